What follows belongs to an exercise in optimizing a design on an open flow for small area; a production flow would make more cautious choices. Where RTL was checked, it was by simulation tests only, not by an equivalence proof against the original. Order is by start time. A run may have started before the one above it ended, and the first run may already hold edits. Some runs may be left out. An edit can pass the tests and still lose a function that they never use. No functional check of the RTL was part of runs 5 to 11. No driver is modelled on the clock port, so clocking that relies on it looks cheaper here than on a real chip.

## flow/run.sh

```bash
#!/bin/bash
# synth_recipe.tcl (not shown) runs the flow's synth.tcl, then flattens the netlist and writes it again
# the make line also repeats each setting of config.mk as NAME=value (left out here)
make -C /OpenROAD-flow-scripts/flow DESIGN_CONFIG=/design/flow/config.mk WORK_HOME=/design/flow/orfs CLKGATE_MAP_FILE= SYNTH_SCRIPT=/design/flow/synth_recipe.tcl finish
```

## flow/config.mk

```make
export PLATFORM = sky130hd
export DESIGN_NAME = frame_uart_top
export DESIGN_NICKNAME = frame_uart_top
export VERILOG_FILES = /design/flow/design.v
export SDC_FILE = /design/flow/constraint.sdc
export NUM_CORES = 4
export LEC_CHECK = 0
export CAP_MARGIN = 20
export CORE_MARGIN = 2
export CORE_UTILIZATION = 40
export SLEW_MARGIN = 20
```

## flow/constraint.sdc

```tcl
create_clock -name core_clock -period 10.0 [get_ports {clk}]
set_input_delay 2.0000 -clock core_clock [delete_from_list [all_inputs] [get_ports {clk}]]
set_output_delay 2.0000 -clock core_clock [all_outputs]
set_load 0.01 [all_outputs]
```

## flow/design.v

```verilog
package capture_pkg;
  localparam int FRAME_W      = 16;
  localparam int FRAME_H      = 8;
  localparam int FRAME_PIXELS = FRAME_W * FRAME_H;
  localparam int ADDR_W = $clog2(FRAME_PIXELS);
  typedef logic [7:0] pixel_t;
  typedef logic [ADDR_W-1:0] pixel_addr_t;
  typedef enum logic [1:0] {
    CAP_IDLE  = 2'd0,
    CAP_STORE = 2'd1,
    CAP_SEND  = 2'd2,
    CAP_DRAIN = 2'd3
  } capture_state_e;
endpackage
package uart_pkg;
  localparam int CLKS_PER_BIT = 4;
  localparam int DATA_BITS    = 8;
  localparam int FRAME_BITS = DATA_BITS + 2;
  localparam int BAUD_CNT_W = $clog2(CLKS_PER_BIT);
  localparam int BIT_IDX_W  = $clog2(FRAME_BITS);
  typedef logic [DATA_BITS-1:0] uart_byte_t;
  typedef enum logic [1:0] {
    CH_GREEN = 2'd0,
    CH_BLUE  = 2'd1,
    CH_RED   = 2'd2
  } tx_channel_e;
endpackage
`timescale 1ns/100ps
module capture_fsm (
  input  logic           clk,
  input  logic           uart_reset,
  input  logic           store_req,
  input  logic           send_req,
  input  logic           pixel_valid,
  input  logic           frame_last,
  input  logic           pixel_advance,
  input  logic           tx_busy,
  output capture_pkg::capture_state_e state,
  output logic           count_clear,
  output logic           store_write,
  output logic           send_done,
  output logic           capture_busy
);
  capture_pkg::capture_state_e state_next;
  always_ff @(posedge clk) begin
    if (uart_reset) begin
      state <= capture_pkg::CAP_IDLE;
    end else begin
      state <= state_next;
    end
  end
  always_comb begin
    state_next = state;
    case (state)
      capture_pkg::CAP_IDLE: begin
        if (store_req) begin
          state_next = capture_pkg::CAP_STORE;
        end else if (send_req) begin
          state_next = capture_pkg::CAP_SEND;
        end
      end
      capture_pkg::CAP_STORE: begin
        if (store_write && frame_last) begin
          state_next = capture_pkg::CAP_IDLE;
        end
      end
      capture_pkg::CAP_SEND: begin
        if (pixel_advance && frame_last) begin
          state_next = capture_pkg::CAP_DRAIN;
        end
      end
      capture_pkg::CAP_DRAIN: begin
        if (!tx_busy) begin
          state_next = capture_pkg::CAP_IDLE;
        end
      end
      default: state_next = capture_pkg::CAP_IDLE;
    endcase
  end
  assign count_clear  = (state == capture_pkg::CAP_IDLE) && (store_req || send_req);
  assign store_write  = (state == capture_pkg::CAP_STORE) && pixel_valid;
  assign send_done    = (state == capture_pkg::CAP_DRAIN) && !tx_busy;
  assign capture_busy = (state != capture_pkg::CAP_IDLE);
endmodule
`timescale 1ns/100ps
module pixel_counter (
  input  logic        clk,
  input  logic        uart_reset,
  input  logic        count_clear,
  input  logic        store_write,
  input  logic        pixel_advance,
  output capture_pkg::pixel_addr_t addr,
  output logic        frame_last
);
  localparam capture_pkg::pixel_addr_t LAST_ADDR = capture_pkg::pixel_addr_t'(capture_pkg::FRAME_PIXELS - 1);
  always_ff @(posedge clk) begin
    if (uart_reset) begin
      addr <= '0;
    end else if (count_clear) begin
      addr <= '0;
    end else if (store_write || pixel_advance) begin
      addr <= addr + 1'b1;
    end
  end
  assign frame_last = (addr == LAST_ADDR);
endmodule
`timescale 1ns/100ps
module frame_buffer (
  input  logic        clk,
  input  logic        store_write,
  input  capture_pkg::pixel_addr_t addr,
  input  capture_pkg::pixel_t      pixel_in,
  output capture_pkg::pixel_t      pixel_out
);
  capture_pkg::pixel_t mem [capture_pkg::FRAME_PIXELS];
  always_ff @(posedge clk) begin
    if (store_write) begin
      mem[addr] <= pixel_in;
    end
  end
  always_ff @(posedge clk) begin
    pixel_out <= mem[addr];
  end
endmodule
`timescale 1ns/100ps
module rgb_byte_sequencer (
  input  logic           clk,
  input  logic           uart_reset,
  input  capture_pkg::capture_state_e state,
  input  logic           count_clear,
  input  logic           tx_busy,
  input  capture_pkg::pixel_t         pixel_out,
  output logic           tx_start,
  output logic           pixel_advance,
  output uart_pkg::uart_byte_t     tx_data
);
  uart_pkg::tx_channel_e channel;
  logic read_wait;
  logic start_q;
  assign tx_start = (state == capture_pkg::CAP_SEND) && !read_wait && !tx_busy && !start_q;
  assign pixel_advance = tx_start && (channel == uart_pkg::CH_RED);
  always_ff @(posedge clk) begin
    if (uart_reset) begin
      read_wait <= 1'b0;
      start_q   <= 1'b0;
    end else begin
      read_wait <= count_clear || pixel_advance;
      start_q   <= tx_start;
    end
  end
  always_ff @(posedge clk) begin
    if (uart_reset) begin
      channel <= uart_pkg::CH_GREEN;
    end else if (count_clear) begin
      channel <= uart_pkg::CH_GREEN;
    end else if (tx_start) begin
      case (channel)
        uart_pkg::CH_GREEN: channel <= uart_pkg::CH_BLUE;
        uart_pkg::CH_BLUE:  channel <= uart_pkg::CH_RED;
        default:  channel <= uart_pkg::CH_GREEN;
      endcase
    end
  end
  always_comb begin
    case (channel)
      uart_pkg::CH_GREEN: tx_data = {pixel_out[4:2], 5'b0};
      uart_pkg::CH_BLUE:  tx_data = {pixel_out[1:0], 6'b0};
      uart_pkg::CH_RED:   tx_data = {pixel_out[7:5], 5'b0};
      default:  tx_data = '0;
    endcase
  end
endmodule
`timescale 1ns/100ps
module uart_tx (
  input  logic       clk,
  input  logic       uart_reset,
  input  logic       tx_start,
  input  uart_pkg::uart_byte_t tx_data,
  output logic       txd,
  output logic       tx_busy
);
  localparam logic [uart_pkg::BAUD_CNT_W-1:0] BAUD_LAST = uart_pkg::BAUD_CNT_W'(uart_pkg::CLKS_PER_BIT - 1);
  localparam logic [uart_pkg::BIT_IDX_W-1:0]  STOP_IDX  = uart_pkg::BIT_IDX_W'(uart_pkg::DATA_BITS);
  localparam logic [uart_pkg::BIT_IDX_W-1:0]  LAST_IDX  = uart_pkg::BIT_IDX_W'(uart_pkg::FRAME_BITS - 1);
  logic [uart_pkg::BAUD_CNT_W-1:0] baud_cnt;
  logic [uart_pkg::BIT_IDX_W-1:0]  bit_idx;
  uart_pkg::uart_byte_t shift_q;
  logic accept;
  logic bit_end;
  assign accept  = tx_start && !tx_busy;
  assign bit_end = tx_busy && (baud_cnt == BAUD_LAST);
  always_ff @(posedge clk) begin
    if (uart_reset) begin
      txd      <= 1'b1;
      tx_busy  <= 1'b0;
      baud_cnt <= '0;
      bit_idx  <= '0;
    end else if (accept) begin
      txd      <= 1'b0;
      tx_busy  <= 1'b1;
      baud_cnt <= '0;
      bit_idx  <= '0;
    end else if (tx_busy) begin
      baud_cnt <= baud_cnt + 1'b1;
      if (bit_end) begin
        baud_cnt <= '0;
        bit_idx  <= bit_idx + 1'b1;
        if (bit_idx == LAST_IDX) begin
          tx_busy <= 1'b0;
          bit_idx <= '0;
        end else if (bit_idx == STOP_IDX) begin
          txd <= 1'b1;
        end else begin
          txd <= shift_q[0];
        end
      end
    end
  end
  always_ff @(posedge clk) begin
    if (accept) begin
      shift_q <= tx_data;
    end else if (bit_end && (bit_idx < STOP_IDX)) begin
      shift_q <= shift_q >> 1;
    end
  end
endmodule
`timescale 1ns/100ps
module frame_uart_top (
  input  logic   clk,
  input  logic   uart_reset,
  input  logic   store_req,
  input  logic   send_req,
  input  capture_pkg::pixel_t pixel_in,
  input  logic   pixel_valid,
  output logic   txd,
  output logic   capture_busy,
  output logic   send_done
);
  capture_pkg::capture_state_e state;
  logic           count_clear;
  logic           store_write;
  logic           pixel_advance;
  logic           frame_last;
  logic           tx_start;
  logic           tx_busy;
  capture_pkg::pixel_addr_t    addr;
  capture_pkg::pixel_t         pixel_out;
  uart_pkg::uart_byte_t     tx_data;
  capture_fsm u_capture_fsm (
    .clk           (clk),
    .uart_reset    (uart_reset),
    .store_req     (store_req),
    .send_req      (send_req),
    .pixel_valid   (pixel_valid),
    .frame_last    (frame_last),
    .pixel_advance (pixel_advance),
    .tx_busy       (tx_busy),
    .state         (state),
    .count_clear   (count_clear),
    .store_write   (store_write),
    .send_done     (send_done),
    .capture_busy  (capture_busy)
  );
  pixel_counter u_pixel_counter (
    .clk           (clk),
    .uart_reset    (uart_reset),
    .count_clear   (count_clear),
    .store_write   (store_write),
    .pixel_advance (pixel_advance),
    .addr          (addr),
    .frame_last    (frame_last)
  );
  frame_buffer u_frame_buffer (
    .clk         (clk),
    .store_write (store_write),
    .addr        (addr),
    .pixel_in    (pixel_in),
    .pixel_out   (pixel_out)
  );
  rgb_byte_sequencer u_rgb_byte_sequencer (
    .clk           (clk),
    .uart_reset    (uart_reset),
    .state         (state),
    .count_clear   (count_clear),
    .tx_busy       (tx_busy),
    .pixel_out     (pixel_out),
    .tx_start      (tx_start),
    .pixel_advance (pixel_advance),
    .tx_data       (tx_data)
  );
  uart_tx u_uart_tx (
    .clk        (clk),
    .uart_reset (uart_reset),
    .tx_start   (tx_start),
    .tx_data    (tx_data),
    .txd        (txd),
    .tx_busy    (tx_busy)
  );
endmodule
```

==> out/results.txt, run 1 <==
wl on met1: 40.5 mm
Max-slew headroom: 0.251
DP Wirelength: 56.7 mm
most used cell, CP: mux4_2
clock latency (worst-skew pair): 0.65 ns
hold endpoint: u_uart_tx.baud_cnt[1]
reg2reg path depth: 6
Mapped Cells: 1778
initial antenna violation count: 1
Site Rows: 117
Yosys warning total: 5
die area: 105000 um2
vias: 18600
skew final: 0.0206 ns
GRT Total Usage: 0.187
Seq/Total Area, Yosys: 0.770
DRT Pass-1 Iters: 5
flop-to-flop setup slack: 5.21 ns
final period utilization: 0.479
met3 routed WL: 7.26 mm
vias in the first global route: 18900
Die X-Extent: 324 um
synthesized flop and latch total: 1061
most frequent cells in the layout: 1032 x edfxtp_1, 336 x mux4_2, 152 x nor2_1, 104 x clkbuf_16, 30 x buf_4
proportion of layout cells with a drive suffix above 1: 0.283
Max Clock Freq: 0.209 GHz
DR iter-0 viols: 2247
slowest CP cell: dfxtp_4
highest metal used: met4
Buf/Inv on CP: 2
Ports: 16
Netlist cell types: 40
commonest non-fill, non-tap cell in the layout: edfxtp_1
die height: 324 um
critical path type: reg -> reg
Initial Util: 0.403
Max-cap violations: 0
synthesis-to-layout area growth: 12.3%
CTS tree: built
drt via density: 5.68
ANT nets after route: 0
number of remaining DRC errors: 0
htree depth: 3
clock slew at the register clock pins of the worst setup and hold paths: 0.07 ns
Arrival @ worst endpoint: 5.33 ns
average cell area after synthesis: 23.0 um2
slowest stage delay, CP: 0.87 ns
Setup TNS: 0 ns
Hold WC Path Type: reg -> reg
setup repair after global routing missed its margin: false
Final Slew Violations: 0
fin crit period: 4.79 ns
endpoints failing hold: 0
Post-CTS Resized: 0
CP delay by family, top: multiplexers
min-delay src: u_uart_tx.baud_cnt[1]
Worst Max-Slew Pin Slew: 1.12 ns
met2 routed WL: 46.4 mm
Worst setup SP type: flip-flop
run status: no timing/DRC/antenna violations
GPL Wtd Cong: 0.828
Finish-stage setup viols: 0
crit path cell chain: buf_4 -> buf_4 -> mux4_2 -> mux4_2 -> mux4_2 -> mux2_2
Longest Clk Path Bufs: 3
critical-path maximum fanout: 46
r2r endpoint: u_frame_buffer.pixel_out[5]
reg2reg start: u_pixel_counter.addr[0]
worst hold stages: 2
hold-fix buffer count after cts: 0
postcts setup bufs: 0
gr ovfl total: 0
cts bufs inserted: 103
routed len/inst: 29.6 um
global-route wire length before repair: 140 mm
pin count of the biggest net entering global routing: 165
worst path required time: 10.54 ns
Port Buffer Count: 15
clk root buf: clkbuf_16
CP endpoint kind: flip-flop
total wire length: 96.9 mm
Core ar.: 102000 um2
clk sink count: 1061
synthesized area: 41000 um2
syn_nets: 1793
final net count: 1836
origin of the worst setup path: u_pixel_counter.addr[0]
## worst register-to-register path, stage by stage, from the launching register on
cell,delay [ns]
dfxtp_4,0.87
buf_4,0.82
buf_4,0.87
mux4_2,0.70
mux4_2,0.51
mux4_2,0.58
mux2_2,0.31
## worst max path at each step
stage / slack [ns] / to / cells after the start
floorplan: 6.49 / u_frame_buffer.mem[111][0] / 5
global placement: 4.85 / u_frame_buffer.mem[94][2] / 5
detailed placement: 4.75 / u_frame_buffer.mem[102][5] / 5
CTS: 5.11 / u_frame_buffer.pixel_out[5] / 6
global route: 4.81 / u_frame_buffer.pixel_out[1] / 6
finish: 5.21 / u_frame_buffer.pixel_out[5] / 6
## layout make-up
cell class / count / area [um2]
timing repair buffer: 38 / 315
fill: 8322 / 55700
clock buffer: 124 / 2680
inverter: 6 / 22.5
clock inverter: 68 / 732
antenna: 1 / 2.50
tap: 1368 / 1710
sequential: 1061 / 31600
multi-input combinational: 611 / 8960
## layer usage
layer / track usage / vias to the layer above
met3: 0.0431 / 145
met1: 0.263 / 10000
met2: 0.292 / 866
met4: 0.0559 / 0
li1: - / 7610
met5: 0 / -
## per-stage QoR
| step | utilization | worst slack [ns] | hold slack (ns) | cells | instance area, um2 |
|---|---|---|---|---|---|
| after floorplan | - | 6.49 | 0.465 | 1778 | 41000 |
| after global placement | 0.419 | 4.85 | 0.481 | 3084 | 42600 |
| after detailed placement | 0.419 | 4.75 | 0.495 | 3084 | 42600 |
| after CTS | 0.452 | 5.11 | 0.510 | 3276 | 46000 |
| after global routing | 0.452 | 4.81 | 0.533 | 3276 | 46000 |
| final | 0.452 | 5.21 | 0.501 | 3277 | 46000 |
## kinds of logic after synthesis
kind of cell,synth area share
flip-flops,0.770
multiplexers,0.188
AND/OR/NAND/NOR,0.0233
buffers and inverters,0.0115
AO/OA/AOI/OAI,0.00492
XOR/XNOR,0.000855
adder cells (fa/ha/maj),0.000611
## sequential cells by signal (all words and copies together) (netlist names)
| signal | count |
|---|---|
| u_uart_tx.shift_q | 8 |
| u_frame_buffer.mem | 1024 |
| u_uart_tx.tx_busy | 1 |
| u_uart_tx.bit_idx | 4 |
| u_pixel_counter.addr | 7 |
| u_uart_tx.baud_cnt | 2 |
| u_rgb_byte_sequencer.read_wait | 1 |
| u_rgb_byte_sequencer.channel | 2 |
| u_frame_buffer.pixel_out | 8 |
| u_rgb_byte_sequencer.start_q | 1 |
| u_capture_fsm.state | 2 |
| u_uart_tx.txd | 1 |
## cell usage after synthesis
cell	count	share of area
ha_1	2	0.00061
o32a_1	1	0.00024
a21oi_1	13	0.0016
or3_1	5	0.00076
nor2_1	152	0.014
nand4_1	2	0.00031
and2_1	5	0.00076
nand2_1	22	0.0020
o41ai_1	1	0.00021
inv_1	6	0.00055
o21a_1	1	0.00018
mux2_2	8	0.0022
nand3_1	11	0.0013
and2_0	1	0.00015
o31ai_1	4	0.00073
clkbuf_1	64	0.0059
or4_1	2	0.00037
nand2b_1	4	0.00061
buf_2	12	0.0015
mux4_2	336	0.18
mux2i_1	6	0.0015
buf_4	11	0.0020
or4b_2	1	0.00024
nand3b_1	1	0.00018
dfxtp_1	29	0.014
edfxtp_1	1032	0.76
buf_6	2	0.00055
o41a_1	1	0.00027
o21ba_2	1	0.00024
buf_1	11	0.0010
nor3b_1	2	0.00037
nor4b_1	1	0.00021
nor3_1	2	0.00024
o31a_1	1	0.00021
o21ai_0	7	0.00085
or2_2	3	0.00046
xor2_1	3	0.00064
o21bai_1	2	0.00037
nor2b_1	9	0.0014
xnor2_1	1	0.00021
Power of run 1 is not shown: the default activity estimate is doubtful for this run.
==> inputs of run 2 (changes only) <==
==> flow/design.v (replaced) <==
package capture_pkg;
  localparam int FRAME_W      = 16;
  localparam int FRAME_H      = 8;
  localparam int FRAME_PIXELS = FRAME_W * FRAME_H;
  localparam int ADDR_W = $clog2(FRAME_PIXELS);
  typedef logic [7:0] pixel_t;
  typedef logic [ADDR_W-1:0] pixel_addr_t;
  typedef enum logic [1:0] {
    CAP_IDLE  = 2'd0,
    CAP_STORE = 2'd1,
    CAP_SEND  = 2'd2,
    CAP_DRAIN = 2'd3
  } capture_state_e;
endpackage
package uart_pkg;
  localparam int CLKS_PER_BIT = 4;
  localparam int DATA_BITS    = 8;
  localparam int FRAME_BITS = DATA_BITS + 2;
  localparam int BAUD_CNT_W = $clog2(CLKS_PER_BIT);
  localparam int BIT_IDX_W  = $clog2(FRAME_BITS);
  typedef logic [DATA_BITS-1:0] uart_byte_t;
  typedef enum logic [1:0] {
    CH_GREEN = 2'd0,
    CH_BLUE  = 2'd1,
    CH_RED   = 2'd2
  } tx_channel_e;
endpackage
`timescale 1ns/100ps
module frame_uart_top (
  input  logic   clk,
  input  logic   uart_reset,
  input  logic   store_req,
  input  logic   send_req,
  input  capture_pkg::pixel_t pixel_in,
  input  logic   pixel_valid,
  output logic   txd,
  output logic   capture_busy,
  output logic   send_done
);
  localparam int NPIX = 128;
  localparam int WP   = 8;             
  localparam int NWP  = NPIX / WP;     
  localparam int DL   = WP - 1;        
  typedef enum logic [2:0] {
    S_IDLE  = 3'd0,
    S_STORE = 3'd1,
    S_ALIGN = 3'd2,
    S_LOAD  = 3'd3,
    S_TX    = 3'd4,
    S_DONE  = 3'd5
  } state_e;
  state_e state;
  logic [7:0] ring [NPIX];
  logic [6:0] ring_pos;
  logic [6:0] pix_idx;
  logic [7:0] dl_data [1:DL];
  logic       dl_pend [1:DL];
  logic [7:0] pix;
  logic [5:0] cnt;
  logic [1:0] chan;
  logic       store_start;
  logic       arrive;
  logic       have;
  logic       aligned;
  logic       wr;
  logic [7:0] wdata;
  logic [DL:0] take;     
  assign store_start = (state == S_IDLE) && !uart_reset && store_req;
  assign arrive      = (state == S_STORE) && !uart_reset && pixel_valid;
  assign aligned     = (ring_pos[2:0] == 3'd0);
  always_comb begin
    take  = '0;
    wdata = pixel_in;
    have  = arrive;
    for (int k = 1; k <= DL; k++) begin
      if (dl_pend[k]) begin
        take  = '0;
        take[k] = 1'b1;
        wdata = dl_data[k];
        have  = 1'b1;
      end
    end
    if (!take[DL:1]) take[0] = arrive;
  end
  assign wr = aligned && have;
  always_ff @(posedge clk) begin
    dl_data[1] <= pixel_in;
    dl_pend[1] <= arrive && !(wr && take[0]) && !store_start;
    for (int k = 1; k < DL; k++) begin
      dl_data[k+1] <= dl_data[k];
      dl_pend[k+1] <= dl_pend[k] && !(wr && take[k]) && !store_start;
    end
  end
  always_ff @(posedge clk) begin
    for (int s = 0; s < NPIX; s++) begin
      if ((s % WP) == 0 && wr && ring_pos[6:3] == 4'(s / WP)) begin
        ring[s] <= wdata;
      end else begin
        ring[s] <= ring[(s + NPIX - 1) % NPIX];
      end
    end
  end
  logic realign;
  logic cap;
  logic hold;
  assign realign = (state == S_ALIGN) && !have && (pix_idx != 7'd0);
  assign cap     = (state == S_LOAD) && (ring_pos == 7'd0);
  assign hold    = wr || realign || cap;
  always_ff @(posedge clk) begin
    if (!hold) begin
      ring_pos <= ring_pos + 7'd1;
    end
    if (store_start) begin
      pix_idx <= '0;
    end else if (arrive || realign || cap) begin
      pix_idx <= pix_idx + 7'd1;
    end
  end
  always_ff @(posedge clk) begin
    if (uart_reset) begin
      state <= S_IDLE;
    end else begin
      case (state)
        S_IDLE: begin
          if (store_req)     state <= S_STORE;
          else if (send_req) state <= S_ALIGN;
        end
        S_STORE: begin
          if (arrive && pix_idx == 7'd127) state <= S_IDLE;
        end
        S_ALIGN: begin
          if (!have && pix_idx == 7'd0) state <= S_LOAD;
        end
        S_LOAD: begin
          if (cap) state <= S_TX;
        end
        S_TX: begin
          if (cnt == 6'd39 && chan == 2'd2) begin
            state <= (pix_idx == 7'd0) ? S_DONE : S_LOAD;
          end
        end
        default: state <= S_IDLE;
      endcase
    end
  end
  always_ff @(posedge clk) begin
    if (cap) begin
      pix <= ring[NPIX-1];
    end
  end
  always_ff @(posedge clk) begin
    if (state != S_TX) begin
      cnt  <= '0;
      chan <= '0;
    end else if (cnt == 6'd39) begin
      cnt  <= '0;
      chan <= chan + 2'd1;
    end else begin
      cnt  <= cnt + 6'd1;
    end
  end
  logic [7:0] tx_byte;
  logic       tx_bit;
  always_comb begin
    case (chan)
      2'd0:    tx_byte = {pix[4:2], 5'b0};
      2'd1:    tx_byte = {pix[1:0], 6'b0};
      default: tx_byte = {pix[7:5], 5'b0};
    endcase
    case (cnt[5:2])
      4'd0:    tx_bit = 1'b0;
      4'd1, 4'd2, 4'd3, 4'd4, 4'd5, 4'd6, 4'd7, 4'd8:
               tx_bit = tx_byte[cnt[5:2] - 4'd1];
      default: tx_bit = 1'b1;
    endcase
  end
  assign txd          = (state != S_TX) || tx_bit;
  assign capture_busy = (state != S_IDLE);
  assign send_done    = (state == S_DONE);
endmodule
==> run 2 against run 1 <==
Against the previous run:
- still clean on timing, DRC and antenna
- register-to-register slack better by 1.8 ns
- synthesized cell count is 4.0% lower
- non-clock buffer count is 15 lower
- final cell count is 17% lower
- count of clock-buffer cells in the layout is 18 higher
- utilization is 2.4 points higher
- via count is 38% lower
- clock skew is 0.032 ns higher
- worst setup slack better by 0.14 ns
- first-iteration DRC count is 74% lower
- sequential share of layout area is 5.0 points higher
- worst hold slack worse by 0.23 ns
- critical path type is now reg -> out
- critical endpoint is now txd
- highest routed layer unchanged
==> out/results.txt, run 2 <==
run status: no timing/DRC/antenna violations
htree depth: 3
cts bufs inserted: 98
hold endpoint: ring[46][1]
clock latency (worst-skew pair): 0.65 ns
synthesized area: 25900 um2
area share of the largest cell type after synthesis: 0.853
pin count of the biggest net entering global routing: 26
endpoints failing hold: 0
synthesis-to-layout area growth: 18.0%
worst path required time: 8.00 ns
Final Slew Violations: 0
Max-slew headroom: 0.370
global-route wire length before repair: 61.2 mm
reg2reg start: dl_pend[7]
clk root buf: clkbuf_16
critical path type: reg -> out
r2r endpoint: ring_pos[5]
slowest CP cell: clkdlybuf4s50_1
Core ar.: 64300 um2
Fillers: 5455
Largest regs: ring x1024, dl_data x56, pix x8
met2 routed WL: 16.1 mm
highest metal used: met4
commonest cells in the netlist: 1105 x dfxtp_1, 116 x nor2_1, 107 x a21oi_1, 71 x nand2_1, 45 x o21ai_1
final period utilization: 0.465
Finish-stage setup viols: 0
commonest non-fill, non-tap cell in the layout: dfxtp_1
drt via density: 4.22
register cell area after layout: 22600 um2
die height: 259 um
clk sink count: 1120
area leader, netlist: dfxtp_1
DP Wirelength: 20.8 mm
Ports: 16
clock slew at the register clock pins of the worst setup and hold paths: 0.06 ns
number of flops mapped to enable cells by yosys: 15
flop-to-flop setup slack: 6.99 ns
Die X-Extent: 259 um
max FFs per register: 1024
n_diodes: 0
DR iter-0 viols: 577
CP endpoint kind: output port
Seq/Total Area, Yosys: 0.870
Reg with most FFs: ring
skew final: 0.0529 ns
Port Buffer Count: 15
routed len/inst: 13.6 um
min-delay src: ring[45][1]
GPL Wtd Cong: 0.750
average cell area after synthesis: 15.2 um2
Hold WC Path Type: reg -> reg
most used cell, CP: o21ai_0
largest cells by area after synthesis: dfxtp_1 85%, a21oi_1 2.1%, edfxtp_1 1.7%, nor2_1 1.7%, nand2_1 1.0%
Netlist cell types: 66
Worst setup SP type: flip-flop
ANT nets after route: 0
die area: 66900 um2
critical-path maximum fanout: 4
postcts setup bufs: 0
fin crit period: 4.65 ns
Mapped Cells: 1706
vias: 11500
Main synth FF type: dfxtp_1
worst hold stages: 0
met3 routed WL: 1.40 mm
gr ovfl total: 0
Final Util: 0.476
asr flop ratio synth: 0
most frequent cells in the layout: 1105 x dfxtp_1, 116 x nor2_1, 106 x a21oi_1, 100 x clkbuf_16, 71 x nand2_1
slowest stage delay, CP: 0.58 ns
top-count cell post-synth: dfxtp_1
Yosys warning total: 4
Initial Util: 0.403
number of remaining DRC errors: 0
Arrival @ worst endpoint: 2.65 ns
Longest Clk Path Bufs: 3
proportion of layout cells with a drive suffix above 1: 0.113
final net count: 1824
crit path cell chain: inv_1 -> ha_1 -> nor2_1 -> a22oi_1 -> a21oi_1 -> o21ai_0 -> o21ai_0 -> clkdlybuf4s50_1
total wire length: 37.1 mm
reg2reg path depth: 5
synthesized flop and latch total: 1120
Max Clock Freq: 0.215 GHz
Post-CTS Resized: 0
footprint of the multi-input gates: 3180 um2
wl on met1: 18.9 mm
GRT Total Usage: 0.114
syn_nets: 1732
DRT Pass-1 Iters: 4
hold-fix buffer count after cts: 0
setup repair after global routing missed its margin: false
vias in the first global route: 11800
Max-cap violations: 0
initial antenna violation count: 0
Worst Max-Slew Pin Slew: 0.941 ns
CTS tree: built
Setup TNS: 0 ns
Site Rows: 93
## run 2: worst max-delay path: cells and delay by family (launching register included)
| family | cells | cell delay [ns] |
|---|---|---|
| adders and majority gates | 1 | 0.25 |
| buffers and inverters | 2 | 0.67 |
| DFF | 1 | 0.36 |
| and+or+nand+nor | 1 | 0.17 |
| AOI/OAI and AO/OA | 4 | 0.54 |
## run 2: worst max-delay path by stage
stage               startpoint           to  slack, ns  cells past startpoint
finish                 chan[0]          txd       5.35                      8
global route            cnt[2]          txd       5.15                      7
CTS                    chan[0]          txd       5.29                      8
detailed placement  uart_reset  ring_pos[5]       5.47                      6
global placement    uart_reset  ring_pos[6]       5.55                      6
floorplan           uart_reset  ring_pos[0]       6.46                      6
## run 2: logic make-up after synthesis
group	count (synthesis)	share of synthesized area
simple gates	253	0.0451
fa+ha+maj	13	0.00627
flops	1120	0.870
mux	13	0.00545
xor+xnor	9	0.00304
compound gates	246	0.0616
buf+inv	52	0.00858
## run 2: final cells by class
class	instances	share of cell area
multi-input combinational	534	0.104
timing repair buffer	23	0.00686
clock buffer	142	0.0957
clock inverter	37	0.0192
tap	855	0.0349
inverter	21	0.00257
sequential	1120	0.737
## run 2: per-stage QoR
stage / setup slack, ns / hold slack, ns / cell area, um2 / cells
floorplan: 6.46 / 0.310 / 25900 / 1706
global placement: 5.55 / 0.310 / 27100 / 2553
detailed placement: 5.47 / 0.312 / 27100 / 2553
CTS: 5.29 / 0.263 / 30600 / 2732
global route: 5.15 / 0.276 / 30600 / 2732
finish: 5.35 / 0.275 / 30600 / 2732
## run 2: metal layers
layer	vias to the layer above	global-route usage
li1	5786	-
met1	5512	0.159
met2	154	0.170
met3	66	0.0309
met4	0	0.0403
met5	-	0
Power of run 2 is not shown: the default activity estimate is doubtful for this run.
==> inputs of run 3 (changes only) <==
--- a/flow/design.v
+++ b/flow/design.v
@@ -57,5 +57,3 @@
   logic       dl_pend [1:DL];
-  logic [7:0] pix;
-  logic [5:0] cnt;
-  logic [1:0] chan;
+  logic       txd_q;
   logic       store_start;
@@ -137,3 +135,3 @@
         S_TX: begin
-          if (cnt == 6'd39 && chan == 2'd2) begin
+          if (ring_pos == 7'd127) begin
             state <= (pix_idx == 7'd0) ? S_DONE : S_LOAD;
@@ -145,34 +143,32 @@
   end
+  logic       slot_last;
+  logic       next_bit;
+  logic [4:0] slot;
+  assign slot      = ring_pos[6:2];
+  assign slot_last = (ring_pos[1:0] == 2'd3);
+  always_comb begin
+    case (slot)
+      5'd5:    next_bit = ring[23][2];
+      5'd6:    next_bit = ring[27][3];
+      5'd7:    next_bit = ring[31][4];
+      5'd16:   next_bit = ring[67][0];
+      5'd17:   next_bit = ring[71][1];
+      5'd25:   next_bit = ring[103][5];
+      5'd26:   next_bit = ring[107][6];
+      5'd27:   next_bit = ring[111][7];
+      5'd8, 5'd18, 5'd28, 5'd29, 5'd30, 5'd31:
+               next_bit = 1'b1;
+      default: next_bit = 1'b0;
+    endcase
+  end
   always_ff @(posedge clk) begin
-    if (cap) begin
-      pix <= ring[NPIX-1];
+    if (uart_reset) begin
+      txd_q <= 1'b1;
+    end else if (state == S_TX) begin
+      if (slot_last) txd_q <= next_bit;
+    end else begin
+      txd_q <= !cap;
     end
   end
-  always_ff @(posedge clk) begin
-    if (state != S_TX) begin
-      cnt  <= '0;
-      chan <= '0;
-    end else if (cnt == 6'd39) begin
-      cnt  <= '0;
-      chan <= chan + 2'd1;
-    end else begin
-      cnt  <= cnt + 6'd1;
-    end
-  end
-  logic [7:0] tx_byte;
-  logic       tx_bit;
-  always_comb begin
-    case (chan)
-      2'd0:    tx_byte = {pix[4:2], 5'b0};
-      2'd1:    tx_byte = {pix[1:0], 6'b0};
-      default: tx_byte = {pix[7:5], 5'b0};
-    endcase
-    case (cnt[5:2])
-      4'd0:    tx_bit = 1'b0;
-      4'd1, 4'd2, 4'd3, 4'd4, 4'd5, 4'd6, 4'd7, 4'd8:
-               tx_bit = tx_byte[cnt[5:2] - 4'd1];
-      default: tx_bit = 1'b1;
-    endcase
-  end
-  assign txd          = (state != S_TX) || tx_bit;
+  assign txd          = txd_q;
   assign capture_busy = (state != S_IDLE);
==> run 3 against run 2 <==
Against the previous run:
- sequential share of layout area grew 0.83 points
- die area shrank 2.5%
- global-route usage shrank 0.088 points
- critical path type is now in -> reg
- critical path depth shrank 2
- worst setup slack gained 0.24 ns
- synthesized area shrank 2.6%
- non-clock buffer count shrank 1
- utilization shrank 0.13 points
- still clean on timing, DRC and antenna
==> out/results.txt, run 3 <==
DR iter-0 viols: 596
synthesis-to-layout area growth: 17.8%
endpoints failing hold: 0
Worst setup SP type: input port
slowest CP cell: clkdlybuf4s50_1
setup repair after global routing missed its margin: false
Port Buffer Count: 15
global-route wire length before repair: 58.6 mm
fin cells: 2491
synthesized area: 25300 um2
Netlist cell types: 55
max FFs per register: 1024
die height: 255 um
Seq/Total Area, Yosys: 0.878
Largest regs: ring x1024, dl_data x56
Finish-stage setup viols: 0
Final Util: 0.475
worst path required time: 10.51 ns
Hold WC Path Type: reg -> reg
Site Rows: 92
vias in the first global route: 10900
average cell area after synthesis: 17.1 um2
syn_nets: 1494
drt via density: 4.12
gr ovfl total: 0
Longest Clk Path Bufs: 3
final period utilization: 0.441
Arrival @ worst endpoint: 4.91 ns
htree depth: 3
clk sink count: 1105
DP Wirelength: 18.9 mm
Initial Util: 0.403
CP delay by family, top: simple AND/OR/NAND/NOR gates
Max-cap violations: 0
final net count: 1587
asr flop ratio synth: 0
Max-slew headroom: 0.360
most frequent cells in the layout: 1098 x dfxtp_1, 130 x mux2_2, 99 x clkbuf_16, 29 x nand2_1, 29 x clkbuf_8
DRT Pass-1 Iters: 4
Mapped Cells: 1477
fin crit period: 4.41 ns
Die X-Extent: 255 um
Main synth FF type: dfxtp_1
postcts setup bufs: 0
commonest cells in the netlist: 1098 x dfxtp_1, 130 x mux2_2, 29 x nand2_1, 20 x clkbuf_1, 16 x a211oi_1
Setup TNS: 0 ns
register cell area after layout: 22200 um2
cts bufs inserted: 97
GRT Total Usage: 0.113
proportion of layout cells with a drive suffix above 1: 0.191
run status: no timing/DRC/antenna violations
vias: 10300
Post-CTS Resized: 0
footprint of the multi-input gates: 2980 um2
pin count of the biggest net entering global routing: 21
Core ar.: 62700 um2
CP endpoint kind: flip-flop
n_diodes: 0
commonest non-fill, non-tap cell in the layout: dfxtp_1
skew final: 0.0189 ns
Yosys warning total: 4
number of remaining DRC errors: 0
crit path cell chain: clkdlybuf4s50_1 -> or3b_4 -> o211a_1 -> nor4b_4 -> and3_1 -> mux2_2
clk root buf: clkbuf_16
Buf/Inv on CP: 1
die area: 65200 um2
ANT nets after route: 0
CTS tree: built
slowest stage delay, CP: 0.56 ns
Worst Max-Slew Pin Slew: 0.960 ns
Fillers: 5262
clock latency (worst-skew pair): 0.62 ns
synthesized flop and latch total: 1105
hold-fix buffer count after cts: 0
number of flops mapped to enable cells by yosys: 7
Ports: 16
critical path type: in -> reg
GPL Wtd Cong: 0.791
top-count cell post-synth: dfxtp_1
Final Slew Violations: 0
critical-path maximum fanout: 10
Max Clock Freq: 0.227 GHz
Reg with most FFs: ring
clock slew at the register clock pins of the worst setup and hold paths: 0.06 ns
dpl cells: 2317
area share of the largest cell type after synthesis: 0.869
initial antenna violation count: 1
largest cells by area after synthesis: dfxtp_1 87%, mux2_2 5.8%, edfxtp_1 0.83%, a211oi_1 0.48%, nand2_1 0.43%
routed len/inst: 14.3 um
area leader, netlist: dfxtp_1
total wire length: 35.5 mm
==> run 3: cell count changes after synthesis, sizes merged, moves of 7 or more <==
cell	previous run	this run
nand2b	14	2
mux2	9	131
nor2b	5	15
a221oi	8	0
dfxtp	1105	1098
o221ai	0	12
nand2	71	32
edfxtp	15	7
ha	13	4
inv	21	11
a21boi	10	0
a21oi	108	7
nor2	117	12
o21ai	74	6
==> run 3: logic make-up after synthesis <==
logic type                 Yosys count  share of synthesized area
AOI/OAI and AO/OA                   76                     0.0225
xor gates and xnor gates             6                    0.00208
adders and majority gates            4                    0.00198
buffers and inverters               40                    0.00668
DFF                               1105                      0.878
muxes                              140                     0.0619
and+or+nand+nor                    106                     0.0271
==> run 3: worst paths after layout <==
path / from / end / slack (ns) / cells past startpoint
max: uart_reset / ring[112][3] / 5.59 / 6
min: ring[104][6] / ring[105][6] / 0.32 / 0
max reg2reg: dl_pend[7] / pix_idx[6] / 6.54 / 6
min reg2reg: ring[104][6] / ring[105][6] / 0.32 / 0
==> run 3: through the flow <==
stage	hold slack (ns)	area [um2]	setup WS [ns]
CTS	0.319	29800	5.48
detailed placement	0.312	26500	4.81
finish	0.315	29800	5.59
global placement	0.310	26500	4.96
floorplan	0.310	25300	6.12
global route	0.322	29800	5.52
==> run 3: layout make-up <==
type / count / area share
clock buffers: 144 / 0.0986
repair buffers: 22 / 0.00681
multi-input cells: 332 / 0.100
clock inverters: 30 / 0.0122
inverters: 12 / 0.00151
well taps: 846 / 0.0355
flip-flops and latches: 1105 / 0.745
==> run 3: layer usage <==
layer	wire length (um)	vias up	track usage
met4	878	0	0.0453
met1	17800	4964	0.158
met5	0	-	0
met3	1580	71	0.0295
li1	-	5074	-
met2	15200	149	0.167
Power of run 3 is not shown: the default activity estimate is doubtful for this run.
==> inputs of run 4 (changes only) <==
--- a/flow/config.mk
+++ b/flow/config.mk
@@ -9,3 +9,5 @@
 export CORE_MARGIN = 2
-export CORE_UTILIZATION = 40
+export CORE_UTILIZATION = 70
+export CTS_BUF_LIST = sky130_fd_sc_hd__clkbuf_4
+export PLACE_DENSITY = 0.8
 export SLEW_MARGIN = 20
==> run 4 against run 3 <==
Against the previous run:
- still clean
- first-iteration DRC count down 1.2%
- critical path depth down 3
- fmax down 9.2%
- via count up 9.7%
- sequential share of layout area up 2.0 points
- register-to-register slack better by 0.08 ns
==> out/results.txt, run 4 <==
run status: no timing/DRC/antenna violations
Post-DP Area: 26000 um2
Reg with most FFs: ring
Worst path depth: 3
Finish-stage setup viols: 0
total wire length: 41.5 mm
GRT Total Usage: 0.231
Max-cap violations: 0
htree depth: 4
min-delay src: ring[46][3]
routed len/inst: 17.7 um
r2r endpoint: ring[8][0]
max FFs per register: 1024
Core ar.: 35600 um2
Port Buffer Count: 15
Seq/Total Area, Yosys: 0.878
fin crit period: 4.86 ns
Setup TNS: 0 ns
Largest regs: ring x1024, dl_data x56
most frequent cells in the layout: 1098 x dfxtp_1, 362 x clkbuf_4, 130 x mux2_2, 29 x nand2_1, 28 x clkinv_1
global-route wire length before repair: 67.0 mm
Arrival @ worst endpoint: 2.86 ns
area share of the largest cell type after synthesis: 0.869
clock latency (worst-skew pair): 0.92 ns
flop-to-flop setup slack: 6.62 ns
setup repair after global routing missed its margin: false
Yosys warning total: 4
Netlist cell types: 55
Final Util: 0.815
critical-path maximum fanout: 8
postcts setup bufs: 0
clk sink count: 1105
Critical Path Sink: send_done
Buf/Inv on CP: 2
Worst setup SP type: flip-flop
slowest stage delay, CP: 0.70 ns
footprint of the multi-input gates: 2970 um2
vias in the first global route: 12700
register cell area after layout: 22200 um2
endpoints failing hold: 0
ANT nets after route: 0
WHS: 0.285 ns
final period utilization: 0.486
DRT Pass-1 Iters: 5
Ports: 16
Hold WC Path Type: reg -> reg
initial antenna violation count: 4
slowest CP cell: clkdlybuf4s50_1
die area: 37700 um2
Die X-Extent: 194 um
commonest cells in the netlist: 1098 x dfxtp_1, 130 x mux2_2, 29 x nand2_1, 20 x clkbuf_1, 16 x a211oi_1
hold-fix buffer count after cts: 0
synthesized flop and latch total: 1105
Post-CTS Resized: 0
crit path cell chain: inv_1 -> nor3b_1 -> clkdlybuf4s50_1
Main synth FF type: dfxtp_1
Final Slew Violations: 0
Worst Max-Slew Pin Slew: 1.03 ns
largest cells by area after synthesis: dfxtp_1 87%, mux2_2 5.8%, edfxtp_1 0.83%, a211oi_1 0.48%, nand2_1 0.43%
proportion of layout cells with a drive suffix above 1: 0.285
synthesis-to-layout area growth: 14.7%
critical path type: reg -> out
Initial Util: 0.711
skew final: 0.0653 ns
CP endpoint kind: output port
area leader, netlist: dfxtp_1
Max-slew headroom: 0.296
pin count of the biggest net entering global routing: 21
asr flop ratio synth: 0
CTS tree: built
final net count: 1723
reg2reg path depth: 5
number of flops mapped to enable cells by yosys: 7
drt via density: 4.81
worst hold stages: 0
origin of the worst setup path: state[2]
die height: 194 um
clock slew at the register clock pins of the worst setup and hold paths: 0.08 ns
GPL Wtd Cong: 0.812
reg2reg start: dl_pend[7]
synthesized area: 25300 um2
average cell area after synthesis: 17.1 um2
DR iter-0 viols: 589
worst path required time: 8.00 ns
DP Wirelength: 20.1 mm
vias: 11300
Longest Clk Path Bufs: 3
clk root buf: clkbuf_4
CP delay by family, top: buffers and inverters
top-count cell post-synth: dfxtp_1
cts bufs inserted: 232
number of remaining DRC errors: 0
Final Cell Area: 29000 um2
Max Clock Freq: 0.206 GHz
Fillers: 1744
Mapped Cells: 1477
Site Rows: 69
commonest non-fill, non-tap cell in the layout: dfxtp_1
syn_nets: 1494
gr ovfl total: 0
run 4: cell counts after synthesis:
Identical to the previous run, type by type.
run 4: worst min path at each step:
stage / to / slack (ns)
floorplan: ring[100][0] / 0.31
global placement: ring[94][6] / 0.31
global route: ring[9][4] / 0.28
finish: ring[47][3] / 0.29
CTS: ring[9][4] / 0.28
detailed placement: ring[122][1] / 0.31
run 4: per-layer routing:
metal / GRT usage / routed length, um / up-vias
met5: 0 / 23 / -
li1: - / - / 5480
met1: 0.293 / 18800 / 5456
met3: 0.0602 / 1480 / 73
met4: 0.105 / 801 / 4
met2: 0.374 / 20400 / 241
run 4: area by class of cell:
cell class              instances  share of cell area
clock inverters                44             0.00954
flip-flops and latches       1105               0.766
diodes                          1           0.0000863
inverters                      12             0.00155
well taps                     461              0.0199
multi-input cells             332               0.102
clock buffers                 362              0.0938
repair buffers                 23             0.00725
run 4: stage by stage:
stage               cells  setup WS (ns)
floorplan            1477           6.12
global placement     1933           4.91
detailed placement   1933           5.00
CTS                  2339           5.17
global route         2340           5.07
finish               2340           5.14
run 4: logic make-up after synthesis:
family,Yosys count,share of synthesized area
muxes,140,0.0619
adders and majority gates,4,0.00198
AOI/OAI and AO/OA,76,0.0225
xor gates and xnor gates,6,0.00208
DFF,1105,0.878
and+or+nand+nor,106,0.0271
buffers and inverters,40,0.00668
run 4: worst reg2reg max path, cell delays in order, from the launching register on:
cell	delay, ns
dfxtp_1	0.57
nor3_1	0.81
o211a_1	0.80
nor3_2	0.17
nand2_1	0.46
mux2_2	0.41
Power of run 4 is not shown: the default activity estimate is doubtful for this run.
==> inputs of run 5 (changes only) <==
--- a/flow/design.v
+++ b/flow/design.v
@@ -68,15 +68,18 @@
   assign aligned     = (ring_pos[2:0] == 3'd0);
+  logic [DL:1] older;    
   always_comb begin
-    take  = '0;
-    wdata = pixel_in;
-    have  = arrive;
+    older[DL] = 1'b0;
+    for (int k = DL - 1; k >= 1; k--) begin
+      older[k] = older[k+1] || dl_pend[k+1];
+    end
+    have = arrive;
     for (int k = 1; k <= DL; k++) begin
-      if (dl_pend[k]) begin
-        take  = '0;
-        take[k] = 1'b1;
-        wdata = dl_data[k];
-        have  = 1'b1;
-      end
+      take[k] = dl_pend[k] && !older[k];
+      have    = have || dl_pend[k];
     end
-    if (!take[DL:1]) take[0] = arrive;
+    take[0] = arrive && !older[1] && !dl_pend[1];
+    wdata = {8{take[0]}} & pixel_in;
+    for (int k = 1; k <= DL; k++) begin
+      wdata = wdata | ({8{take[k]}} & dl_data[k]);
+    end
   end
@@ -94,3 +97,5 @@
       if ((s % WP) == 0 && wr && ring_pos[6:3] == 4'(s / WP)) begin
-        ring[s] <= wdata;
+        ring[s] <= ((s / WP) % 2 == 1) ? ~wdata : wdata;
+      end else if ((s % WP) == 0) begin
+        ring[s] <= ~ring[(s + NPIX - 1) % NPIX];
       end else begin
@@ -151,4 +156,4 @@
       5'd5:    next_bit = ring[23][2];
-      5'd6:    next_bit = ring[27][3];
-      5'd7:    next_bit = ring[31][4];
+      5'd6:    next_bit = !ring[27][3];
+      5'd7:    next_bit = !ring[31][4];
       5'd16:   next_bit = ring[67][0];
@@ -156,4 +161,4 @@
       5'd25:   next_bit = ring[103][5];
-      5'd26:   next_bit = ring[107][6];
-      5'd27:   next_bit = ring[111][7];
+      5'd26:   next_bit = !ring[107][6];
+      5'd27:   next_bit = !ring[111][7];
       5'd8, 5'd18, 5'd28, 5'd29, 5'd30, 5'd31:
--- a/flow/config.mk
+++ b/flow/config.mk
@@ -10,3 +10,5 @@
 export CORE_UTILIZATION = 70
-export CTS_BUF_LIST = sky130_fd_sc_hd__clkbuf_4
+export CTS_BUF_LIST = sky130_fd_sc_hd__clkbuf_16
+export CTS_CLUSTER_DIAMETER = 60
+export CTS_CLUSTER_SIZE = 28
 export PLACE_DENSITY = 0.8
==> run 5 against run 4 <==
Against the previous run:
- critical path type is now in -> reg
- non-clock buffer count down 4
- routed wire length up 0.27%
- global-route usage down 0.64 points
==> out/results.txt, run 5 <==
post-synthesis simple-gate area fraction: 0.0364
synthesized area: 25200 um2
reg2reg start: dl_pend[7]
GPL Wtd Cong: 0.823
flop-to-flop setup slack: 6.51 ns
Initial Util: 0.710
Max-cap violations: 0
fin crit period: 4.67 ns
routed len/inst: 20.6 um
Post-CTS Resized: 0
CP delay by family, top: simple AND/OR/NAND/NOR gates
largest family of logic cells by synthesized area: multiplexers
Finish-stage setup viols: 0
reg2reg path depth: 5
worst hold stages: 0
global-route wire length before repair: 62.8 mm
Final Cell Area: 27200 um2
Largest regs: ring x1024, dl_data x56
area leader, netlist: dfxtp_1
max FFs per register: 1024
post-synthesis adder-cell area fraction: 0.00198
n_diodes: 0
multiplexer area fraction after synthesis: 0.0520
final period utilization: 0.467
Buf/Inv on CP: 1
Worst path depth: 6
DP Wirelength: 22.8 mm
clock latency (worst-skew pair): 0.59 ns
compound-gate portion of the synthesized area: 0.0210
DRT Pass-1 Iters: 5
Die X-Extent: 194 um
most used cell, CP: nor3b_2
Arrival @ worst endpoint: 5.18 ns
Worst Max-Slew Pin Slew: 1.02 ns
Hold WC Path Type: reg -> reg
number of remaining DRC errors: 0
average cell area after synthesis: 16.6 um2
vias: 10300
XOR/XNOR Fraction of Synth Area: 0.00208
total wire length: 41.6 mm
skew final: 0.0191 ns
critical path type: in -> reg
crit path cell chain: clkdlybuf4s50_1 -> nor3b_2 -> a211oi_4 -> nor3b_1 -> nor3b_2 -> mux2i_1
drt via density: 5.11
endpoints failing hold: 0
r2r endpoint: ring[88][4]
run status: no timing/DRC/antenna violations
most frequent cells in the layout: 1098 x dfxtp_1, 130 x mux2i_1, 49 x clkbuf_16, 28 x nand2_1
Site Rows: 69
Main synth FF type: dfxtp_1
DR iter-0 viols: 534
Critical Path Sink: ring[88][4]
Seq/Total Area, Yosys: 0.879
Final Util: 0.764
top-count cell post-synth: dfxtp_1
pin count of the biggest net entering global routing: 30
asr flop ratio synth: 0
GRT Total Usage: 0.224
origin of the worst setup path: uart_reset
slowest CP cell: nor3b_2
largest cells by area after synthesis: dfxtp_1 87%, mux2i_1 5.2%, edfxtp_1 0.83%, a22oi_1 0.48%, a21oi_1 0.46%
Setup TNS: 0 ns
Ports: 16
synthesis-to-layout area growth: 7.64%
proportion of layout cells with a drive suffix above 1: 0.0589
slowest stage delay, CP: 0.77 ns
cts bufs inserted: 46
clock slew at the register clock pins of the worst setup and hold paths: 0.10 ns
syn_nets: 1540
Max Clock Freq: 0.214 GHz
Fillers: 1957
worst path required time: 10.51 ns
Port Buffer Count: 15
Mapped Cells: 1523
htree depth: 2
Worst setup SP type: input port
commonest non-fill, non-tap cell in the layout: dfxtp_1
clk sink count: 1105
setup repair after global routing missed its margin: false
clk root buf: clkbuf_16
ANT nets after route: 0
initial antenna violation count: 0
Longest Clk Path Bufs: 3
final net count: 1568
die height: 194 um
synthesized flop and latch total: 1105
Reg with most FFs: ring
vias in the first global route: 10500
Yosys warning total: 4
Core ar.: 35600 um2
number of flops mapped to enable cells by yosys: 7
postcts setup bufs: 0
hold-fix buffer count after cts: 0
die area: 37600 um2
commonest cells in the netlist: 1098 x dfxtp_1, 130 x mux2i_1, 28 x nand2_1, 28 x nor2_1
CTS tree: built
area share of the largest cell type after synthesis: 0.871
Final Slew Violations: 0
critical-path maximum fanout: 11
gr ovfl total: 0
Netlist cell types: 54
Max-slew headroom: 0.319
Post-DP Area: 25900 um2
CP endpoint kind: flip-flop
==> run 5: changes by cell type after synthesis, sizes merged, moves of 9 or more <==
cell    previous run  this run
mux2             131         1
mux2i              9       130
nor2              12        31
a21oi              7        23
a211oi            16         1
o221ai            12         0
or2                0        10
nor2b             15         6
==> run 5: how the worst min path moves through the flow <==
stage / slack (ns) / startpoint / endpoint
2_1_floorplan: 0.31 / ring[99][0] / ring[100][0]
3_3_place_gp: 0.31 / ring[13][3] / ring[14][3]
3_5_place_dp: 0.31 / ring[38][0] / ring[39][0]
4_1_cts: 0.33 / ring[6][1] / ring[7][1]
5_1_grt: 0.34 / ring[76][6] / ring[77][6]
6_report: 0.33 / ring[13][3] / ring[14][3]
==> run 5: cell families after synthesis <==
| family | after synthesis |
|---|---|
| AO/OA/AOI/OAI | 77 |
| XOR/XNOR | 6 |
| adder cells (fa/ha/maj) | 4 |
| buffers and inverters | 45 |
| flip-flops | 1105 |
| multiplexers | 131 |
| AND/OR/NAND/NOR | 155 |
==> run 5: cell type report <==
class	instances	area (um2)	share of cell area
timing repair buffer	19	180	0.00663
clock buffer	49	1230	0.0451
inverter	6	22.5	0.000829
tap	461	577	0.0212
multi-input combinational	373	2890	0.106
clock inverter	9	93.8	0.00345
sequential	1105	22200	0.817
==> run 5: through the flow <==
| step | instances | worst slack, ns | hold WS, ns |
|---|---|---|---|
| floorplan | 1523 | 6.52 | 0.310 |
| global placement | 1964 | 5.00 | 0.309 |
| detailed placement | 1964 | 4.75 | 0.312 |
| CTS | 2022 | 5.35 | 0.327 |
| global route | 2022 | 5.10 | 0.336 |
| finish | 2022 | 5.33 | 0.326 |
==> run 5: metal layers <==
layer  track usage  vias to the layer above  part of all wire
met5             0                        -                 0
met4        0.0617                        0             0.024
met3        0.0320                       75             0.039
met2         0.366                      218              0.47
met1         0.318                     5060              0.46
li1              -                     4981                 -
Power of run 5 is not shown: the default activity estimate is doubtful for this run.
==> inputs of run 6 (changes only) <==
--- a/flow/design.v
+++ b/flow/design.v
@@ -112,10 +112,4 @@
   always_ff @(posedge clk) begin
-    if (!hold) begin
-      ring_pos <= ring_pos + 7'd1;
-    end
-    if (store_start) begin
-      pix_idx <= '0;
-    end else if (arrive || realign || cap) begin
-      pix_idx <= pix_idx + 7'd1;
-    end
+    ring_pos <= ring_pos + {6'd0, !hold};
+    pix_idx  <= (pix_idx + {6'd0, arrive || realign || cap}) & {7{!store_start}};
   end
--- a/flow/config.mk
+++ b/flow/config.mk
@@ -11,4 +11,4 @@
 export CTS_BUF_LIST = sky130_fd_sc_hd__clkbuf_16
-export CTS_CLUSTER_DIAMETER = 60
-export CTS_CLUSTER_SIZE = 28
+export CTS_CLUSTER_DIAMETER = 45
+export CTS_CLUSTER_SIZE = 36
 export PLACE_DENSITY = 0.8
==> run 6 against run 5 <==
Against the previous run:
- first-iteration DRC count grew 5.4%
- count of clock-buffer cells in the layout grew 4
- sequential cell count is the same
- synthesized area shrank 0.83%
- sequential share of layout area shrank 1.8 points
- highest routed layer unchanged
- design area grew 1.9%
- critical endpoint is now ring[8][0]
- register-to-register slack gained 0.37 ns
- worst setup slack gained 0.42 ns
- utilization grew 1.9 points
- critical path type unchanged
- die area shrank 0.81%
- global-route usage grew 1.1 points
==> out/results.txt, run 6 <==
run status: no timing/DRC/antenna violations
Worst setup SP type: input port
drt via density: 5.04
endpoints failing hold: 0
area leader, netlist: dfxtp_1
synthesized flop and latch total: 1105
synthesized area: 25000 um2
setup repair after global routing missed its margin: false
routed len/inst: 20.6 um
post-synthesis simple-gate area fraction: 0.0328
Max Clock Freq: 0.235 GHz
Netlist cell types: 54
Ports: 16
Max-slew headroom: 0.246
DRT Pass-1 Iters: 5
Max-cap violations: 0
critical-path maximum fanout: 10
number of flops mapped to enable cells by yosys: 0
Setup TNS: 0 ns
compound-gate portion of the synthesized area: 0.0196
Initial Util: 0.707
clock latency (worst-skew pair): 0.65 ns
postcts setup bufs: 0
number of remaining DRC errors: 0
area share of the largest cell type after synthesis: 0.883
htree depth: 2
die area: 37300 um2
Mapped Cells: 1495
gr ovfl total: 0
vias: 10300
cts bufs inserted: 52
syn_nets: 1512
XOR/XNOR Fraction of Synth Area: 0.00280
post-synthesis adder-cell area fraction: 0.00200
most frequent cells in the layout: 1105 x dfxtp_1, 131 x mux2i_1, 53 x clkbuf_16, 23 x a21oi_1, 21 x nor2_1
vias in the first global route: 10600
CP endpoint kind: flip-flop
Post-CTS Resized: 0
final net count: 1555
Yosys warning total: 4
average cell area after synthesis: 16.7 um2
proportion of layout cells with a drive suffix above 1: 0.0804
Seq/Total Area, Yosys: 0.883
max FFs per register: 1024
clk sink count: 1105
GPL Wtd Cong: 0.894
final period utilization: 0.425
Hold WC Path Type: reg -> reg
clock slew at the register clock pins of the worst setup and hold paths: 0.12 ns
die height: 193 um
critical path type: in -> reg
ANT nets after route: 0
DP Wirelength: 23.7 mm
Die X-Extent: 193 um
total wire length: 42.0 mm
multiplexer area fraction after synthesis: 0.0524
Site Rows: 69
Reg with most FFs: ring
worst path required time: 10.54 ns
Largest regs: ring x1024, dl_data x56
Worst Max-Slew Pin Slew: 1.12 ns
GRT Total Usage: 0.235
largest family of logic cells by synthesized area: multiplexers
asr flop ratio synth: 0
Longest Clk Path Bufs: 3
commonest non-fill, non-tap cell in the layout: dfxtp_1
initial antenna violation count: 1
Final Slew Violations: 0
largest cells by area after synthesis: dfxtp_1 88%, mux2i_1 5.2%, a22oi_1 0.48%, a21oi_1 0.46%, clkbuf_1 0.36%
fin crit period: 4.25 ns
CTS tree: built
commonest cells in the netlist: 1105 x dfxtp_1, 131 x mux2i_1, 24 x clkbuf_1, 23 x a21oi_1, 21 x nor2_1
synthesis-to-layout area growth: 10.6%
Finish-stage setup viols: 0
hold-fix buffer count after cts: 0
clk root buf: clkbuf_16
Arrival @ worst endpoint: 4.79 ns
Port Buffer Count: 15
Core ar.: 35400 um2
global-route wire length before repair: 62.9 mm
pin count of the biggest net entering global routing: 37
DR iter-0 viols: 563
Main synth FF type: dfxtp_1
skew final: 0.0401 ns
top-count cell post-synth: dfxtp_1
-- run 6: per-stage QoR --
step	hold slack [ns]	area (um2)	utilization	cells	setup WS [ns]
after floorplan	0.310	25000	-	1495	6.32
after global placement	0.310	25700	0.727	1944	5.32
after detailed placement	0.312	25700	0.727	1944	5.17
after CTS	0.312	27700	0.782	2040	5.80
after global routing	0.307	27700	0.783	2041	5.65
final	0.306	27700	0.783	2042	5.75
-- run 6: cell families (layout without fill, tap and decap cells) --
logic type               after synthesis  in the layout
adder cells (fa/ha/maj)                4              4
buffers and inverters                 42            127
XOR/XNOR                               8              8
AND/OR/NAND/NOR                      137            137
AO/OA/AOI/OAI                         68             68
multiplexers                         131            131
flip-flops                          1105           1105
other                                  0              1
-- run 6: layer usage --
metal  routed length (um)  part of all wire  track usage  vias up
met5                    0                 0            0        -
met4                 1430             0.034       0.0962        0
met3                 2080             0.050       0.0456       87
met2                19700              0.47        0.382      239
met1                18800              0.45        0.313     5006
li1                     -                 -            -     4963
-- run 6: worst max-delay path, cell delays in order --
cell and delay [ns]:
clkdlybuf4s50_1 0.54, nor2b_1 0.78, a211oi_4 0.21, nor3_2 0.38
and2_1 0.59, mux2i_1 0.29
-- run 6: path summary, 6_finish.rpt --
path / start / end / slack (ns) / cells past startpoint
worst max register to register: dl_pend[7] / ring[0][7] / 6.88 / 5
worst min register to register: ring[28][2] / ring[29][2] / 0.31 / 0
worst min-delay path: ring[28][2] / ring[29][2] / 0.31 / 0
worst max-delay path: uart_reset / ring[8][0] / 5.75 / 6
-- run 6: layout make-up --
class | instances | area, um2
antenna | 1 | 2.50
clock buffer | 53 | 1330
clock inverter | 43 | 643
fill | 1843 | 7690
inverter | 9 | 33.8
multi-input combinational | 348 | 2800
sequential | 1105 | 22100
tap | 461 | 577
timing repair buffer | 22 | 203
Power of run 6 is not shown: the default activity estimate is doubtful for this run.
==> inputs of run 7 (changes only) <==
--- a/flow/config.mk
+++ b/flow/config.mk
@@ -10,5 +10,5 @@
 export CORE_UTILIZATION = 70
-export CTS_BUF_LIST = sky130_fd_sc_hd__clkbuf_16
-export CTS_CLUSTER_DIAMETER = 45
-export CTS_CLUSTER_SIZE = 36
+export CTS_BUF_LIST = sky130_fd_sc_hd__clkbuf_8
+export CTS_CLUSTER_DIAMETER = 40
+export CTS_CLUSTER_SIZE = 22
 export PLACE_DENSITY = 0.8
==> run 7 against run 6 <==
Against the previous run:
- design area shrank 1.0%
- register-to-register slack worse by 0.04 ns
- worst setup slack improved by 0.046 ns
- sequential cell count unchanged
- utilization down 0.81 points
- count of clock-buffer cells in the layout rose by 28
- die area did not move
- final cell count rose by 1.7%
- worst hold slack worse by 0.0032 ns
- first-iteration DRC count rose by 10%
- fmax grew 1.1%
- global-route usage down 1.3 points
==> out/results.txt, run 7 <==
Ports: 16
Final Slew Violations: 0
htree depth: 3
GPL Wtd Cong: 0.894
commonest non-fill, non-tap cell in the layout: dfxtp_1
clock slew at the register clock pins of the worst setup and hold paths: 0.12 ns
Core ar.: 35400 um2
Seq/Total Area, Yosys: 0.883
cts bufs inserted: 75
GRT Total Usage: 0.222
Reg with most FFs: ring
average cell area after synthesis: 16.7 um2
Final Util: 0.775
Mapped Cells: 1495
clk sink count: 1105
total wire length: 39.8 mm
commonest cells in the netlist: 1105 x dfxtp_1, 131 x mux2i_1, 24 x clkbuf_1, 23 x a21oi_1, 21 x nor2_1
multiplexer area fraction after synthesis: 0.0524
Yosys warning total: 4
global-route wire length before repair: 59.8 mm
Netlist cell types: 54
number of remaining DRC errors: 0
pin count of the biggest net entering global routing: 23
Fillers: 1906
setup repair after global routing missed its margin: false
flop-to-flop setup slack: 6.84 ns
DRT Pass-1 Iters: 5
Largest regs: ring x1024, dl_data x56
critical-path maximum fanout: 10
vias in the first global route: 10500
fin crit period: 4.21 ns
Worst setup SP type: input port
Hold WC Path Type: reg -> reg
Initial Util: 0.707
initial antenna violation count: 1
Max Clock Freq: 0.238 GHz
hold endpoint: ring[54][1]
synthesis-to-layout area growth: 9.49%
Worst Max-Slew Pin Slew: 1.12 ns
gr ovfl total: 0
Longest Clk Path Bufs: 3
run status: no timing/DRC/antenna violations
clk root buf: clkbuf_8
final period utilization: 0.421
asr flop ratio synth: 0
Main synth FF type: dfxtp_1
proportion of layout cells with a drive suffix above 1: 0.0997
compound-gate portion of the synthesized area: 0.0196
final net count: 1578
drt via density: 4.97
Site Rows: 69
synthesized area: 25000 um2
die area: 37300 um2
area share of the largest cell type after synthesis: 0.883
r2r endpoint: ring[0][7]
worst path required time: 10.58 ns
Post-CTS Resized: 0
Max-cap violations: 0
ANT nets after route: 0
routed len/inst: 19.2 um
DP Wirelength: 23.7 mm
worst hold stages: 0
min-delay src: ring[53][1]
Max-slew headroom: 0.249
Port Buffer Count: 15
top-count cell post-synth: dfxtp_1
Setup TNS: 0 ns
DR iter-0 viols: 620
CTS tree: built
number of flops mapped to enable cells by yosys: 0
largest family of logic cells by synthesized area: multiplexers
vias: 10300
reg2reg path depth: 5
postcts setup bufs: 0
Arrival @ worst endpoint: 4.78 ns
area leader, netlist: dfxtp_1
XOR/XNOR Fraction of Synth Area: 0.00280
critical path type: in -> reg
post-synthesis simple-gate area fraction: 0.0328
skew final: 0.0342 ns
n_diodes: 0
endpoints failing hold: 0
synthesized flop and latch total: 1105
hold-fix buffer count after cts: 0
largest cells by area after synthesis: dfxtp_1 88%, mux2i_1 5.2%, a22oi_1 0.48%, a21oi_1 0.46%, clkbuf_1 0.36%
syn_nets: 1512
Finish-stage setup viols: 0
clock latency (worst-skew pair): 0.67 ns
die height: 193 um
Die X-Extent: 193 um
max FFs per register: 1024
reg2reg start: dl_pend[7]
post-synthesis adder-cell area fraction: 0.00200
CP endpoint kind: flip-flop
most frequent cells in the layout: 1105 x dfxtp_1, 131 x mux2i_1, 81 x clkbuf_8, 23 x a21oi_1, 21 x nor2_1
-- run 7: changes by cell type in the layout (fill, tap and decap cells not counted), sizes merged --
cell      delta
clkinv       -3
inv          +6
clkinvlp     +1
diode        -1
clkbuf      +28
bufinv       +3
-- run 7: kinds of logic after synthesis --
logic type	count (synthesis)
AO/OA/AOI/OAI	68
adder cells (fa/ha/maj)	4
XOR/XNOR	8
buffers and inverters	42
flip-flops	1105
multiplexers	131
AND/OR/NAND/NOR	137
-- run 7: worst max-delay path, stage by stage --
cell             delay, ns
clkdlybuf4s50_1       0.54
nor2b_1               0.76
a211oi_4              0.21
nor3_2                0.38
and2_1                0.58
mux2i_1               0.29
-- run 7: per-stage QoR --
stage               setup WS (ns)  std cells  hold WS [ns]  cell area [um2]
finish                       5.79       2076         0.303            27400
global route                 5.68       2076         0.311            27400
CTS                          5.82       2075         0.298            27400
detailed placement           5.17       1944         0.312            25700
global placement             5.32       1944         0.310            25700
floorplan                    6.32       1495         0.310            25000
-- run 7: worst max path at each step --
stage,startpoint,to,slack [ns]
2_1_floorplan,uart_reset,pix_idx[6],6.32
3_3_place_gp,uart_reset,ring[8][5],5.32
3_5_place_dp,uart_reset,ring[8][6],5.17
4_1_cts,uart_reset,ring[8][4],5.82
5_1_grt,uart_reset,ring[8][4],5.68
6_report,uart_reset,ring[8][4],5.79
-- run 7: area by class of cell --
type	count	area (um2)	area share
clock buffers	81	1110	0.0407
inverters	9	33.8	0.00123
multi-input cells	348	2800	0.102
well taps	461	577	0.0210
repair buffers	22	206	0.00753
clock inverters	50	566	0.0206
flip-flops and latches	1105	22100	0.807
-- run 7: metal layers --
layer,vias to the layer above,part of all wire,wire length (um),track usage
li1,5018,-,-,-
met1,4978,0.48,19000,0.310
met2,243,0.44,17700,0.342
met3,83,0.046,1840,0.0509
met4,0,0.031,1240,0.0871
met5,-,0,0,0
Power of run 7 is not shown: the default activity estimate is doubtful for this run.
==> inputs of run 8 (changes only) <==
--- a/flow/config.mk
+++ b/flow/config.mk
@@ -10,5 +10,5 @@
 export CORE_UTILIZATION = 70
-export CTS_BUF_LIST = sky130_fd_sc_hd__clkbuf_8
-export CTS_CLUSTER_DIAMETER = 40
-export CTS_CLUSTER_SIZE = 22
+export CTS_BUF_LIST = sky130_fd_sc_hd__clkbuf_16
+export CTS_CLUSTER_DIAMETER = 120
+export CTS_CLUSTER_SIZE = 35
 export PLACE_DENSITY = 0.8
==> run 8 against run 7 <==
Against the previous run:
- register-to-register slack improved by 0.06 ns
- fmax decreased by 1.2%
- die area unchanged
- critical path type unchanged
- design area decreased by 2.7%
- still clean on timing, DRC and antenna
- global-route usage decreased by 0.47 points
- sequential share of layout area increased by 2.2 points
- via count decreased by 3.5%
- utilization decreased by 2.1 points
- non-clock buffer count decreased by 1
- worst setup slack got worse by 0.050 ns
==> out/results.txt, run 8 <==
Yosys warning total: 4
Post-CTS Resized: 0
syn_nets: 1512
commonest non-fill, non-tap cell in the layout: dfxtp_1
Worst Max-Slew Pin Slew: 1.12 ns
area leader, netlist: dfxtp_1
clk root buf: clkbuf_16
hold-fix buffer count after cts: 0
clock latency (worst-skew pair): 0.59 ns
Worst setup SP type: input port
critical path type: in -> reg
CP endpoint kind: flip-flop
number of remaining DRC errors: 0
clock slew at the register clock pins of the worst setup and hold paths: 0.12 ns
initial antenna violation count: 0
GRT Total Usage: 0.217
Setup TNS: 0 ns
area share of the largest cell type after synthesis: 0.883
DRT Pass-1 Iters: 5
Die X-Extent: 193 um
crit path cell chain: clkdlybuf4s50_1 -> nor2b_1 -> a211oi_4 -> nor3_2 -> and2_1 -> mux2i_1
Longest Clk Path Bufs: 3
n_diodes: 0
die area: 37300 um2
compound-gate portion of the synthesized area: 0.0196
Arrival @ worst endpoint: 4.75 ns
slowest CP cell: nor2b_1
Final Cell Area: 26700 um2
endpoints failing hold: 0
Hold WC Path Type: reg -> reg
DR iter-0 viols: 511
commonest cells in the netlist: 1105 x dfxtp_1, 131 x mux2i_1, 24 x clkbuf_1, 23 x a21oi_1, 21 x nor2_1
synthesis-to-layout area growth: 6.57%
global-route wire length before repair: 58.8 mm
cts bufs inserted: 37
ANT nets after route: 0
Finish-stage setup viols: 0
asr flop ratio synth: 0
slowest stage delay, CP: 0.73 ns
skew final: 0.0310 ns
most frequent cells in the layout: 1105 x dfxtp_1, 131 x mux2i_1, 37 x clkbuf_16, 23 x a21oi_1, 21 x nor2_1
post-synthesis simple-gate area fraction: 0.0328
Mapped Cells: 1495
worst path required time: 10.50 ns
drt via density: 5.02
Final Slew Violations: 0
Ports: 16
Initial Util: 0.707
CTS tree: built
reg2reg start: dl_pend[7]
Fillers: 2027
Core ar.: 35400 um2
largest cells by area after synthesis: dfxtp_1 88%, mux2i_1 5.2%, a22oi_1 0.48%, a21oi_1 0.46%, clkbuf_1 0.36%
final net count: 1539
footprint of the multi-input gates: 2800 um2
Site Rows: 69
pin count of the biggest net entering global routing: 36
die height: 193 um
top-count cell post-synth: dfxtp_1
fin crit period: 4.26 ns
r2r endpoint: ring[64][1]
Max-slew headroom: 0.246
DP Wirelength: 23.7 mm
synthesized area: 25000 um2
proportion of layout cells with a drive suffix above 1: 0.0479
vias in the first global route: 10100
Critical Path Sink: ring[8][2]
vias: 9956
post-synthesis adder-cell area fraction: 0.00200
htree depth: 2
largest family of logic cells by synthesized area: multiplexers
register cell area after layout: 22100 um2
run status: no timing/DRC/antenna violations
Seq/Total Area, Yosys: 0.883
final period utilization: 0.426
average cell area after synthesis: 16.7 um2
routed len/inst: 20.0 um
max FFs per register: 1024
Largest regs: ring x1024, dl_data x56
number of flops mapped to enable cells by yosys: 0
Main synth FF type: dfxtp_1
Reg with most FFs: ring
total wire length: 39.6 mm
Max Clock Freq: 0.235 GHz
Max-cap violations: 0
gr ovfl total: 0
XOR/XNOR Fraction of Synth Area: 0.00280
synthesized flop and latch total: 1105
critical-path maximum fanout: 10
multiplexer area fraction after synthesis: 0.0524
setup repair after global routing missed its margin: false
reg2reg path depth: 5
clk sink count: 1105
origin of the worst setup path: uart_reset
Netlist cell types: 54
Post-DP Area: 25700 um2
postcts setup bufs: 0
GPL Wtd Cong: 0.894
flop-to-flop setup slack: 6.90 ns
Port Buffer Count: 15
==> run 8: kinds of logic (layout without fill, tap and decap cells) <==
kind of cell             after synthesis  after routing
adder cells (fa/ha/maj)                4              4
flip-flops                          1105           1105
AND/OR/NAND/NOR                      137            137
XOR/XNOR                               8              8
AO/OA/AOI/OAI                         68             68
multiplexers                         131            131
buffers and inverters                 42             70
==> run 8: worst min path at each step <==
stage	slack, ns	to	cells after the start	startpoint
2_1_floorplan	0.31	ring[100][0]	0	ring[99][0]
3_3_place_gp	0.31	ring[118][2]	0	ring[117][2]
3_5_place_dp	0.31	ring[42][1]	0	ring[41][1]
4_1_cts	0.32	ring[29][2]	0	ring[28][2]
5_1_grt	0.32	ring[1][1]	0	ring[0][1]
6_report	0.32	ring[109][1]	0	ring[108][1]
==> run 8: metal layers <==
| layer | GRT usage | wire length, um | part of all wire |
|---|---|---|---|
| met1 | 0.312 | 19300 | 0.49 |
| met2 | 0.354 | 18200 | 0.46 |
| met3 | 0.0286 | 1340 | 0.034 |
| met4 | 0.0557 | 760 | 0.019 |
| met5 | 0 | 0 | 0 |
==> run 8: metrics by stage <==
stage | setup WS [ns] | hold slack, ns | util | cells
after floorplan | 6.32 | 0.310 | - | 1495
after detailed placement | 5.17 | 0.312 | 0.727 | 1944
after global routing | 5.63 | 0.324 | 0.754 | 1984
after CTS | 5.75 | 0.319 | 0.754 | 1984
after global placement | 5.32 | 0.310 | 0.727 | 1944
final | 5.74 | 0.322 | 0.754 | 1984
==> run 8: worst max-delay path, delay by kind of cell <==
kind	cells	cell delay, ns
AOI/OAI and AO/OA	1	0.21
buffers and inverters	1	0.54
muxes	1	0.31
and+or+nand+nor	3	1.68
==> run 8: final cells by class <==
class	instances	share of cell area
inverter	9	0.00127
timing repair buffer	21	0.00731
clock buffer	37	0.0347
tap	461	0.0216
sequential	1105	0.829
multi-input combinational	348	0.105
clock inverter	3	0.00127
Power of run 8 is not shown: the default activity estimate is doubtful for this run.
==> inputs of run 9 (changes only) <==
--- a/flow/config.mk
+++ b/flow/config.mk
@@ -11,4 +11,4 @@
 export CTS_BUF_LIST = sky130_fd_sc_hd__clkbuf_16
-export CTS_CLUSTER_DIAMETER = 120
-export CTS_CLUSTER_SIZE = 35
+export CTS_CLUSTER_DIAMETER = 80
+export CTS_CLUSTER_SIZE = 32
 export PLACE_DENSITY = 0.8
==> run 9 against run 8 <==
Against the previous run:
- synthesized cell count is the same
- first-iteration DRC count grew 20%
- non-clock buffer count is the same
- fmax grew 0.53%
- clock skew shrank 0.0099 ns
- largest cell class unchanged
- worst setup slack gained 0.022 ns
- final cell count grew 0.30%
- design area grew 0.42%
- register-to-register slack lost 0.02 ns
- worst hold slack is essentially flat
- die area is the same
- critical path type unchanged
- sequential share of layout area shrank 0.34 points
==> out/results.txt, run 9 <==
run status: no timing/DRC/antenna violations
reg2reg path depth: 5
DRT Pass-1 Iters: 5
CTS tree: built
synthesized area: 25000 um2
fin crit period: 4.23 ns
max FFs per register: 1024
final net count: 1542
die area: 37300 um2
area share of the largest cell type after synthesis: 0.883
Post-CTS Resized: 0
Core ar.: 35400 um2
cts bufs inserted: 40
worst hold stages: 0
Max-slew headroom: 0.221
commonest cells in the netlist: 1105 x dfxtp_1, 131 x mux2i_1, 24 x clkbuf_1, 23 x a21oi_1, 21 x nor2_1
DP Wirelength: 23.7 mm
Reg with most FFs: ring
CP endpoint kind: flip-flop
min-delay src: ring[108][1]
flop-to-flop setup slack: 6.88 ns
critical-path maximum fanout: 10
number of remaining DRC errors: 0
met2 routed WL: 18.8 mm
Largest regs: ring x1024, dl_data x56
initial antenna violation count: 1
number of flops mapped to enable cells by yosys: 0
Final Slew Violations: 0
Worst setup SP type: input port
Final Cell Area: 26800 um2
Yosys warning total: 4
endpoints failing hold: 0
hold endpoint: ring[109][1]
dpl cells: 1944
Worst Max-Slew Pin Slew: 1.16 ns
vias: 10100
die height: 193 um
vias in the first global route: 10400
clk sink count: 1105
Site Rows: 69
ANT nets after route: 0
Initial Util: 0.707
critical path type: in -> reg
Hold WC Path Type: reg -> reg
Finish-stage setup viols: 0
Seq/Total Area, Yosys: 0.883
syn_nets: 1512
Ports: 16
skew final: 0.0212 ns
global-route wire length before repair: 60.5 mm
CP delay by family, top: simple AND/OR/NAND/NOR gates
postcts setup bufs: 0
Die X-Extent: 193 um
worst path required time: 10.50 ns
Port Buffer Count: 15
largest cells by area after synthesis: dfxtp_1 88%, mux2i_1 5.2%, a22oi_1 0.48%, a21oi_1 0.46%, clkbuf_1 0.36%
pin count of the biggest net entering global routing: 33
commonest non-fill, non-tap cell in the layout: dfxtp_1
Fillers: 2012
proportion of layout cells with a drive suffix above 1: 0.0517
Netlist cell types: 54
Max Clock Freq: 0.236 GHz
clock slew at the register clock pins of the worst setup and hold paths: 0.12 ns
Mapped Cells: 1495
hold-fix buffer count after cts: 0
Arrival @ worst endpoint: 4.73 ns
average cell area after synthesis: 16.7 um2
Post-DP Area: 25700 um2
Buf/Inv on CP: 1
Main synth FF type: dfxtp_1
synthesized flop and latch total: 1105
met3 routed WL: 1.63 mm
DR iter-0 viols: 613
htree depth: 2
total wire length: 40.7 mm
asr flop ratio synth: 0
Max-cap violations: 0
top-count cell post-synth: dfxtp_1
slowest CP cell: nor2b_1
n_diodes: 0
wl on met1: 19.0 mm
slowest stage delay, CP: 0.73 ns
routed len/inst: 20.4 um
GRT Total Usage: 0.224
Setup TNS: 0 ns
clock latency (worst-skew pair): 0.58 ns
r2r endpoint: ring[0][0]
setup repair after global routing missed its margin: false
Longest Clk Path Bufs: 3
gr ovfl total: 0
area leader, netlist: dfxtp_1
crit path cell chain: clkdlybuf4s50_1 -> nor2b_1 -> a211oi_4 -> nor3_2 -> and2_1 -> mux2i_1
clk root buf: clkbuf_16
synthesis-to-layout area growth: 7.02%
drt via density: 5.07
GPL Wtd Cong: 0.894
reg2reg start: dl_pend[7]
highest metal used: met4
WHS: 0.322 ns
final period utilization: 0.423
fin cells: 1990
most frequent cells in the layout: 1105 x dfxtp_1, 131 x mux2i_1, 41 x clkbuf_16, 23 x a21oi_1, 21 x nor2_1
[run 9: worst max-delay path by stage]
stage	end	slack (ns)	cells past startpoint	start
floorplan	pix_idx[6]	6.32	10	uart_reset
global placement	ring[8][5]	5.32	6	uart_reset
detailed placement	ring[8][6]	5.17	6	uart_reset
CTS	ring[8][6]	5.80	6	uart_reset
global route	ring[8][6]	5.64	6	uart_reset
finish	ring[8][5]	5.77	6	uart_reset
[run 9: cells by family after synthesis]
group	Yosys count	share of synthesized area
and+or+nand+nor	137	0.0328
DFF	1105	0.883
xor gates and xnor gates	8	0.00280
AOI/OAI and AO/OA	68	0.0196
muxes	131	0.0524
adders and majority gates	4	0.00200
buffers and inverters	42	0.00690
[run 9: cell type report]
| class | count | area, um2 | area share |
|---|---|---|---|
| clock buffers | 41 | 1030 | 0.0383 |
| clock inverters | 5 | 38.8 | 0.00145 |
| well taps | 461 | 577 | 0.0215 |
| repair buffers | 21 | 195 | 0.00728 |
| multi-input cells | 348 | 2800 | 0.105 |
| inverters | 9 | 33.8 | 0.00126 |
| flip-flops and latches | 1105 | 22100 | 0.826 |
[run 9: per-stage QoR]
step,util,worst slack [ns]
after floorplan,-,6.32
after detailed placement,0.727,5.17
after CTS,0.757,5.80
after global placement,0.727,5.32
after global routing,0.757,5.64
final,0.757,5.77
[run 9: per-layer routing]
metal  global-route usage  vias up
met3               0.0306       80
li1                     -     4888
met4               0.0740        0
met2                0.363      215
met1                0.317     4915
met5                    0        -
[run 9: worst register-to-register path, cell delays in order (launching register included)]
cell	delay [ns]
dfxtp_1	0.83
or3_1	0.48
or3_1	0.41
nor2_1	0.13
nor3_2	0.93
mux2i_1	0.18
Power of run 9 is not shown: the default activity estimate is doubtful for this run.
==> inputs of run 10 (changes only) <==
--- a/flow/config.mk
+++ b/flow/config.mk
@@ -9,7 +9,7 @@
 export CORE_MARGIN = 2
-export CORE_UTILIZATION = 70
+export CORE_UTILIZATION = 80
 export CTS_BUF_LIST = sky130_fd_sc_hd__clkbuf_16
-export CTS_CLUSTER_DIAMETER = 80
-export CTS_CLUSTER_SIZE = 32
-export PLACE_DENSITY = 0.8
+export CTS_CLUSTER_DIAMETER = 100
+export CTS_CLUSTER_SIZE = 35
+export PLACE_DENSITY = 0.9
 export SLEW_MARGIN = 20
==> run 10 against run 9 <==
Against the previous run:
- the flow now stops in 4_1_cts
- synthesized area unchanged
- synthesized cell count unchanged
==> out/results.txt, run 10 <==
post-synthesis simple-gate area fraction: 0.0328
average cell area after synthesis: 16.7 um2
Port Buffer Count: 15
syn_nets: 1512
postcts setup bufs: 0
Post-CTS Resized: 0
compound-gate portion of the synthesized area: 0.0196
commonest cells in the netlist: 1105 x dfxtp_1, 131 x mux2i_1, 24 x clkbuf_1, 23 x a21oi_1, 21 x nor2_1
Die X-Extent: 181 um
clk sink count: 1105
Post-DP Area: 25600 um2
area share of the largest cell type after synthesis: 0.883
Main synth FF type: dfxtp_1
run status: stopped before the end
Site Rows: 64
asr flop ratio synth: 0
htree depth: 2
Seq/Total Area, Yosys: 0.883
Initial Util: 0.816
Ports: 16
Longest Clk Path Bufs: 3
synthesized flop and latch total: 1105
Mapped Cells: 1495
largest cells by area after synthesis: dfxtp_1 88%, mux2i_1 5.2%, a22oi_1 0.48%, a21oi_1 0.46%, clkbuf_1 0.36%
Netlist cell types: 54
cts bufs inserted: 37
die height: 181 um
XOR/XNOR Fraction of Synth Area: 0.00280
area leader, netlist: dfxtp_1
Post-Place Setup Slack: 5.13 ns
synthesized area: 25000 um2
post-synthesis adder-cell area fraction: 0.00200
number of flops mapped to enable cells by yosys: 0
top-count cell post-synth: dfxtp_1
hold-fix buffer count after cts: 0
Err: [ERROR DPL-0033] detailed placement checks failed during check placement.
largest family of logic cells by synthesized area: multiplexers
clk root buf: clkbuf_16
Yosys warning total: 4
multiplexer area fraction after synthesis: 0.0524
GPL Wtd Cong: 0.908
Fail Step: 4_1_cts
DP Wirelength: 28.0 mm
run 10: cell counts after synthesis:
Identical to the previous run, type by type.
run 10: cell families after synthesis:
kind of cell             after synthesis
XOR/XNOR                               8
AND/OR/NAND/NOR                      137
AO/OA/AOI/OAI                         68
buffers and inverters                 42
adder cells (fa/ha/maj)                4
flip-flops                          1105
multiplexers                         131
run 10: worst min path at each step:
stage | startpoint | to | slack (ns) | depth (start not counted)
2_1_floorplan | ring[99][0] | ring[100][0] | 0.31 | 0
3_3_place_gp | ring[50][7] | ring[51][7] | 0.31 | 0
3_5_place_dp | ring[9][1] | ring[10][1] | 0.31 | 0
run 10: through the flow:
step / utilization / hold slack (ns) / instances
after floorplan: - / 0.310 / 1495
after global placement: 0.836 / 0.310 / 1879
after detailed placement: 0.836 / 0.312 / 1879
==> inputs of run 11 (changes only) <==
--- a/flow/config.mk
+++ b/flow/config.mk
@@ -9,7 +9,7 @@
 export CORE_MARGIN = 2
-export CORE_UTILIZATION = 80
+export CORE_UTILIZATION = 70
 export CTS_BUF_LIST = sky130_fd_sc_hd__clkbuf_16
 export CTS_CLUSTER_DIAMETER = 100
-export CTS_CLUSTER_SIZE = 35
-export PLACE_DENSITY = 0.9
+export CTS_CLUSTER_SIZE = 33
+export PLACE_DENSITY = 0.8
 export SLEW_MARGIN = 20
==> run 11 against run 10 <==
Against the previous run:
- the run now finishes clean
- synthesized cell count did not move
- synthesized area unchanged
==> out/results.txt, run 11 <==
DR iter-0 viols: 625
post-synthesis simple-gate area fraction: 0.0328
Mapped Cells: 1495
asr flop ratio synth: 0
Max-cap violations: 0
XOR/XNOR Fraction of Synth Area: 0.00280
average cell area after synthesis: 16.7 um2
synthesized area: 25000 um2
Reg with most FFs: ring
min-delay src: ring[27][6]
worst path required time: 10.51 ns
Netlist cell types: 54
commonest cells in the netlist: 1105 x dfxtp_1, 131 x mux2i_1, 24 x clkbuf_1, 23 x a21oi_1, 21 x nor2_1
htree depth: 2
die height: 193 um
Max-slew headroom: 0.235
endpoints failing hold: 0
setup repair after global routing missed its margin: false
run status: no timing/DRC/antenna violations
vias: 10100
Setup TNS: 0 ns
Finish-stage setup viols: 0
commonest non-fill, non-tap cell in the layout: dfxtp_1
Fillers: 2010
number of remaining DRC errors: 0
clk root buf: clkbuf_16
max FFs per register: 1024
post-synthesis adder-cell area fraction: 0.00200
syn_nets: 1512
postcts setup bufs: 0
critical path type: in -> reg
cts bufs inserted: 39
top-count cell post-synth: dfxtp_1
total wire length: 40.6 mm
Die X-Extent: 193 um
worst hold stages: 0
footprint of the multi-input gates: 2800 um2
clk sink count: 1105
Main synth FF type: dfxtp_1
final period utilization: 0.428
Worst setup SP type: input port
largest cells by area after synthesis: dfxtp_1 88%, mux2i_1 5.2%, a22oi_1 0.48%, a21oi_1 0.46%, clkbuf_1 0.36%
Yosys warning total: 4
die area: 37300 um2
largest family of logic cells by synthesized area: multiplexers
final net count: 1541
flop-to-flop setup slack: 6.81 ns
gr ovfl total: 0
GPL Wtd Cong: 0.894
reg2reg path depth: 5
Initial Util: 0.707
register cell area after layout: 22100 um2
drt via density: 5.07
clock slew at the register clock pins of the worst setup and hold paths: 0.12 ns
fin crit period: 4.28 ns
pin count of the biggest net entering global routing: 34
hold endpoint: ring[28][6]
area leader, netlist: dfxtp_1
reg2reg start: dl_pend[7]
most frequent cells in the layout: 1105 x dfxtp_1, 131 x mux2i_1, 40 x clkbuf_16, 23 x a21oi_1, 21 x nor2_1
Seq/Total Area, Yosys: 0.883
hold-fix buffer count after cts: 0
dpl cells: 1944
proportion of layout cells with a drive suffix above 1: 0.0498
ANT nets after route: 0
Arrival @ worst endpoint: 4.79 ns
synthesis-to-layout area growth: 6.93%
number of flops mapped to enable cells by yosys: 0
fin cells: 1988
multiplexer area fraction after synthesis: 0.0524
Post-CTS Resized: 0
compound-gate portion of the synthesized area: 0.0196
clock latency (worst-skew pair): 0.60 ns
GRT Total Usage: 0.225
Max Clock Freq: 0.234 GHz
Hold WC Path Type: reg -> reg
DP Wirelength: 23.7 mm
CP endpoint kind: flip-flop
Worst Max-Slew Pin Slew: 1.14 ns
initial antenna violation count: 2
routed len/inst: 20.4 um
global-route wire length before repair: 60.7 mm
vias in the first global route: 10400
critical-path maximum fanout: 10
Port Buffer Count: 15
synthesized flop and latch total: 1105
Longest Clk Path Bufs: 3
skew final: 0.0296 ns
CTS tree: built
Ports: 16
Final Slew Violations: 0
Site Rows: 69
DRT Pass-1 Iters: 6
r2r endpoint: ring[0][1]
Largest regs: ring x1024, dl_data x56
area share of the largest cell type after synthesis: 0.883
Core ar.: 35400 um2
[run 11: cell counts after synthesis]
Identical to the previous run, type by type.
[run 11: final cells by class]
class / instances / share of cell area
flip-flops and latches: 1105 / 0.826
multi-input cells: 348 / 0.104
clock buffers: 40 / 0.0374
well taps: 461 / 0.0215
repair buffers: 21 / 0.00729
clock inverters: 3 / 0.00168
inverters: 9 / 0.00126
diodes: 1 / 0.0000935
[run 11: through the flow]
stage	hold WS (ns)	instance area, um2	setup WS [ns]	util
final	0.322	26800	5.72	0.756
after global routing	0.324	26800	5.69	0.756
after CTS	0.321	26800	5.81	0.756
after global placement	0.310	25700	5.32	0.727
after floorplan	0.310	25000	6.32	-
after detailed placement	0.312	25700	5.17	0.727
[run 11: how the worst max path moves through the flow]
stage | slack, ns | cells past startpoint | end | start
finish | 5.72 | 6 | ring[8][2] | uart_reset
global route | 5.69 | 6 | ring[8][2] | uart_reset
CTS | 5.81 | 6 | ring[8][2] | uart_reset
detailed placement | 5.17 | 6 | ring[8][6] | uart_reset
global placement | 5.32 | 6 | ring[8][5] | uart_reset
floorplan | 6.32 | 10 | pix_idx[6] | uart_reset
[run 11: kinds of logic (layout without fill, tap and decap cells)]
logic type / after synthesis / in the layout
muxes: 131 / 131
AOI/OAI and AO/OA: 68 / 68
adders and majority gates: 4 / 4
DFF: 1105 / 1105
and+or+nand+nor: 137 / 137
buffers and inverters: 42 / 73
xor gates and xnor gates: 8 / 8
other: 0 / 1
[run 11: critical path, cell delays in order]
cell and delay [ns]:
clkdlybuf4s50_1 0.55, nor2b_1 0.75, a211oi_4 0.22, nor3_2 0.38, and2_1 0.57, mux2i_1 0.31
[run 11: routing by layer]
layer / up-vias / wire length, um / GRT usage
li1: 4894 / - / -
met1: 4910 / 19200 / 0.316
met2: 202 / 19000 / 0.367
met3: 70 / 1470 / 0.0308
met4: 0 / 969 / 0.0746
met5: - / 0 / 0
Power of run 11 is not shown: the default activity estimate is doubtful for this run.
==> inputs of run 12 (changes only) <==
--- a/flow/design.v
+++ b/flow/design.v
@@ -43,9 +43,7 @@
   localparam int DL   = WP - 1;        
-  typedef enum logic [2:0] {
-    S_IDLE  = 3'd0,
-    S_STORE = 3'd1,
-    S_ALIGN = 3'd2,
-    S_LOAD  = 3'd3,
-    S_TX    = 3'd4,
-    S_DONE  = 3'd5
+  typedef enum logic [1:0] {
+    S_IDLE  = 2'd0,
+    S_STORE = 2'd1,
+    S_ALIGN = 2'd2,
+    S_TX    = 2'd3
   } state_e;
@@ -109,3 +107,5 @@
   assign realign = (state == S_ALIGN) && !have && (pix_idx != 7'd0);
-  assign cap     = (state == S_LOAD) && (ring_pos == 7'd0);
+  assign cap     = (ring_pos == 7'd0) &&
+                   (((state == S_ALIGN) && !have && (pix_idx == 7'd0)) ||
+                    ((state == S_TX) && txd_q));
   assign hold    = wr || realign || cap;
@@ -128,5 +128,2 @@
         S_ALIGN: begin
-          if (!have && pix_idx == 7'd0) state <= S_LOAD;
-        end
-        S_LOAD: begin
           if (cap) state <= S_TX;
@@ -134,5 +131,3 @@
         S_TX: begin
-          if (ring_pos == 7'd127) begin
-            state <= (pix_idx == 7'd0) ? S_DONE : S_LOAD;
-          end
+          if (ring_pos == 7'd127 && pix_idx == 7'd0) state <= S_IDLE;
         end
@@ -165,2 +160,4 @@
       txd_q <= 1'b1;
+    end else if (cap) begin
+      txd_q <= 1'b0;
     end else if (state == S_TX) begin
@@ -168,3 +165,3 @@
     end else begin
-      txd_q <= !cap;
+      txd_q <= 1'b1;
     end
@@ -173,3 +170,3 @@
   assign capture_busy = (state != S_IDLE);
-  assign send_done    = (state == S_DONE);
+  assign send_done    = (state == S_TX) && (ring_pos == 7'd127) && (pix_idx == 7'd0);
 endmodule
==> run 12 against run 11 <==
Against the previous run:
- still clean
- final cell count shrank 1.2%
- fmax shrank 6.2%
- worst setup slack lost 0.28 ns
- routed wire length shrank 7.9%
- utilization shrank 0.43 points
- clock skew shrank 0.0043 ns
- sequential cell count shrank 1
- synthesized area grew 0.36%
- sequential share of layout area grew 0.20 points
- design area shrank 0.33%
- critical path type is now reg -> out
- largest cell class unchanged
- highest routed layer unchanged
==> out/results.txt, run 12 <==
wl on met1: 18.1 mm
area share of the largest cell type after synthesis: 0.879
ANT nets after route: 0
Longest Clk Path Bufs: 3
CP endpoint kind: output port
Netlist cell types: 58
die area: 37400 um2
run status: no timing/DRC/antenna violations
dpl cells: 1923
total wire length: 37.4 mm
Post-DP Area: 25600 um2
Post-CTS Resized: 0
CP delay by family, top: simple AND/OR/NAND/NOR gates
Main synth FF type: dfxtp_1
Site Rows: 69
top-count cell post-synth: dfxtp_1
critical-path maximum fanout: 5
Max-cap violations: 0
clk sink count: 1104
slowest stage delay, CP: 0.56 ns
initial antenna violation count: 0
fin crit period: 4.56 ns
Worst setup SP type: flip-flop
commonest cells in the netlist: 1104 x dfxtp_1, 129 x mux2i_1, 24 x a21oi_1, 20 x clkbuf_1, 19 x nand3_1
most frequent cells in the layout: 1104 x dfxtp_1, 129 x mux2i_1, 41 x clkbuf_16, 24 x a21oi_1, 19 x nand3_1
synthesis-to-layout area growth: 6.18%
Finish-stage setup viols: 0
Seq/Total Area, Yosys: 0.879
Ports: 16
area leader, netlist: dfxtp_1
Max-slew headroom: 0.377
Initial Util: 0.708
Final Slew Violations: 0
number of flops mapped to enable cells by yosys: 0
clock latency (worst-skew pair): 0.58 ns
Arrival @ worst endpoint: 2.56 ns
worst path required time: 8.00 ns
Reg with most FFs: ring
max FFs per register: 1024
fin cells: 1965
commonest non-fill, non-tap cell in the layout: dfxtp_1
highest metal used: met4
clock slew at the register clock pins of the worst setup and hold paths: 0.11 ns
vias: 9819
Largest regs: ring x1024, dl_data x56
footprint of the multi-input gates: 2800 um2
global-route wire length before repair: 57.0 mm
vias in the first global route: 9798
proportion of layout cells with a drive suffix above 1: 0.0439
critical path type: reg -> out
Worst Max-Slew Pin Slew: 0.933 ns
number of remaining DRC errors: 0
hold-fix buffer count after cts: 0
GRT Total Usage: 0.201
DR iter-0 viols: 501
Buf/Inv on CP: 1
synthesized flop and latch total: 1104
Max Clock Freq: 0.219 GHz
die height: 193 um
routed len/inst: 19.0 um
gr ovfl total: 0
CTS tree: built
final period utilization: 0.456
cts bufs inserted: 39
final net count: 1520
setup repair after global routing missed its margin: false
Mapped Cells: 1484
Yosys warning total: 4
DRT Pass-1 Iters: 5
Hold WC Path Type: reg -> reg
Port Buffer Count: 15
asr flop ratio synth: 0
Final Cell Area: 26700 um2
Fillers: 2027
pin count of the biggest net entering global routing: 34
clk root buf: clkbuf_16
average cell area after synthesis: 16.9 um2
Die X-Extent: 193 um
DP Wirelength: 22.3 mm
slowest CP cell: or4_4
Core ar.: 35500 um2
drt via density: 5.00
htree depth: 2
Setup TNS: 0 ns
register cell area after layout: 22100 um2
postcts setup bufs: 0
GPL Wtd Cong: 0.793
syn_nets: 1501
n_diodes: 0
endpoints failing hold: 0
synthesized area: 25100 um2
skew final: 0.0253 ns
largest cells by area after synthesis: dfxtp_1 88%, mux2i_1 5.1%, nand3_4 0.49%, a21oi_1 0.48%, nor2b_1 0.45%
crit path cell chain: or4_4 -> nor4_4 -> nand3_1 -> nor2_1 -> clkdlybuf4s50_1
met3 routed WL: 1.37 mm
met2 routed WL: 17.1 mm
-- run 12: cell count changes in the layout (fill, tap and decap cells not counted), sizes merged, moves of 10 or more --
cell,change
nand3,+15
nor3,-15
nand2,-14
nor2b,+10
or3,-12
and3,+11
a31oi,+11
-- run 12: final timing paths --
path / startpoint / to / slack, ns / cells after the start
max: pix_idx[3] / send_done / 5.44 / 5
min: ring[19][5] / ring[20][5] / 0.31 / 0
max reg2reg: dl_pend[6] / ring[56][5] / 6.91 / 5
min reg2reg: ring[19][5] / ring[20][5] / 0.31 / 0
-- run 12: cell type report --
type | count | area share
Tap cell | 461 | 0.0216
Clock buffer | 41 | 0.0384
Multi-Input combinational cell | 341 | 0.105
Sequential cell | 1104 | 0.828
Clock inverter | 1 | 0.000750
Inverter | 1 | 0.000141
Timing Repair Buffer | 16 | 0.00591
-- run 12: logic make-up (layout without fill, tap and decap cells) --
kind of cell             Yosys count  in the layout  synth area share
flip-flops                      1104           1104             0.879
multiplexers                     130            130            0.0518
XOR/XNOR                           9              9           0.00314
AO/OA/AOI/OAI                     68             68            0.0177
AND/OR/NAND/NOR                  130            130            0.0367
buffers and inverters             39             59           0.00916
adder cells (fa/ha/maj)            4              4           0.00199
-- run 12: per-layer routing --
layer | vias to the layer above | track usage
li1 | 4833 | -
met1 | 4758 | 0.293
met4 | 0 | 0.0534
met3 | 56 | 0.0267
met5 | - | 0
met2 | 172 | 0.321
-- run 12: through the flow --
step	utilization	hold WS, ns	setup slack, ns
3_3_place_gp	0.723	0.310	5.66
4_1_cts	0.752	0.324	5.42
3_5_place_dp	0.723	0.312	5.53
5_1_grt	0.752	0.320	5.32
6_report	0.752	0.315	5.44
2_1_floorplan	-	0.310	6.32
Power of run 12 is not shown: the default activity estimate is doubtful for this run.
==> inputs of run 13 (changes only) <==
==> flow/flow/run.sh (new file) <==
#!/bin/bash
# Own flow: the standard layout (standard.sh), with three changes:
#  - synthesis maps logic with an area-oriented ABC script (flow/abc_area.script)
#    in place of ORFS's speed script; everything else in synthesis is unchanged,
#    so the registers are the standard synthesis's;
#  - CTS runs without dummy loads;
#  - port buffers use the smallest buffer.
# Each step's full output stays in orfs/logs/, make's own output in *.log here.
set -euo pipefail
here=$(pwd)
rm -rf "$here/scripts_area"
cp -r "$FLOW_HOME/scripts" "$here/scripts_area"
cp "$here/flow/abc_area.script" "$here/scripts_area/abc_speed.script"

bash standard.sh "SCRIPTS_DIR=$here/scripts_area" synth > "$here/make_synth.log" 2>&1

bash standard.sh \
  "CTS_ARGS=-sink_clustering_enable -repair_clock_nets -sink_clustering_size 33 -sink_clustering_max_diameter 100 -buf_list sky130_fd_sc_hd__clkbuf_16 -dont_use_dummy_load" \
  "BUFFER_PORTS_ARGS=-buffer_cell sky130_fd_sc_hd__buf_1" \
  finish > "$here/make_finish.log" 2>&1
==> flow/flow/abc_area.script (new file) <==
strash
dch
amap
topo
dnsize -c
==> flow/standard.sh (new file) <==
#!/bin/bash
# synth_recipe.tcl (not shown) runs the flow's synth.tcl, then flattens the netlist and writes it again
# the make line also repeats each setting of config.mk as NAME=value (left out here)
make -C /OpenROAD-flow-scripts/flow DESIGN_CONFIG=/design/flow/config.mk WORK_HOME=/design/flow/orfs CLKGATE_MAP_FILE= SYNTH_SCRIPT=/design/flow/synth_recipe.tcl "${@:-finish}"
removed: flow/run.sh
==> run 13 against run 12 <==
Against the previous run:
- still clean
- count of clock-buffer cells in the layout fell by 2
- design area decreased by 3.1%
- critical path depth up 5
- worst setup slack got worse by 0.93 ns
- non-clock buffer count increased by 11
- highest routed layer unchanged
==> out/results.txt, run 13 <==
critical-path maximum fanout: 9
Hold WC Path Type: reg -> reg
clock latency (worst-skew pair): 0.57 ns
Netlist cell types: 33
flop-to-flop setup slack: 5.28 ns
average cell area after synthesis: 16.5 um2
clk sink count: 1104
CP endpoint kind: flip-flop
r2r endpoint: ring[8][6]
Critical Path Sink: ring[8][6]
critical path type: in -> reg
Worst Max-Slew Pin Slew: 1.08 ns
Largest regs: ring x1024, dl_data x56
n_diodes: 0
Max-cap violations: 0
Fillers: 1804
Arrival @ worst endpoint: 5.95 ns
GRT Total Usage: 0.231
Ports: 16
vias in the first global route: 10400
syn_nets: 1477
final net count: 1545
Longest Clk Path Bufs: 3
die height: 190 um
routed len/inst: 20.7 um
max FFs per register: 1024
vias: 10400
final period utilization: 0.549
asr flop ratio synth: 0
Seq/Total Area, Yosys: 0.916
gr ovfl total: 0
reg2reg start: dl_pend[7]
number of flops mapped to enable cells by yosys: 0
synthesized area: 24100 um2
largest cells by area after synthesis: dfxtp_1 92%, o22ai_1 3.3%, clkinv_1 0.73%, nor2_1 0.56%, nand2_1 0.53%
cts bufs inserted: 39
Setup TNS: 0 ns
htree depth: 2
GPL Wtd Cong: 0.851
Final Slew Violations: 0
global-route wire length before repair: 61.4 mm
min-delay src: ring[58][0]
DP Wirelength: 24.0 mm
reg2reg path depth: 10
top-count cell post-synth: dfxtp_1
clk root buf: clkbuf_16
initial antenna violation count: 2
Finish-stage setup viols: 0
clock slew at the register clock pins of the worst setup and hold paths: 0.11 ns
Yosys warning total: 4
endpoints failing hold: 0
total wire length: 40.9 mm
commonest cells in the netlist: 1104 x dfxtp_1, 129 x o22ai_1, 47 x clkinv_1, 36 x nor2_1, 34 x nand2_1
area share of the largest cell type after synthesis: 0.916
hold-fix buffer count after cts: 0
Post-CTS Resized: 0
CTS tree: built
skew final: 0.0442 ns
fin cells: 1974
Die X-Extent: 190 um
dpl cells: 1935
most frequent cells in the layout: 1104 x dfxtp_1, 129 x o22ai_1, 47 x clkinv_1, 39 x clkbuf_16, 36 x nor2_1
DR iter-0 viols: 883
synthesis-to-layout area growth: 7.20%
synthesized flop and latch total: 1104
Site Rows: 67
drt via density: 5.26
commonest non-fill, non-tap cell in the layout: dfxtp_1
die area: 36000 um2
Final Cell Area: 25900 um2
postcts setup bufs: 0
DRT Pass-1 Iters: 6
worst path required time: 10.46 ns
Core ar.: 33700 um2
Worst setup SP type: input port
Main synth FF type: dfxtp_1
Reg with most FFs: ring
Max-slew headroom: 0.274
origin of the worst setup path: pixel_valid
setup repair after global routing missed its margin: false
pin count of the biggest net entering global routing: 34
fin crit period: 5.49 ns
run status: no timing/DRC/antenna violations
number of remaining DRC errors: 0
Initial Util: 0.716
area leader, netlist: dfxtp_1
ANT nets after route: 0
Max Clock Freq: 0.182 GHz
Port Buffer Count: 15
Mapped Cells: 1460
proportion of layout cells with a drive suffix above 1: 0.0393
Post-DP Area: 24900 um2
run 13: cell types whose count changed after synthesis, moves of 14 or more:
cell | before | now
mux2i_1 | 129 | 0
a22oi_1 | 14 | 0
o22ai_1 | 0 | 129
nor2_1 | 14 | 36
clkinv_1 | 0 | 47
a21oi_1 | 24 | 3
clkbuf_1 | 20 | 0
nor3_1 | 3 | 20
nand2_1 | 5 | 34
run 13: cell type report:
cell class / instances / area, um2 / area share
Sequential cell: 1104 / 22100 / 0.855
Multi-Input combinational cell: 309 / 1900 / 0.0734
Clock buffer: 39 / 976 / 0.0377
Tap cell: 448 / 561 / 0.0217
Inverter: 47 / 176 / 0.00682
Timing Repair Buffer: 27 / 146 / 0.00566
run 13: routing by layer:
layer	vias to the layer above	track usage	routed length, um
met2	289	0.362	18700
met3	102	0.0411	2270
met4	0	0.0987	1750
met5	-	0	0
li1	4964	-	-
met1	5020	0.323	18200
run 13: how the worst min path moves through the flow:
| stage | endpoint | slack (ns) | cells after the start |
|---|---|---|---|
| 5_1_grt | ring[59][0] | 0.29 | 0 |
| 3_3_place_gp | ring[9][6] | 0.31 | 0 |
| 2_1_floorplan | ring[100][0] | 0.31 | 0 |
| 6_report | ring[59][0] | 0.28 | 0 |
| 4_1_cts | ring[59][0] | 0.29 | 0 |
| 3_5_place_dp | ring[124][1] | 0.31 | 0 |
run 13: per-stage QoR:
stage | worst slack (ns) | util | hold WS [ns]
2_1_floorplan | 5.29 | - | 0.310
3_3_place_gp | 4.61 | 0.738 | 0.310
3_5_place_dp | 4.13 | 0.738 | 0.312
4_1_cts | 4.68 | 0.767 | 0.285
5_1_grt | 4.27 | 0.767 | 0.287
6_report | 4.51 | 0.767 | 0.278
run 13: worst max-delay path: stages:
cell,delay [ns]
buf_1,0.08
nand3_1,0.10
nor2_1,0.23
nor3_1,0.14
or3_1,0.38
nor2_1,0.58
clkinv_1,0.55
nor3_1,1.00
clkinv_1,0.51
o22ai_1,0.34
run 13: logic make-up (layout without fill, tap and decap cells):
| logic type | Yosys count | after routing | synth area share |
|---|---|---|---|
| adder cells (fa/ha/maj) | 4 | 4 | 0.00207 |
| AND/OR/NAND/NOR | 123 | 123 | 0.0233 |
| AO/OA/AOI/OAI | 182 | 182 | 0.0510 |
| flip-flops | 1104 | 1104 | 0.916 |
| buffers and inverters | 47 | 113 | 0.00731 |
Power of run 13 is not shown: the default activity estimate is doubtful for this run.
==> inputs of run 14 (changes only) <==
--- a/flow/flow/run.sh
+++ b/flow/flow/run.sh
@@ -17,3 +17,3 @@
 bash standard.sh \
-  "CTS_ARGS=-sink_clustering_enable -repair_clock_nets -sink_clustering_size 33 -sink_clustering_max_diameter 100 -buf_list sky130_fd_sc_hd__clkbuf_16 -dont_use_dummy_load" \
+  "CTS_ARGS=-sink_clustering_enable -repair_clock_nets -sink_clustering_size 36 -sink_clustering_max_diameter 100 -buf_list sky130_fd_sc_hd__clkbuf_16 -dont_use_dummy_load" \
   "BUFFER_PORTS_ARGS=-buffer_cell sky130_fd_sc_hd__buf_1" \
--- a/flow/config.mk
+++ b/flow/config.mk
@@ -11,4 +11,2 @@
 export CTS_BUF_LIST = sky130_fd_sc_hd__clkbuf_16
-export CTS_CLUSTER_DIAMETER = 100
-export CTS_CLUSTER_SIZE = 33
 export PLACE_DENSITY = 0.8
==> run 14 against run 13 <==
Against the previous run:
- via count decreased by 0.42%
- routed wire length increased by 0.61%
- worst setup slack got worse by 0.0015 ns
- utilization decreased by 0.22 points
- fmax about the same
- register-to-register slack got worse by 0.02 ns
- worst hold slack improved by 0.023 ns
- synthesized cell count unchanged
- count of clock-buffer cells in the layout decreased by 3
- critical endpoint unchanged
- highest routed layer unchanged
==> out/results.txt, run 14 <==
clock slew at the register clock pins of the worst setup and hold paths: 0.12 ns
gr ovfl total: 0
met3 routed WL: 1.78 mm
Netlist cell types: 33
Die X-Extent: 190 um
highest metal used: met4
number of remaining DRC errors: 0
Ports: 16
max FFs per register: 1024
clk root buf: clkbuf_16
GPL Wtd Cong: 0.851
Port Buffer Count: 15
synthesized area: 24100 um2
clock latency (worst-skew pair): 0.57 ns
asr flop ratio synth: 0
Reg with most FFs: ring
number of flops mapped to enable cells by yosys: 0
Max-cap violations: 0
largest cells by area after synthesis: dfxtp_1 92%, o22ai_1 3.3%, clkinv_1 0.73%, nor2_1 0.56%, nand2_1 0.53%
synthesis-to-layout area growth: 6.90%
synthesized flop and latch total: 1104
ANT nets after route: 0
Arrival @ worst endpoint: 5.95 ns
Site Rows: 67
CTS tree: built
pin count of the biggest net entering global routing: 37
CP endpoint kind: flip-flop
Initial Util: 0.716
drt via density: 5.24
critical path type: in -> reg
critical-path maximum fanout: 9
Final Slew Violations: 0
Hold WC Path Type: reg -> reg
area leader, netlist: dfxtp_1
Fillers: 1832
run status: no timing/DRC/antenna violations
Finish-stage setup viols: 0
wl on met1: 18.9 mm
DP Wirelength: 24.0 mm
commonest non-fill, non-tap cell in the layout: dfxtp_1
Core ar.: 33700 um2
top-count cell post-synth: dfxtp_1
skew final: 0.0472 ns
Largest regs: ring x1024, dl_data x56
DRT Pass-1 Iters: 5
Main synth FF type: dfxtp_1
area share of the largest cell type after synthesis: 0.916
CP delay by family, top: simple AND/OR/NAND/NOR gates
vias in the first global route: 10400
cts bufs inserted: 36
most frequent cells in the layout: 1104 x dfxtp_1, 129 x o22ai_1, 47 x clkinv_1, 36 x nor2_1, 36 x clkbuf_16
global-route wire length before repair: 61.4 mm
fin cells: 1972
Yosys warning total: 4
endpoints failing hold: 0
average cell area after synthesis: 16.5 um2
clk sink count: 1104
routed len/inst: 20.9 um
dpl cells: 1935
total wire length: 41.1 mm
worst path required time: 10.46 ns
GRT Total Usage: 0.231
final period utilization: 0.549
Mapped Cells: 1460
Max Clock Freq: 0.182 GHz
commonest cells in the netlist: 1104 x dfxtp_1, 129 x o22ai_1, 47 x clkinv_1, 36 x nor2_1, 34 x nand2_1
die height: 190 um
crit path cell chain: buf_1 -> nand3_1 -> nor2_1 -> nor3_1 -> or3_1 -> nor2_1 -> clkinv_1 -> nor3_1 -> clkinv_1 -> o22ai_1
Post-CTS Resized: 0
slowest stage delay, CP: 0.99 ns
final net count: 1542
Longest Clk Path Bufs: 3
htree depth: 2
met2 routed WL: 18.9 mm
DR iter-0 viols: 813
Seq/Total Area, Yosys: 0.916
Buf/Inv on CP: 3
Max-slew headroom: 0.299
Worst Max-Slew Pin Slew: 1.04 ns
vias: 10300
syn_nets: 1477
fin crit period: 5.49 ns
setup repair after global routing missed its margin: false
postcts setup bufs: 0
slowest CP cell: nor3_1
initial antenna violation count: 1
proportion of layout cells with a drive suffix above 1: 0.0374
hold-fix buffer count after cts: 0
die area: 36000 um2
Worst setup SP type: input port
Setup TNS: 0 ns
## run 14: cell count changes in the layout (fill, tap and decap cells not counted)
cell,before,now
clkbuf_16,39,36
diode_2,0,1
## run 14: path summary, 6_finish.rpt
| path | from | depth (start not counted) | slack [ns] | endpoint |
|---|---|---|---|---|
| worst max-delay path | pixel_valid | 10 | 4.51 | ring[8][6] |
| worst min-delay path | ring[57][5] | 0 | 0.30 | ring[58][5] |
| worst max register to register | dl_pend[7] | 10 | 5.26 | ring[8][6] |
| worst min register to register | ring[57][5] | 0 | 0.30 | ring[58][5] |
## run 14: kinds of logic (layout without fill, tap and decap cells)
group | after synthesis | count (layout) | synth area share
DFF | 1104 | 1104 | 0.916
AOI/OAI and AO/OA | 182 | 182 | 0.0510
and+or+nand+nor | 123 | 123 | 0.0233
buffers and inverters | 47 | 110 | 0.00731
adders and majority gates | 4 | 4 | 0.00207
other | 0 | 1 | 0
## run 14: layer usage
| layer | vias to the layer above | global-route usage |
|---|---|---|
| met5 | - | 0 |
| met4 | 0 | 0.0894 |
| met3 | 95 | 0.0380 |
| met2 | 245 | 0.371 |
| met1 | 5024 | 0.322 |
| li1 | 4967 | - |
## run 14: layout make-up
type,instances,area (um2),share of cell area
Antenna cell,1,2.50,0.0000970
Clock buffer,36,901,0.0349
Inverter,47,176,0.00684
Multi-Input combinational cell,309,1900,0.0737
Sequential cell,1104,22100,0.857
Tap cell,448,561,0.0217
Timing Repair Buffer,27,146,0.00568
## run 14: per-stage QoR
stage	setup WS, ns	hold slack (ns)	util	area, um2
detailed placement	4.13	0.312	0.738	24900
global route	4.20	0.305	0.765	25800
global placement	4.61	0.310	0.738	24900
floorplan	5.29	0.310	-	24100
CTS	4.58	0.306	0.765	25800
finish	4.51	0.302	0.765	25800
Power of run 14 is not shown: the default activity estimate is doubtful for this run.
==> inputs of run 15 (changes only) <==
--- a/flow/design.v
+++ b/flow/design.v
@@ -43,2 +43,3 @@
   localparam int DL   = WP - 1;        
+  localparam int WPB  = $clog2(WP);
   typedef enum logic [1:0] {
@@ -65,3 +66,3 @@
   assign arrive      = (state == S_STORE) && !uart_reset && pixel_valid;
-  assign aligned     = (ring_pos[2:0] == 3'd0);
+  assign aligned     = (ring_pos[WPB-1:0] == '0);
   logic [DL:1] older;    
@@ -94,3 +95,3 @@
     for (int s = 0; s < NPIX; s++) begin
-      if ((s % WP) == 0 && wr && ring_pos[6:3] == 4'(s / WP)) begin
+      if ((s % WP) == 0 && wr && ring_pos[6:WPB] == (7-WPB)'(s / WP)) begin
         ring[s] <= ((s / WP) % 2 == 1) ? ~wdata : wdata;
@@ -112,3 +113,3 @@
   always_ff @(posedge clk) begin
-    ring_pos <= ring_pos + {6'd0, !hold};
+    ring_pos <= (ring_pos + {6'd0, !hold}) & {7{!store_start}};
     pix_idx  <= (pix_idx + {6'd0, arrive || realign || cap}) & {7{!store_start}};
@@ -142,12 +143,13 @@
   assign slot_last = (ring_pos[1:0] == 2'd3);
+  localparam logic [NPIX-1:0] TAP_INV = {(NPIX/(2*WP)){{WP{1'b1}}, {WP{1'b0}}}};
   always_comb begin
     case (slot)
-      5'd5:    next_bit = ring[23][2];
-      5'd6:    next_bit = !ring[27][3];
-      5'd7:    next_bit = !ring[31][4];
-      5'd16:   next_bit = ring[67][0];
-      5'd17:   next_bit = ring[71][1];
-      5'd25:   next_bit = ring[103][5];
-      5'd26:   next_bit = !ring[107][6];
-      5'd27:   next_bit = !ring[111][7];
+      5'd5:    next_bit = ring[23][2] ^ TAP_INV[23];
+      5'd6:    next_bit = ring[27][3] ^ TAP_INV[27];
+      5'd7:    next_bit = ring[31][4] ^ TAP_INV[31];
+      5'd16:   next_bit = ring[67][0] ^ TAP_INV[67];
+      5'd17:   next_bit = ring[71][1] ^ TAP_INV[71];
+      5'd25:   next_bit = ring[103][5] ^ TAP_INV[103];
+      5'd26:   next_bit = ring[107][6] ^ TAP_INV[107];
+      5'd27:   next_bit = ring[111][7] ^ TAP_INV[111];
       5'd8, 5'd18, 5'd28, 5'd29, 5'd30, 5'd31:
--- a/flow/flow/run.sh
+++ b/flow/flow/run.sh
@@ -17,3 +17,3 @@
 bash standard.sh \
-  "CTS_ARGS=-sink_clustering_enable -repair_clock_nets -sink_clustering_size 36 -sink_clustering_max_diameter 100 -buf_list sky130_fd_sc_hd__clkbuf_16 -dont_use_dummy_load" \
+  "CTS_ARGS=-sink_clustering_enable -repair_clock_nets -sink_clustering_size 35 -sink_clustering_max_diameter 100 -buf_list sky130_fd_sc_hd__clkbuf_16 -dont_use_dummy_load" \
   "BUFFER_PORTS_ARGS=-buffer_cell sky130_fd_sc_hd__buf_1" \
--- a/flow/config.mk
+++ b/flow/config.mk
@@ -7,3 +7,3 @@
 export LEC_CHECK = 0
-export CAP_MARGIN = 20
+export CAP_MARGIN = 0
 export CORE_MARGIN = 2
@@ -12,2 +12,2 @@
 export PLACE_DENSITY = 0.8
-export SLEW_MARGIN = 20
+export SLEW_MARGIN = 0
==> run 15 against run 14 <==
Against the previous run:
- die area about the same
- synthesized area about the same
- worst hold slack worse by 0.014 ns
- via count up 1.2%
- clock skew up 0.015 ns
- sequential share of layout area down 0.12 points
- non-clock buffer count up 1
- worst setup slack worse by 0.11 ns
- count of clock-buffer cells in the layout up 1
- sequential cell count unchanged
- synthesized cell count up 0.41%
- first-iteration DRC count down 9.5%
==> out/results.txt, run 15 <==
clk sink count: 1104
asr flop ratio synth: 0
vias: 10500
Setup TNS: 0 ns
Worst setup SP type: input port
fin crit period: 5.60 ns
most frequent cells in the layout: 1104 x dfxtp_1, 128 x o22ai_1, 57 x clkinv_1, 37 x clkbuf_16, 32 x nor2_1
worst path required time: 10.46 ns
average cell area after synthesis: 16.5 um2
vias in the first global route: 10700
Yosys warning total: 4
GPL Wtd Cong: 0.852
syn_nets: 1483
area leader, netlist: dfxtp_1
number of remaining DRC errors: 0
gr ovfl total: 0
commonest non-fill, non-tap cell in the layout: dfxtp_1
clock slew at the register clock pins of the worst setup and hold paths: 0.12 ns
Mapped Cells: 1466
Longest Clk Path Bufs: 3
commonest cells in the netlist: 1104 x dfxtp_1, 128 x o22ai_1, 57 x clkinv_1, 32 x nor2_1, 30 x nand2_1
Critical Path Sink: ring[8][5]
CP endpoint kind: flip-flop
Max-cap violations: 0
Initial Util: 0.704
setup repair after global routing missed its margin: false
Hold WC Path Type: reg -> reg
DR iter-0 viols: 736
Final Slew Violations: 0
die height: 190 um
Finish-stage setup viols: 0
largest cells by area after synthesis: dfxtp_1 92%, o22ai_1 3.3%, clkinv_1 0.89%, nor2_1 0.50%, nand2_1 0.47%
Worst Max-Slew Pin Slew: 1.19 ns
Seq/Total Area, Yosys: 0.915
initial antenna violation count: 0
Port Buffer Count: 15
number of flops mapped to enable cells by yosys: 0
Max-slew headroom: 0.204
Core ar.: 34300 um2
proportion of layout cells with a drive suffix above 1: 0.0359
Netlist cell types: 29
run status: no timing/DRC/antenna violations
reg2reg start: dl_pend[7]
setup ws final: 4.40 ns
final net count: 1550
Main synth FF type: dfxtp_1
DRT Pass-1 Iters: 5
Post-CTS Resized: 0
max FFs per register: 1024
DP Wirelength: 23.6 mm
Reg with most FFs: ring
flop-to-flop setup slack: 5.10 ns
htree depth: 2
synthesized area: 24100 um2
clock latency (worst-skew pair): 0.57 ns
die area: 36000 um2
clk root buf: clkbuf_16
final period utilization: 0.560
CTS tree: built
critical-path maximum fanout: 10
Ports: 16
skew final: 0.0624 ns
Post-Place Setup Slack: 4.05 ns
global-route wire length before repair: 62.6 mm
pin count of the biggest net entering global routing: 36
top-count cell post-synth: dfxtp_1
synthesized flop and latch total: 1104
endpoints failing hold: 0
origin of the worst setup path: uart_reset
postcts setup bufs: 0
Die X-Extent: 190 um
Max Clock Freq: 0.179 GHz
Final Util: 0.753
WHS: 0.287 ns
cts bufs inserted: 37
area share of the largest cell type after synthesis: 0.915
critical path type: in -> reg
synthesis-to-layout area growth: 6.95%
r2r endpoint: ring[8][5]
total wire length: 41.9 mm
n_diodes: 0
ANT nets after route: 0
routed len/inst: 21.1 um
Largest regs: ring x1024, dl_data x56
Site Rows: 68
Arrival @ worst endpoint: 6.06 ns
hold-fix buffer count after cts: 0
drt via density: 5.27
reg2reg path depth: 9
GRT Total Usage: 0.237
[run 15: changes by cell type after synthesis, moves of 4 or more]
cell and delta:
a221oi_1 +4, a311oi_1 +4, a21oi_1 +6, clkinv_1 +10, nand2_1 -4, a22o_1 -4, nor2_1 -4, nand4_1 -5
[run 15: metal layers]
layer,track usage,share of wire,up-vias
met3,0.0317,0.043,97
met1,0.321,0.45,5102
met5,0,0,-
li1,-,-,4988
met4,0.0823,0.033,0
met2,0.398,0.48,270
[run 15: per-stage QoR]
stage / instance area (um2) / instances
5_1_grt: 25800 / 1986
4_1_cts: 25800 / 1986
6_report: 25800 / 1986
2_1_floorplan: 24100 / 1466
3_5_place_dp: 24900 / 1949
3_3_place_gp: 24900 / 1949
[run 15: cell families (layout without fill, tap and decap cells)]
| kind of cell | Yosys count | count (layout) | share of synthesized area |
|---|---|---|---|
| AOI/OAI and AO/OA | 193 | 193 | 0.0536 |
| adders and majority gates | 4 | 4 | 0.00207 |
| buffers and inverters | 57 | 122 | 0.00886 |
| DFF | 1104 | 1104 | 0.915 |
| and+or+nand+nor | 108 | 108 | 0.0201 |
[run 15: worst min-delay path by stage]
stage	slack (ns)	cells after the start	from	end
3_5_place_dp	0.31	0	ring[100][0]	ring[101][0]
4_1_cts	0.29	0	ring[29][7]	ring[30][7]
2_1_floorplan	0.31	0	ring[99][0]	ring[100][0]
5_1_grt	0.29	0	ring[17][5]	ring[18][5]
6_report	0.29	0	ring[29][7]	ring[30][7]
3_3_place_gp	0.31	0	ring[82][4]	ring[83][4]
[run 15: layout make-up]
type                       instances  area [um2]
sequential                      1104       22100
fill                            1863        8460
multi-input combinational        305        1860
clock buffer                      37         926
tap                              455         569
inverter                          57         214
timing repair buffer              28         154
[run 15: worst max-delay path, cell delays in order]
cell and delay [ns]:
buf_1 0.15, nor2_1 0.27, nor3_1 0.14, nor3_1 0.90
clkinv_1 0.77, nor3_1 1.02, clkinv_1 0.50, o22ai_1 0.32
Power of run 15 is not shown: the default activity estimate is doubtful for this run.
==> inputs of run 16 (changes only) <==
--- a/flow/config.mk
+++ b/flow/config.mk
@@ -7,3 +7,3 @@
 export LEC_CHECK = 0
-export CAP_MARGIN = 0
+export CAP_MARGIN = 20
 export CORE_MARGIN = 2
@@ -12,2 +12,2 @@
 export PLACE_DENSITY = 0.8
-export SLEW_MARGIN = 0
+export SLEW_MARGIN = 20
==> run 16 against run 15 <==
Against the previous run:
- fmax up 10%
- die area stayed put
- highest routed layer unchanged
- final cell count unchanged
- sequential cell count is the same
- count of clock-buffer cells in the layout unchanged
- critical path depth is the same
- via count down 0.44%
==> out/results.txt, run 16 <==
number of flops mapped to enable cells by yosys: 0
Die X-Extent: 190 um
WHS: 0.283 ns
asr flop ratio synth: 0
Main synth FF type: dfxtp_1
number of remaining DRC errors: 0
CP endpoint kind: flip-flop
initial antenna violation count: 0
global-route wire length before repair: 62.6 mm
Port Buffer Count: 15
synthesized flop and latch total: 1104
Netlist cell types: 29
gr ovfl total: 0
routed len/inst: 21.1 um
syn_nets: 1483
Arrival @ worst endpoint: 5.56 ns
r2r endpoint: ring[8][5]
vias in the first global route: 10700
cts bufs inserted: 37
area leader, netlist: dfxtp_1
fin crit period: 5.09 ns
Seq/Total Area, Yosys: 0.915
Max-cap violations: 0
commonest cells in the netlist: 1104 x dfxtp_1, 128 x o22ai_1, 57 x clkinv_1, 32 x nor2_1, 30 x nand2_1
critical path type: in -> reg
top-count cell post-synth: dfxtp_1
die area: 36000 um2
final net count: 1550
CTS tree: built
pin count of the biggest net entering global routing: 36
n_diodes: 0
total wire length: 41.8 mm
Final Util: 0.753
drt via density: 5.24
Initial Util: 0.704
proportion of layout cells with a drive suffix above 1: 0.0366
largest cells by area after synthesis: dfxtp_1 92%, o22ai_1 3.3%, clkinv_1 0.89%, nor2_1 0.50%, nand2_1 0.47%
hold endpoint: ring[30][7]
Finish-stage setup viols: 0
Max-slew headroom: 0.293
Ports: 16
Worst Max-Slew Pin Slew: 1.05 ns
setup ws final: 4.91 ns
reg2reg start: dl_pend[7]
synthesized area: 24100 um2
ANT nets after route: 0
Largest regs: ring x1024, dl_data x56
commonest non-fill, non-tap cell in the layout: dfxtp_1
die height: 190 um
Hold WC Path Type: reg -> reg
DR iter-0 viols: 748
DRT Pass-1 Iters: 6
area share of the largest cell type after synthesis: 0.915
Site Rows: 68
clk sink count: 1104
reg2reg path depth: 9
worst hold stages: 0
GPL Wtd Cong: 0.852
GRT Total Usage: 0.237
Post-Place Setup Slack: 4.05 ns
Worst setup SP type: input port
endpoints failing hold: 0
Final Slew Violations: 0
max FFs per register: 1024
origin of the worst setup path: uart_reset
worst path required time: 10.46 ns
DP Wirelength: 23.6 mm
Post-CTS Resized: 0
Mapped Cells: 1466
min-delay src: ring[29][7]
final period utilization: 0.509
run status: no timing/DRC/antenna violations
clk root buf: clkbuf_16
critical-path maximum fanout: 10
htree depth: 2
postcts setup bufs: 0
Longest Clk Path Bufs: 3
clock latency (worst-skew pair): 0.57 ns
flop-to-flop setup slack: 5.64 ns
setup repair after global routing missed its margin: false
Setup TNS: 0 ns
vias: 10400
most frequent cells in the layout: 1104 x dfxtp_1, 128 x o22ai_1, 57 x clkinv_1, 37 x clkbuf_16, 32 x nor2_1
synthesis-to-layout area growth: 7.00%
Yosys warning total: 4
average cell area after synthesis: 16.5 um2
clock slew at the register clock pins of the worst setup and hold paths: 0.12 ns
Core ar.: 34300 um2
skew final: 0.0596 ns
Reg with most FFs: ring
hold-fix buffer count after cts: 0
Max Clock Freq: 0.196 GHz
==> run 16: cell counts after synthesis <==
No cell type changed its count.
==> run 16: metrics by stage <==
step | area [um2] | cells
after global placement | 24900 | 1949
after CTS | 25800 | 1986
after floorplan | 24100 | 1466
final | 25800 | 1986
after detailed placement | 24900 | 1949
after global routing | 25800 | 1986
==> run 16: cell type report <==
cell class / count / area, um2
Clock buffer: 37 / 926
Fill cell: 1860 / 8450
Inverter: 57 / 214
Multi-Input combinational cell: 305 / 1870
Sequential cell: 1104 / 22100
Tap cell: 455 / 569
Timing Repair Buffer: 28 / 154
==> run 16: cells by family after synthesis <==
family | synth area share
fa+ha+maj | 0.00207
compound gates | 0.0536
flops | 0.915
simple gates | 0.0201
buf+inv | 0.00886
==> run 16: how the worst max path moves through the flow <==
stage,slack [ns],endpoint,cells past startpoint
2_1_floorplan,5.20,ring[96][2],8
3_3_place_gp,4.36,ring[80][6],8
3_5_place_dp,4.05,ring[8][5],8
4_1_cts,4.53,ring[8][5],8
5_1_grt,4.77,ring[80][5],8
6_report,4.91,ring[8][5],8
==> run 16: routing by layer <==
| layer | track usage | part of all wire | vias to the layer above |
|---|---|---|---|
| met5 | 0 | 0 | - |
| met4 | 0.0823 | 0.033 | 0 |
| met3 | 0.0317 | 0.043 | 101 |
| met2 | 0.398 | 0.48 | 255 |
| met1 | 0.321 | 0.45 | 5067 |
| li1 | - | - | 4988 |
==> run 16: critical path: stages <==
cell	delay (ns)
buf_1	0.16
nor2_1	0.27
nor3_1	0.15
nor3_2	0.54
clkinv_1	0.60
nor3_1	1.00
clkinv_1	0.51
o22ai_1	0.32
Power of run 16 is not shown: the default activity estimate is doubtful for this run.
==> inputs of run 17 (changes only) <==
--- a/flow/config.mk
+++ b/flow/config.mk
@@ -11,2 +11,4 @@
 export CTS_BUF_LIST = sky130_fd_sc_hd__clkbuf_16
+export CTS_CLUSTER_DIAMETER = 100
+export CTS_CLUSTER_SIZE = 33
 export PLACE_DENSITY = 0.8
==> run 17 against run 16 <==
Against the previous run:
- synthesized area stayed put
- synthesized cell count did not move
- die area unchanged
- register-to-register slack is essentially flat
- still clean
- via count did not move
- design area unchanged
- non-clock buffer count unchanged
- final cell count unchanged
==> out/results.txt, run 17 <==
postcts setup bufs: 0
Ports: 16
area share of the largest cell type after synthesis: 0.915
routed len/inst: 21.1 um
Worst setup SP type: input port
clk sink count: 1104
Port Buffer Count: 15
number of remaining DRC errors: 0
vias in the first global route: 10700
Finish-stage setup viols: 0
DP Wirelength: 23.6 mm
Site Rows: 68
Largest regs: ring x1024, dl_data x56
clock slew at the register clock pins of the worst setup and hold paths: 0.12 ns
drt via density: 5.24
initial antenna violation count: 0
DRT Pass-1 Iters: 6
Die X-Extent: 190 um
GRT Total Usage: 0.237
number of flops mapped to enable cells by yosys: 0
Reg with most FFs: ring
Post-CTS Resized: 0
cts bufs inserted: 37
fin crit period: 5.09 ns
average cell area after synthesis: 16.5 um2
post-synthesis simple-gate area fraction: 0.0201
final net count: 1550
compound-gate portion of the synthesized area: 0.0536
ANT nets after route: 0
Max-cap violations: 0
critical-path maximum fanout: 10
proportion of layout cells with a drive suffix above 1: 0.0366
run status: no timing/DRC/antenna violations
CTS tree: built
Core ar.: 34300 um2
Setup TNS: 0 ns
critical path type: in -> reg
post-synthesis adder-cell area fraction: 0.00207
max FFs per register: 1024
Arrival @ worst endpoint: 5.56 ns
Max Clock Freq: 0.196 GHz
top-count cell post-synth: dfxtp_1
syn_nets: 1483
commonest cells in the netlist: 1104 x dfxtp_1, 128 x o22ai_1, 57 x clkinv_1, 32 x nor2_1, 30 x nand2_1
die height: 190 um
Final Slew Violations: 0
largest family of logic cells by synthesized area: compound AO/OA/AOI/OAI gates
global-route wire length before repair: 62.6 mm
synthesized flop and latch total: 1104
asr flop ratio synth: 0
Worst Max-Slew Pin Slew: 1.05 ns
Fillers: 1860
n_diodes: 0
Initial Util: 0.704
Yosys warning total: 4
Seq/Total Area, Yosys: 0.915
final period utilization: 0.509
total wire length: 41.8 mm
worst path required time: 10.46 ns
hold-fix buffer count after cts: 0
die area: 36000 um2
CP endpoint kind: flip-flop
clock latency (worst-skew pair): 0.57 ns
Netlist cell types: 29
synthesized area: 24100 um2
setup repair after global routing missed its margin: false
gr ovfl total: 0
clk root buf: clkbuf_16
synthesis-to-layout area growth: 7.00%
area leader, netlist: dfxtp_1
endpoints failing hold: 0
Hold WC Path Type: reg -> reg
pin count of the biggest net entering global routing: 36
Mapped Cells: 1466
largest cells by area after synthesis: dfxtp_1 92%, o22ai_1 3.3%, clkinv_1 0.89%, nor2_1 0.50%, nand2_1 0.47%
reg2reg path depth: 9
vias: 10400
Longest Clk Path Bufs: 3
commonest non-fill, non-tap cell in the layout: dfxtp_1
Max-slew headroom: 0.293
most frequent cells in the layout: 1104 x dfxtp_1, 128 x o22ai_1, 57 x clkinv_1, 37 x clkbuf_16, 32 x nor2_1
DR iter-0 viols: 748
GPL Wtd Cong: 0.852
skew final: 0.0596 ns
XOR/XNOR Fraction of Synth Area: 0
Main synth FF type: dfxtp_1
multiplexer area fraction after synthesis: 0
worst hold stages: 0
htree depth: 2
run 17: cell families (layout without fill, tap and decap cells):
logic type,count (synthesis),after routing
AOI/OAI and AO/OA,193,193
adders and majority gates,4,4
buffers and inverters,57,122
DFF,1104,1104
and+or+nand+nor,108,108
run 17: metrics by stage:
stage          hold WS [ns]  utilization  worst slack [ns]  cells  instance area [um2]
2_1_floorplan         0.310            -              5.20   1466                24100
6_report              0.283        0.753              4.91   1986                25800
3_5_place_dp          0.312        0.726              4.05   1949                24900
4_1_cts               0.288        0.753              4.53   1986                25800
5_1_grt               0.292        0.753              4.77   1986                25800
3_3_place_gp          0.310        0.726              4.36   1949                24900
run 17: per-layer routing:
| metal | part of all wire | vias up | GRT usage |
|---|---|---|---|
| met5 | 0 | - | 0 |
| met4 | 0.033 | 0 | 0.0823 |
| met3 | 0.043 | 101 | 0.0317 |
| met2 | 0.48 | 255 | 0.398 |
| met1 | 0.45 | 5067 | 0.321 |
| li1 | - | 4988 | - |
run 17: worst max-delay path, stage by stage:
cell and delay, ns:
buf_1 0.16, nor2_1 0.27, nor3_1 0.15, nor3_2 0.54, clkinv_1 0.60, nor3_1 1.00, clkinv_1 0.51, o22ai_1 0.32
run 17: final cells by class:
cell class	count	area, um2	share of cell area
flip-flops and latches	1104	22100	0.855
multi-input cells	305	1870	0.0724
inverters	57	214	0.00828
well taps	455	569	0.0220
repair buffers	28	154	0.00596
clock buffers	37	926	0.0358
run 17: worst paths after layout:
check,from,endpoint,slack [ns]
max,uart_reset,ring[8][5],4.91
min,ring[29][7],ring[30][7],0.28
max reg2reg,dl_pend[7],ring[8][5],5.64
min reg2reg,ring[29][7],ring[30][7],0.28
Power of run 17 is not shown: the default activity estimate is doubtful for this run.
==> inputs of run 18 (changes only) <==
--- a/flow/flow/run.sh
+++ b/flow/flow/run.sh
@@ -17,3 +17,3 @@
 bash standard.sh \
-  "CTS_ARGS=-sink_clustering_enable -repair_clock_nets -sink_clustering_size 35 -sink_clustering_max_diameter 100 -buf_list sky130_fd_sc_hd__clkbuf_16 -dont_use_dummy_load" \
+  "CTS_ARGS=-sink_clustering_enable -repair_clock_nets -sink_clustering_size 35 -sink_clustering_max_diameter 100 -buf_list sky130_fd_sc_hd__clkbuf_16 -tree_buf sky130_fd_sc_hd__clkbuf_8 -dont_use_dummy_load" \
   "BUFFER_PORTS_ARGS=-buffer_cell sky130_fd_sc_hd__buf_1" \
--- a/flow/config.mk
+++ b/flow/config.mk
@@ -11,4 +11,2 @@
 export CTS_BUF_LIST = sky130_fd_sc_hd__clkbuf_16
-export CTS_CLUSTER_DIAMETER = 100
-export CTS_CLUSTER_SIZE = 33
 export PLACE_DENSITY = 0.8
==> run 18 against run 17 <==
Against the previous run:
- critical path depth did not move
- sequential share of layout area unchanged
- utilization did not move
- global-route usage did not move
- die area is the same
- design area stayed put
- worst hold slack unchanged
- synthesized cell count unchanged
- critical path type unchanged
==> out/results.txt, run 18 <==
run status: no timing/DRC/antenna violations
Fillers: 1860
min-delay src: ring[29][7]
asr flop ratio synth: 0
clk root buf: clkbuf_16
footprint of the multi-input gates: 1870 um2
Final Util: 0.753
area leader, netlist: dfxtp_1
Seq/Total Area, Yosys: 0.915
number of flops mapped to enable cells by yosys: 0
clock slew at the register clock pins of the worst setup and hold paths: 0.12 ns
Main synth FF type: dfxtp_1
crit path cell chain: buf_1 -> nor2_1 -> nor3_1 -> nor3_2 -> clkinv_1 -> nor3_1 -> clkinv_1 -> o22ai_1
vias: 10400
Post-CTS Resized: 0
top-count cell post-synth: dfxtp_1
hold-fix buffer count after cts: 0
Max Clock Freq: 0.196 GHz
Largest regs: ring x1024, dl_data x56
endpoints failing hold: 0
Site Rows: 68
Port Buffer Count: 15
die area: 36000 um2
n_diodes: 0
largest cells by area after synthesis: dfxtp_1 92%, o22ai_1 3.3%, clkinv_1 0.89%, nor2_1 0.50%, nand2_1 0.47%
max FFs per register: 1024
Mapped Cells: 1466
Yosys warning total: 4
GPL Wtd Cong: 0.852
vias in the first global route: 10700
reg2reg path depth: 9
area share of the largest cell type after synthesis: 0.915
gr ovfl total: 0
r2r endpoint: ring[8][5]
commonest non-fill, non-tap cell in the layout: dfxtp_1
commonest cells in the netlist: 1104 x dfxtp_1, 128 x o22ai_1, 57 x clkinv_1, 32 x nor2_1, 30 x nand2_1
flop-to-flop setup slack: 5.64 ns
worst hold stages: 0
htree depth: 2
synthesized area: 24100 um2
postcts setup bufs: 0
DP Wirelength: 23.6 mm
routed len/inst: 21.1 um
final period utilization: 0.509
Netlist cell types: 29
DR iter-0 viols: 748
critical path type: in -> reg
die height: 190 um
average cell area after synthesis: 16.5 um2
skew final: 0.0596 ns
DRT Pass-1 Iters: 6
CTS tree: built
Setup TNS: 0 ns
Die X-Extent: 190 um
CP endpoint kind: flip-flop
slowest CP cell: nor3_1
final net count: 1550
clock latency (worst-skew pair): 0.57 ns
reg2reg start: dl_pend[7]
pin count of the biggest net entering global routing: 36
Core ar.: 34300 um2
initial antenna violation count: 0
slowest stage delay, CP: 1.00 ns
register cell area after layout: 22100 um2
Worst Max-Slew Pin Slew: 1.05 ns
critical-path maximum fanout: 10
most frequent cells in the layout: 1104 x dfxtp_1, 128 x o22ai_1, 57 x clkinv_1, 37 x clkbuf_16, 32 x nor2_1
Initial Util: 0.704
drt via density: 5.24
Max-cap violations: 0
proportion of layout cells with a drive suffix above 1: 0.0366
Worst setup SP type: input port
Max-slew headroom: 0.293
ANT nets after route: 0
synthesis-to-layout area growth: 7.00%
Reg with most FFs: ring
Ports: 16
fin crit period: 5.09 ns
clk sink count: 1104
Hold WC Path Type: reg -> reg
hold endpoint: ring[30][7]
Finish-stage setup viols: 0
Final Slew Violations: 0
GRT Total Usage: 0.237
setup repair after global routing missed its margin: false
synthesized flop and latch total: 1104
number of remaining DRC errors: 0
Arrival @ worst endpoint: 5.56 ns
global-route wire length before repair: 62.6 mm
cts bufs inserted: 37
worst path required time: 10.46 ns
syn_nets: 1483
Longest Clk Path Bufs: 3
total wire length: 41.8 mm
-- run 18: cell counts in the layout (fill, tap and decap cells not counted) --
Identical to the previous run, type by type.
-- run 18: layout make-up --
type	instances	area share
inverter	57	0.00828
sequential	1104	0.855
timing repair buffer	28	0.00596
clock buffer	37	0.0358
tap	455	0.0220
multi-input combinational	305	0.0724
-- run 18: kinds of logic (layout without fill, tap and decap cells) --
| group | after synthesis | count (layout) | share of synthesized area |
|---|---|---|---|
| and+or+nand+nor | 108 | 108 | 0.0201 |
| AOI/OAI and AO/OA | 193 | 193 | 0.0536 |
| buffers and inverters | 57 | 122 | 0.00886 |
| adders and majority gates | 4 | 4 | 0.00207 |
| DFF | 1104 | 1104 | 0.915 |
-- run 18: critical path: cells and delay by family --
family                 cells  cell delay, ns
AOI/OAI and AO/OA          1            0.32
buffers and inverters      3            1.27
and+or+nand+nor            4            1.96
-- run 18: how the worst max path moves through the flow --
| stage | start | to | cells after the start |
|---|---|---|---|
| final | uart_reset | ring[8][5] | 8 |
| after floorplan | pixel_valid | ring[96][2] | 8 |
| after detailed placement | uart_reset | ring[8][5] | 8 |
| after global routing | uart_reset | ring[80][5] | 8 |
| after CTS | uart_reset | ring[8][5] | 8 |
| after global placement | uart_reset | ring[80][6] | 8 |
-- run 18: metrics by stage --
| step | hold slack, ns | instance area (um2) | cells | setup slack [ns] |
|---|---|---|---|---|
| final | 0.283 | 25800 | 1986 | 4.91 |
| after global routing | 0.292 | 25800 | 1986 | 4.77 |
| after CTS | 0.288 | 25800 | 1986 | 4.53 |
| after detailed placement | 0.312 | 24900 | 1949 | 4.05 |
| after global placement | 0.310 | 24900 | 1949 | 4.36 |
| after floorplan | 0.310 | 24100 | 1466 | 5.20 |
-- run 18: metal layers --
metal / global-route usage / up-vias / share of wire
li1: - / 4988 / -
met1: 0.321 / 5067 / 0.45
met2: 0.398 / 255 / 0.48
met3: 0.0317 / 101 / 0.043
met4: 0.0823 / 0 / 0.033
met5: 0 / - / 0
Power of run 18 is not shown: the default activity estimate is doubtful for this run.
==> inputs of run 19 (changes only) <==
--- a/flow/flow/run.sh
+++ b/flow/flow/run.sh
@@ -17,3 +17,3 @@
 bash standard.sh \
-  "CTS_ARGS=-sink_clustering_enable -repair_clock_nets -sink_clustering_size 35 -sink_clustering_max_diameter 100 -buf_list sky130_fd_sc_hd__clkbuf_16 -tree_buf sky130_fd_sc_hd__clkbuf_8 -dont_use_dummy_load" \
+  "CTS_ARGS=-sink_clustering_enable -repair_clock_nets -sink_clustering_size 35 -sink_clustering_max_diameter 100 -buf_list sky130_fd_sc_hd__clkbuf_16 -sink_clustering_levels 1 -dont_use_dummy_load" \
   "BUFFER_PORTS_ARGS=-buffer_cell sky130_fd_sc_hd__buf_1" \
==> run 19 against run 18 <==
Against the previous run:
- routed wire length is the same
- largest cell class unchanged
- sequential cell count is the same
- via count is the same
- die area is the same
- non-clock buffer count is the same
- utilization is the same
- critical path type unchanged
==> out/results.txt, run 19 <==
run status: no timing/DRC/antenna violations
reg2reg path depth: 9
Site Rows: 68
Worst Max-Slew Pin Slew: 1.05 ns
Seq/Total Area, Yosys: 0.915
clk sink count: 1104
ANT nets after route: 0
synthesized flop and latch total: 1104
n_diodes: 0
vias: 10400
Largest regs: ring x1024, dl_data x56
Post-CTS Resized: 0
setup repair after global routing missed its margin: false
setup ws final: 4.91 ns
DR iter-0 viols: 748
clk root buf: clkbuf_16
worst path required time: 10.46 ns
Hold WC Path Type: reg -> reg
routed len/inst: 21.1 um
Core ar.: 34300 um2
syn_nets: 1483
Longest Clk Path Bufs: 3
area share of the largest cell type after synthesis: 0.915
number of flops mapped to enable cells by yosys: 0
pin count of the biggest net entering global routing: 36
critical-path maximum fanout: 10
reg2reg start: dl_pend[7]
postcts setup bufs: 0
Main synth FF type: dfxtp_1
die height: 190 um
synthesized area: 24100 um2
final period utilization: 0.509
Final Util: 0.753
global-route wire length before repair: 62.6 mm
average cell area after synthesis: 16.5 um2
DP Wirelength: 23.6 mm
clock slew at the register clock pins of the worst setup and hold paths: 0.12 ns
Worst setup SP type: input port
Final Slew Violations: 0
drt via density: 5.24
endpoints failing hold: 0
proportion of layout cells with a drive suffix above 1: 0.0366
Yosys warning total: 4
synthesis-to-layout area growth: 7.00%
min-delay src: ring[29][7]
largest cells by area after synthesis: dfxtp_1 92%, o22ai_1 3.3%, clkinv_1 0.89%, nor2_1 0.50%, nand2_1 0.47%
CP endpoint kind: flip-flop
Netlist cell types: 29
die area: 36000 um2
Max-cap violations: 0
initial antenna violation count: 0
area leader, netlist: dfxtp_1
Port Buffer Count: 15
Reg with most FFs: ring
commonest cells in the netlist: 1104 x dfxtp_1, 128 x o22ai_1, 57 x clkinv_1, 32 x nor2_1, 30 x nand2_1
Max Clock Freq: 0.196 GHz
Die X-Extent: 190 um
top-count cell post-synth: dfxtp_1
critical path type: in -> reg
max FFs per register: 1024
hold-fix buffer count after cts: 0
GRT Total Usage: 0.237
Post-Place Setup Slack: 4.05 ns
Arrival @ worst endpoint: 5.56 ns
hold endpoint: ring[30][7]
Ports: 16
CTS tree: built
htree depth: 2
asr flop ratio synth: 0
final net count: 1550
total wire length: 41.8 mm
GPL Wtd Cong: 0.852
most frequent cells in the layout: 1104 x dfxtp_1, 128 x o22ai_1, 57 x clkinv_1, 37 x clkbuf_16, 32 x nor2_1
DRT Pass-1 Iters: 6
worst hold stages: 0
gr ovfl total: 0
r2r endpoint: ring[8][5]
flop-to-flop setup slack: 5.64 ns
fin crit period: 5.09 ns
cts bufs inserted: 37
commonest non-fill, non-tap cell in the layout: dfxtp_1
vias in the first global route: 10700
clock latency (worst-skew pair): 0.57 ns
Setup TNS: 0 ns
Mapped Cells: 1466
WHS: 0.283 ns
skew final: 0.0596 ns
Max-slew headroom: 0.293
number of remaining DRC errors: 0
Initial Util: 0.704
Finish-stage setup viols: 0
## run 19: cell counts after synthesis
Identical to the previous run, type by type.
## run 19: worst max-delay path: stages
cell and delay [ns]:
buf_1 0.16, nor2_1 0.27, nor3_1 0.15, nor3_2 0.54
clkinv_1 0.60, nor3_1 1.00, clkinv_1 0.51, o22ai_1 0.32
## run 19: layout make-up
type / count / area, um2
timing repair buffer: 28 / 154
inverter: 57 / 214
tap: 455 / 569
sequential: 1104 / 22100
multi-input combinational: 305 / 1870
fill: 1860 / 8450
clock buffer: 37 / 926
## run 19: per-layer routing
metal	vias up	routed length [um]	GRT usage	part of all wire
li1	4988	-	-	-
met1	5067	18800	0.321	0.45
met2	255	19900	0.398	0.48
met3	101	1790	0.0317	0.043
met4	0	1380	0.0823	0.033
met5	-	0	0	0
## run 19: cells by family (layout without fill, tap and decap cells)
kind of cell             count (synthesis)  after routing  share of synthesized area
AND/OR/NAND/NOR                        108            108                     0.0201
buffers and inverters                   57            122                    0.00886
flip-flops                            1104           1104                      0.915
adder cells (fa/ha/maj)                  4              4                    0.00207
AO/OA/AOI/OAI                          193            193                     0.0536
## run 19: worst max path at each step
stage,startpoint,end,cells after the start,slack [ns]
after CTS,uart_reset,ring[8][5],8,4.53
after global routing,uart_reset,ring[80][5],8,4.77
final,uart_reset,ring[8][5],8,4.91
after detailed placement,uart_reset,ring[8][5],8,4.05
after global placement,uart_reset,ring[80][6],8,4.36
after floorplan,pixel_valid,ring[96][2],8,5.20
## run 19: metrics by stage
stage,area (um2),std cells
2_1_floorplan,24100,1466
4_1_cts,25800,1986
5_1_grt,25800,1986
3_5_place_dp,24900,1949
3_3_place_gp,24900,1949
6_report,25800,1986
Power of run 19 is not shown: the default activity estimate is doubtful for this run.
==> inputs of run 20 (changes only) <==
--- a/flow/flow/run.sh
+++ b/flow/flow/run.sh
@@ -17,3 +17,3 @@
 bash standard.sh \
-  "CTS_ARGS=-sink_clustering_enable -repair_clock_nets -sink_clustering_size 35 -sink_clustering_max_diameter 100 -buf_list sky130_fd_sc_hd__clkbuf_16 -sink_clustering_levels 1 -dont_use_dummy_load" \
+  "CTS_ARGS=-sink_clustering_enable -repair_clock_nets -sink_clustering_size 35 -sink_clustering_max_diameter 100 -buf_list sky130_fd_sc_hd__clkbuf_16 -dont_use_dummy_load" \
   "BUFFER_PORTS_ARGS=-buffer_cell sky130_fd_sc_hd__buf_1" \
--- a/flow/config.mk
+++ b/flow/config.mk
@@ -11,2 +11,3 @@
 export CTS_BUF_LIST = sky130_fd_sc_hd__clkbuf_16
+export GPL_TIMING_DRIVEN = 0
 export PLACE_DENSITY = 0.8
==> run 20 against run 19 <==
Against the previous run:
- worst setup slack worse by 0.53 ns
- sequential cell count unchanged
- non-clock buffer count fell by 5
- count of clock-buffer cells in the layout unchanged
- register-to-register slack got worse by 0.86 ns
- critical endpoint is now ring[24][6]
==> out/results.txt, run 20 <==
commonest cells in the netlist: 1104 x dfxtp_1, 128 x o22ai_1, 57 x clkinv_1, 32 x nor2_1, 30 x nand2_1
DRT Pass-1 Iters: 6
Finish-stage setup viols: 0
Port Buffer Count: 15
area share of the largest cell type after synthesis: 0.915
global-route wire length before repair: 63.3 mm
htree depth: 2
Max Clock Freq: 0.178 GHz
total wire length: 42.6 mm
clock latency (worst-skew pair): 0.57 ns
final net count: 1545
Ports: 16
grt met1 use: 0.312
origin of the worst setup path: uart_reset
Largest regs: ring x1024, dl_data x56
Worst setup SP type: input port
proportion of layout cells with a drive suffix above 1: 0.0419
met2 GRT Util: 0.426
reg2reg path depth: 9
worst path required time: 10.45 ns
Reg with most FFs: ring
area leader, netlist: dfxtp_1
CTS tree: built
clk sink count: 1104
reg2reg start: dl_pend[7]
Critical Path Sink: ring[24][6]
Site Rows: 68
Core ar.: 34300 um2
critical path type: in -> reg
average cell area after synthesis: 16.5 um2
synthesis-to-layout area growth: 7.45%
vias: 10500
vias in the first global route: 10800
die height: 190 um
r2r endpoint: ring[24][6]
Arrival @ worst endpoint: 6.08 ns
most frequent cells in the layout: 1104 x dfxtp_1, 128 x o22ai_1, 57 x clkinv_1, 37 x clkbuf_16, 32 x nor2_1
n_diodes: 0
clk root buf: clkbuf_16
Netlist cell types: 29
postcts setup bufs: 0
drt via density: 5.29
largest cells by area after synthesis: dfxtp_1 92%, o22ai_1 3.3%, clkinv_1 0.89%, nor2_1 0.50%, nand2_1 0.47%
number of remaining DRC errors: 0
endpoints failing hold: 0
final period utilization: 0.562
synthesized area: 24100 um2
Seq/Total Area, Yosys: 0.915
initial antenna violation count: 0
max FFs per register: 1024
synthesized flop and latch total: 1104
DP Wirelength: 25.1 mm
die area: 36000 um2
commonest non-fill, non-tap cell in the layout: dfxtp_1
GRT Total Usage: 0.239
busiest layer in global routing: met2
Final Slew Violations: 0
hold-fix buffer count after cts: 0
run status: no timing/DRC/antenna violations
Post-CTS Resized: 0
Longest Clk Path Bufs: 3
Max-slew headroom: 0.284
Yosys warning total: 4
Hold WC Path Type: reg -> reg
clock slew at the register clock pins of the worst setup and hold paths: 0.12 ns
routed len/inst: 21.5 um
pin count of the biggest net entering global routing: 36
Initial Util: 0.704
CP endpoint kind: flip-flop
number of flops mapped to enable cells by yosys: 0
met3 global-route usage: 0.0299
Worst Max-Slew Pin Slew: 1.07 ns
fin crit period: 5.62 ns
top-count cell post-synth: dfxtp_1
setup repair after global routing missed its margin: false
asr flop ratio synth: 0
critical-path maximum fanout: 10
syn_nets: 1483
cts bufs inserted: 37
Max-cap violations: 0
Main synth FF type: dfxtp_1
gr ovfl total: 0
flop-to-flop setup slack: 4.78 ns
ANT nets after route: 0
DR iter-0 viols: 719
GPL Wtd Cong: 0.905
Mapped Cells: 1466
skew final: 0.0510 ns
Die X-Extent: 190 um
Setup TNS: 0 ns
run 20: cell counts after synthesis:
Identical to the previous run, type by type.
run 20: worst min path at each step:
stage                  from            to  depth (start not counted)
2_1_floorplan   ring[99][0]  ring[100][0]                          0
3_3_place_gp   ring[104][2]  ring[105][2]                          0
3_5_place_dp    ring[38][3]   ring[39][3]                          0
4_1_cts         ring[12][5]   ring[13][5]                          0
5_1_grt         ring[11][6]   ring[12][6]                          0
6_report        ring[17][0]   ring[18][0]                          0
run 20: routing by layer:
metal	share of wire	wire length, um	vias up
met4	0.024	1000	0
met3	0.039	1650	72
met1	0.43	18400	5186
li1	-	-	4969
met2	0.51	21600	260
met5	0	0	-
run 20: stage by stage:
stage | setup WS, ns | util | cells | cell area [um2] | hold WS (ns)
CTS | 4.55 | 0.756 | 1981 | 25900 | 0.296
finish | 4.38 | 0.757 | 1981 | 25900 | 0.297
floorplan | 5.20 | - | 1466 | 24100 | 0.310
global route | 4.13 | 0.757 | 1981 | 25900 | 0.299
global placement | 2.19 | 0.722 | 1936 | 24800 | 0.310
detailed placement | 4.07 | 0.729 | 1944 | 25000 | 0.312
run 20: layout make-up:
cell class / count / area (um2)
clock buffer: 37 / 926
multi-input combinational: 305 / 1980
inverter: 57 / 214
tap: 455 / 569
fill: 1789 / 8350
sequential: 1104 / 22100
timing repair buffer: 23 / 150
run 20: cell families (layout without fill, tap and decap cells):
logic type / after synthesis / count (layout) / synth area share
flops: 1104 / 1104 / 0.915
compound gates: 193 / 193 / 0.0536
simple gates: 108 / 108 / 0.0201
buf+inv: 57 / 117 / 0.00886
fa+ha+maj: 4 / 4 / 0.00207
run 20: critical path, stage by stage:
cell and delay (ns):
buf_1 0.14, nor2_1 0.30, nor3_1 0.19, nor3_2 0.73, clkinv_1 0.76, nor3_1 1.02
clkinv_1 0.53, o22ai_1 0.39
Power of run 20 is not shown: the default activity estimate is doubtful for this run.
==> inputs of run 21 (changes only) <==
--- a/flow/config.mk
+++ b/flow/config.mk
@@ -7,3 +7,3 @@
 export LEC_CHECK = 0
-export CAP_MARGIN = 20
+export CAP_MARGIN = 0
 export CORE_MARGIN = 2
@@ -13,2 +13,2 @@
 export PLACE_DENSITY = 0.8
-export SLEW_MARGIN = 20
+export SLEW_MARGIN = 0
==> run 21 against run 20 <==
Against the previous run:
- critical endpoint is now ring[16][0]
- routed wire length about the same
- design area down 0.32%
- global-route usage up 0.30 points
- via count up 0.61%
- synthesized cell count unchanged
- first-iteration DRC count down 0.97%
- critical path depth unchanged
==> out/results.txt, run 21 <==
run status: no timing/DRC/antenna violations
die height: 190 um
Site Rows: 68
Post-Place Setup Slack: 3.27 ns
Yosys warning total: 4
GPL Wtd Cong: 0.905
Final Slew Violations: 0
Main synth FF type: dfxtp_1
area leader, netlist: dfxtp_1
GRT Total Usage: 0.242
postcts setup bufs: 0
hold-fix buffer count after cts: 0
Max Clock Freq: 0.180 GHz
vias: 10600
total wire length: 42.6 mm
critical-path maximum fanout: 10
Die X-Extent: 190 um
DP Wirelength: 24.9 mm
Core ar.: 34300 um2
dpl cells: 1944
initial antenna violation count: 0
Largest regs: ring x1024, dl_data x56
Arrival @ worst endpoint: 6.00 ns
die area: 36000 um2
Max-cap violations: 0
routed len/inst: 21.5 um
vias in the first global route: 11000
post-synthesis adder-cell area fraction: 0.00207
synthesized area: 24100 um2
post-synthesis simple-gate area fraction: 0.0201
Final Cell Area: 25900 um2
compound-gate portion of the synthesized area: 0.0536
Ports: 16
proportion of layout cells with a drive suffix above 1: 0.0387
clk sink count: 1104
commonest non-fill, non-tap cell in the layout: dfxtp_1
setup repair after global routing missed its margin: false
Port Buffer Count: 15
largest family of logic cells by synthesized area: compound AO/OA/AOI/OAI gates
Finish-stage setup viols: 0
asr flop ratio synth: 0
number of flops mapped to enable cells by yosys: 0
Worst setup SP type: input port
CTS tree: built
ANT nets after route: 0
synthesis-to-layout area growth: 7.10%
clock latency (worst-skew pair): 0.57 ns
Fillers: 1848
reg2reg start: dl_pend[7]
skew final: 0.0504 ns
fin cells: 1981
XOR/XNOR Fraction of Synth Area: 0
worst path required time: 10.45 ns
multiplexer area fraction after synthesis: 0
area share of the largest cell type after synthesis: 0.915
pin count of the biggest net entering global routing: 36
setup ws final: 4.45 ns
synthesized flop and latch total: 1104
clock slew at the register clock pins of the worst setup and hold paths: 0.12 ns
most frequent cells in the layout: 1104 x dfxtp_1, 128 x o22ai_1, 57 x clkinv_1, 37 x clkbuf_16, 32 x nor2_1
drt via density: 5.33
global-route wire length before repair: 64.3 mm
cts bufs inserted: 37
Max-slew headroom: 0.154
CP endpoint kind: flip-flop
final period utilization: 0.555
Longest Clk Path Bufs: 3
DR iter-0 viols: 712
Setup TNS: 0 ns
Netlist cell types: 29
number of remaining DRC errors: 0
CP delay by family, top: simple AND/OR/NAND/NOR gates
Reg with most FFs: ring
Initial Util: 0.704
Post-CTS Resized: 0
average cell area after synthesis: 16.5 um2
Seq/Total Area, Yosys: 0.915
crit path cell chain: buf_1 -> nor2_1 -> nor3_1 -> nor3_2 -> clkinv_1 -> nor3_1 -> clkinv_1 -> o22ai_1
slowest CP cell: nor3_1
Buf/Inv on CP: 3
top-count cell post-synth: dfxtp_1
slowest stage delay, CP: 1.11 ns
clk root buf: clkbuf_16
htree depth: 2
Post-DP Area: 24900 um2
gr ovfl total: 0
Worst Max-Slew Pin Slew: 1.26 ns
DRT Pass-1 Iters: 7
Mapped Cells: 1466
register cell area after layout: 22100 um2
min-delay src: dl_data[2][4]
syn_nets: 1483
max FFs per register: 1024
n_diodes: 0
Hold WC Path Type: reg -> reg
endpoints failing hold: 0
critical path type: in -> reg
final net count: 1545
largest cells by area after synthesis: dfxtp_1 92%, o22ai_1 3.3%, clkinv_1 0.89%, nor2_1 0.50%, nand2_1 0.47%
footprint of the multi-input gates: 1900 um2
commonest cells in the netlist: 1104 x dfxtp_1, 128 x o22ai_1, 57 x clkinv_1, 32 x nor2_1, 30 x nand2_1
origin of the worst setup path: uart_reset
fin crit period: 5.55 ns
-- run 21: path summary, 6_finish.rpt --
| path | to | slack, ns | depth (start not counted) |
|---|---|---|---|
| worst min-delay path | dl_data[3][4] | 0.31 | 0 |
| worst min register to register | dl_data[3][4] | 0.31 | 0 |
| worst max-delay path | ring[16][0] | 4.45 | 8 |
| worst max register to register | ring[16][0] | 5.05 | 9 |
-- run 21: layout make-up --
cell class,count,share of cell area
multi-input combinational,305,0.0736
tap,455,0.0220
clock buffer,37,0.0358
timing repair buffer,23,0.00566
sequential,1104,0.855
inverter,57,0.00827
-- run 21: metrics by stage --
stage,hold slack [ns],util
global route,0.313,0.754
floorplan,0.310,-
finish,0.306,0.754
detailed placement,0.312,0.726
CTS,0.307,0.753
global placement,0.310,0.722
-- run 21: cells by family (layout without fill, tap and decap cells) --
kind of cell | after synthesis | after routing
buffers and inverters | 57 | 117
AOI/OAI and AO/OA | 193 | 193
adders and majority gates | 4 | 4
and+or+nand+nor | 108 | 108
DFF | 1104 | 1104
-- run 21: routing by layer --
layer / share of wire / global-route usage / routed length [um] / vias up
li1: - / - / - / 4969
met1: 0.42 / 0.309 / 18000 / 5209
met2: 0.51 / 0.433 / 21600 / 286
met3: 0.038 / 0.0284 / 1610 / 87
met4: 0.030 / 0.0784 / 1260 / 0
met5: 0 / 0 / 0 / -
Power of run 21 is not shown: the default activity estimate is doubtful for this run.

-- separate check: timing with driven ports --
In the flow no input, the clock included, has a driving cell. The finished layouts below were timed again as built, in two steps. Step 1: set_driving_cell puts a clkbuf_16 on clk and a buf_2 on each other input, an assumption about the parent block. Step 2 times the ports against the registers' clock, not the clock port: input delays grow and output delays shrink by t, the midpoint of the rising clock arrivals with the driver on. Three values: ideal, step 1, step 2; two values: the first two.
run	t (ns)	setup slack, ns	hold slack, ns	clock arrival spread, ns
run 1	0.714	5.211 / 5.211 / 4.710	0.501 / 0.501 / 0.501	0.033 / 0.033
run 2	0.684	5.353 / 5.297 / 5.423	0.275 / 0.275 / 0.275	0.053 / 0.054
run 3	0.674	5.593 / 5.608 / 4.934	0.315 / 0.315 / 0.315	0.020 / 0.020
run 4	0.936	5.144 / 5.098 / 4.916	0.285 / 0.285 / 0.285	0.067 / 0.067
run 5	0.627	5.330 / 5.356 / 4.728	0.326 / 0.326 / 0.326	0.021 / 0.021
run 6	0.680	5.747 / 5.780 / 5.100	0.306 / 0.306 / 0.306	0.042 / 0.042
run 7	0.701	5.793 / 5.819 / 5.119	0.303 / 0.303 / 0.303	0.039 / 0.039
run 8	0.623	5.743 / 5.773 / 5.150	0.322 / 0.322 / 0.322	0.037 / 0.037
run 9	0.625	5.766 / 5.799 / 5.174	0.322 / 0.322 / 0.322	0.027 / 0.027
run 11	0.639	5.723 / 5.752 / 5.113	0.322 / 0.322 / 0.322	0.030 / 0.030
run 12	0.615	5.440 / 5.391 / 5.508	0.315 / 0.315 / 0.315	0.033 / 0.033
run 13	0.601	4.511 / 4.538 / 3.937	0.278 / 0.278 / 0.278	0.046 / 0.046
run 14	0.601	4.509 / 4.535 / 3.935	0.302 / 0.302 / 0.302	0.052 / 0.053
run 15	0.593	4.399 / 4.427 / 3.834	0.287 / 0.287 / 0.287	0.063 / 0.064
run 16	0.594	4.908 / 4.936 / 4.342	0.283 / 0.283 / 0.283	0.060 / 0.060
run 17	0.594	4.908 / 4.936 / 4.342	0.283 / 0.283 / 0.283	0.060 / 0.060
run 18	0.594	4.908 / 4.936 / 4.342	0.283 / 0.283 / 0.283	0.060 / 0.060
run 19	0.594	4.908 / 4.936 / 4.342	0.283 / 0.283 / 0.283	0.060 / 0.060
run 20	0.599	4.379 / 4.406 / 3.806	0.297 / 0.297 / 0.297	0.053 / 0.053
run 21	0.595	4.445 / 4.478 / 3.883	0.306 / 0.306 / 0.306	0.052 / 0.052
After both steps every run listed still meets setup and hold. The setup slack of run 7, which loses most, moves by +0.026 ns with the drivers and by -0.674 ns with both steps.
